Context: an optimization exercise on an open-source flow, tuned for small area, a short achievable clock period and few clock cycles per item. The choices shown serve that exercise and are no tape-out recipe. RTL that was checked went through simulation tests only; none was proved equivalent to the original. The runs stand in the order in which they began. Some may have run side by side, so a run need not build on the results above it, and the first need not be the original design. Not every run is shown, and edits may drop behaviour that the tests do not exercise. Function not checked in runs 3 to 9 and 12: the RTL went through the layout flow alone. The clock port is modelled as an ideal driver; clocking choices that lean on that would not hold on a real chip. Power is estimated from default activity; no workload was simulated.

**config.mk**
```make
export PLATFORM = sky130hd
export DESIGN_NAME = sorted_priority_queue_unit
export DESIGN_NICKNAME = sorted_priority_queue_unit
export VERILOG_FILES = /design/flow/design.v
export SDC_FILE = /design/flow/constraint.sdc
export NUM_CORES = 4
export LEC_CHECK = 0
export CAP_MARGIN = 20
export CORE_MARGIN = 2
export CORE_UTILIZATION = 40
export SLEW_MARGIN = 20
```
**constraint.sdc**
```tcl
create_clock -name core_clock -period 5.5 [get_ports {clock}]
set_input_delay 1.1000 -clock core_clock [delete_from_list [all_inputs] [get_ports {clock}]]
set_output_delay 1.1000 -clock core_clock [all_outputs]
set_load 0.01 [all_outputs]
```
**design.v**
```verilog
`default_nettype none
package spq_pkg;
   localparam int CAPACITY  = 16;
   localparam int TAG_WIDTH = 16;
   localparam int TAG_IN_W    = 16;
   localparam int PRIO_W      = 32;
   localparam int STATUS_W    = 2;
   localparam int COUNT_OUT_W = 5;
   localparam int STORED_TAG_W = (TAG_WIDTH < TAG_IN_W) ? TAG_WIDTH : TAG_IN_W;
   localparam int ADDR_W = $clog2(CAPACITY);
   localparam int CNT_W  = $clog2(CAPACITY + 1);
   localparam logic [CNT_W-1:0] CAP_CNT = CNT_W'(CAPACITY);
   localparam logic ACT_ENQ = 1'b0;
   localparam logic ACT_DEQ = 1'b1;
   localparam logic [STATUS_W-1:0] STATUS_OK    = 2'd0;
   localparam logic [STATUS_W-1:0] STATUS_EMPTY = 2'd1;
   localparam logic [STATUS_W-1:0] STATUS_FULL  = 2'd2;
endpackage
`default_nettype wire
`default_nettype none
import spq_pkg::*;
module sorted_priority_queue_unit (
   input  wire logic                   clock,
   input  wire logic                   reset,
   input  wire logic                   req_valid,
   output wire logic                   req_ready,
   input  wire logic                   req_action,
   input  wire logic [15:0]            req_item_tag,
   input  wire logic [31:0]            req_priority,
   output wire logic                   rsp_valid,
   input  wire logic                   rsp_ready,
   output wire logic [15:0]            rsp_out_tag,
   output wire logic [31:0]            rsp_out_priority,
   output wire logic                   rsp_out_valid,
   output wire logic [1:0]             rsp_status,
   output wire logic [4:0]             rsp_entry_count
);
   localparam int ENTRY_W = PRIO_W + STORED_TAG_W;
   typedef enum logic [2:0] {
      S_IDLE,
      S_ENQ_CMP,
      S_ENQ_LAST,
      S_DEQ_HEAD,
      S_DEQ_MV,
      S_DONE
   } state_type;
   state_type state_ff, state_in;
   logic [CNT_W-1:0]        count_ff, count_in;
   logic [CNT_W-1:0]        idx_ff, idx_in;
   logic [PRIO_W-1:0]       prio_ff, prio_in;
   logic [STORED_TAG_W-1:0] tag_ff, tag_in;
   logic [STORED_TAG_W-1:0] res_tag_ff, res_tag_in;
   logic [PRIO_W-1:0]       res_prio_ff, res_prio_in;
   logic                    res_valid_ff, res_valid_in;
   logic [STATUS_W-1:0]     res_status_ff, res_status_in;
   logic                    rsp_valid_ff, rsp_valid_in;
   logic [TAG_IN_W-1:0]     out_tag_ff, out_tag_in;
   logic [PRIO_W-1:0]       out_prio_ff, out_prio_in;
   logic                    out_valid_ff, out_valid_in;
   logic [STATUS_W-1:0]     status_ff, status_in;
   logic [COUNT_OUT_W-1:0]  entry_count_ff, entry_count_in;
   logic [ENTRY_W-1:0] mem [0:CAPACITY-1];
   logic [ENTRY_W-1:0] rd_data_ff;
   logic [ENTRY_W-1:0] wr_data;
   logic              wr_en;
   logic [CNT_W-1:0]  rd_ptr;
   logic [CNT_W-1:0]  wr_ptr;
   logic              rsp_free;
   logic              req_fire;
   logic              prio_ge;
   always_ff @(posedge clock) begin
      if (wr_en) begin
         mem[wr_ptr[ADDR_W-1:0]] <= wr_data;
      end
      rd_data_ff <= mem[rd_ptr[ADDR_W-1:0]];
   end
   assign req_ready = (state_ff == S_IDLE);
   assign req_fire       = req_valid && req_ready;
   assign rsp_free       = !rsp_valid_ff || rsp_ready;
   assign prio_ge = (rd_data_ff[ENTRY_W-1:STORED_TAG_W] >= prio_ff);
   always_comb begin
      state_in       = state_ff;
      count_in       = count_ff;
      idx_in         = idx_ff;
      prio_in        = prio_ff;
      tag_in         = tag_ff;
      res_tag_in     = res_tag_ff;
      res_prio_in    = res_prio_ff;
      res_valid_in   = res_valid_ff;
      res_status_in  = res_status_ff;
      rsp_valid_in   = rsp_valid_ff;
      out_tag_in     = out_tag_ff;
      out_prio_in    = out_prio_ff;
      out_valid_in   = out_valid_ff;
      status_in      = status_ff;
      entry_count_in = entry_count_ff;
      wr_en          = 1'b0;
      wr_ptr         = '0;
      wr_data        = {prio_ff, tag_ff};
      rd_ptr         = '0;
      if (rsp_valid_ff && rsp_ready) begin
         rsp_valid_in = 1'b0;
      end
      case (state_ff)
         S_IDLE: begin
            if (req_action == ACT_ENQ) begin
               rd_ptr = count_ff - CNT_W'(1);
            end
            if (req_fire) begin
               prio_in       = req_priority;
               tag_in        = req_item_tag[STORED_TAG_W-1:0];
               res_tag_in    = '0;
               res_prio_in   = '0;
               res_valid_in  = 1'b0;
               res_status_in = STATUS_OK;
               if (req_action == ACT_ENQ) begin
                  if (count_ff == CAP_CNT) begin
                     res_status_in = STATUS_FULL;
                     state_in      = S_DONE;
                  end else if (count_ff == '0) begin
                     wr_en    = 1'b1;
                     wr_ptr   = '0;
                     wr_data  = {req_priority, req_item_tag[STORED_TAG_W-1:0]};
                     count_in = count_ff + CNT_W'(1);
                     state_in = S_DONE;
                  end else begin
                     idx_in   = count_ff - CNT_W'(1);
                     state_in = S_ENQ_CMP;
                  end
               end else begin
                  if (count_ff == '0) begin
                     res_status_in = STATUS_EMPTY;
                     state_in      = S_DONE;
                  end else begin
                     state_in = S_DEQ_HEAD;
                  end
               end
            end
         end
         S_ENQ_CMP: begin
            rd_ptr = idx_ff - CNT_W'(1);
            wr_en  = 1'b1;
            wr_ptr = idx_ff + CNT_W'(1);
            if (prio_ge) begin
               count_in = count_ff + CNT_W'(1);
               state_in = S_DONE;
            end else begin
               wr_data = rd_data_ff;
               if (idx_ff == '0) begin
                  state_in = S_ENQ_LAST;
               end else begin
                  idx_in = idx_ff - CNT_W'(1);
               end
            end
         end
         S_ENQ_LAST: begin
            wr_en    = 1'b1;
            wr_ptr   = '0;
            count_in = count_ff + CNT_W'(1);
            state_in = S_DONE;
         end
         S_DEQ_HEAD: begin
            rd_ptr       = CNT_W'(1);
            res_tag_in   = rd_data_ff[STORED_TAG_W-1:0];
            res_prio_in  = rd_data_ff[ENTRY_W-1:STORED_TAG_W];
            res_valid_in = 1'b1;
            if (count_ff == CNT_W'(1)) begin
               count_in = '0;
               state_in = S_DONE;
            end else begin
               idx_in   = CNT_W'(1);
               state_in = S_DEQ_MV;
            end
         end
         S_DEQ_MV: begin
            rd_ptr  = idx_ff + CNT_W'(1);
            wr_en   = 1'b1;
            wr_ptr  = idx_ff - CNT_W'(1);
            wr_data = rd_data_ff;
            if (idx_ff == count_ff - CNT_W'(1)) begin
               count_in = count_ff - CNT_W'(1);
               state_in = S_DONE;
            end else begin
               idx_in = idx_ff + CNT_W'(1);
            end
         end
         S_DONE: begin
            if (rsp_free) begin
               rsp_valid_in   = 1'b1;
               out_tag_in     = TAG_IN_W'(res_tag_ff);
               out_prio_in    = res_prio_ff;
               out_valid_in   = res_valid_ff;
               status_in      = res_status_ff;
               entry_count_in = COUNT_OUT_W'(count_ff);
               state_in       = S_IDLE;
            end
         end
         default: begin
            state_in = S_IDLE;
         end
      endcase
   end
   always_ff @(posedge clock) begin
      if (reset) begin
         state_ff     <= S_IDLE;
         count_ff     <= '0;
         rsp_valid_ff <= 1'b0;
      end else begin
         state_ff     <= state_in;
         count_ff     <= count_in;
         rsp_valid_ff <= rsp_valid_in;
      end
      idx_ff         <= idx_in;
      prio_ff        <= prio_in;
      tag_ff         <= tag_in;
      res_tag_ff     <= res_tag_in;
      res_prio_ff    <= res_prio_in;
      res_valid_ff   <= res_valid_in;
      res_status_ff  <= res_status_in;
      out_tag_ff     <= out_tag_in;
      out_prio_ff    <= out_prio_in;
      out_valid_ff   <= out_valid_in;
      status_ff      <= status_in;
      entry_count_ff <= entry_count_in;
   end
   assign rsp_valid        = rsp_valid_ff;
   assign rsp_out_tag      = out_tag_ff;
   assign rsp_out_priority = out_prio_ff;
   assign rsp_out_valid    = out_valid_ff;
   assign rsp_status       = status_ff;
   assign rsp_entry_count  = entry_count_ff;
endmodule
`default_nettype wire
```
**run.sh**
```bash
#!/bin/bash
# synth_recipe.tcl (not shown) runs the flow's synth.tcl, then flattens the netlist and writes it again
# the make line also repeats each setting of config.mk as NAME=value (left out here)
make -C /OpenROAD-flow-scripts/flow DESIGN_CONFIG=/design/flow/config.mk WORK_HOME=/design/flow/orfs CLKGATE_MAP_FILE= SYNTH_SCRIPT=/design/flow/synth_recipe.tcl finish
```
==> flow_summary_export.csv, run 1 <==
group,metric,value,unit
outcome,status,"timing/DRC/antenna clean",
clock_network,clk-insertion-delay-late,0.66,ns
clock_network,cts_tree,"built",
critical_path,reg2reg_depth,10,
critical_path,path_class,"reg -> reg",
routing,drcViolationCount,0,
routing,final_antenna_net_count,0,
routing,wl_per_cell,23.4,um
synth,yosysMostFrequentCell,"edfxtp_1",
placement,dpl.hpwl,52800,um
synth,synth-seq-area-share,74.0,%
final_layout,syn_to_final_growth,16.0,%
synth,syn_inst,2928,
critical_path,required,5.88,ns
global_routing,grt_use_total,20.2,%
critical_path,r2r_end,"mem[9][45]",
routing,dr.pass1.iters,5,
min_path,hold_start,"res_prio_ff[16]",
final_layout,antennaDiodeCount,0,
global_routing,grt_pass1_wl,150000,um
clock_network,cts.sinks,985,
routing,vias,24200,
synth,async_flop_share,0,%
die,die_area,100000,um^2
timing,worst_slack,1.38,ns
timing,slew_violations,0,
clock_network,hold_buffers,0,
final_layout,drive_gt1_share,8.15,%
clock_network,cts-root-buf,"clkbuf_16",
synth,synth_warnings,1,
timing,rsz0062_at_grt,"no",
synth,syn_nets,3019,
die,die_w,317,um
timing,max_clock_freq,243,MHz
critical_path,worstSetupStartpoint,"prio_ff[21]",
die,fp-row-count,114,
global_routing,grt_start_max_net_pins,113,
synth,avgSynthCellArea,13.4,um^2
clock_network,numCtsBuffers,96,
run,cap_violations,0,
critical_path,end_kind,"flop",
global_routing,antenna_found_initial,0,
routing,wirelength,102000,um
placement,io_buffers,110,
die,initial_core_util,40.5,%
clock_network,cts_resized,0,
timing,fin_crit,4.12,ns
timing,min_period_over_period,74.9,%
clock_network,clockBufferDepth,3,
synth,synthesis.area,39200,um^2
timing,slew_headroom,27.6,%
synth,netlist.top_cell.by_area,"edfxtp_1",
synth,synth_edf_count,928,
clock_network,post_cts_buffers,0,
synth,synthFlopType,"edfxtp_1",
synth,muxShareOfSynthArea,0.102,%
synth,synth_common_cells,"edfxtp_1, nand2_1, nor2_1, and2_1, o21ai_0",
die,die_y,317,um
timing,setup_violations,0,
synth,yosys.area_share.adder,1.21,%
critical_path,critical_path_arrival,4.50,ns
synth,ys_ff_latch,985,
timing,worst_slew_pin_slew,1.09,ns
placement,gp_congestion,0.803,
critical_path,cp_max_fo,34,
critical_path,r2r_slack,1.38,ns
synth,synthDominantCellAreaShare,71.1,%
final_layout,nNetsFinal,3101,
routing,via_per_inst,5.54,
synth,ys_types,65,
placement,place_ws,1.39,ns
routing,drtIter0Drc,2819,
synth,synth-simple-area-share,12.5,%
synth,synth_area_leaders,"edfxtp_1, nand2_1, nor2_1",
global_routing,grt_overflow,0,
critical_path,crit_end,"mem[9][45]",
timing,hold_viol,0,
timing,tns,0,ns
min_path,hp-class,"reg -> reg",
die,core,96900,um^2
critical_path,start_kind,"flop",
synth,synth_comb_area_leader,"simple AND/OR/NAND/NOR gates",
clock_network,clk_pin_slew,0.06,ns
final_layout,final_util,46.9,%
synth,yosys.area_share.xor_xnor,0.287,%
synth,synth-compound-area-share,9.33,%
timing,fin_skew,0.0264,ns
die,ios,111,
global_routing,first_global_vias,22900,
timing,hold_slack,0.417,ns
critical_path,reg2reg_from,"prio_ff[21]",
clock_network,htreeDepth,3,
## worst max-delay path: stages (launching register included)
cell	delay, ns
edfxtp_1	0.40
inv_1	0.08
ha_1	0.24
a21oi_1	0.12
o21ai_0	0.14
a221oi_1	0.77
nand3_1	0.42
o21ai_4	0.75
buf_12	0.35
a22oi_1	0.13
nand2_1	0.44
## worst min path at each step
stage,endpoint,cells after the start
after floorplan,out_prio_ff[0],0
after global placement,out_prio_ff[17],0
after detailed placement,out_prio_ff[30],0
after CTS,status_ff[1],0
after global routing,out_tag_ff[15],0
final,out_prio_ff[16],0
## sequential cells by signal, summed over array words and instances, names as in the netlist, 2 cells and up
name / flops
res_tag_ff: 16
entry_count_ff: 5
rd_data_ff: 48
res_prio_ff: 32
idx_ff: 5
prio_ff: 32
res_status_ff: 2
mem: 768
count_ff: 5
tag_ff: 16
out_tag_ff: 16
status_ff: 2
out_prio_ff: 32
state_ff: 3
## cells in the final DEF, fill, tap and decap left out, drive strengths merged, types with 26 or more instances in the layout
| cell | n |
|---|---|
| clkinv | 40 |
| edfxtp | 928 |
| ha | 38 |
| buf | 61 |
| clkbuf | 123 |
| o221ai | 52 |
| clkdlybuf4s50 | 110 |
| a31oi | 99 |
| a22oi | 100 |
| nand3 | 105 |
| o21ai | 115 |
| dfxtp | 57 |
| a21oi | 26 |
| and2 | 148 |
| nor2 | 327 |
| inv | 45 |
| a211oi | 100 |
| nand2 | 507 |
## logic make-up (layout without fill, tap and decap cells)
logic type / Yosys count / in the layout
xor gates and xnor gates: 8 / 8
AOI/OAI and AO/OA: 533 / 533
adders and majority gates: 38 / 38
DFF: 985 / 985
muxes: 4 / 4
and+or+nand+nor: 1129 / 1129
buffers and inverters: 231 / 396
## layer usage
layer  vias up  part of all wire [%]  global-route usage, %
li1      11000                     -                      -
met1     12100                    43                   28.4
met2       979                    47                   32.1
met3       156                   8.0                   3.15
met4         0                   2.4                   6.45
met5         -                     0                      0
## metrics by stage
step                area [um^2]  std cells
floorplan                 39200       2928
finish                    45400       4369
CTS                       45400       4368
global route              45400       4369
detailed placement        42100       4187
global placement          42100       4187
## cell type report
type / count / area, um^2
repair buffers: 172 / 1980
inverters: 43 / 161
well taps: 1276 / 1600
fillers: 8318 / 51400
flip-flops and latches: 985 / 29000
clock buffers: 122 / 2590
clock inverters: 59 / 696
multi-input cells: 1712 / 9400
Testbench counts, summed over its fixed seeds: cycles 28,231, items 4,800.
Power of run 1 is not shown: the default activity estimate is doubtful for this run.
==> inputs of run 2 (changes only) <==
==> design.v (replaced) <==
`default_nettype none
package spq_pkg;
   localparam int CAPACITY  = 16;
   localparam int TAG_WIDTH = 16;
   localparam int TAG_IN_W    = 16;
   localparam int PRIO_W      = 32;
   localparam int STATUS_W    = 2;
   localparam int COUNT_OUT_W = 5;
   localparam int STORED_TAG_W = (TAG_WIDTH < TAG_IN_W) ? TAG_WIDTH : TAG_IN_W;
   localparam int ADDR_W = $clog2(CAPACITY);
   localparam int CNT_W  = $clog2(CAPACITY + 1);
   localparam logic [CNT_W-1:0] CAP_CNT = CNT_W'(CAPACITY);
   localparam logic ACT_ENQ = 1'b0;
   localparam logic ACT_DEQ = 1'b1;
   localparam logic [STATUS_W-1:0] STATUS_OK    = 2'd0;
   localparam logic [STATUS_W-1:0] STATUS_EMPTY = 2'd1;
   localparam logic [STATUS_W-1:0] STATUS_FULL  = 2'd2;
endpackage
`default_nettype wire
`default_nettype none
import spq_pkg::*;
module sorted_priority_queue_unit (
   input  wire logic                   clock,
   input  wire logic                   reset,
   input  wire logic                   req_valid,
   output wire logic                   req_ready,
   input  wire logic                   req_action,
   input  wire logic [15:0]            req_item_tag,
   input  wire logic [31:0]            req_priority,
   output wire logic                   rsp_valid,
   input  wire logic                   rsp_ready,
   output wire logic [15:0]            rsp_out_tag,
   output wire logic [31:0]            rsp_out_priority,
   output wire logic                   rsp_out_valid,
   output wire logic [1:0]             rsp_status,
   output wire logic [4:0]             rsp_entry_count
);
   localparam int N = CAPACITY;
   logic                    z_valid;
   logic                    z_act;
   logic [STORED_TAG_W-1:0] z_tag;
   logic [PRIO_W-1:0]       z_prio;
   logic                    r_valid;
   logic                    r_act;
   logic [STORED_TAG_W-1:0] r_tag;
   logic [PRIO_W-1:0]       r_prio;
   logic                    o_valid;
   logic [TAG_IN_W-1:0]     o_tag;
   logic [PRIO_W-1:0]       o_prio;
   logic                    o_found;
   logic [STATUS_W-1:0]     o_status;
   logic [COUNT_OUT_W-1:0]  o_count;
   logic [PRIO_W-1:0]       s_prio [N];
   logic [STORED_TAG_W-1:0] s_tag  [N];
   logic [N-1:0]            s_v;
   logic [CNT_W-1:0]        count;
   logic go, take, enq_ok, deq_ok, full_rej, empty_rej;
   logic [N-1:0] ge, sel_hold, sel_left, sel_right, sel_new;
   assign req_ready = !z_valid;
   assign take      = req_valid && !z_valid;
   assign go        = r_valid && (!o_valid || rsp_ready);
   assign enq_ok    = r_valid && r_act == ACT_ENQ && !s_v[N-1];
   assign deq_ok    = r_valid && r_act == ACT_DEQ && s_v[0];
   assign full_rej  = r_act == ACT_ENQ && s_v[N-1];
   assign empty_rej = r_act == ACT_DEQ && !s_v[0];
   always_comb begin
      for (int i = 0; i < N; i++) begin
         ge[i] = s_v[i] && (s_prio[i] >= r_prio);
      end
      for (int i = 0; i < N; i++) begin
         sel_right[i] = go && deq_ok && (i < N - 1);
         sel_new[i]   = go && enq_ok && !ge[i] && (i == 0 || ge[i-1]);
         sel_left[i]  = go && enq_ok && !ge[i] && (i != 0 && !ge[i-1]);
         sel_hold[i]  = !(sel_right[i] || sel_new[i] || sel_left[i]);
      end
   end
   always_ff @(posedge clock) begin
      for (int i = 0; i < N; i++) begin
         s_prio[i] <= ({PRIO_W{sel_hold[i]}} & s_prio[i])
                    | ({PRIO_W{sel_new[i]}}  & r_prio)
                    | ({PRIO_W{sel_left[i]}} & s_prio[(i + N - 1) % N])
                    | ({PRIO_W{sel_right[i]}} & s_prio[(i + 1) % N]);
         s_tag[i]  <= ({STORED_TAG_W{sel_hold[i]}} & s_tag[i])
                    | ({STORED_TAG_W{sel_new[i]}}  & r_tag)
                    | ({STORED_TAG_W{sel_left[i]}} & s_tag[(i + N - 1) % N])
                    | ({STORED_TAG_W{sel_right[i]}} & s_tag[(i + 1) % N]);
      end
   end
   always_ff @(posedge clock) begin
      if (reset) begin
         z_valid <= 1'b0;
         r_valid <= 1'b0;
         o_valid <= 1'b0;
         s_v     <= '0;
         count   <= '0;
      end else begin
         if (z_valid) begin
            if (!r_valid || go) z_valid <= 1'b0;
         end else if (req_valid && r_valid && !go) begin
            z_valid <= 1'b1;
         end
         if (z_valid || take) begin
            if (!r_valid || go) r_valid <= 1'b1;
         end else if (go) begin
            r_valid <= 1'b0;
         end
         if (go) o_valid <= 1'b1;
         else if (rsp_ready) o_valid <= 1'b0;
         if (go && enq_ok) begin
            s_v   <= {s_v[N-2:0], 1'b1};
            count <= count + CNT_W'(1);
         end else if (go && deq_ok) begin
            s_v   <= {1'b0, s_v[N-1:1]};
            count <= count - CNT_W'(1);
         end
      end
      if (take && r_valid && !go) begin
         z_act  <= req_action;
         z_tag  <= req_item_tag[STORED_TAG_W-1:0];
         z_prio <= req_priority;
      end
      if (!r_valid || go) begin
         if (z_valid) begin
            r_act  <= z_act;
            r_tag  <= z_tag;
            r_prio <= z_prio;
         end else begin
            r_act  <= req_action;
            r_tag  <= req_item_tag[STORED_TAG_W-1:0];
            r_prio <= req_priority;
         end
      end
      if (go) begin
         o_tag    <= deq_ok ? TAG_IN_W'(s_tag[0]) : '0;
         o_prio   <= deq_ok ? s_prio[0] : '0;
         o_found  <= deq_ok;
         o_status <= full_rej ? STATUS_FULL : (empty_rej ? STATUS_EMPTY : STATUS_OK);
         o_count  <= COUNT_OUT_W'(enq_ok ? count + CNT_W'(1) :
                                  (deq_ok ? count - CNT_W'(1) : count));
      end
   end
   assign rsp_valid        = o_valid;
   assign rsp_out_tag      = o_tag;
   assign rsp_out_priority = o_prio;
   assign rsp_out_valid    = o_found;
   assign rsp_status       = o_status;
   assign rsp_entry_count  = o_count;
endmodule
`default_nettype wire
==> run 2 against run 1 <==
Against the previous run:
- global-route usage up 2.2 points
- highest routed layer unchanged
- critical path type unchanged
- still clean on timing, DRC and antenna
- worst setup slack worse by 0.48 ns
- via count up 78%
- fmax down 10%
- register-to-register slack worse by 0.48 ns
- synthesized area up 30%
- clock skew up 0.0082 ns
- final cell count up 66%
- synthesized cell count up 92%
- non-clock buffer count up 71
==> flow_summary_export.csv, run 2 <==
group,metric,value,unit
power_and_ir_drop,switchingPower,0.00801,W
critical_path,critical_path_arrival,5.16,ns
timing,fin_crit,4.60,ns
synth,synth-seq-area-share,40.3,%
power_and_ir_drop,vdd_ir_drop_max,0.000262,V
synth,syn_inst,5627,
synth,synth_edf_count,154,
power_and_ir_drop,p_comb_share,23.8,%
routing,drcViolationCount,0,
synth,synth_area_leaders,"dfxtp_1, ha_1, edfxtp_1",
die,die_w,360,um
clock_network,cts_resized,0,
clock_network,htreeDepth,3,
placement,io_buffers,110,
timing,hold_slack,0.453,ns
synth,netlist.top_cell.by_area,"dfxtp_1",
final_layout,drive_gt1_share,6.78,%
placement,post-place-cells,7058,
synth,synthDominantCellAreaShare,31.2,%
clock_network,cts-root-buf,"clkbuf_16",
run,cap_violations,0,
global_routing,grt_start_max_net_pins,128,
synth,yosysMostFrequentCell,"dfxtp_1",
synth,synthFlopType,"dfxtp_1",
synth,synthesis.area,50800,um^2
critical_path,required,6.06,ns
power_and_ir_drop,p_seq_share,46.8,%
die,core,126000,um^2
placement,dpl.hpwl,105000,um
clock_network,cts.sinks,946,
timing,slew_violations,0,
synth,syn_nets,6162,
critical_path,path_class,"reg -> reg",
timing,setup_violations,0,
clock_network,numCtsBuffers,101,
timing,worst_slew_pin_slew,1.07,ns
routing,dr.pass1.iters,5,
final_layout,largest_register_ffs,512,
final_layout,stdcell_count,7245,
die,ios,111,
outcome,status,"timing/DRC/antenna clean",
power_and_ir_drop,p_clk_share,29.4,%
timing,fin_skew,0.0346,ns
power_and_ir_drop,powerDensity,417,nW/um^2
global_routing,antenna_found_initial,1,
synth,synth_warnings,5,
global_routing,grt_overflow,0,
power_and_ir_drop,swShare,33.7,%
timing,hold_viol,0,
timing,slew_headroom,29.0,%
routing,vias,43200,
power_and_ir_drop,p_int,0.0158,W
timing,rsz0062_at_grt,"no",
synth,ys_types,64,
die,die_y,360,um
die,initial_core_util,40.3,%
min_path,hp-class,"reg -> reg",
synth,avgSynthCellArea,9.03,um^2
final_layout,fillers,12100,
final_layout,syn_to_final_growth,12.2,%
global_routing,grt_pass1_wl,238000,um
timing,max_clock_freq,217,MHz
final_layout,design_area,57000,um^2
clock_network,hold_buffers,0,
critical_path,start_kind,"flop",
synth,ys_ff_latch,946,
routing,final_antenna_net_count,0,
placement,place_area,53600,um^2
clock_network,clk-insertion-delay-late,0.72,ns
global_routing,first_global_vias,41200,
final_layout,nNetsFinal,6046,
critical_path,end_kind,"flop",
placement,gp_congestion,0.852,
die,die_area,130000,um^2
final_layout,mostFrequentLayoutCells,"dfxtp_1, nand2_1, a21oi_1",
routing,wirelength,151000,um
final_layout,layout_commonest_cell,"dfxtp_1",
clock_network,clk_pin_slew,0.06,ns
synth,async_flop_share,0,%
clock_network,cts_tree,"built",
power_and_ir_drop,leakage,23.4,nW
timing,tns,0,ns
routing,via_per_inst,5.96,
routing,wl_per_cell,20.8,um
synth,synth_common_cells,"dfxtp_1, nand2_1, a21oi_1, o21ai_0, ha_1",
global_routing,grt_use_total,22.3,%
routing,drtIter0Drc,3717,
clock_network,post_cts_buffers,0,
timing,min_period_over_period,83.6,%
clock_network,clockBufferDepth,3,
critical_path,cp_max_fo,28,
die,fp-row-count,130,
run 2: layout make-up:
type	count	area, um^2	share of cell area [%]
Inverter	110	413	0.725
Clock inverter	41	509	0.894
Antenna cell	1	2.50	0.00439
Clock buffer	145	2850	5.01
Sequential cell	946	20500	35.9
Multi-Input combinational cell	4109	28400	49.9
Timing Repair Buffer	243	2240	3.94
Tap cell	1650	2060	3.62
run 2: cells by family after synthesis:
logic type,after synthesis,share of synthesized area [%]
AO/OA/AOI/OAI,2026,26.1
AND/OR/NAND/NOR,1270,10.7
flip-flops,946,40.3
buffers and inverters,572,4.34
adder cells (fa/ha/maj),482,11.9
multiplexers,325,6.53
XOR/XNOR,6,0.103
run 2: per-layer routing:
layer  track usage (%)  vias up  wire [um]
li1                  -    21000          -
met1              32.3    20800      72800
met2              35.2     1200      66500
met3              2.37      184       7930
met4              6.15        0       3300
met5                 0        -          0
run 2: power by group through the flow:
stage                     Sequential, W  Combinational (W)  Clock [W]
final                            0.0111            0.00565    0.00700
after global routing             0.0114            0.00656    0.00737
after CTS                        0.0110            0.00566    0.00713
after detailed placement         0.0112            0.00563          0
after global placement           0.0111            0.00540          0
after floorplan                  0.0104            0.00438          0
run 2: final timing paths:
kind / startpoint / end / slack, ns / depth (start not counted)
setup / recovery: r_prio[1] / s_prio[13][26] / 0.90 / 10
hold / removal: s_tag[15][2] / s_tag[15][2] / 0.45 / 2
setup reg to reg: r_prio[1] / s_prio[13][26] / 0.90 / 10
hold reg to reg: s_tag[15][2] / s_tag[15][2] / 0.45 / 2
run 2: critical path: stages, from the launching register on:
cell and delay, ns:
edfxtp_1 0.77, inv_1 0.55, ha_1 0.44, a2111oi_0 0.41
o41ai_1 0.16, a211o_1 0.37, a311oi_1 0.72, a21oi_4 0.35
buf_4 0.36, a22oi_1 0.18, o21ai_0 0.11
run 2: through the flow:
stage,total power [W],worst slack [ns],util (%)
floorplan,0.0148,0.987,-
global placement,0.0165,0.947,42.6
detailed placement,0.0168,0.944,42.6
CTS,0.0238,0.958,45.3
global route,0.0253,0.599,45.3
finish,0.0238,0.901,45.3
Testbench counts for the RTL of run 2, summed over its fixed seeds: cycles 4,816, items 4,800.
==> inputs of run 3 (changes only) <==
==> design.v (replaced) <==
`default_nettype none
package spq_pkg;
   localparam int CAPACITY  = 16;
   localparam int TAG_WIDTH = 16;
   localparam int TAG_IN_W    = 16;
   localparam int PRIO_W      = 32;
   localparam int STATUS_W    = 2;
   localparam int COUNT_OUT_W = 5;
   localparam int STORED_TAG_W = (TAG_WIDTH < TAG_IN_W) ? TAG_WIDTH : TAG_IN_W;
   localparam int ADDR_W = $clog2(CAPACITY);
   localparam int CNT_W  = $clog2(CAPACITY + 1);
   localparam logic [CNT_W-1:0] CAP_CNT = CNT_W'(CAPACITY);
   localparam logic ACT_ENQ = 1'b0;
   localparam logic ACT_DEQ = 1'b1;
   localparam logic [STATUS_W-1:0] STATUS_OK    = 2'd0;
   localparam logic [STATUS_W-1:0] STATUS_EMPTY = 2'd1;
   localparam logic [STATUS_W-1:0] STATUS_FULL  = 2'd2;
endpackage
`default_nettype wire
`default_nettype none
import spq_pkg::*;
module sorted_priority_queue_unit (
   input  wire logic                   clock,
   input  wire logic                   reset,
   input  wire logic                   req_valid,
   output wire logic                   req_ready,
   input  wire logic                   req_action,
   input  wire logic [15:0]            req_item_tag,
   input  wire logic [31:0]            req_priority,
   output wire logic                   rsp_valid,
   input  wire logic                   rsp_ready,
   output wire logic [15:0]            rsp_out_tag,
   output wire logic [31:0]            rsp_out_priority,
   output wire logic                   rsp_out_valid,
   output wire logic [1:0]             rsp_status,
   output wire logic [4:0]             rsp_entry_count
);
   localparam int N = CAPACITY;
   logic                    a_valid;
   logic                    a_act;
   logic [STORED_TAG_W-1:0] a_tag;
   logic [PRIO_W-1:0]       a_prio;
   logic                    b_valid;
   logic                    b_enq_ok;
   logic                    b_deq_ok;
   logic [STATUS_W-1:0]     b_status;
   logic [STORED_TAG_W-1:0] b_tag;
   logic [PRIO_W-1:0]       b_prio;
   logic [N-1:0]            b_hold, b_new, b_left, b_right;
   logic                    o_valid;
   logic [TAG_IN_W-1:0]     o_tag;
   logic [PRIO_W-1:0]       o_prio;
   logic                    o_found;
   logic [STATUS_W-1:0]     o_status;
   logic [COUNT_OUT_W-1:0]  o_count;
   logic                    y_valid;
   logic [TAG_IN_W-1:0]     y_tag;
   logic [PRIO_W-1:0]       y_prio;
   logic                    y_found;
   logic [STATUS_W-1:0]     y_status;
   logic [COUNT_OUT_W-1:0]  y_count;
   logic [PRIO_W-1:0]       s_prio [N];
   logic [STORED_TAG_W-1:0] s_tag  [N];
   logic [N-1:0]            s_v;
   logic [CNT_W-1:0]        count;
   logic apply, move, take, o_free;
   logic [N-1:0] sel_hold, sel_new, sel_left, sel_right;
   logic [N-1:0] cmp, ge, v_nx;
   logic cmp_x, a_enq_ok, a_deq_ok;
   logic [N-1:0] a_hold, a_new, a_left, a_right;
   logic [STATUS_W-1:0] a_status;
   logic [CNT_W-1:0] count_nx;
   logic [TAG_IN_W-1:0]     r_tag;
   logic [PRIO_W-1:0]       r_prio;
   assign apply     = b_valid && !y_valid;
   assign move      = a_valid && (!b_valid || !y_valid);
   assign req_ready = !a_valid || !b_valid || !y_valid;
   assign take      = req_valid && req_ready;
   assign o_free    = !o_valid || rsp_ready;
   assign sel_hold  = apply ? b_hold  : '1;
   assign sel_new   = apply ? b_new   : '0;
   assign sel_left  = apply ? b_left  : '0;
   assign sel_right = apply ? b_right : '0;
   always_comb begin
      for (int i = 0; i < N; i++) begin
         cmp[i] = s_v[i] && (s_prio[i] >= a_prio);
      end
      cmp_x = b_prio >= a_prio;
      for (int i = 0; i < N; i++) begin
         ge[i] = (sel_hold[i] && cmp[i])
               || (sel_new[i] && cmp_x)
               || (sel_left[i] && i > 0 && cmp[(i + N - 1) % N])
               || (sel_right[i] && i < N - 1 && cmp[(i + 1) % N]);
         v_nx[i] = (sel_hold[i] && s_v[i])
                 || sel_new[i]
                 || (sel_left[i] && i > 0 && s_v[(i + N - 1) % N])
                 || (sel_right[i] && i < N - 1 && s_v[(i + 1) % N]);
      end
      a_enq_ok = a_act == ACT_ENQ && !v_nx[N-1];
      a_deq_ok = a_act == ACT_DEQ && v_nx[0];
      a_status = (a_act == ACT_ENQ && v_nx[N-1]) ? STATUS_FULL :
                 ((a_act == ACT_DEQ && !v_nx[0]) ? STATUS_EMPTY : STATUS_OK);
      for (int i = 0; i < N; i++) begin
         a_right[i] = a_deq_ok;
         a_new[i]   = a_enq_ok && !ge[i] && (i == 0 || ge[(i + N - 1) % N]);
         a_left[i]  = a_enq_ok && !ge[i] && (i != 0 && !ge[(i + N - 1) % N]);
         a_hold[i]  = !(a_right[i] || a_new[i] || a_left[i]);
      end
      count_nx = b_enq_ok ? count + CNT_W'(1) : (b_deq_ok ? count - CNT_W'(1) : count);
      r_tag    = b_deq_ok ? TAG_IN_W'(s_tag[0]) : '0;
      r_prio   = b_deq_ok ? s_prio[0] : '0;
   end
   always_ff @(posedge clock) begin
      for (int i = 0; i < N; i++) begin
         s_prio[i] <= ({PRIO_W{sel_hold[i]}} & s_prio[i])
                    | ({PRIO_W{sel_new[i]}}  & b_prio)
                    | ({PRIO_W{sel_left[i]}} & s_prio[(i + N - 1) % N])
                    | ({PRIO_W{sel_right[i] && i < N - 1}} & s_prio[(i + 1) % N]);
         s_tag[i]  <= ({STORED_TAG_W{sel_hold[i]}} & s_tag[i])
                    | ({STORED_TAG_W{sel_new[i]}}  & b_tag)
                    | ({STORED_TAG_W{sel_left[i]}} & s_tag[(i + N - 1) % N])
                    | ({STORED_TAG_W{sel_right[i] && i < N - 1}} & s_tag[(i + 1) % N]);
      end
   end
   always_ff @(posedge clock) begin
      if (reset) begin
         a_valid <= 1'b0;
         b_valid <= 1'b0;
         o_valid <= 1'b0;
         y_valid <= 1'b0;
         s_v     <= '0;
         count   <= '0;
      end else begin
         if (take) a_valid <= 1'b1;
         else if (move) a_valid <= 1'b0;
         if (move) b_valid <= 1'b1;
         else if (apply) b_valid <= 1'b0;
         if (y_valid) begin
            if (o_free) y_valid <= 1'b0;
         end else if (apply && !o_free) begin
            y_valid <= 1'b1;
         end
         if (y_valid || apply) begin
            if (o_free) o_valid <= 1'b1;
         end else if (rsp_ready) begin
            o_valid <= 1'b0;
         end
         s_v <= v_nx;
         if (apply) count <= count_nx;
      end
      if (take) begin
         a_act  <= req_action;
         a_tag  <= req_item_tag[STORED_TAG_W-1:0];
         a_prio <= req_priority;
      end
      if (move) begin
         b_enq_ok <= a_enq_ok;
         b_deq_ok <= a_deq_ok;
         b_status <= a_status;
         b_tag    <= a_tag;
         b_prio   <= a_prio;
         b_hold   <= a_hold;
         b_new    <= a_new;
         b_left   <= a_left;
         b_right  <= a_right;
      end
      if (y_valid) begin
         if (o_free) begin
            o_tag    <= y_tag;
            o_prio   <= y_prio;
            o_found  <= y_found;
            o_status <= y_status;
            o_count  <= y_count;
         end
      end else if (apply) begin
         if (o_free) begin
            o_tag    <= r_tag;
            o_prio   <= r_prio;
            o_found  <= b_deq_ok;
            o_status <= b_status;
            o_count  <= COUNT_OUT_W'(count_nx);
         end else begin
            y_tag    <= r_tag;
            y_prio   <= r_prio;
            y_found  <= b_deq_ok;
            y_status <= b_status;
            y_count  <= COUNT_OUT_W'(count_nx);
         end
      end
   end
   assign rsp_valid        = o_valid;
   assign rsp_out_tag      = o_tag;
   assign rsp_out_priority = o_prio;
   assign rsp_out_valid    = o_found;
   assign rsp_status       = o_status;
   assign rsp_entry_count  = o_count;
endmodule
`default_nettype wire
--- a/config.mk
+++ b/config.mk
@@ -5,7 +5,9 @@
 export SDC_FILE = /design/flow/constraint.sdc
 export NUM_CORES = 4
 export LEC_CHECK = 0
+export ABC_CLOCK_PERIOD_IN_PS = 2300
 export CAP_MARGIN = 20
 export CORE_MARGIN = 2
 export CORE_UTILIZATION = 40
+export SETUP_SLACK_MARGIN = 3.2
 export SLEW_MARGIN = 20
==> run 3 against run 2 <==
Against the previous run:
- critical path depth unchanged
- combinational power increased by 26%
- non-clock buffer count increased by 209
- synthesized cell count decreased by 0.37%
- global-route usage increased by 7.9 points
- clock power increased by 13%
- worst hold slack got worse by 0.034 ns
==> flow_summary_export.csv, run 3 <==
group,metric,value,unit
final_layout,final_util,48.8,%
global_routing,grt_overflow,0,
critical_path,reg2reg_depth,10,
routing,wl_per_cell,29.5,um
synth,synth-seq-area-share,43.9,%
die,core,134000,um^2
critical_path,r2r_end,"b_hold[6]",
routing,vias,50100,
routing,final_antenna_net_count,0,
synth,yosysMostFrequentCell,"a22oi_1",
timing,setup_violations,0,
timing,worst_slew_pin_slew,0.925,ns
clock_network,cts_tree,"built",
synth,synthFlopType,"dfxtp_1",
final_layout,drive_gt1_share,17.6,%
global_routing,grt_pass1_wl,312000,um
global_routing,grt_start_max_net_pins,103,
min_path,hold_path_depth,0,
synth,ys_ff_latch,1053,
power_and_ir_drop,vdd_ir_drop_max,0.000285,V
timing,max_clock_freq,327,MHz
critical_path,start_kind,"flop",
timing,hold_slack,0.419,ns
die,initial_core_util,40.4,%
synth,synthDominantCellAreaShare,29.4,%
critical_path,critical_path_arrival,3.54,ns
outcome,status,"timing/DRC/antenna clean",
min_path,hp-class,"reg -> reg",
timing,rsz0062_at_grt,"yes",
synth,synth_warnings,3,
timing,fin_crit,3.06,ns
placement,gp_congestion,0.959,
run,cap_violations,0,
clock_network,clk_pin_slew,0.06,ns
power_and_ir_drop,powerDensity,421,nW/um^2
clock_network,numCtsBuffers,115,
critical_path,end_kind,"flop",
routing,dr.pass1.iters,9,
final_layout,fillers,12100,
min_path,hold_start,"a_tag[4]",
die,ios,111,
clock_network,clk-insertion-delay-late,0.74,ns
final_layout,layout_commonest_cell,"a22oi_1",
timing,tns,0,ns
die,fp-row-count,134,
timing,slew_headroom,38.3,%
die,die_area,138000,um^2
critical_path,reg2reg_from,"a_prio[1]",
synth,avgSynthCellArea,9.63,um^2
routing,wirelength,224000,um
critical_path,path_class,"reg -> reg",
synth,synth_area_leaders,"dfxtp_1, a22oi_1, edfxtp_1",
placement,io_buffers,110,
routing,via_per_inst,6.58,
placement,dpl.hpwl,128000,um
critical_path,required,5.97,ns
final_layout,largest_register_ffs,512,
timing,slew_violations,0,
power_and_ir_drop,leakage,26.8,nW
clock_network,cts.sinks,1053,
synth,synth_edf_count,260,
global_routing,grt_use_total,30.2,%
clock_network,cts-root-buf,"clkbuf_16",
timing,fin_skew,0.0386,ns
timing,hold_viol,0,
synth,syn_nets,6205,
critical_path,cp_max_fo,6,
routing,drcViolationCount,0,
timing,min_period_over_period,55.7,%
clock_network,clockBufferDepth,3,
clock_network,htreeDepth,3,
routing,drtIter0Drc,7365,
global_routing,antenna_found_initial,17,
final_layout,syn_to_final_growth,20.8,%
synth,async_flop_share,0,%
die,die_y,371,um
synth,synthesis.area,54000,um^2
final_layout,mostFrequentLayoutCells,"a22oi_1, nand2_1, dfxtp_1",
synth,netlist.top_cell.by_area,"dfxtp_1",
global_routing,first_global_vias,46300,
synth,syn_inst,5606,
synth,synth_common_cells,"a22oi_1, nand2_1, dfxtp_1, ha_1, clkbuf_1",
synth,ys_types,81,
critical_path,r2r_slack,2.44,ns
final_layout,nNetsFinal,6332,
die,die_w,371,um
min_path,holdPathEnd,"b_tag[4]",
-- run 3: routing by layer --
layer  vias up  wire, um  track usage [%]
met1     24400     85900             39.2
met3       650     27300             7.02
li1      21800         -                -
met4         2     13700             15.4
met5         -         9                0
met2      3220     97400             46.8
-- run 3: power breakdown --
| part | internal (W) | switching, W |
|---|---|---|
| clock | 0.00450 | 0.00342 |
| sequential | 0.0100 | 0.00242 |
| combinational | 0.00325 | 0.00385 |
-- run 3: how the worst max path moves through the flow --
| stage | from | end | slack [ns] |
|---|---|---|---|
| floorplan | y_valid | b_deq_ok | 2.77 |
| global placement | a_prio[14] | b_hold[1] | 0.86 |
| detailed placement | a_prio[25] | b_new[11] | 1.56 |
| CTS | a_prio[25] | b_hold[9] | 2.47 |
| global route | a_prio[25] | b_hold[1] | 2.31 |
| finish | a_prio[1] | b_hold[6] | 2.44 |
-- run 3: kinds of logic after synthesis --
group,synth area share [%]
AO/OA/AOI/OAI,26.6
buffers and inverters,4.74
AND/OR/NAND/NOR,10.9
multiplexers,1.17
adder cells (fa/ha/maj),12.7
XOR/XNOR,0.0973
flip-flops,43.9
-- run 3: layout make-up --
type | instances | area (um^2) | share of cell area (%)
Clock inverter | 64 | 607 | 0.931
Clock buffer | 153 | 3190 | 4.90
Multi-Input combinational cell | 3945 | 30400 | 46.6
Timing Repair Buffer | 452 | 4380 | 6.72
Antenna cell | 2 | 5.00 | 0.00768
Sequential cell | 1053 | 23700 | 36.3
Tap cell | 1768 | 2210 | 3.39
Inverter | 166 | 743 | 1.14
-- run 3: critical path: stages, from the launching register on --
cell and delay [ns]:
edfxtp_1 0.40, clkinvlp_4 0.23, buf_6 0.20, ha_1 0.28
a2111o_1 0.49, a32oi_4 0.42, a211oi_2 0.13, a221oi_2 0.19
nand4_1 0.21, nor2_2 0.19, nor2_1 0.07
-- run 3: stage by stage --
step / power, W / instances / worst slack, ns / instance area (um^2)
2_1_floorplan: 0.0160 / 5606 / 2.77 / 54500
3_3_place_gp: 0.0182 / 7093 / 0.863 / 56600
3_5_place_dp: 0.0184 / 7093 / 1.56 / 56600
4_1_cts: 0.0270 / 7556 / 2.47 / 64200
5_1_grt: 0.0288 / 7601 / 2.31 / 65200
6_report: 0.0274 / 7603 / 2.44 / 65200
-- run 3: timing repair --
action                                  in CTS  in global routing
resized for setup                          616                124
endpoints found under the setup margin    1046                650
cloned                                      27                 17
hold buffers                                 0                  0
setup buffers                              219                 28
pin swaps                                  141                 64
==> inputs of run 4 (changes only) <==
--- a/config.mk
+++ b/config.mk
@@ -5,9 +5,7 @@
 export SDC_FILE = /design/flow/constraint.sdc
 export NUM_CORES = 4
 export LEC_CHECK = 0
-export ABC_CLOCK_PERIOD_IN_PS = 2300
 export CAP_MARGIN = 20
 export CORE_MARGIN = 2
 export CORE_UTILIZATION = 40
-export SETUP_SLACK_MARGIN = 3.2
 export SLEW_MARGIN = 20
==> run 4 against run 3 <==
Against the previous run:
- final area shrank 8.0%
- global-route usage is 2.3 points lower
- still clean on timing, DRC and antenna
- sequential share of layout area is 3.2 points higher
- first-iteration DRC count shrank 12%
==> flow_summary_export.csv, run 4 <==
group,metric,value,unit
synth,muxShareOfSynthArea,1.17,%
synth,async_flop_share,0,%
routing,wirelength,198000,um
critical_path,crit_top_cell,"and2_1",
routing,via_per_inst,6.45,
synth,synth_edf_count,260,
timing,tns,0,ns
die,core,134000,um^2
routing,dr.pass1.iters,9,
min_path,hp-class,"reg -> reg",
die,die_w,371,um
final_layout,final_util,44.9,%
critical_path,r2r_slack,1.43,ns
timing,hold_viol,0,
clock_network,cts_tree,"built",
synth,synth-compound-area-share,26.6,%
synth,synthesis.area,54000,um^2
critical_path,critical_path_arrival,4.58,ns
global_routing,grt_overflow,0,
power_and_ir_drop,powerDensity,439,nW/um^2
critical_path,path_class,"reg -> reg",
timing,rsz0062_at_grt,"no",
routing,drtIter0Drc,6480,
global_routing,first_global_vias,44500,
placement,dpl.hpwl,126000,um
timing,worst_slew_pin_slew,1.19,ns
timing,max_clock_freq,246,MHz
final_layout,syn_to_final_growth,11.1,%
global_routing,grt_start_max_net_pins,209,
timing,fin_crit,4.07,ns
run,cap_violations,0,
outcome,status,"timing/DRC/antenna clean",
power_and_ir_drop,vdd_ir_drop_max,0.000238,V
clock_network,post_cts_buffers,0,
clock_network,clk_pin_slew,0.06,ns
synth,syn_inst,5606,
placement,place_area,56200,um^2
synth,ys_types,81,
timing,min_period_over_period,74.0,%
synth,synth_comb_area_leader,"compound AO/OA/AOI/OAI gates",
clock_network,cts.sinks,1053,
synth,synth-seq-area-share,43.9,%
routing,wl_per_cell,27.0,um
final_layout,nNetsFinal,6044,
synth,avgSynthCellArea,9.63,um^2
final_layout,largest_register_ffs,512,
final_layout,design_area,60000,um^2
global_routing,antenna_found_initial,2,
clock_network,clockBufferDepth,3,
synth,yosys.area_share.adder,12.7,%
critical_path,crit_slowest_cell,"a31oi_1",
routing,vias,47200,
clock_network,clk-insertion-delay-late,0.75,ns
critical_path,start_kind,"flop",
routing,final_antenna_net_count,0,
die,ios,111,
synth,netlist.top_cell.by_area,"dfxtp_1",
routing,drcViolationCount,0,
critical_path,path_cells,"inv_1, ha_1, nand4_1, nor4_1, nand2_1, a31oi_1, o211ai_1, and4_1, and2_1, and2_1",
synth,synth_area_leaders,"dfxtp_1, a22oi_1, edfxtp_1",
synth,ys_ff_latch,1053,
critical_path,required,6.00,ns
die,initial_core_util,40.4,%
clock_network,numCtsBuffers,112,
final_layout,layout_commonest_cell,"a22oi_1",
power_and_ir_drop,leakage,24.8,nW
synth,synth-simple-area-share,10.9,%
final_layout,mostFrequentLayoutCells,"a22oi_1, nand2_1, dfxtp_1",
global_routing,grt_use_total,27.9,%
final_layout,drive_gt1_share,7.02,%
clock_network,hold_buffers,0,
timing,setup_violations,0,
synth,synthFlopType,"dfxtp_1",
clock_network,htreeDepth,3,
die,fp-row-count,134,
critical_path,crit_path_max_incr_delay,0.69,ns
power_and_ir_drop,finalPower,0.0263,W
synth,syn_nets,6205,
placement,io_buffers,110,
synth,yosys.area_share.xor_xnor,0.0973,%
placement,gp_congestion,0.928,
global_routing,grt_pass1_wl,292000,um
synth,synth_warnings,3,
die,die_area,138000,um^2
synth,synthDominantCellAreaShare,29.4,%
die,die_y,371,um
timing,slew_headroom,20.2,%
clock_network,cts_resized,0,
synth,yosysMostFrequentCell,"a22oi_1",
synth,synth_common_cells,"a22oi_1, nand2_1, dfxtp_1, ha_1, clkbuf_1",
timing,fin_skew,0.0316,ns
clock_network,cts-root-buf,"clkbuf_16",
timing,slew_violations,0,
critical_path,end_kind,"flop",
critical_path,cp_max_fo,17,
## run 4: cell count changes in the layout (fill, tap and decap cells not counted), sizes merged, moves of 2 or more
cell,before,now
clkbuf,155,158
nand2b,42,33
diode,2,4
clkdlybuf4s50,51,109
clkinvlp,41,4
bufbuf,3,0
and2,116,93
buf,396,94
clkinv,44,34
bufinv,9,11
inv,136,169
## run 4: path summary, 6_finish.rpt
path	start	to	cells after the start
worst max-delay path	a_prio[25]	b_left[3]	10
worst min-delay path	a_tag[9]	b_tag[9]	0
worst max register to register	a_prio[25]	b_left[3]	10
worst min register to register	a_tag[9]	b_tag[9]	0
## run 4: logic make-up (layout without fill, tap and decap cells)
group           count (synthesis)  in the layout
buf+inv                       644            579
other cells                     0              4
compound gates               1980           1980
mux                            56             56
xor+xnor                        6              6
simple gates                 1321           1321
flops                        1053           1053
fa+ha+maj                     546            546
## run 4: layer usage
metal  global-route usage, %  vias up  wire, um
li1                        -    21200         -
met1                    37.4    23200     81800
met2                    42.5     2407     86700
met3                    5.71      458     19700
met4                    13.7        0      9430
met5                       0        -         0
## run 4: area by class of cell
type / count / area, um^2
flip-flops and latches: 1053 / 23700
multi-input cells: 3909 / 27900
inverters: 166 / 623
clock buffers: 158 / 3160
fillers: 12600 / 73700
diodes: 4 / 10.0
clock inverters: 52 / 559
well taps: 1768 / 2210
repair buffers: 203 / 1840
## run 4: where the power goes
part / switching (W) / internal [W] / leakage (nW)
Clock: 0.00333 / 0.00451 / 1.82
Combinational: 0.00329 / 0.00276 / 13.8
Sequential: 0.00242 / 0.0100 / 9.13
Total: 0.00904 / 0.0173 / 24.8
## run 4: critical path, delay by kind of cell, from the launching register on
kind / cells / cell delay (ns)
AND/OR/NAND/NOR: 6 / 1.73
AO/OA/AOI/OAI: 2 / 0.85
buffers and inverters: 1 / 0.56
flip-flops: 1 / 0.40
adder cells (fa/ha/maj): 1 / 0.28
## run 4: stage by stage
stage               hold WS [ns]  cells  worst slack (ns)
floorplan                  0.400   5606              1.40
global placement           0.402   7099              1.22
detailed placement         0.406   7099              1.51
CTS                        0.421   7309              1.50
global route               0.424   7309              1.33
finish                     0.419   7313              1.43
==> inputs of run 5 (changes only) <==
==> design.v (replaced) <==
`default_nettype none
package spq_pkg;
   localparam int CAPACITY  = 16;
   localparam int TAG_WIDTH = 16;
   localparam int TAG_IN_W    = 16;
   localparam int PRIO_W      = 32;
   localparam int STATUS_W    = 2;
   localparam int COUNT_OUT_W = 5;
   localparam int STORED_TAG_W = (TAG_WIDTH < TAG_IN_W) ? TAG_WIDTH : TAG_IN_W;
   localparam int ADDR_W = $clog2(CAPACITY);
   localparam int CNT_W  = $clog2(CAPACITY + 1);
   localparam logic [CNT_W-1:0] CAP_CNT = CNT_W'(CAPACITY);
   localparam logic ACT_ENQ = 1'b0;
   localparam logic ACT_DEQ = 1'b1;
   localparam logic [STATUS_W-1:0] STATUS_OK    = 2'd0;
   localparam logic [STATUS_W-1:0] STATUS_EMPTY = 2'd1;
   localparam logic [STATUS_W-1:0] STATUS_FULL  = 2'd2;
endpackage
`default_nettype wire
`default_nettype none
import spq_pkg::*;
module sorted_priority_queue_unit (
   input  wire logic                   clock,
   input  wire logic                   reset,
   input  wire logic                   req_valid,
   output wire logic                   req_ready,
   input  wire logic                   req_action,
   input  wire logic [15:0]            req_item_tag,
   input  wire logic [31:0]            req_priority,
   output wire logic                   rsp_valid,
   input  wire logic                   rsp_ready,
   output wire logic [15:0]            rsp_out_tag,
   output wire logic [31:0]            rsp_out_priority,
   output wire logic                   rsp_out_valid,
   output wire logic [1:0]             rsp_status,
   output wire logic [4:0]             rsp_entry_count
);
   localparam int N = CAPACITY;
   logic                    z_valid;
   logic                    z_act;
   logic [STORED_TAG_W-1:0] z_tag;
   logic [PRIO_W-1:0]       z_prio;
   logic                    a_valid;
   logic                    a_act;
   logic [STORED_TAG_W-1:0] a_tag;
   logic [PRIO_W-1:0]       a_prio;
   logic                    b_valid;
   logic                    b_enq_ok;
   logic                    b_deq_ok;
   logic [STATUS_W-1:0]     b_status;
   logic [STORED_TAG_W-1:0] b_tag;
   logic [PRIO_W-1:0]       b_prio;
   logic [N-1:0]            b_ge;
   logic [CNT_W-1:0]        cnt;
   logic [PRIO_W-1:0]       s_prio [N];
   logic [STORED_TAG_W-1:0] s_tag  [N];
   logic apply, move, take, b_free, a_free;
   logic [N-1:0] sel_hold, sel_new, sel_left, sel_right;
   logic [N-1:0] cmp, ge;
   logic cmp_x, a_enq_ok, a_deq_ok, a_full, a_empty;
   logic [STATUS_W-1:0] a_status;
   logic [CNT_W-1:0] a_cnt;
   assign req_ready = !z_valid;
   assign take      = req_valid && !z_valid;
   assign b_free    = !b_valid || rsp_ready;
   assign apply     = b_valid && rsp_ready;
   assign move      = a_valid && b_free;
   assign a_free    = !a_valid || b_free;
   always_comb begin
      for (int i = 0; i < N; i++) begin
         sel_right[i] = apply && b_deq_ok;
         sel_new[i]   = apply && b_enq_ok && !b_ge[i] && (i == 0 || b_ge[(i + N - 1) % N]);
         sel_left[i]  = apply && b_enq_ok && !b_ge[i] && (i != 0 && !b_ge[(i + N - 1) % N]);
         sel_hold[i]  = !(sel_right[i] || sel_new[i] || sel_left[i]);
      end
   end
   always_comb begin
      for (int i = 0; i < N; i++) begin
         cmp[i] = s_prio[i] >= a_prio;
      end
      cmp_x = b_prio >= a_prio;
      for (int i = 0; i < N; i++) begin
         ge[i] = ((sel_hold[i] && cmp[i])
                  || (sel_new[i] && cmp_x)
                  || (sel_left[i] && i > 0 && cmp[(i + N - 1) % N])
                  || (sel_right[i] && i < N - 1 && cmp[(i + 1) % N]))
                 && CNT_W'(i) < cnt;
      end
      a_full   = cnt == CAP_CNT;
      a_empty  = cnt == '0;
      a_enq_ok = a_act == ACT_ENQ && !a_full;
      a_deq_ok = a_act == ACT_DEQ && !a_empty;
      a_status = (a_act == ACT_ENQ && a_full) ? STATUS_FULL :
                 ((a_act == ACT_DEQ && a_empty) ? STATUS_EMPTY : STATUS_OK);
      a_cnt    = a_enq_ok ? cnt + CNT_W'(1) : (a_deq_ok ? cnt - CNT_W'(1) : cnt);
   end
   always_ff @(posedge clock) begin
      for (int i = 0; i < N; i++) begin
         s_prio[i] <= ({PRIO_W{sel_hold[i]}} & s_prio[i])
                    | ({PRIO_W{sel_new[i]}}  & b_prio)
                    | ({PRIO_W{sel_left[i]}} & s_prio[(i + N - 1) % N])
                    | ({PRIO_W{sel_right[i] && i < N - 1}} & s_prio[(i + 1) % N]);
         s_tag[i]  <= ({STORED_TAG_W{sel_hold[i]}} & s_tag[i])
                    | ({STORED_TAG_W{sel_new[i]}}  & b_tag)
                    | ({STORED_TAG_W{sel_left[i]}} & s_tag[(i + N - 1) % N])
                    | ({STORED_TAG_W{sel_right[i] && i < N - 1}} & s_tag[(i + 1) % N]);
      end
   end
   always_ff @(posedge clock) begin
      if (reset) begin
         z_valid <= 1'b0;
         a_valid <= 1'b0;
         b_valid <= 1'b0;
         cnt     <= '0;
      end else begin
         if (z_valid) begin
            if (a_free) z_valid <= 1'b0;
         end else if (take && !a_free) begin
            z_valid <= 1'b1;
         end
         if (z_valid || take) begin
            if (a_free) a_valid <= 1'b1;
         end else if (move) begin
            a_valid <= 1'b0;
         end
         if (move) b_valid <= 1'b1;
         else if (apply) b_valid <= 1'b0;
         if (move) cnt <= a_cnt;
      end
      if (take && !a_free) begin
         z_act  <= req_action;
         z_tag  <= req_item_tag[STORED_TAG_W-1:0];
         z_prio <= req_priority;
      end
      if (a_free) begin
         if (z_valid) begin
            a_act  <= z_act;
            a_tag  <= z_tag;
            a_prio <= z_prio;
         end else begin
            a_act  <= req_action;
            a_tag  <= req_item_tag[STORED_TAG_W-1:0];
            a_prio <= req_priority;
         end
      end
      if (move) begin
         b_enq_ok <= a_enq_ok;
         b_deq_ok <= a_deq_ok;
         b_status <= a_status;
         b_tag    <= a_tag;
         b_prio   <= a_prio;
         b_ge     <= ge;
      end
   end
   assign rsp_valid        = b_valid;
   assign rsp_out_tag      = b_deq_ok ? TAG_IN_W'(s_tag[0]) : '0;
   assign rsp_out_priority = b_deq_ok ? s_prio[0] : '0;
   assign rsp_out_valid    = b_deq_ok;
   assign rsp_status       = b_status;
   assign rsp_entry_count  = COUNT_OUT_W'(cnt);
endmodule
`default_nettype wire
--- a/config.mk
+++ b/config.mk
@@ -8,4 +8,5 @@
 export CAP_MARGIN = 20
 export CORE_MARGIN = 2
 export CORE_UTILIZATION = 40
+export SETUP_SLACK_MARGIN = 3.2
 export SLEW_MARGIN = 20
==> run 5 against run 4 <==
Against the previous run:
- critical path type unchanged
- clock-buffer cell count shrank 4
- largest cell class unchanged
- routed wire length rose by 16%
- final cell count fell by 3.6%
- power shrank 8.0%
- fmax grew 24%
==> flow_summary_export.csv, run 5 <==
group,metric,value,unit
outcome,status,"timing/DRC/antenna clean",
routing,drtIter0Drc,7301,
die,fp-row-count,129,
synth,synth_warnings,3,
critical_path,critical_path_arrival,3.86,ns
die,initial_core_util,40.3,%
power_and_ir_drop,vdd_ir_drop_max,0.000322,V
final_layout,layout_commonest_cell,"dfxtp_1",
placement,gp_congestion,0.951,
global_routing,antenna_found_initial,8,
die,die_w,357,um
synth,ys_ff_latch,942,
synth,yosysMostFrequentCell,"dfxtp_1",
synth,netlist.top_cell.by_area,"dfxtp_1",
critical_path,start_kind,"flop",
placement,place_area,52800,um^2
timing,min_period_over_period,59.8,%
synth,synth-seq-area-share,41.2,%
clock_network,htreeDepth,3,
synth,synthFlopType,"dfxtp_1",
timing,max_clock_freq,304,MHz
routing,wirelength,229000,um
power_and_ir_drop,leakage,28.3,nW
critical_path,cp_max_fo,17,
routing,dr.pass1.iters,14,
clock_network,cts_tree,"built",
critical_path,r2r_slack,2.21,ns
power_and_ir_drop,powerDensity,362,nW/um^2
critical_path,end_kind,"flop",
timing,worst_slew_pin_slew,1.28,ns
final_layout,design_area,66800,um^2
routing,wl_per_cell,32.5,um
synth,async_flop_share,0,%
synth,synth_area_leaders,"dfxtp_1, ha_1, edfxtp_1",
clock_network,hold_buffers,0,
clock_network,numCtsBuffers,104,
timing,slew_headroom,13.3,%
synth,syn_nets,5562,
synth,ys_types,66,
synth,avgSynthCellArea,10.0,um^2
clock_network,cts.sinks,942,
routing,via_per_inst,6.95,
global_routing,first_global_vias,44500,
placement,io_buffers,110,
synth,synth_common_cells,"dfxtp_1, a22oi_1, ha_1, nand2_1, clkbuf_1",
die,die_area,127000,um^2
final_layout,largest_register_ffs,512,
global_routing,grt_pass1_wl,302000,um
final_layout,nNetsFinal,5920,
min_path,hold_start,"a_tag[9]",
critical_path,reg2reg_from,"a_prio[31]",
min_path,hp-class,"reg -> reg",
routing,drcViolationCount,0,
synth,syn_inst,4962,
final_layout,multi_input_area,30200,um^2
timing,slew_violations,0,
placement,dpl.hpwl,119000,um
timing,tns,0,ns
synth,synthDominantCellAreaShare,31.2,%
critical_path,required,6.07,ns
clock_network,clockBufferDepth,3,
clock_network,clk_pin_slew,0.07,ns
timing,setup_violations,0,
clock_network,clk-insertion-delay-late,0.72,ns
final_layout,drive_gt1_share,25.9,%
global_routing,grt_start_max_net_pins,70,
timing,rsz0062_at_grt,"yes",
global_routing,grt_use_total,31.4,%
routing,vias,49000,
die,die_y,357,um
routing,final_antenna_net_count,0,
final_layout,fillers,10400,
die,ios,111,
critical_path,path_class,"reg -> reg",
timing,hold_viol,0,
final_layout,seqCellArea,20500,um^2
clock_network,cts-root-buf,"clkbuf_16",
synth,synthesis.area,49800,um^2
synth,synth_edf_count,166,
final_layout,mostFrequentLayoutCells,"dfxtp_1, ha_1, nand2_1",
timing,fin_skew,0.0300,ns
critical_path,worstSetupStartpoint,"a_prio[31]",
global_routing,grt_overflow,0,
final_layout,syn_to_final_growth,34.2,%
timing,fin_crit,3.29,ns
run,cap_violations,0,
die,core,124000,um^2
## run 5: per-stage QoR
step / utilization (%) / setup WS [ns] / total power [W] / std cells / hold slack, ns
global placement: 42.7 / 1.31 / 0.0149 / 6413 / 0.404
finish: 54.0 / 2.21 / 0.0242 / 7049 / 0.415
floorplan: - / 2.24 / 0.0131 / 4962 / 0.400
CTS: 50.3 / 2.42 / 0.0233 / 6875 / 0.419
detailed placement: 42.7 / 1.20 / 0.0151 / 6413 / 0.405
global route: 54.0 / 2.18 / 0.0251 / 7045 / 0.425
## run 5: area by class of cell
| class | instances | share of cell area, % |
|---|---|---|
| multi-input combinational | 3480 | 45.2 |
| sequential | 942 | 30.7 |
| timing repair buffer | 679 | 14.6 |
| clock buffer | 154 | 4.62 |
| tap | 1637 | 3.07 |
| clock inverter | 39 | 0.918 |
| inverter | 112 | 0.773 |
| antenna | 5 | 0.0187 |
| timing repair inverter | 1 | 0.0112 |
## run 5: timing repair
action	4_1_cts	5_1_grt
setup buffers	184	95
setup endpoints to repair	964	748
gates cloned	85	74
pin swaps	80	690
gates resized for setup	710	510
## run 5: worst paths after layout
kind,endpoint,depth (start not counted)
worst max register to register,b_ge[9],7
worst min-delay path,b_tag[9],0
worst max-delay path,b_ge[9],7
worst min register to register,b_tag[9],0
## run 5: critical path, cell delays in order, from the launching register on
cell and delay [ns]:
edfxtp_1 0.57, inv_1 0.14, buf_8 0.20, ha_1 0.31, nand4_1 0.20, o311ai_0 1.14, o21ai_0 0.35, a41oi_2 0.25
## run 5: report_power, final
part	total [W]	internal, W	switching [W]
registers	0.0106	0.00857	0.00204
logic	0.00588	0.00291	0.00297
clock network	0.00773	0.00462	0.00311
## run 5: cells by family after synthesis
kind of cell | Yosys count | share of synthesized area [%]
AOI/OAI and AO/OA | 1935 | 31.1
DFF | 942 | 41.2
and+or+nand+nor | 922 | 8.38
buffers and inverters | 562 | 4.32
adders and majority gates | 547 | 13.7
muxes | 51 | 1.15
xor gates and xnor gates | 3 | 0.0528
## run 5: per-layer routing
metal  GRT usage [%]  vias to the layer above  share of wire, %
li1                -                    20500                 -
met4            15.4                        6               7.2
met3            7.50                      915                13
met2            46.7                     3587                42
met5               0                        -             0.019
met1            42.6                    24000                39
==> inputs of run 6 (changes only) <==
--- a/config.mk
+++ b/config.mk
@@ -5,6 +5,7 @@
 export SDC_FILE = /design/flow/constraint.sdc
 export NUM_CORES = 4
 export LEC_CHECK = 0
+export ABC_CLOCK_PERIOD_IN_PS = 2300
 export CAP_MARGIN = 20
 export CORE_MARGIN = 2
 export CORE_UTILIZATION = 40
==> run 6 against run 5 <==
Against the previous run:
- still clean
- sequential power is essentially flat
- fmax is the same
- synthesized cell count is the same
- critical endpoint unchanged
- largest cell class unchanged
==> flow_summary_export.csv, run 6 <==
group,metric,value,unit
placement,dpl.hpwl,119000,um
die,die_w,357,um
synth,synthDominantCellAreaShare,31.2,%
routing,drcViolationCount,0,
critical_path,required,6.07,ns
synth,async_flop_share,0,%
timing,rsz0062_at_grt,"yes",
min_path,hp-class,"reg -> reg",
final_layout,syn_to_final_growth,34.2,%
global_routing,antenna_found_initial,8,
power_and_ir_drop,p_int,0.0161,W
power_and_ir_drop,powerDensity,362,nW/um^2
clock_network,hold_buffers,0,
final_layout,mostFrequentLayoutCells,"dfxtp_1, ha_1, nand2_1",
die,die_y,357,um
power_and_ir_drop,p_seq_share,43.8,%
synth,avgSynthCellArea,10.0,um^2
timing,setup_violations,0,
final_layout,drive_gt1_share,25.9,%
routing,final_antenna_net_count,0,
global_routing,first_global_vias,44500,
die,ios,111,
timing,worst_slew_pin_slew,1.28,ns
synth,synth_common_cells,"dfxtp_1, a22oi_1, ha_1, nand2_1, clkbuf_1",
critical_path,start_kind,"flop",
critical_path,critical_path_arrival,3.86,ns
synth,syn_nets,5562,
die,core,124000,um^2
clock_network,clockBufferDepth,3,
global_routing,grt_use_total,31.4,%
timing,hold_viol,0,
routing,via_per_inst,6.95,
critical_path,path_class,"reg -> reg",
synth,ys_types,66,
synth,synthesis.area,49800,um^2
placement,post-place-cells,6413,
placement,gp_congestion,0.951,
final_layout,layout_commonest_cell,"dfxtp_1",
timing,min_period_over_period,59.8,%
synth,ys_ff_latch,942,
die,die_area,127000,um^2
routing,wirelength,229000,um
routing,vias,49000,
clock_network,cts_tree,"built",
clock_network,clk_pin_slew,0.07,ns
final_layout,largest_register_ffs,512,
power_and_ir_drop,vdd_ir_drop_max,0.000322,V
clock_network,clk-insertion-delay-late,0.72,ns
global_routing,grt_pass1_wl,302000,um
critical_path,cp_max_fo,17,
synth,syn_inst,4962,
global_routing,grt_overflow,0,
final_layout,nNetsFinal,5920,
routing,dr.pass1.iters,14,
power_and_ir_drop,switchingPower,0.00812,W
synth,synth_area_leaders,"dfxtp_1, ha_1, edfxtp_1",
timing,fin_skew,0.0300,ns
synth,synth_edf_count,166,
critical_path,end_kind,"flop",
timing,slew_violations,0,
power_and_ir_drop,leakage,28.3,nW
die,fp-row-count,129,
die,initial_core_util,40.3,%
power_and_ir_drop,swShare,33.5,%
placement,io_buffers,110,
outcome,status,"timing/DRC/antenna clean",
timing,max_clock_freq,304,MHz
clock_network,htreeDepth,3,
final_layout,stdcell_count,7049,
synth,yosysMostFrequentCell,"dfxtp_1",
global_routing,grt_start_max_net_pins,70,
synth,synth-seq-area-share,41.2,%
run,cap_violations,0,
routing,drtIter0Drc,7301,
power_and_ir_drop,p_comb_share,24.3,%
clock_network,cts-root-buf,"clkbuf_16",
timing,slew_headroom,13.3,%
clock_network,cts.sinks,942,
clock_network,numCtsBuffers,104,
routing,wl_per_cell,32.5,um
timing,fin_crit,3.29,ns
timing,tns,0,ns
synth,synth_warnings,3,
power_and_ir_drop,p_clk_share,31.9,%
synth,synthFlopType,"dfxtp_1",
synth,netlist.top_cell.by_area,"dfxtp_1",
-- run 6: cell counts in the layout (fill, tap and decap cells not counted) --
No cell type changed its count.
-- run 6: power by group through the flow --
stage                     logic, W  registers (W)  clock network [W]
after floorplan            0.00338        0.00974                  0
after CTS                  0.00525         0.0103            0.00773
after global placement     0.00448         0.0104                  0
after detailed placement   0.00466         0.0104                  0
final                      0.00588         0.0106            0.00773
after global routing       0.00637         0.0107            0.00801
-- run 6: metrics by stage --
stage | utilization, % | instance area (um^2) | total power, W | hold slack, ns | worst slack (ns)
2_1_floorplan | - | 50000 | 0.0131 | 0.400 | 2.24
3_3_place_gp | 42.7 | 52800 | 0.0149 | 0.404 | 1.31
3_5_place_dp | 42.7 | 52800 | 0.0151 | 0.405 | 1.20
4_1_cts | 50.3 | 62200 | 0.0233 | 0.419 | 2.42
5_1_grt | 54.0 | 66800 | 0.0251 | 0.425 | 2.18
6_report | 54.0 | 66800 | 0.0242 | 0.415 | 2.21
-- run 6: worst paths after layout --
| path | slack (ns) | endpoint | depth (start not counted) | from |
|---|---|---|---|---|
| worst max register to register | 2.21 | b_ge[9] | 7 | a_prio[31] |
| worst min register to register | 0.42 | b_tag[9] | 0 | a_tag[9] |
| worst min-delay path | 0.42 | b_tag[9] | 0 | a_tag[9] |
| worst max-delay path | 2.21 | b_ge[9] | 7 | a_prio[31] |
-- run 6: layout make-up --
type,count,area [um^2]
Antenna cell,5,12.5
Clock buffer,154,3090
Clock inverter,39,613
Fill cell,10400,56800
Inverter,112,517
Multi-Input combinational cell,3480,30200
Sequential cell,942,20500
Tap cell,1637,2050
Timing Repair Buffer,679,9780
Timing Repair inverter,1,7.51
-- run 6: critical path, cell delays in order, from the launching register on --
cell and delay, ns:
edfxtp_1 0.57, inv_1 0.14, buf_8 0.20, ha_1 0.31, nand4_1 0.20, o311ai_0 1.14
o21ai_0 0.35, a41oi_2 0.25
-- run 6: repair_timing --
item,in CTS,in global routing
pin swaps,80,690
setup buffers,184,95
gates cloned,85,74
endpoints found under the setup margin,964,748
gates resized for setup,710,510
-- run 6: cell families (layout without fill, tap and decap cells) --
family | count (synthesis) | after routing | synth area share (%)
other | 0 | 5 | 0
DFF | 942 | 942 | 41.2
AOI/OAI and AO/OA | 1935 | 1936 | 31.1
xor gates and xnor gates | 3 | 3 | 0.0528
and+or+nand+nor | 922 | 943 | 8.38
buffers and inverters | 562 | 985 | 4.32
adders and majority gates | 547 | 547 | 13.7
muxes | 51 | 51 | 1.15
-- run 6: layer usage --
| layer | track usage, % | up-vias | part of all wire, % |
|---|---|---|---|
| li1 | - | 20500 | - |
| met1 | 42.6 | 24000 | 39 |
| met2 | 46.7 | 3587 | 42 |
| met3 | 7.50 | 915 | 13 |
| met4 | 15.4 | 6 | 7.2 |
| met5 | 0 | - | 0.019 |
==> inputs of run 7 (changes only) <==
--- a/design.v
+++ b/design.v
@@ -50,11 +50,17 @@
    logic [STATUS_W-1:0]     b_status;
    logic [STORED_TAG_W-1:0] b_tag;
    logic [PRIO_W-1:0]       b_prio;
-   logic [N-1:0]            b_ge;
+   logic [N-1:0]            b_cmp;
+   logic                    b_cmp_x;
+   logic [CNT_W-1:0]        b_pcnt;
+   logic                    p_enq;
+   logic                    p_deq;
+   logic [N-1:0]            p_ge;
    logic [CNT_W-1:0]        cnt;
    logic [PRIO_W-1:0]       s_prio [N];
    logic [STORED_TAG_W-1:0] s_tag  [N];
    logic apply, move, take, b_free, a_free;
+   logic [N-1:0] p_hold, p_new, p_left, p_right;
    logic [N-1:0] sel_hold, sel_new, sel_left, sel_right;
    logic [N-1:0] cmp, ge;
    logic cmp_x, a_enq_ok, a_deq_ok, a_full, a_empty;
@@ -68,24 +74,9 @@
    assign a_free    = !a_valid || b_free;
    always_comb begin
       for (int i = 0; i < N; i++) begin
-         sel_right[i] = apply && b_deq_ok;
-         sel_new[i]   = apply && b_enq_ok && !b_ge[i] && (i == 0 || b_ge[(i + N - 1) % N]);
-         sel_left[i]  = apply && b_enq_ok && !b_ge[i] && (i != 0 && !b_ge[(i + N - 1) % N]);
-         sel_hold[i]  = !(sel_right[i] || sel_new[i] || sel_left[i]);
-      end
-   end
-   always_comb begin
-      for (int i = 0; i < N; i++) begin
          cmp[i] = s_prio[i] >= a_prio;
       end
-      cmp_x = b_prio >= a_prio;
-      for (int i = 0; i < N; i++) begin
-         ge[i] = ((sel_hold[i] && cmp[i])
-                  || (sel_new[i] && cmp_x)
-                  || (sel_left[i] && i > 0 && cmp[(i + N - 1) % N])
-                  || (sel_right[i] && i < N - 1 && cmp[(i + 1) % N]))
-                 && CNT_W'(i) < cnt;
-      end
+      cmp_x    = b_prio >= a_prio;
       a_full   = cnt == CAP_CNT;
       a_empty  = cnt == '0;
       a_enq_ok = a_act == ACT_ENQ && !a_full;
@@ -93,6 +84,27 @@
       a_status = (a_act == ACT_ENQ && a_full) ? STATUS_FULL :
                  ((a_act == ACT_DEQ && a_empty) ? STATUS_EMPTY : STATUS_OK);
       a_cnt    = a_enq_ok ? cnt + CNT_W'(1) : (a_deq_ok ? cnt - CNT_W'(1) : cnt);
+   end
+   always_comb begin
+      for (int i = 0; i < N; i++) begin
+         p_right[i] = p_deq;
+         p_new[i]   = p_enq && !p_ge[i] && (i == 0 || p_ge[(i + N - 1) % N]);
+         p_left[i]  = p_enq && !p_ge[i] && (i != 0 && !p_ge[(i + N - 1) % N]);
+         p_hold[i]  = !(p_right[i] || p_new[i] || p_left[i]);
+      end
+      for (int i = 0; i < N; i++) begin
+         ge[i] = ((p_hold[i] && b_cmp[i])
+                  || (p_new[i] && b_cmp_x)
+                  || (p_left[i] && i > 0 && b_cmp[(i + N - 1) % N])
+                  || (p_right[i] && i < N - 1 && b_cmp[(i + 1) % N]))
+                 && CNT_W'(i) < b_pcnt;
+      end
+      for (int i = 0; i < N; i++) begin
+         sel_right[i] = apply && b_deq_ok;
+         sel_new[i]   = apply && b_enq_ok && !ge[i] && (i == 0 || ge[(i + N - 1) % N]);
+         sel_left[i]  = apply && b_enq_ok && !ge[i] && (i != 0 && !ge[(i + N - 1) % N]);
+         sel_hold[i]  = !(sel_right[i] || sel_new[i] || sel_left[i]);
+      end
    end
    always_ff @(posedge clock) begin
       for (int i = 0; i < N; i++) begin
@@ -149,7 +161,12 @@
          b_status <= a_status;
          b_tag    <= a_tag;
          b_prio   <= a_prio;
-         b_ge     <= ge;
+         b_cmp    <= cmp;
+         b_cmp_x  <= cmp_x;
+         b_pcnt   <= cnt;
+         p_enq    <= apply && b_enq_ok;
+         p_deq    <= apply && b_deq_ok;
+         p_ge     <= ge;
       end
    end
    assign rsp_valid        = b_valid;
--- a/config.mk
+++ b/config.mk
@@ -5,9 +5,8 @@
 export SDC_FILE = /design/flow/constraint.sdc
 export NUM_CORES = 4
 export LEC_CHECK = 0
-export ABC_CLOCK_PERIOD_IN_PS = 2300
 export CAP_MARGIN = 20
 export CORE_MARGIN = 2
-export CORE_UTILIZATION = 40
-export SETUP_SLACK_MARGIN = 3.2
+export CORE_UTILIZATION = 65
+export SETUP_SLACK_MARGIN = 1.5
 export SLEW_MARGIN = 20
==> run 7 against run 6 <==
Against the previous run:
- still clean on timing, DRC and antenna
- power is 11% higher
- synthesized area is 7.1% higher
- worst setup slack worse by 0.61 ns
- core utilization is 18 points higher
- sequential share of layout area is 5.4 points higher
- via count is 4.3% lower
- first-iteration DRC count is 26% lower
- sequential power is 14% higher
- clock skew is 0.011 ns lower
- register-to-register slack worse by 0.61 ns
- critical endpoint is now b_cmp[10]
- largest cell class unchanged
- highest routed layer unchanged
==> flow_summary_export.csv, run 7 <==
group,metric,value,unit
die,core,81700,um^2
final_layout,syn_to_final_growth,10.3,%
clock_network,hold_buffers,0,
synth,synthFlopType,"dfxtp_1",
synth,yosys.area_share.adder,12.9,%
clock_network,cts_resized,0,
critical_path,required,5.89,ns
synth,syn_nets,6214,
die,die_area,84400,um^2
synth,ys_ff_latch,966,
synth,synth_warnings,3,
synth,synth-compound-area-share,22.1,%
critical_path,cp_top_family,"compound AO/OA/AOI/OAI gates",
placement,place_ws,1.09,ns
synth,synthDominantCellAreaShare,29.1,%
die,die_w,290,um
placement,gp_congestion,0.939,
final_layout,stdcell_count,6649,
clock_network,htreeDepth,3,
critical_path,critical_path_arrival,4.29,ns
final_layout,largest_register_ffs,512,
placement,io_buffers,110,
min_path,hp-class,"reg -> reg",
synth,yosys.area_share.xor_xnor,0.0821,%
timing,max_clock_freq,257,MHz
critical_path,reg2reg_from,"a_prio[3]",
timing,hold_slack,0.419,ns
clock_network,clockBufferDepth,3,
final_layout,nNetsFinal,6093,
synth,synthesis.area,53300,um^2
timing,fin_crit,3.90,ns
synth,synth-seq-area-share,39.8,%
synth,netlist.top_cell.by_area,"dfxtp_1",
clock_network,clk-insertion-delay-late,0.69,ns
routing,wirelength,177000,um
final_layout,design_area,58800,um^2
critical_path,cp_num_cells,9,
synth,synth_comb_area_leader,"compound AO/OA/AOI/OAI gates",
clock_network,cts.sinks,966,
critical_path,critical_path_buf_inv_count,2,
global_routing,grt_overflow,0,
routing,final_antenna_net_count,0,
global_routing,first_global_vias,45500,
power_and_ir_drop,powerDensity,456,nW/um^2
final_layout,mostFrequentLayoutCells,"dfxtp_1, a22oi_1, ha_1",
synth,async_flop_share,0,%
timing,tns,0,ns
power_and_ir_drop,leakage,25.7,nW
synth,muxShareOfSynthArea,9.37,%
critical_path,r2r_slack,1.60,ns
clock_network,cts_tree,"built",
global_routing,met3_usage,7.53,%
clock_network,numCtsBuffers,102,
global_routing,use_met1,53.5,%
routing,drtIter0Drc,5422,
critical_path,end_kind,"flop",
critical_path,reg2reg_depth,9,
routing,dr.pass1.iters,6,
die,fp-row-count,105,
routing,via_per_inst,7.05,
die,initial_core_util,65.3,%
clock_network,post_cts_buffers,0,
synth,synth_common_cells,"dfxtp_1, a22oi_1, ha_1, nor2_1, o21ai_0",
critical_path,path_cells,"inv_1, buf_4, ha_1, a211oi_1, o21ai_0, a21oi_1, o21ai_0, a21oi_1, o31ai_1",
run,cap_violations,0,
placement,post-place-cells,6457,
routing,drcViolationCount,0,
synth,synth_area_leaders,"dfxtp_1, ha_1, edfxtp_1",
critical_path,crit_slowest_cell,"o21ai_0",
critical_path,crit_path_max_incr_delay,0.92,ns
global_routing,top_usage_layer,"met2",
synth,synth-simple-area-share,11.6,%
global_routing,grt_start_max_net_pins,198,
synth,yosysMostFrequentCell,"dfxtp_1",
die,ios,111,
timing,setup_violations,0,
global_routing,antenna_found_initial,7,
routing,wl_per_cell,26.6,um
critical_path,cp_max_fo,11,
timing,slew_headroom,22.3,%
final_layout,layout_commonest_cell,"dfxtp_1",
placement,dpl.hpwl,115000,um
global_routing,grt_pass1_wl,271000,um
synth,ys_types,74,
timing,fin_skew,0.0195,ns
outcome,status,"timing/DRC/antenna clean",
timing,rsz0062_at_grt,"no",
routing,vias,46900,
synth,synth_edf_count,190,
timing,worst_slack,1.60,ns
timing,slew_violations,0,
final_layout,drive_gt1_share,7.14,%
die,die_y,290,um
global_routing,grt_use_total,40.9,%
critical_path,start_kind,"flop",
critical_path,r2r_end,"b_cmp[10]",
critical_path,path_class,"reg -> reg",
critical_path,crit_end,"b_cmp[10]",
timing,hold_viol,0,
power_and_ir_drop,vdd_ir_drop_max,0.000343,V
timing,min_period_over_period,70.8,%
clock_network,clk_pin_slew,0.06,ns
global_routing,grt.met2_usage,64.2,%
placement,place_area,55300,um^2
synth,avgSynthCellArea,9.50,um^2
clock_network,cts-root-buf,"clkbuf_16",
critical_path,worstSetupStartpoint,"a_prio[3]",
timing,worst_slew_pin_slew,1.15,ns
synth,syn_inst,5613,
## run 7: cell types whose count changed in the layout (fill, tap and decap cells not counted), sizes merged, moves of 65 or more
cell / before / now
nand2: 544 / 303
nor2: 109 / 521
a22o: 377 / 5
buf: 565 / 130
o21ai: 94 / 477
mux2i: 2 / 442
nor3: 32 / 220
clkbuf: 217 / 152
a221o: 383 / 243
## run 7: area by class of cell
cell class / count / area [um^2]
fill: 6339 / 22900
inverter: 71 / 275
multi-input combinational: 4111 / 30200
tap: 1070 / 1340
antenna: 3 / 7.51
clock buffer: 152 / 2970
clock inverter: 36 / 470
timing repair buffer: 240 / 2270
sequential: 966 / 21200
## run 7: stage by stage
stage               power [W]  util [%]
floorplan              0.0167         -
global placement       0.0192      67.7
detailed placement     0.0195      67.7
CTS                    0.0266      71.9
global route           0.0283      72.0
finish                 0.0268      72.0
## run 7: cell families after synthesis
kind of cell	after synthesis
buffers and inverters	536
flip-flops	966
adder cells (fa/ha/maj)	548
AO/OA/AOI/OAI	1689
AND/OR/NAND/NOR	1376
multiplexers	493
XOR/XNOR	5
## run 7: how the worst min path moves through the flow
stage                     depth (start not counted)  startpoint  slack, ns   endpoint
final                                             0    a_tag[5]       0.42   b_tag[5]
after CTS                                         0    a_tag[5]       0.42   b_tag[5]
after floorplan                                   0    a_tag[0]       0.40   b_tag[0]
after global routing                              0    a_tag[5]       0.42   b_tag[5]
after detailed placement                          0    a_tag[5]       0.41   b_tag[5]
after global placement                            0   a_tag[12]       0.40  b_tag[12]
## run 7: report_power, final
group	total [W]	internal [W]	switching, W	leakage, nW
combinational	0.00762	0.00372	0.00390	15.8
sequential	0.0121	0.00945	0.00261	8.29
clock	0.00714	0.00409	0.00305	1.67
total	0.0268	0.0173	0.00957	25.7
## run 7: metal layers
metal	wire [um]	vias to the layer above
li1	-	21100
met1	71800	22800
met2	79200	2432
met3	15900	537
met4	10100	8
met5	61	-
==> inputs of run 8 (changes only) <==
==> design.v: back to that of run 5 <==
==> run 8 against run 7 <==
Against the previous run:
- still clean on timing, DRC and antenna
- worst setup slack got worse by 0.00094 ns
- synthesized cell count is 12% lower
- final cell count shrank 11%
- core utilization grew 1.0 points
- critical endpoint is now b_ge[13]
==> flow_summary_export.csv, run 8 <==
group,metric,value,unit
global_routing,grt_use_total,41.6,%
final_layout,final_util,73.0,%
run,cap_violations,0,
global_routing,grt_start_max_net_pins,176,
synth,netlist.top_cell.by_area,"dfxtp_1",
final_layout,drive_gt1_share,8.37,%
timing,rsz0062_at_grt,"no",
clock_network,hold_buffers,0,
timing,hold_slack,0.417,ns
synth,synth-seq-area-share,41.2,%
synth,ys_ff_latch,942,
min_path,hold_start,"a_tag[4]",
critical_path,cp_max_fo,9,
min_path,hp-class,"reg -> reg",
clock_network,cts.sinks,942,
timing,slew_violations,0,
routing,via_per_inst,7.44,
clock_network,clk_pin_slew,0.07,ns
timing,min_period_over_period,70.9,%
power_and_ir_drop,leakage,24.2,nW
clock_network,numCtsBuffers,101,
synth,yosysMostFrequentCell,"dfxtp_1",
synth,synth_edf_count,166,
global_routing,antenna_found_initial,3,
synth,avgSynthCellArea,10.0,um^2
routing,wl_per_cell,28.3,um
routing,dr.pass1.iters,9,
clock_network,clk-insertion-delay-late,0.69,ns
final_layout,nNetsFinal,5466,
timing,slew_headroom,25.5,%
timing,tns,0,ns
critical_path,path_class,"reg -> reg",
clock_network,htreeDepth,3,
synth,async_flop_share,0,%
outcome,status,"timing/DRC/antenna clean",
critical_path,start_kind,"flop",
power_and_ir_drop,vdd_ir_drop_max,0.000299,V
timing,fin_crit,3.90,ns
placement,io_buffers,110,
die,die_y,281,um
routing,wirelength,168000,um
synth,synthDominantCellAreaShare,31.2,%
timing,fin_skew,0.0353,ns
timing,hold_viol,0,
die,ios,111,
die,fp-row-count,101,
final_layout,largest_register_ffs,512,
global_routing,grt_pass1_wl,253000,um
placement,dpl.hpwl,111000,um
final_layout,layout_commonest_cell,"dfxtp_1",
global_routing,grt_overflow,0,
synth,synthesis.area,49800,um^2
synth,synth_warnings,3,
critical_path,critical_path_arrival,4.44,ns
die,die_w,281,um
power_and_ir_drop,powerDensity,401,nW/um^2
synth,syn_nets,5562,
final_layout,syn_to_final_growth,11.2,%
die,core,75800,um^2
routing,drtIter0Drc,6096,
synth,synth_area_leaders,"dfxtp_1, ha_1, edfxtp_1",
routing,final_antenna_net_count,0,
die,die_area,78800,um^2
die,initial_core_util,65.7,%
final_layout,mostFrequentLayoutCells,"dfxtp_1, a22oi_1, ha_1",
synth,synth_common_cells,"dfxtp_1, a22oi_1, ha_1, nand2_1, clkbuf_1",
global_routing,first_global_vias,41600,
critical_path,required,6.04,ns
critical_path,end_kind,"flop",
placement,gp_congestion,0.992,
timing,max_clock_freq,257,MHz
synth,ys_types,66,
routing,vias,44100,
timing,setup_violations,0,
clock_network,clockBufferDepth,3,
critical_path,worstSetupStartpoint,"a_prio[23]",
routing,drcViolationCount,0,
timing,worst_slew_pin_slew,1.09,ns
critical_path,reg2reg_from,"a_prio[23]",
clock_network,cts-root-buf,"clkbuf_16",
synth,syn_inst,4962,
clock_network,cts_tree,"built",
synth,synthFlopType,"dfxtp_1",
## run 8: routing by layer
metal	share of wire [%]	vias up	GRT usage (%)	wire length [um]
met5	0.0077	-	0	13
met4	6.0	2	23.2	10100
met3	11	553	9.85	18100
met2	44	2607	64.1	73700
met1	39	21400	53.6	66100
li1	-	19500	-	-
## run 8: worst paths after layout
path | slack, ns | depth (start not counted) | to
setup / recovery | 1.60 | 10 | b_ge[13]
hold reg to reg | 0.42 | 0 | b_tag[4]
hold / removal | 0.42 | 0 | b_tag[4]
setup reg to reg | 1.60 | 10 | b_ge[13]
## run 8: worst max-delay path, cell delays in order, from the launching register on
cell,delay (ns)
edfxtp_1,0.37
inv_1,0.39
buf_4,0.28
ha_1,0.20
nand4_1,0.16
nor3_1,0.82
nand2_1,0.12
o211ai_1,0.67
a21oi_2,0.30
o22a_1,0.29
a31oi_1,0.17
## run 8: kinds of logic after synthesis
kind of cell    Yosys count  synth area share (%)
buf+inv                 562                  4.32
mux                      51                  1.15
simple gates            922                  8.38
fa+ha+maj               547                  13.7
flops                   942                  41.2
xor+xnor                  3                0.0528
compound gates         1935                  31.1
## run 8: where the power goes
group	switching (W)	leakage, nW	internal (W)	total, W
Clock	0.00296	1.66	0.00409	0.00705
Sequential	0.00179	8.00	0.00857	0.0104
Combinational	0.00245	14.5	0.00231	0.00477
## run 8: cell type report
type | instances | area, um^2
flip-flops and latches | 942 | 20500
diodes | 2 | 5.00
inverters | 112 | 422
fillers | 5707 | 20500
repair buffers | 251 | 2370
multi-input cells | 3458 | 27400
clock buffers | 136 | 2830
well taps | 978 | 1220
clock inverters | 47 | 551
## run 8: timing repair
| action | 4_1_cts | 5_1_grt |
|---|---|---|
| setup buffers | 2 | 0 |
| endpoints found under the setup margin | 28 | 9 |
| gates resized for setup | 0 | 7 |
## run 8: stage by stage
| step | power, W | instances | setup WS, ns | area [um^2] |
|---|---|---|---|---|
| after floorplan | 0.0131 | 4962 | 1.76 | 49800 |
| after global placement | 0.0148 | 5737 | 1.46 | 51800 |
| after detailed placement | 0.0150 | 5738 | 1.39 | 51800 |
| after CTS | 0.0220 | 5923 | 1.60 | 55300 |
| after global routing | 0.0231 | 5925 | 1.54 | 55300 |
| final | 0.0222 | 5926 | 1.60 | 55300 |
==> inputs of run 9 (changes only) <==
--- a/design.v
+++ b/design.v
@@ -52,6 +52,8 @@
    logic [PRIO_W-1:0]       b_prio;
    logic [N-1:0]            b_ge;
    logic [CNT_W-1:0]        cnt;
+   logic [TAG_IN_W-1:0]     o_tag;
+   logic [PRIO_W-1:0]       o_prio;
    logic [PRIO_W-1:0]       s_prio [N];
    logic [STORED_TAG_W-1:0] s_tag  [N];
    logic apply, move, take, b_free, a_free;
@@ -93,6 +95,16 @@
       a_status = (a_act == ACT_ENQ && a_full) ? STATUS_FULL :
                  ((a_act == ACT_DEQ && a_empty) ? STATUS_EMPTY : STATUS_OK);
       a_cnt    = a_enq_ok ? cnt + CNT_W'(1) : (a_deq_ok ? cnt - CNT_W'(1) : cnt);
+   end
+   logic [PRIO_W-1:0]       h_prio;
+   logic [STORED_TAG_W-1:0] h_tag;
+   always_comb begin
+      h_prio = ({PRIO_W{sel_hold[0]}} & s_prio[0])
+             | ({PRIO_W{sel_new[0]}}  & b_prio)
+             | ({PRIO_W{sel_right[0]}} & s_prio[1]);
+      h_tag  = ({STORED_TAG_W{sel_hold[0]}} & s_tag[0])
+             | ({STORED_TAG_W{sel_new[0]}}  & b_tag)
+             | ({STORED_TAG_W{sel_right[0]}} & s_tag[1]);
    end
    always_ff @(posedge clock) begin
       for (int i = 0; i < N; i++) begin
@@ -144,6 +156,8 @@
          end
       end
       if (move) begin
+         o_tag    <= a_deq_ok ? TAG_IN_W'(h_tag) : '0;
+         o_prio   <= a_deq_ok ? h_prio : '0;
          b_enq_ok <= a_enq_ok;
          b_deq_ok <= a_deq_ok;
          b_status <= a_status;
@@ -153,8 +167,8 @@
       end
    end
    assign rsp_valid        = b_valid;
-   assign rsp_out_tag      = b_deq_ok ? TAG_IN_W'(s_tag[0]) : '0;
-   assign rsp_out_priority = b_deq_ok ? s_prio[0] : '0;
+   assign rsp_out_tag      = o_tag;
+   assign rsp_out_priority = o_prio;
    assign rsp_out_valid    = b_deq_ok;
    assign rsp_status       = b_status;
    assign rsp_entry_count  = COUNT_OUT_W'(cnt);
--- a/config.mk
+++ b/config.mk
@@ -8,5 +8,6 @@
 export CAP_MARGIN = 20
 export CORE_MARGIN = 2
 export CORE_UTILIZATION = 65
-export SETUP_SLACK_MARGIN = 1.5
+export SETUP_SLACK_MARGIN = 3.0
 export SLEW_MARGIN = 20
+export TNS_END_PERCENT = 5
==> run 9 against run 8 <==
Against the previous run:
- final cell count increased by 5.2%
- fmax increased by 28%
- power increased by 6.8%
- sequential power increased by 5%
- core utilization increased by 4.7 points
- critical path depth unchanged
- global-route usage increased by 2.4 points
- critical path type unchanged
- critical endpoint is now b_ge[8]
- largest power group unchanged
- highest routed layer unchanged
==> flow_summary_export.csv, run 9 <==
group,metric,value,unit
final_layout,multi_input_area,29600,um^2
synth,synthFlopType,"dfxtp_1",
placement,place_ws,1.31,ns
clock_network,cts-root-buf,"clkbuf_16",
timing,worst_slew_pin_slew,1.11,ns
timing,fin_crit,3.04,ns
critical_path,reg2reg_depth,10,
critical_path,worstSetupStartpoint,"a_prio[9]",
final_layout,antennaDiodeCount,0,
synth,synth-seq-area-share,42.7,%
timing,hold_viol,0,
synth,synth_common_cells,"dfxtp_1, ha_1, a22oi_1, nand2_1, a221o_1",
timing,max_clock_freq,329,MHz
min_path,hold_path_depth,0,
die,core,78700,um^2
die,die_y,285,um
min_path,hp-class,"reg -> reg",
power_and_ir_drop,powerDensity,387,nW/um^2
timing,fin_skew,0.0362,ns
timing,rsz0062_at_grt,"yes",
routing,via_per_inst,7.54,
critical_path,critical_path_arrival,3.45,ns
final_layout,final_util,77.6,%
final_layout,nNetsFinal,5697,
outcome,status,"timing/DRC/antenna clean",
timing,slew_headroom,25.3,%
timing,slew_violations,0,
timing,setup_violations,0,
final_layout,largest_register_ffs,512,
synth,synthesis.area,51500,um^2
die,initial_core_util,65.4,%
placement,gp_congestion,1.00,
critical_path,end_kind,"flop",
synth,async_flop_share,0,%
timing,hold_slack,0.418,ns
synth,synth_area_leaders,"dfxtp_1, ha_1, edfxtp_1",
routing,final_antenna_net_count,0,
clock_network,clockBufferDepth,3,
clock_network,htreeDepth,3,
placement,io_buffers,110,
critical_path,critical_path_buf_inv_count,2,
clock_network,cts.sinks,990,
synth,ys_types,78,
clock_network,numCtsBuffers,105,
critical_path,cp_max_fo,6,
routing,wirelength,187000,um
placement,post-place-cells,5836,
routing,wl_per_cell,30.0,um
final_layout,stdcell_count,6237,
routing,vias,47000,
power_and_ir_drop,vdd_ir_drop_max,0.000310,V
synth,syn_nets,5580,
synth,avgSynthCellArea,10.3,um^2
routing,dr.pass1.iters,9,
critical_path,r2r_slack,2.46,ns
final_layout,layout_commonest_cell,"dfxtp_1",
critical_path,cp_top_family,"compound AO/OA/AOI/OAI gates",
synth,ys_ff_latch,990,
timing,tns,0,ns
final_layout,drive_gt1_share,16.7,%
synth,netlist.top_cell.by_area,"dfxtp_1",
critical_path,cp_num_cells,10,
die,fp-row-count,103,
final_layout,syn_to_final_growth,18.8,%
placement,dpl.hpwl,112000,um
final_layout,mostFrequentLayoutCells,"dfxtp_1, a22oi_1, ha_1",
global_routing,grt_overflow,0,
clock_network,clk_pin_slew,0.06,ns
clock_network,clk-insertion-delay-late,0.71,ns
global_routing,first_global_vias,44500,
critical_path,required,5.91,ns
power_and_ir_drop,leakage,25.8,nW
die,die_area,81500,um^2
critical_path,r2r_end,"b_ge[8]",
routing,drcViolationCount,0,
critical_path,path_cells,"clkinvlp_4, buf_12, ha_4, a2111oi_4, o211ai_1, a21oi_2, o311ai_4, a211o_4, a22oi_2, a31oi_1",
clock_network,cts_tree,"built",
critical_path,crit_path_max_incr_delay,0.44,ns
synth,synth_warnings,3,
final_layout,fillers,5215,
synth,syn_inst,4980,
synth,synthDominantCellAreaShare,30.2,%
global_routing,grt_pass1_wl,275000,um
critical_path,start_kind,"flop",
global_routing,grt_start_max_net_pins,186,
die,die_w,285,um
run,cap_violations,0,
global_routing,grt_use_total,43.9,%
critical_path,crit_slowest_cell,"a211o_4",
global_routing,antenna_found_initial,2,
synth,yosysMostFrequentCell,"dfxtp_1",
critical_path,crit_end,"b_ge[8]",
timing,min_period_over_period,55.3,%
critical_path,reg2reg_from,"a_prio[9]",
routing,drtIter0Drc,6797,
min_path,hold_start,"a_tag[8]",
synth,synth_edf_count,214,
die,ios,111,
timing,worst_slack,2.46,ns
final_layout,seqCellArea,22000,um^2
critical_path,path_class,"reg -> reg",
## run 9: worst min-delay path by stage
stage                     to
floorplan           b_tag[0]
global placement    b_tag[8]
detailed placement  b_tag[8]
CTS                 b_tag[8]
global route        b_tag[2]
finish              b_tag[8]
## run 9: cell type report
type / instances / area share [%]
flip-flops and latches: 990 / 36.0
repair inverters: 1 / 0.0123
repair buffers: 437 / 6.94
inverters: 118 / 0.874
clock inverters: 43 / 0.810
multi-input cells: 3444 / 48.4
clock buffers: 154 / 4.81
well taps: 1050 / 2.15
## run 9: routing by layer
layer  GRT usage (%)  wire [um]  vias to the layer above  part of all wire (%)
met1            54.2      69200                    22900                    37
met4            30.5      14400                        2                   7.7
li1                -          -                    20100                     -
met5               0         14                        -                0.0075
met2            67.6      83000                     3091                    44
met3            11.2      20400                      848                    11
## run 9: per-stage QoR
stage / area [um^2] / power [W]
finish: 61100 / 0.0237
global route: 61100 / 0.0246
CTS: 59800 / 0.0231
detailed placement: 53500 / 0.0154
global placement: 53500 / 0.0152
floorplan: 51500 / 0.0136
## run 9: repair_timing
action	in CTS	in global routing
pin swaps	112	103
endpoints found under the setup margin	940	697
gates cloned	25	3
setup buffers	125	51
gates resized for setup	326	159
hold buffers	0	0
hold endpoints to repair	0	0
## run 9: power by group
| group | switching (W) | leakage [nW] | internal (W) |
|---|---|---|---|
| registers | 0.00183 | 8.47 | 0.00902 |
| logic | 0.00289 | 15.7 | 0.00275 |
| clock network | 0.00312 | 1.66 | 0.00406 |
## run 9: cell families after synthesis
logic type                 after synthesis  synth area share, %
and+or+nand+nor                        884                 8.03
AOI/OAI and AO/OA                     1938                 30.4
DFF                                    990                 42.7
adders and majority gates              547                 13.3
buffers and inverters                  568                 4.50
xor gates and xnor gates                 3               0.0510
muxes                                   50                 1.09
==> inputs of run 10 (changes only) <==
--- a/design.v
+++ b/design.v
@@ -50,13 +50,19 @@
    logic [STATUS_W-1:0]     b_status;
    logic [STORED_TAG_W-1:0] b_tag;
    logic [PRIO_W-1:0]       b_prio;
-   logic [N-1:0]            b_ge;
+   logic [N-1:0]            b_cmp;
+   logic                    b_cmp_x;
+   logic [CNT_W-1:0]        b_pcnt;
+   logic                    p_enq;
+   logic                    p_deq;
+   logic [N-1:0]            p_ge;
    logic [CNT_W-1:0]        cnt;
    logic [TAG_IN_W-1:0]     o_tag;
    logic [PRIO_W-1:0]       o_prio;
    logic [PRIO_W-1:0]       s_prio [N];
    logic [STORED_TAG_W-1:0] s_tag  [N];
    logic apply, move, take, b_free, a_free;
+   logic [N-1:0] p_hold, p_new, p_left, p_right;
    logic [N-1:0] sel_hold, sel_new, sel_left, sel_right;
    logic [N-1:0] cmp, ge;
    logic cmp_x, a_enq_ok, a_deq_ok, a_full, a_empty;
@@ -70,24 +76,9 @@
    assign a_free    = !a_valid || b_free;
    always_comb begin
       for (int i = 0; i < N; i++) begin
-         sel_right[i] = apply && b_deq_ok;
-         sel_new[i]   = apply && b_enq_ok && !b_ge[i] && (i == 0 || b_ge[(i + N - 1) % N]);
-         sel_left[i]  = apply && b_enq_ok && !b_ge[i] && (i != 0 && !b_ge[(i + N - 1) % N]);
-         sel_hold[i]  = !(sel_right[i] || sel_new[i] || sel_left[i]);
-      end
-   end
-   always_comb begin
-      for (int i = 0; i < N; i++) begin
          cmp[i] = s_prio[i] >= a_prio;
       end
-      cmp_x = b_prio >= a_prio;
-      for (int i = 0; i < N; i++) begin
-         ge[i] = ((sel_hold[i] && cmp[i])
-                  || (sel_new[i] && cmp_x)
-                  || (sel_left[i] && i > 0 && cmp[(i + N - 1) % N])
-                  || (sel_right[i] && i < N - 1 && cmp[(i + 1) % N]))
-                 && CNT_W'(i) < cnt;
-      end
+      cmp_x    = b_prio >= a_prio;
       a_full   = cnt == CAP_CNT;
       a_empty  = cnt == '0;
       a_enq_ok = a_act == ACT_ENQ && !a_full;
@@ -95,6 +86,27 @@
       a_status = (a_act == ACT_ENQ && a_full) ? STATUS_FULL :
                  ((a_act == ACT_DEQ && a_empty) ? STATUS_EMPTY : STATUS_OK);
       a_cnt    = a_enq_ok ? cnt + CNT_W'(1) : (a_deq_ok ? cnt - CNT_W'(1) : cnt);
+   end
+   always_comb begin
+      for (int i = 0; i < N; i++) begin
+         p_right[i] = p_deq;
+         p_new[i]   = p_enq && !p_ge[i] && (i == 0 || p_ge[(i + N - 1) % N]);
+         p_left[i]  = p_enq && !p_ge[i] && (i != 0 && !p_ge[(i + N - 1) % N]);
+         p_hold[i]  = !(p_right[i] || p_new[i] || p_left[i]);
+      end
+      for (int i = 0; i < N; i++) begin
+         ge[i] = ((p_hold[i] && b_cmp[i])
+                  || (p_new[i] && b_cmp_x)
+                  || (p_left[i] && i > 0 && b_cmp[(i + N - 1) % N])
+                  || (p_right[i] && i < N - 1 && b_cmp[(i + 1) % N]))
+                 && CNT_W'(i) < b_pcnt;
+      end
+      for (int i = 0; i < N; i++) begin
+         sel_right[i] = apply && b_deq_ok;
+         sel_new[i]   = apply && b_enq_ok && !ge[i] && (i == 0 || ge[(i + N - 1) % N]);
+         sel_left[i]  = apply && b_enq_ok && !ge[i] && (i != 0 && !ge[(i + N - 1) % N]);
+         sel_hold[i]  = !(sel_right[i] || sel_new[i] || sel_left[i]);
+      end
    end
    logic [PRIO_W-1:0]       h_prio;
    logic [STORED_TAG_W-1:0] h_tag;
@@ -163,7 +175,12 @@
          b_status <= a_status;
          b_tag    <= a_tag;
          b_prio   <= a_prio;
-         b_ge     <= ge;
+         b_cmp    <= cmp;
+         b_cmp_x  <= cmp_x;
+         b_pcnt   <= cnt;
+         p_enq    <= apply && b_enq_ok;
+         p_deq    <= apply && b_deq_ok;
+         p_ge     <= ge;
       end
    end
    assign rsp_valid        = b_valid;
==> run 10 against run 9 <==
Against the previous run:
- routed wire length decreased by 0.19%
- critical path depth is 2 lower
- synthesized area grew 4.6%
- sequential power grew 6%
- first-iteration DRC count is 14% lower
- still clean on timing, DRC and antenna
- clock-buffer cell count down 10
- sequential cell count increased by 24
- highest routed layer unchanged
==> flow_summary_export.csv, run 10 <==
group,metric,value,unit
power_and_ir_drop,p_seq_share,45.1,%
critical_path,start_kind,"flop",
timing,hold_viol,0,
clock_network,numCtsBuffers,105,
critical_path,r2r_slack,2.58,ns
power_and_ir_drop,swShare,34.1,%
critical_path,cp_top_family,"compound AO/OA/AOI/OAI gates",
power_and_ir_drop,p_clk_share,28.7,%
timing,min_period_over_period,53.2,%
timing,fin_skew,0.0248,ns
final_layout,syn_to_final_growth,16.3,%
die,initial_core_util,65.6,%
critical_path,critical_path_buf_inv_count,1,
global_routing,grt_overflow,0,
synth,syn_nets,5946,
critical_path,required,5.93,ns
final_layout,mostFrequentLayoutCells,"a22oi_1, dfxtp_1, ha_1",
synth,synth_area_leaders,"dfxtp_1, edfxtp_1, ha_1",
routing,wirelength,187000,um
routing,vias,47300,
clock_network,cts.sinks,1014,
synth,synth-compound-area-share,24.5,%
synth,muxShareOfSynthArea,8.37,%
clock_network,cts-root-buf,"clkbuf_16",
min_path,holdPathEnd,"b_tag[3]",
timing,max_clock_freq,342,MHz
power_and_ir_drop,p_int,0.0169,W
synth,synth_warnings,3,
routing,drcViolationCount,0,
critical_path,worstSetupStartpoint,"a_prio[0]",
timing,slew_headroom,20.8,%
synth,synth-simple-area-share,8.49,%
routing,dr.pass1.iters,10,
critical_path,r2r_end,"b_cmp[9]",
placement,io_buffers,110,
synth,yosys.area_share.xor_xnor,0.0813,%
synth,ys_types,78,
synth,yosysMostFrequentCell,"a22oi_1",
synth,synthFlopType,"dfxtp_1",
critical_path,cp_max_fo,17,
critical_path,path_class,"reg -> reg",
run,cap_violations,0,
global_routing,grt_pass1_wl,275000,um
timing,setup_violations,0,
global_routing,grt_start_max_net_pins,146,
synth,synthDominantCellAreaShare,28.8,%
die,fp-row-count,105,
die,core,82100,um^2
global_routing,grt_use_total,41.7,%
critical_path,crit_path_max_incr_delay,0.47,ns
clock_network,htreeDepth,3,
min_path,hp-class,"reg -> reg",
synth,synth-seq-area-share,42.1,%
routing,final_antenna_net_count,0,
power_and_ir_drop,leakage,28.0,nW
final_layout,nNetsFinal,6046,
power_and_ir_drop,vdd_ir_drop_max,0.000335,V
die,die_area,85200,um^2
timing,slew_violations,0,
synth,synth_comb_area_leader,"compound AO/OA/AOI/OAI gates",
min_path,hold_start,"a_tag[3]",
critical_path,path_cells,"buf_6, ha_1, nand2b_1, a2111oi_1, or4_1, a41o_4, a311oi_2, or3_4",
min_path,hold_path_depth,0,
timing,fin_crit,2.92,ns
critical_path,critical_path_arrival,3.36,ns
final_layout,layout_commonest_cell,"a22oi_1",
outcome,status,"timing/DRC/antenna clean",
timing,tns,0,ns
final_layout,final_util,76.3,%
synth,avgSynthCellArea,10.1,um^2
synth,netlist.top_cell.by_area,"dfxtp_1",
die,ios,111,
final_layout,fillers,5674,
clock_network,clockBufferDepth,3,
critical_path,reg2reg_from,"a_prio[0]",
die,die_w,292,um
synth,synth_common_cells,"a22oi_1, dfxtp_1, ha_1, nand2_1, o21ai_0",
final_layout,largest_register_ffs,512,
routing,wl_per_cell,28.2,um
synth,synth_edf_count,238,
power_and_ir_drop,switchingPower,0.00871,W
power_and_ir_drop,powerDensity,408,nW/um^2
synth,synthesis.area,53900,um^2
synth,async_flop_share,0,%
clock_network,clk-insertion-delay-late,0.70,ns
global_routing,first_global_vias,45400,
critical_path,crit_slowest_cell,"a2111oi_1",
synth,syn_inst,5345,
placement,dpl.hpwl,114000,um
placement,gp_congestion,0.996,
routing,via_per_inst,7.16,
synth,ys_ff_latch,1014,
critical_path,end_kind,"flop",
clock_network,clk_pin_slew,0.06,ns
critical_path,reg2reg_depth,8,
clock_network,cts_tree,"built",
synth,yosys.area_share.adder,12.7,%
global_routing,antenna_found_initial,8,
timing,rsz0062_at_grt,"yes",
power_and_ir_drop,p_comb_share,26.2,%
final_layout,drive_gt1_share,12.9,%
timing,worst_slew_pin_slew,1.19,ns
routing,drtIter0Drc,5826,
die,die_y,292,um
## run 10: changes by cell type in the layout (fill, tap and decap cells not counted), sizes merged, moves of 65 or more
cell,delta
a21o,+112
a221o,-338
a22o,-326
a22oi,+281
buf,-66
mux2i,+391
nand3,+65
o21ai,+313
## run 10: cell families (layout without fill, tap and decap cells)
logic type,Yosys count,in the layout
DFF,1014,1014
buffers and inverters,467,650
other,0,2
and+or+nand+nor,973,975
adders and majority gates,548,548
xor gates and xnor gates,5,5
muxes,444,444
AOI/OAI and AO/OA,1894,1902
## run 10: layout make-up
class	instances	area [um^2]	area share, %
antenna	2	5.00	0.00799
clock buffer	144	3010	4.81
clock inverter	56	519	0.829
inverter	70	362	0.577
multi-input combinational	3874	30700	49.0
sequential	1014	22700	36.2
tap	1070	1340	2.14
timing repair buffer	377	3960	6.32
timing repair inverter	3	26.3	0.0420
## run 10: power by group through the flow
stage	clock (W)	combinational (W)	sequential (W)
after CTS	0.00735	0.00630	0.0114
after floorplan	0	0.00440	0.0109
final	0.00734	0.00669	0.0115
after global placement	0	0.00556	0.0115
after global routing	0.00764	0.00741	0.0117
after detailed placement	0	0.00583	0.0115
## run 10: worst max-delay path by stage
stage          slack, ns  cells past startpoint                 end
6_report            2.58                      8            b_cmp[9]
5_1_grt             2.56                      8            b_cmp[9]
4_1_cts             2.70                      1  rsp_entry_count[0]
3_5_place_dp        1.19                      7      s_prio[11][14]
3_3_place_gp        1.30                      7      s_prio[11][10]
2_1_floorplan       1.86                      2            b_cmp[0]
## run 10: metrics by stage
stage / power, W / hold slack, ns / cell area (um^2) / worst slack, ns / std cells
after global routing: 0.0267 / 0.422 / 62600 / 2.56 / 6608
after detailed placement: 0.0174 / 0.407 / 55900 / 1.19 / 6252
after CTS: 0.0250 / 0.401 / 61500 / 2.70 / 6555
after floorplan: 0.0153 / 0.400 / 53900 / 1.86 / 5345
final: 0.0256 / 0.403 / 62600 / 2.58 / 6610
after global placement: 0.0171 / 0.402 / 55900 / 1.30 / 6252
## run 10: timing repair
item / 4_1_cts / 5_1_grt
setup buffers: 86 / 47
hold buffers: 0 / 0
resized for setup: 207 / 126
setup endpoints to repair: 942 / 679
pin swaps: 45 / 36
gates cloned: 17 / 6
## run 10: layer usage
layer	part of all wire, %	GRT usage (%)
met5	0.063	0
met4	6.9	25.6
met3	9.8	9.38
met2	45	65.7
met1	39	52.2
Testbench counts for the RTL of run 10, summed over its fixed seeds: cycles 4,816, items 4,800.
==> inputs of run 11 (changes only) <==
==> flow/run.sh (new file) <==
#!/bin/bash
# Layout flow: the standard flow, with the port buffers made from
# sky130_fd_sc_hd__buf_4 instead of the delay buffer buffer_ports picks by
# default, so that repair can size them. Synthesis is the standard one.
set -euo pipefail
bash standard.sh synth > synth.log 2>&1
bash standard.sh "BUFFER_PORTS_ARGS=-buffer_cell sky130_fd_sc_hd__buf_4" finish > layout.log 2>&1
==> standard.sh (new file) <==
#!/bin/bash
# synth_recipe.tcl (not shown) runs the flow's synth.tcl, then flattens the netlist and writes it again
# the make line also repeats each setting of config.mk as NAME=value (left out here)
make -C /OpenROAD-flow-scripts/flow DESIGN_CONFIG=/design/flow/config.mk WORK_HOME=/design/flow/orfs CLKGATE_MAP_FILE= SYNTH_SCRIPT=/design/flow/synth_recipe.tcl "${@:-finish}"
removed: run.sh
==> run 11 against run 10 <==
Against the previous run:
- die area unchanged
- highest routed layer unchanged
- fmax decreased by 0.71%
- critical path depth unchanged
- worst hold slack improved by 0.015 ns
- synthesized cell count unchanged
- worst setup slack got worse by 0.021 ns
- non-clock buffer count decreased by 38
==> flow_summary_export.csv, run 11 <==
group,metric,value,unit
routing,via_per_inst,7.25,
timing,fin_crit,2.94,ns
critical_path,crit_path_max_incr_delay,0.61,ns
timing,min_period_over_period,53.5,%
synth,yosys.area_share.adder,12.7,%
final_layout,drive_gt1_share,13.6,%
critical_path,critical_path_arrival,3.46,ns
clock_network,htreeDepth,3,
synth,synth_area_leaders,"dfxtp_1, edfxtp_1, ha_1",
die,die_w,292,um
final_layout,nNetsFinal,6013,
critical_path,end_kind,"flop",
power_and_ir_drop,leakage,27.6,nW
clock_network,hold_buffers,0,
synth,synth_comb_area_leader,"compound AO/OA/AOI/OAI gates",
synth,netlist.top_cell.by_area,"dfxtp_1",
placement,dpl.hpwl,118000,um
timing,setup_violations,0,
die,die_area,85200,um^2
min_path,hp-class,"reg -> reg",
final_layout,syn_to_final_growth,13.9,%
synth,syn_nets,5946,
timing,max_clock_freq,340,MHz
routing,vias,47700,
critical_path,cp_num_cells,8,
synth,synth-simple-area-share,8.49,%
global_routing,first_global_vias,45100,
run,cap_violations,0,
power_and_ir_drop,finalPower,0.0254,W
timing,slew_headroom,21.3,%
clock_network,cts-root-buf,"clkbuf_16",
clock_network,clk-insertion-delay-late,0.70,ns
critical_path,worstSetupStartpoint,"a_prio[4]",
power_and_ir_drop,powerDensity,414,nW/um^2
outcome,status,"timing/DRC/antenna clean",
final_layout,largest_register_ffs,512,
final_layout,layout_commonest_cell,"a22oi_1",
critical_path,reg2reg_depth,8,
routing,dr.pass1.iters,9,
die,core,82100,um^2
routing,drcViolationCount,0,
clock_network,clockBufferDepth,3,
routing,final_antenna_net_count,0,
synth,yosys.area_share.xor_xnor,0.0813,%
global_routing,grt_pass1_wl,285000,um
placement,io_buffers,110,
synth,synthDominantCellAreaShare,28.8,%
synth,syn_inst,5345,
routing,drtIter0Drc,6240,
critical_path,start_kind,"flop",
synth,synthesis.area,53900,um^2
final_layout,mostFrequentLayoutCells,"a22oi_1, dfxtp_1, ha_1",
die,ios,111,
critical_path,cp_max_fo,8,
timing,worst_slew_pin_slew,1.18,ns
critical_path,cp_top_family,"compound AO/OA/AOI/OAI gates",
final_layout,fillers,5910,
clock_network,clk_pin_slew,0.06,ns
clock_network,numCtsBuffers,106,
power_and_ir_drop,vdd_ir_drop_max,0.000334,V
min_path,hold_path_depth,0,
min_path,hold_start,"a_tag[3]",
clock_network,cts.sinks,1014,
routing,wl_per_cell,29.4,um
synth,yosysMostFrequentCell,"a22oi_1",
critical_path,path_class,"reg -> reg",
timing,tns,0,ns
synth,ys_ff_latch,1014,
critical_path,crit_slowest_cell,"a2111oi_1",
critical_path,critical_path_buf_inv_count,2,
synth,synth_common_cells,"a22oi_1, dfxtp_1, ha_1, nand2_1, o21ai_0",
die,die_y,292,um
synth,muxShareOfSynthArea,8.37,%
synth,synth-seq-area-share,42.1,%
routing,wirelength,193000,um
timing,fin_skew,0.0211,ns
synth,synth_warnings,3,
timing,hold_viol,0,
synth,synth-compound-area-share,24.5,%
placement,gp_congestion,1.05,
critical_path,reg2reg_from,"a_prio[4]",
die,fp-row-count,105,
synth,avgSynthCellArea,10.1,um^2
global_routing,grt_start_max_net_pins,156,
global_routing,antenna_found_initial,7,
critical_path,path_cells,"clkinvlp_4, buf_4, ha_1, nand4_1, a211o_1, a2111oi_1, o21ai_0, nand2_1",
clock_network,cts_tree,"built",
synth,synthFlopType,"dfxtp_1",
die,initial_core_util,65.6,%
synth,async_flop_share,0,%
global_routing,grt_overflow,0,
timing,slew_violations,0,
synth,ys_types,78,
synth,synth_edf_count,238,
critical_path,required,6.02,ns
timing,rsz0062_at_grt,"yes",
global_routing,grt_use_total,44.0,%
## run 11: logic make-up (layout without fill, tap and decap cells)
| kind of cell | after synthesis | after routing |
|---|---|---|
| compound gates | 1894 | 1904 |
| buf+inv | 467 | 610 |
| flops | 1014 | 1014 |
| mux | 444 | 444 |
| fa+ha+maj | 548 | 548 |
| other cells | 0 | 4 |
| xor+xnor | 5 | 5 |
| simple gates | 973 | 980 |
## run 11: path summary, 6_finish.rpt
path              endpoint  slack, ns
setup / recovery  b_cmp[7]       2.56
hold / removal    b_tag[3]       0.42
setup reg to reg  b_cmp[7]       2.56
hold reg to reg   b_tag[3]       0.42
## run 11: where the power goes
group          internal (W)  switching (W)  total (W)
clock               0.00416        0.00315    0.00731
combinational       0.00307        0.00352    0.00659
sequential          0.00949        0.00204     0.0115
## run 11: per-stage QoR
stage | hold WS (ns) | std cells | setup slack [ns] | instance area, um^2 | utilization, %
2_1_floorplan | 0.400 | 5345 | 1.86 | 53900 | -
3_3_place_gp | 0.401 | 6247 | 1.67 | 55600 | 67.7
3_5_place_dp | 0.405 | 6247 | 1.62 | 55600 | 67.8
4_1_cts | 0.418 | 6554 | 2.70 | 60700 | 73.9
5_1_grt | 0.416 | 6575 | 2.61 | 61400 | 74.7
6_report | 0.417 | 6579 | 2.56 | 61400 | 74.7
## run 11: cell type report
| cell class | count | area (um^2) | area share (%) |
|---|---|---|---|
| multi-input combinational | 3881 | 30500 | 49.7 |
| sequential | 1014 | 22700 | 37.0 |
| clock buffer | 151 | 3100 | 5.05 |
| timing repair buffer | 339 | 3000 | 4.88 |
| tap | 1070 | 1340 | 2.18 |
| clock inverter | 50 | 418 | 0.681 |
| inverter | 70 | 322 | 0.524 |
| antenna | 4 | 10.0 | 0.0163 |
## run 11: what timing repair did
action                                  CTS  global route
setup buffers                            91            19
endpoints found under the setup margin  852           829
cloned                                   15             2
pin swaps                                30            33
endpoints found under the hold margin     0             0
resized for setup                       131            87
## run 11: routing by layer
layer | track usage (%) | part of all wire (%) | wire [um] | vias to the layer above
met5 | 0 | 0.0067 | 13 | -
met3 | 11.8 | 12 | 22700 | 692
met1 | 57.7 | 39 | 75200 | 23200
met2 | 64.6 | 42 | 81700 | 3003
met4 | 27.4 | 7.2 | 13900 | 2
li1 | - | - | - | 20800
## run 11: worst register-to-register path, stage by stage (launching register included)
cell and delay (ns):
edfxtp_1 0.39, clkinvlp_4 0.20, buf_4 0.23, ha_1 0.28
nand4_1 0.15, a211o_1 0.42, a2111oi_1 0.61, o21ai_0 0.25
nand2_1 0.23
==> inputs of run 12 (changes only) <==
--- a/design.v
+++ b/design.v
@@ -44,10 +44,8 @@
    logic                    a_act;
    logic [STORED_TAG_W-1:0] a_tag;
    logic [PRIO_W-1:0]       a_prio;
-   logic                    b_valid;
    logic                    b_enq_ok;
    logic                    b_deq_ok;
-   logic [STATUS_W-1:0]     b_status;
    logic [STORED_TAG_W-1:0] b_tag;
    logic [PRIO_W-1:0]       b_prio;
    logic [N-1:0]            b_cmp;
@@ -57,11 +55,15 @@
    logic                    p_deq;
    logic [N-1:0]            p_ge;
    logic [CNT_W-1:0]        cnt;
+   logic                    o_valid;
+   logic                    o_found;
+   logic [STATUS_W-1:0]     o_status;
+   logic [COUNT_OUT_W-1:0]  o_count;
    logic [TAG_IN_W-1:0]     o_tag;
    logic [PRIO_W-1:0]       o_prio;
    logic [PRIO_W-1:0]       s_prio [N];
    logic [STORED_TAG_W-1:0] s_tag  [N];
-   logic apply, move, take, b_free, a_free;
+   logic move, take, o_free, a_free;
    logic [N-1:0] p_hold, p_new, p_left, p_right;
    logic [N-1:0] sel_hold, sel_new, sel_left, sel_right;
    logic [N-1:0] cmp, ge;
@@ -70,10 +72,9 @@
    logic [CNT_W-1:0] a_cnt;
    assign req_ready = !z_valid;
    assign take      = req_valid && !z_valid;
-   assign b_free    = !b_valid || rsp_ready;
-   assign apply     = b_valid && rsp_ready;
-   assign move      = a_valid && b_free;
-   assign a_free    = !a_valid || b_free;
+   assign o_free    = !o_valid || rsp_ready;
+   assign move      = a_valid && o_free;
+   assign a_free    = !a_valid || o_free;
    always_comb begin
       for (int i = 0; i < N; i++) begin
          cmp[i] = s_prio[i] >= a_prio;
@@ -102,9 +103,9 @@
                  && CNT_W'(i) < b_pcnt;
       end
       for (int i = 0; i < N; i++) begin
-         sel_right[i] = apply && b_deq_ok;
-         sel_new[i]   = apply && b_enq_ok && !ge[i] && (i == 0 || ge[(i + N - 1) % N]);
-         sel_left[i]  = apply && b_enq_ok && !ge[i] && (i != 0 && !ge[(i + N - 1) % N]);
+         sel_right[i] = b_deq_ok;
+         sel_new[i]   = b_enq_ok && !ge[i] && (i == 0 || ge[(i + N - 1) % N]);
+         sel_left[i]  = b_enq_ok && !ge[i] && (i != 0 && !ge[(i + N - 1) % N]);
          sel_hold[i]  = !(sel_right[i] || sel_new[i] || sel_left[i]);
       end
    end
@@ -134,7 +135,9 @@
       if (reset) begin
          z_valid <= 1'b0;
          a_valid <= 1'b0;
-         b_valid <= 1'b0;
+         b_enq_ok <= 1'b0;
+         b_deq_ok <= 1'b0;
+         o_valid <= 1'b0;
          cnt     <= '0;
       end else begin
          if (z_valid) begin
@@ -147,8 +150,10 @@
          end else if (move) begin
             a_valid <= 1'b0;
          end
-         if (move) b_valid <= 1'b1;
-         else if (apply) b_valid <= 1'b0;
+         b_enq_ok <= move && a_enq_ok;
+         b_deq_ok <= move && a_deq_ok;
+         if (move) o_valid <= 1'b1;
+         else if (rsp_ready) o_valid <= 1'b0;
          if (move) cnt <= a_cnt;
       end
       if (take && !a_free) begin
@@ -170,24 +175,24 @@
       if (move) begin
          o_tag    <= a_deq_ok ? TAG_IN_W'(h_tag) : '0;
          o_prio   <= a_deq_ok ? h_prio : '0;
-         b_enq_ok <= a_enq_ok;
-         b_deq_ok <= a_deq_ok;
-         b_status <= a_status;
-         b_tag    <= a_tag;
-         b_prio   <= a_prio;
-         b_cmp    <= cmp;
-         b_cmp_x  <= cmp_x;
-         b_pcnt   <= cnt;
-         p_enq    <= apply && b_enq_ok;
-         p_deq    <= apply && b_deq_ok;
-         p_ge     <= ge;
+         o_found  <= a_deq_ok;
+         o_status <= a_status;
+         o_count  <= COUNT_OUT_W'(a_cnt);
       end
+      b_tag   <= a_tag;
+      b_prio  <= a_prio;
+      b_cmp   <= cmp;
+      b_cmp_x <= cmp_x;
+      b_pcnt  <= cnt;
+      p_enq   <= b_enq_ok;
+      p_deq   <= b_deq_ok;
+      p_ge    <= ge;
    end
-   assign rsp_valid        = b_valid;
+   assign rsp_valid        = o_valid;
    assign rsp_out_tag      = o_tag;
    assign rsp_out_priority = o_prio;
-   assign rsp_out_valid    = b_deq_ok;
-   assign rsp_status       = b_status;
-   assign rsp_entry_count  = COUNT_OUT_W'(cnt);
+   assign rsp_out_valid    = o_found;
+   assign rsp_status       = o_status;
+   assign rsp_entry_count  = o_count;
 endmodule
 `default_nettype wire
==> run 12 against run 11 <==
Against the previous run:
- via count up 1.8%
- clock skew up 0.0014 ns
- worst setup slack improved by 0.17 ns
- synthesized area is 2.4% higher
- clock power about the same
- core utilization fell by 0.067 points
- fmax rose by 6.0%
- first-iteration DRC count is 15% lower
- power fell by 25%
- non-clock buffer count rose by 18
- sequential power fell by 22%
- sequential share of layout area decreased by 1.8 points
- largest power group unchanged
- highest routed layer unchanged
==> flow_summary_export.csv, run 12 <==
group,metric,value,unit
power_and_ir_drop,vdd_ir_drop_max,0.000279,V
synth,synth_edf_count,154,
outcome,status,"timing/DRC/antenna clean",
global_routing,grt_use_total,39.5,%
critical_path,critical_path_arrival,3.44,ns
clock_network,clockBufferDepth,3,
synth,avgSynthCellArea,9.51,um^2
global_routing,first_global_vias,44700,
critical_path,end_kind,"flop",
final_layout,drive_gt1_share,12.9,%
routing,drcViolationCount,0,
timing,fin_skew,0.0224,ns
power_and_ir_drop,leakage,27.7,nW
critical_path,reg2reg_depth,8,
critical_path,path_cells,"clkinvlp_4, buf_4, ha_1, nand2_1, o21ai_0, o21ai_1, o211ai_1, a311o_1",
timing,worst_slew_pin_slew,0.974,ns
critical_path,reg2reg_from,"a_prio[7]",
synth,ys_ff_latch,1020,
synth,synthDominantCellAreaShare,31.4,%
power_and_ir_drop,swShare,29.1,%
timing,setup_violations,0,
synth,syn_nets,6399,
power_and_ir_drop,p_clk_share,38.0,%
critical_path,crit_slowest_cell,"o21ai_0",
final_layout,fillers,6128,
power_and_ir_drop,p_comb_share,15.0,%
global_routing,grt_overflow,0,
critical_path,critical_path_buf_inv_count,2,
die,fp-row-count,106,
clock_network,cts-root-buf,"clkbuf_16",
min_path,hold_start,"a_tag[1]",
global_routing,antenna_found_initial,3,
final_layout,seqCellArea,22000,um^2
min_path,hold_path_depth,0,
timing,tns,0,ns
die,core,83800,um^2
min_path,hp-class,"reg -> reg",
placement,dpl.hpwl,110000,um
run,cap_violations,0,
final_layout,syn_to_final_growth,13.5,%
die,die_y,295,um
final_layout,nNetsFinal,6382,
routing,drtIter0Drc,5289,
global_routing,grt_pass1_wl,268000,um
synth,synth_common_cells,"nand2_1, dfxtp_1, ha_1, mux2i_1",
critical_path,crit_path_max_incr_delay,0.68,ns
critical_path,required,6.16,ns
synth,synth_comb_area_leader,"compound AO/OA/AOI/OAI gates",
timing,rsz0062_at_grt,"yes",
synth,muxShareOfSynthArea,8.18,%
timing,hold_viol,0,
final_layout,final_util,74.7,%
die,ios,111,
die,die_area,87200,um^2
synth,yosys.area_share.xor_xnor,0.0635,%
clock_network,htreeDepth,3,
timing,min_period_over_period,50.5,%
timing,slew_headroom,35.0,%
clock_network,clk-insertion-delay-late,0.72,ns
placement,io_buffers,110,
synth,ys_types,73,
clock_network,hold_buffers,0,
power_and_ir_drop,switchingPower,0.00559,W
global_routing,grt_start_max_net_pins,181,
timing,max_clock_freq,360,MHz
clock_network,clk_pin_slew,0.06,ns
synth,synth_area_leaders,"dfxtp_1, ha_1, edfxtp_1",
timing,fin_crit,2.78,ns
routing,wl_per_cell,25.7,um
power_and_ir_drop,finalPower,0.0192,W
routing,final_antenna_net_count,0,
final_layout,layout_commonest_cell,"nand2_1",
timing,slew_violations,0,
critical_path,r2r_end,"b_cmp[1]",
die,die_w,295,um
synth,async_flop_share,0,%
synth,synth_warnings,3,
synth,synth-seq-area-share,39.8,%
synth,synth-simple-area-share,11.4,%
clock_network,cts.sinks,1020,
final_layout,multi_input_area,32000,um^2
critical_path,path_class,"reg -> reg",
routing,dr.pass1.iters,8,
routing,via_per_inst,6.92,
clock_network,numCtsBuffers,108,
synth,yosysMostFrequentCell,"nand2_1",
min_path,holdPathEnd,"b_tag[1]",
final_layout,largest_register_ffs,512,
final_layout,mostFrequentLayoutCells,"nand2_1, dfxtp_1, ha_1",
synth,synthFlopType,"dfxtp_1",
routing,vias,48500,
routing,wirelength,180000,um
critical_path,cp_max_fo,7,
synth,netlist.top_cell.by_area,"dfxtp_1",
synth,syn_inst,5800,
synth,synth-compound-area-share,23.9,%
placement,gp_congestion,0.941,
critical_path,cp_top_family,"compound AO/OA/AOI/OAI gates",
power_and_ir_drop,p_seq_share,47.0,%
synth,synthesis.area,55200,um^2
critical_path,start_kind,"flop",
power_and_ir_drop,p_int,0.0136,W
die,initial_core_util,65.8,%
synth,yosys.area_share.adder,12.4,%
clock_network,cts_tree,"built",
power_and_ir_drop,powerDensity,306,nW/um^2
critical_path,r2r_slack,2.72,ns
-- run 12: power by group through the flow --
| stage | combinational [W] | clock [W] | sequential, W |
|---|---|---|---|
| CTS | 0.00270 | 0.00732 | 0.00896 |
| finish | 0.00288 | 0.00729 | 0.00901 |
| global placement | 0.00243 | 0 | 0.00910 |
| detailed placement | 0.00253 | 0 | 0.00911 |
| floorplan | 0.00188 | 0 | 0.00879 |
| global route | 0.00317 | 0.00763 | 0.00906 |
-- run 12: cell type report --
cell class	count	share of cell area (%)
clock inverters	51	0.770
diodes	1	0.00400
repair inverters	1	0.0120
well taps	1134	2.27
flip-flops and latches	1020	35.1
clock buffers	152	4.86
inverters	84	0.670
repair buffers	357	5.18
multi-input cells	4211	51.1
-- run 12: through the flow --
stage / cell area [um^2] / worst slack, ns / hold WS [ns] / cells
6_report: 62600 / 2.72 / 0.337 / 7011
5_1_grt: 62600 / 2.75 / 0.344 / 7010
4_1_cts: 61600 / 2.79 / 0.336 / 6953
3_5_place_dp: 56500 / 1.91 / 0.328 / 6633
3_3_place_gp: 56500 / 1.95 / 0.324 / 6633
2_1_floorplan: 55200 / 2.25 / 0.323 / 5800
-- run 12: kinds of logic (layout without fill, tap and decap cells) --
| group | count (synthesis) | in the layout |
|---|---|---|
| adders and majority gates | 546 | 546 |
| DFF | 1020 | 1020 |
| and+or+nand+nor | 1435 | 1448 |
| other | 0 | 1 |
| AOI/OAI and AO/OA | 1765 | 1768 |
| buffers and inverters | 585 | 645 |
| muxes | 445 | 445 |
| xor gates and xnor gates | 4 | 4 |
-- run 12: how the worst max path moves through the flow --
stage	from	to	slack [ns]	cells past startpoint
after detailed placement	p_deq	s_tag[9][5]	1.91	8
after global routing	cnt[0]	cnt[0]	2.75	10
after CTS	a_prio[31]	b_cmp[4]	2.79	9
final	a_prio[7]	b_cmp[1]	2.72	8
after global placement	p_deq	s_tag[9][10]	1.95	8
after floorplan	rsp_ready	z_act	2.25	3
-- run 12: timing repair --
action	4_1_cts	5_1_grt
pin swaps	23	39
setup endpoints to repair	800	766
cloned	14	5
gates resized for setup	133	98
setup buffers	103	51
-- run 12: worst reg2reg max path, cell delays in order, from the launching register on --
cell and delay, ns:
edfxtp_1 0.40, clkinvlp_4 0.24, buf_4 0.21, ha_1 0.29
nand2_1 0.11, o21ai_0 0.68, o21ai_1 0.22, o211ai_1 0.31
a311o_1 0.27
-- run 12: per-layer routing --
layer / vias to the layer above / part of all wire (%) / global-route usage, %
met4: 6 / 5.4 / 19.6
met5: - / 0.019 / 0
li1: 22000 / - / -
met1: 23700 / 41 / 53.4
met2: 2450 / 43 / 59.4
met3: 455 / 9.9 / 8.81
==> inputs of run 13 (changes only) <==
--- a/design.v
+++ b/design.v
@@ -36,10 +36,6 @@
    output wire logic [4:0]             rsp_entry_count
 );
    localparam int N = CAPACITY;
-   logic                    z_valid;
-   logic                    z_act;
-   logic [STORED_TAG_W-1:0] z_tag;
-   logic [PRIO_W-1:0]       z_prio;
    logic                    a_valid;
    logic                    a_act;
    logic [STORED_TAG_W-1:0] a_tag;
@@ -70,11 +66,11 @@
    logic cmp_x, a_enq_ok, a_deq_ok, a_full, a_empty;
    logic [STATUS_W-1:0] a_status;
    logic [CNT_W-1:0] a_cnt;
-   assign req_ready = !z_valid;
-   assign take      = req_valid && !z_valid;
    assign o_free    = !o_valid || rsp_ready;
    assign move      = a_valid && o_free;
    assign a_free    = !a_valid || o_free;
+   assign req_ready = a_free;
+   assign take      = req_valid && a_free;
    always_comb begin
       for (int i = 0; i < N; i++) begin
          cmp[i] = s_prio[i] >= a_prio;
@@ -133,44 +129,24 @@
    end
    always_ff @(posedge clock) begin
       if (reset) begin
-         z_valid <= 1'b0;
          a_valid <= 1'b0;
          b_enq_ok <= 1'b0;
          b_deq_ok <= 1'b0;
          o_valid <= 1'b0;
          cnt     <= '0;
       end else begin
-         if (z_valid) begin
-            if (a_free) z_valid <= 1'b0;
-         end else if (take && !a_free) begin
-            z_valid <= 1'b1;
-         end
-         if (z_valid || take) begin
-            if (a_free) a_valid <= 1'b1;
-         end else if (move) begin
-            a_valid <= 1'b0;
-         end
+         if (take) a_valid <= 1'b1;
+         else if (move) a_valid <= 1'b0;
          b_enq_ok <= move && a_enq_ok;
          b_deq_ok <= move && a_deq_ok;
          if (move) o_valid <= 1'b1;
          else if (rsp_ready) o_valid <= 1'b0;
          if (move) cnt <= a_cnt;
       end
-      if (take && !a_free) begin
-         z_act  <= req_action;
-         z_tag  <= req_item_tag[STORED_TAG_W-1:0];
-         z_prio <= req_priority;
-      end
       if (a_free) begin
-         if (z_valid) begin
-            a_act  <= z_act;
-            a_tag  <= z_tag;
-            a_prio <= z_prio;
-         end else begin
-            a_act  <= req_action;
-            a_tag  <= req_item_tag[STORED_TAG_W-1:0];
-            a_prio <= req_priority;
-         end
+         a_act  <= req_action;
+         a_tag  <= req_item_tag[STORED_TAG_W-1:0];
+         a_prio <= req_priority;
       end
       if (move) begin
          o_tag    <= a_deq_ok ? TAG_IN_W'(h_tag) : '0;
--- a/config.mk
+++ b/config.mk
@@ -8,6 +8,7 @@
 export CAP_MARGIN = 20
 export CORE_MARGIN = 2
 export CORE_UTILIZATION = 65
+export CTS_BUF_LIST = sky130_fd_sc_hd__clkbuf_8
 export SETUP_SLACK_MARGIN = 3.0
 export SLEW_MARGIN = 20
 export TNS_END_PERCENT = 5
==> run 13 against run 12 <==
Against the previous run:
- clock skew grew 0.029 ns
- die area shrank 3.4%
- sequential cell count shrank 50
- routed wire length shrank 2.0%
- synthesized cell count shrank 1.7%
- global-route usage shrank 1.5 points
- synthesized area shrank 3.4%
- final area shrank 4.3%
- critical path type unchanged
- highest routed layer unchanged
==> flow_summary_export.csv, run 13 <==
group,metric,value,unit
placement,io_buffers,110,
final_layout,fillers,6156,
critical_path,critical_path_arrival,3.59,ns
clock_network,cts_tree,"built",
synth,yosysMostFrequentCell,"nand2_1",
power_and_ir_drop,vdd_ir_drop_max,0.000288,V
routing,final_antenna_net_count,0,
placement,gp_congestion,0.899,
clock_network,clockBufferDepth,3,
routing,drcViolationCount,0,
timing,setup_violations,0,
global_routing,grt_start_max_net_pins,200,
synth,synthesis.area,53300,um^2
clock_network,cts-root-buf,"clkbuf_8",
final_layout,drive_gt1_share,12.5,%
routing,dr.pass1.iters,9,
timing,slew_headroom,29.4,%
timing,fin_crit,2.78,ns
synth,synth_edf_count,105,
placement,post-place-cells,6449,
placement,dpl.hpwl,107000,um
timing,fin_skew,0.0512,ns
final_layout,nNetsFinal,6299,
synth,avgSynthCellArea,9.35,um^2
routing,via_per_inst,6.89,
final_layout,largest_register_ffs,512,
final_layout,stdcell_count,6907,
synth,ys_ff_latch,970,
critical_path,cp_max_fo,4,
final_layout,multi_input_area,31200,um^2
timing,max_clock_freq,360,MHz
routing,wirelength,177000,um
synth,netlist.top_cell.by_area,"dfxtp_1",
run,cap_violations,0,
final_layout,mostFrequentLayoutCells,"nand2_1, dfxtp_1, ha_1",
clock_network,clk_pin_slew,0.06,ns
synth,synth_common_cells,"nand2_1, dfxtp_1, ha_1, mux2i_1, o221ai_1",
die,ios,111,
die,die_w,290,um
critical_path,start_kind,"flop",
synth,synth_area_leaders,"dfxtp_1, ha_1, mux2i_1",
global_routing,antenna_found_initial,6,
die,initial_core_util,65.3,%
timing,slew_violations,0,
min_path,hp-class,"reg -> reg",
global_routing,first_global_vias,43700,
clock_network,clk-insertion-delay-late,0.90,ns
final_layout,seqCellArea,20500,um^2
power_and_ir_drop,leakage,26.8,nW
clock_network,hold_buffers,0,
critical_path,path_class,"reg -> reg",
global_routing,grt_pass1_wl,255000,um
routing,drtIter0Drc,5382,
synth,synthFlopType,"dfxtp_1",
die,die_area,84300,um^2
outcome,status,"timing/DRC/antenna clean",
routing,vias,47600,
global_routing,grt_use_total,37.9,%
die,die_y,290,um
die,core,81600,um^2
routing,wl_per_cell,25.6,um
die,fp-row-count,105,
final_layout,syn_to_final_growth,12.4,%
clock_network,htreeDepth,4,
global_routing,grt_overflow,0,
timing,hold_slack,0.341,ns
synth,syn_nets,6300,
critical_path,required,6.31,ns
final_layout,layout_commonest_cell,"nand2_1",
synth,syn_inst,5701,
timing,min_period_over_period,50.6,%
power_and_ir_drop,powerDensity,325,nW/um^2
synth,synth-seq-area-share,38.4,%
critical_path,end_kind,"flop",
clock_network,cts.sinks,970,
synth,async_flop_share,0,%
timing,hold_viol,0,
power_and_ir_drop,finalPower,0.0195,W
synth,ys_types,71,
synth,synthDominantCellAreaShare,32.5,%
timing,worst_slew_pin_slew,1.06,ns
final_layout,final_util,73.4,%
timing,tns,0,ns
clock_network,numCtsBuffers,164,
synth,synth_warnings,3,
timing,rsz0062_at_grt,"yes",
==> run 13: cell types whose count changed after synthesis, sizes merged, moves of 54 or more <==
cell    change
mux2i      +57
a21o       -73
nor3       +56
o221ai     +54
a22oi     -112
==> run 13: area by class of cell <==
class | count | area share, %
multi-input cells | 4129 | 52.1
well taps | 1070 | 2.23
clock inverters | 100 | 0.986
inverters | 115 | 0.898
flip-flops and latches | 970 | 34.2
diodes | 2 | 0.00835
repair buffers | 320 | 4.96
clock buffers | 201 | 4.62
==> run 13: worst max-delay path: stages, from the launching register on <==
cell and delay (ns):
edfxtp_1 0.39, clkinvlp_4 0.14, buf_4 0.18, buf_4 0.16, ha_1 0.27, nand2_1 0.04
o21ai_0 0.68, nand4_1 0.36, a31o_2 0.39, nand3_1 0.11
==> run 13: worst paths after layout <==
path | from | to | slack, ns | cells after the start
worst max-delay path | a_prio[2] | b_cmp[3] | 2.72 | 9
worst min-delay path | a_tag[8] | b_tag[8] | 0.34 | 0
worst max register to register | a_prio[2] | b_cmp[3] | 2.72 | 9
worst min register to register | a_tag[8] | b_tag[8] | 0.34 | 0
==> run 13: cells by family (layout without fill, tap and decap cells) <==
logic type      count (synthesis)  in the layout  share of synthesized area (%)
simple gates                 1508           1517                           12.5
xor+xnor                        4              4                         0.0658
compound gates               1606           1609                           22.8
mux                           453            453                           8.51
other cells                     0              2                              0
flops                         970            970                           38.4
buf+inv                       614            736                           4.82
fa+ha+maj                     546            546                           12.8
==> run 13: metrics by stage <==
step                cell area [um^2]  worst slack [ns]
floorplan                      53300              2.76
global placement               54200              1.91
detailed placement             54200              1.84
CTS                            58900              2.76
global route                   59900              2.73
finish                         59900              2.72
==> run 13: power by group <==
group | internal [W] | switching (W)
Sequential | 0.00807 | 0.00106
Clock | 0.00352 | 0.00319
Combinational | 0.00168 | 0.00196
Total | 0.0133 | 0.00621
==> run 13: layer usage <==
layer	routed length, um	vias up	global-route usage (%)
met5	25	-	0
met4	8490	4	17.4
met3	18600	460	8.09
met2	75700	2524	57.1
met1	73800	22900	52.1
li1	-	21700	-
==> run 13: repair_timing <==
action / in CTS / in global routing
setup endpoints to repair: 820 / 785
setup buffers: 88 / 49
pin swaps: 14 / 26
gates cloned: 6 / 12
gates resized for setup: 95 / 94
Testbench counts for the RTL of run 13, summed over its fixed seeds: cycles 4,816, items 4,800.
==> inputs of run 14 (changes only) <==
--- a/config.mk
+++ b/config.mk
@@ -7,7 +7,7 @@
 export LEC_CHECK = 0
 export CAP_MARGIN = 20
 export CORE_MARGIN = 2
-export CORE_UTILIZATION = 65
+export CORE_UTILIZATION = 75
 export CTS_BUF_LIST = sky130_fd_sc_hd__clkbuf_8
 export SETUP_SLACK_MARGIN = 3.0
 export SLEW_MARGIN = 20
==> run 14 against run 13 <==
Against the previous run:
- sequential power barely moved
- clock-buffer cell count down 14
- final cell count shrank 2.2%
- critical path depth down 1
- non-clock buffer count is 9 lower
- combinational power up 4%
- largest cell class unchanged
==> flow_summary_export.csv, run 14 <==
group,metric,value,unit
final_layout,layout_commonest_cell,"nand2_1",
routing,drtIter0Drc,7983,
power_and_ir_drop,vdd_ir_drop_max,0.000337,V
placement,dpl.hpwl,103000,um
timing,slew_violations,0,
synth,synthFlopType,"dfxtp_1",
power_and_ir_drop,powerDensity,324,nW/um^2
synth,yosysMostFrequentCell,"nand2_1",
clock_network,cts.sinks,970,
timing,fin_crit,2.88,ns
critical_path,r2r_end,"b_cmp[6]",
routing,drcViolationCount,0,
final_layout,syn_to_final_growth,11.5,%
synth,synth_warnings,3,
final_layout,mostFrequentLayoutCells,"nand2_1, dfxtp_1, ha_1",
die,ios,111,
synth,synth-seq-area-share,38.4,%
die,die_w,271,um
critical_path,path_class,"reg -> reg",
timing,min_period_over_period,52.3,%
final_layout,largest_register_ffs,512,
min_path,holdPathEnd,"b_tag[8]",
final_layout,fillers,4107,
min_path,hold_path_depth,0,
global_routing,grt_use_total,44.1,%
die,initial_core_util,76.0,%
synth,netlist.top_cell.by_area,"dfxtp_1",
critical_path,critical_path_arrival,3.60,ns
critical_path,cp_top_family,"compound AO/OA/AOI/OAI gates",
critical_path,path_cells,"buf_4, ha_1, nand2b_1, a21oi_1, o21ai_0, a21oi_1, a21oi_2, a211o_1",
final_layout,nNetsFinal,6283,
timing,fin_skew,0.0515,ns
routing,via_per_inst,7.38,
timing,worst_slew_pin_slew,1.06,ns
outcome,status,"timing/DRC/antenna clean",
synth,async_flop_share,0,%
synth,synth_common_cells,"nand2_1, dfxtp_1, ha_1, mux2i_1, o221ai_1",
synth,synthDominantCellAreaShare,32.5,%
critical_path,required,6.22,ns
timing,hold_viol,0,
clock_network,cts_tree,"built",
power_and_ir_drop,leakage,26.6,nW
global_routing,grt.met2_usage,65.7,%
run,cap_violations,0,
global_routing,grt_pass1_wl,257000,um
timing,setup_violations,0,
clock_network,cts-root-buf,"clkbuf_8",
critical_path,crit_path_max_incr_delay,0.69,ns
timing,tns,0,ns
routing,wl_per_cell,26.4,um
critical_path,r2r_slack,2.62,ns
synth,syn_nets,6300,
critical_path,crit_slowest_cell,"a21oi_1",
synth,synthesis.area,53300,um^2
global_routing,grt_start_max_net_pins,188,
clock_network,numCtsBuffers,157,
placement,gp_congestion,0.938,
clock_network,clk-insertion-delay-late,0.87,ns
routing,vias,49900,
die,die_y,271,um
global_routing,use_met1,56.5,%
power_and_ir_drop,finalPower,0.0193,W
critical_path,crit_top_cell,"a21oi_1",
critical_path,reg2reg_from,"a_prio[0]",
critical_path,start_kind,"flop",
die,fp-row-count,97,
timing,rsz0062_at_grt,"yes",
routing,wirelength,179000,um
synth,syn_inst,5701,
clock_network,htreeDepth,4,
min_path,hold_start,"a_tag[8]",
placement,io_buffers,110,
global_routing,antenna_found_initial,6,
critical_path,reg2reg_depth,8,
synth,avgSynthCellArea,9.35,um^2
timing,max_clock_freq,348,MHz
global_routing,first_global_vias,45900,
critical_path,cp_max_fo,8,
routing,final_antenna_net_count,0,
clock_network,hold_buffers,0,
final_layout,multi_input_area,31200,um^2
global_routing,met3_usage,13.6,%
synth,synth_area_leaders,"dfxtp_1, ha_1, mux2i_1",
synth,ys_types,71,
die,core,70100,um^2
global_routing,grt_overflow,0,
global_routing,top_usage_layer,"met2",
timing,slew_headroom,29.3,%
critical_path,critical_path_buf_inv_count,1,
critical_path,end_kind,"flop",
die,die_area,73200,um^2
min_path,hp-class,"reg -> reg",
routing,dr.pass1.iters,7,
clock_network,clockBufferDepth,3,
final_layout,drive_gt1_share,12.0,%
synth,ys_ff_latch,970,
final_layout,seqCellArea,20500,um^2
clock_network,clk_pin_slew,0.06,ns
synth,synth_edf_count,105,
==> run 14: cell counts after synthesis <==
No cell type changed its count.
==> run 14: cell families (layout without fill, tap and decap cells) <==
kind of cell             count (synthesis)  after routing  share of synthesized area [%]
AO/OA/AOI/OAI                         1606           1610                           22.8
AND/OR/NAND/NOR                       1508           1515                           12.5
flip-flops                             970            970                           38.4
buffers and inverters                  614            714                           4.82
adder cells (fa/ha/maj)                546            546                           12.8
multiplexers                           453            453                           8.51
XOR/XNOR                                 4              4                         0.0658
other                                    0              6                              0
==> run 14: how the worst max path moves through the flow <==
stage,startpoint,to,slack (ns),cells after the start
6_report,a_prio[0],b_cmp[6],2.62,8
5_1_grt,b_pcnt[0],s_prio[4][7],2.67,6
4_1_cts,o_valid,req_ready,2.75,3
3_5_place_dp,p_deq,s_tag[14][7],2.12,6
3_3_place_gp,a_prio[28],b_cmp[5],2.14,7
2_1_floorplan,rsp_ready,cnt[1],2.76,6
==> run 14: area by class of cell <==
class	instances	share of cell area [%]
Timing Repair inverter	1	0.0126
Tap cell	940	1.98
Clock inverter	100	0.948
Timing Repair Buffer	311	4.76
Clock buffer	187	4.33
Multi-Input combinational cell	4128	52.5
Antenna cell	6	0.0253
Inverter	115	0.916
Sequential cell	970	34.5
==> run 14: metrics by stage <==
| stage | worst slack, ns | util (%) | hold slack [ns] | area [um^2] | cells |
|---|---|---|---|---|---|
| global route | 2.67 | 84.7 | 0.351 | 59400 | 6753 |
| global placement | 2.14 | 77.0 | 0.325 | 54000 | 6320 |
| floorplan | 2.76 | - | 0.323 | 53300 | 5701 |
| finish | 2.62 | 84.7 | 0.335 | 59400 | 6758 |
| CTS | 2.75 | 83.2 | 0.338 | 58300 | 6700 |
| detailed placement | 2.12 | 77.0 | 0.327 | 54000 | 6320 |
==> run 14: worst reg2reg max path, cell delays in order (launching register included) <==
cell      delay (ns)
edfxtp_1        0.38
buf_4           0.19
ha_1            0.29
nand2b_1        0.17
a21oi_1         0.25
o21ai_0         0.23
a21oi_1         0.69
a21oi_2         0.25
a211o_1         0.32
==> run 14: routing by layer <==
metal | vias up | part of all wire, %
met5 | - | 0.023
met2 | 3677 | 42
met1 | 23700 | 37
met3 | 880 | 14
met4 | 8 | 6.7
li1 | 21600 | -
==> run 14: power breakdown <==
group | switching (W) | internal, W | leakage [nW]
clock network | 0.00315 | 0.00318 | 1.85
registers | 0.00106 | 0.00807 | 8.12
logic | 0.00210 | 0.00169 | 16.7
==> run 14: repair_timing <==
action	in CTS	in global routing
setup buffers	85	43
gates resized for setup	84	113
endpoints found under the setup margin	853	807
endpoints found under the hold margin	0	0
gates cloned	8	9
pin swaps	12	20
==> inputs of run 15 (changes only) <==
--- a/design.v
+++ b/design.v
@@ -40,6 +40,8 @@
    logic                    a_act;
    logic [STORED_TAG_W-1:0] a_tag;
    logic [PRIO_W-1:0]       a_prio;
+   logic [PRIO_W-1:0]       a_prio_n;    
+   logic                    a_room;      
    logic                    b_enq_ok;
    logic                    b_deq_ok;
    logic [STORED_TAG_W-1:0] b_tag;
@@ -69,13 +71,13 @@
    assign o_free    = !o_valid || rsp_ready;
    assign move      = a_valid && o_free;
    assign a_free    = !a_valid || o_free;
-   assign req_ready = a_free;
+   assign req_ready = a_room || rsp_ready;
    assign take      = req_valid && a_free;
    always_comb begin
       for (int i = 0; i < N; i++) begin
-         cmp[i] = s_prio[i] >= a_prio;
+         cmp[i] = s_prio[i] >= ~a_prio_n;
       end
-      cmp_x    = b_prio >= a_prio;
+      cmp_x    = b_prio >= ~a_prio_n;
       a_full   = cnt == CAP_CNT;
       a_empty  = cnt == '0;
       a_enq_ok = a_act == ACT_ENQ && !a_full;
@@ -133,6 +135,7 @@
          b_enq_ok <= 1'b0;
          b_deq_ok <= 1'b0;
          o_valid <= 1'b0;
+         a_room  <= 1'b1;
          cnt     <= '0;
       end else begin
          if (take) a_valid <= 1'b1;
@@ -141,12 +144,14 @@
          b_deq_ok <= move && a_deq_ok;
          if (move) o_valid <= 1'b1;
          else if (rsp_ready) o_valid <= 1'b0;
+         a_room <= !(take || (a_valid && !move)) || !(move || (o_valid && !rsp_ready));
          if (move) cnt <= a_cnt;
       end
       if (a_free) begin
          a_act  <= req_action;
          a_tag  <= req_item_tag[STORED_TAG_W-1:0];
-         a_prio <= req_priority;
+         a_prio   <= req_priority;
+         a_prio_n <= ~req_priority;
       end
       if (move) begin
          o_tag    <= a_deq_ok ? TAG_IN_W'(h_tag) : '0;
==> run 15 against run 14 <==
Against the previous run:
- critical path type unchanged
- combinational power decreased by 8.4%
- final cell count increased by 0.62%
- still clean on timing, DRC and antenna
- clock power increased by 3.8%
- clock-buffer cell count increased by 13
- critical path depth increased by 2
- critical endpoint is now b_cmp[14]
- sequential power increased by 4.7%
==> flow_summary_export.csv, run 15 <==
group,metric,value,unit
final_layout,largest_register_ffs,512,
critical_path,crit_end,"b_cmp[14]",
critical_path,crit_slowest_cell,"o21ai_0",
critical_path,critical_path_buf_inv_count,3,
global_routing,grt_start_max_net_pins,208,
critical_path,end_kind,"flop",
timing,min_period_over_period,54.4,%
critical_path,reg2reg_from,"a_prio_n[0]",
clock_network,cts_tree,"built",
critical_path,cp_max_fo,16,
critical_path,worstSetupStartpoint,"a_prio_n[0]",
synth,synth_area_leaders,"dfxtp_1, ha_1, mux2i_1",
critical_path,start_kind,"flop",
die,die_y,272,um
synth,synthesis.area,53700,um^2
critical_path,path_cells,"inv_1, buf_8, buf_12, ha_1, nand2b_1, a31oi_1, o31ai_1, a21oi_1, o21ai_0, a41o_1",
placement,gp_congestion,0.943,
routing,via_per_inst,7.04,
timing,setup_violations,0,
placement,post-place-cells,6441,
timing,rsz0062_at_grt,"yes",
timing,fin_skew,0.0394,ns
final_layout,syn_to_final_growth,9.98,%
synth,netlist.top_cell.by_area,"dfxtp_1",
final_layout,mostFrequentLayoutCells,"nand2_1, dfxtp_1, ha_1",
global_routing,grt_overflow,0,
synth,async_flop_share,0,%
synth,avgSynthCellArea,9.37,um^2
global_routing,antenna_found_initial,7,
clock_network,cts.sinks,1003,
final_layout,nNetsFinal,6310,
die,core,71200,um^2
synth,synth_warnings,3,
routing,drcViolationCount,0,
global_routing,first_global_vias,45600,
synth,synth_edf_count,137,
timing,hold_viol,0,
routing,dr.pass1.iters,8,
die,ios,111,
synth,synth_common_cells,"nand2_1, dfxtp_1, ha_1, mux2i_1, o221ai_1",
global_routing,grt_use_total,42.7,%
clock_network,numCtsBuffers,164,
final_layout,stdcell_count,6800,
routing,wirelength,163000,um
timing,slew_violations,0,
critical_path,path_class,"reg -> reg",
global_routing,grt_pass1_wl,252000,um
final_layout,layout_commonest_cell,"nand2_1",
synth,ys_ff_latch,1003,
run,cap_violations,0,
routing,final_antenna_net_count,0,
timing,tns,0,ns
power_and_ir_drop,vdd_ir_drop_max,0.000262,V
min_path,hp-class,"reg -> reg",
placement,io_buffers,110,
critical_path,cp_num_cells,10,
critical_path,r2r_slack,2.51,ns
timing,max_clock_freq,335,MHz
clock_network,htreeDepth,4,
power_and_ir_drop,powerDensity,332,nW/um^2
critical_path,required,6.26,ns
synth,ys_types,73,
routing,wl_per_cell,24.0,um
critical_path,reg2reg_depth,10,
placement,dpl.hpwl,103000,um
clock_network,clk_pin_slew,0.06,ns
synth,synthFlopType,"dfxtp_1",
final_layout,final_util,82.9,%
outcome,status,"timing/DRC/antenna clean",
routing,drtIter0Drc,6209,
final_layout,drive_gt1_share,9.54,%
critical_path,r2r_end,"b_cmp[14]",
die,initial_core_util,75.4,%
synth,yosysMostFrequentCell,"nand2_1",
critical_path,cp_top_family,"compound AO/OA/AOI/OAI gates",
clock_network,clockBufferDepth,3,
synth,synth-seq-area-share,39.9,%
routing,vias,47900,
clock_network,clk-insertion-delay-late,0.84,ns
power_and_ir_drop,leakage,26.5,nW
clock_network,hold_buffers,0,
critical_path,crit_path_max_incr_delay,0.67,ns
die,fp-row-count,98,
die,die_w,272,um
timing,fin_crit,2.99,ns
clock_network,cts-root-buf,"clkbuf_8",
synth,syn_nets,6332,
timing,worst_slew_pin_slew,1.10,ns
critical_path,critical_path_arrival,3.75,ns
synth,syn_inst,5733,
die,die_area,73800,um^2
timing,slew_headroom,26.8,%
synth,synthDominantCellAreaShare,32.3,%
==> run 15: cell types whose count changed in the layout (fill, tap and decap cells not counted), moves of 29 or more <==
cell      previous run  this run
buf_4              257       208
edfxtp_1           105       137
a22oi_1            176       384
mux2i_1            453       486
nand3b_1            54         8
nor2_1              78       132
a22o_1              99        49
nor3_1              64        29
a221o_1            191        51
o21ai_0            278       144
nand2_1           1019      1222
a211oi_1            16        45
==> run 15: logic make-up after synthesis <==
group,Yosys count,share of synthesized area [%]
AOI/OAI and AO/OA,1504,21.1
xor gates and xnor gates,4,0.0652
adders and majority gates,546,12.7
buffers and inverters,506,4.00
DFF,1003,39.9
muxes,488,9.10
and+or+nand+nor,1682,13.1
==> run 15: how the worst min path moves through the flow <==
stage / startpoint / endpoint / slack, ns / cells after the start
5_1_grt: a_prio[7] / b_prio[7] / 0.34 / 0
3_5_place_dp: a_prio[6] / b_prio[6] / 0.33 / 0
4_1_cts: a_prio[7] / b_prio[7] / 0.34 / 0
6_report: a_tag[10] / b_tag[10] / 0.34 / 0
3_3_place_gp: a_tag[6] / b_tag[6] / 0.32 / 0
2_1_floorplan: a_prio[0] / b_prio[0] / 0.32 / 0
==> run 15: cell type report <==
type                       count  area (um^2)
timing repair buffer         239         2090
antenna                        3         7.51
multi-input combinational   4231        30700
inverter                      72          278
sequential                  1003        21500
fill                        4459        12200
clock buffer                 200         2750
tap                          950         1190
clock inverter               102          574
==> run 15: power by group <==
| part | internal, W | switching, W | leakage, nW |
|---|---|---|---|
| registers | 0.00840 | 0.00116 | 8.45 |
| logic | 0.00158 | 0.00189 | 16.1 |
| clock network | 0.00342 | 0.00315 | 1.95 |
==> run 15: routing by layer <==
layer / track usage [%] / vias to the layer above / share of wire, %
met1: 54.2 / 23100 / 39
met3: 10.1 / 564 / 11
met5: 0 / - / 0.0080
met4: 23.2 / 2 / 5.0
met2: 67.3 / 2674 / 46
li1: - / 21600 / -
==> run 15: worst register-to-register path, cell delays in order, from the launching register on <==
cell      delay, ns
edfxtp_1       0.31
inv_1          0.05
buf_8          0.12
buf_12         0.14
ha_1           0.27
nand2b_1       0.13
a31oi_1        0.14
o31ai_1        0.63
a21oi_1        0.20
o21ai_0        0.67
a41o_1         0.27
==> run 15: stage by stage <==
| step | setup WS, ns | area [um^2] | total power (W) | hold slack (ns) |
|---|---|---|---|---|
| finish | 2.51 | 59100 | 0.0196 | 0.337 |
| floorplan | 2.80 | 53800 | 0.0116 | 0.323 |
| CTS | 2.59 | 58600 | 0.0194 | 0.337 |
| global route | 2.53 | 59100 | 0.0204 | 0.340 |
| detailed placement | 1.93 | 54900 | 0.0128 | 0.327 |
| global placement | 1.76 | 54900 | 0.0126 | 0.323 |
==> run 15: what timing repair did <==
action                     4_1_cts  5_1_grt
pin swaps                       12        8
setup endpoints to repair      869      743
setup buffers                   17       30
resized for setup               44       39
gates cloned                     5        2
Testbench counts for the RTL of run 15, summed over its fixed seeds: cycles 4,816, items 4,800.
==> inputs of run 16 (changes only) <==
==> flow/run.sh (replaced) <==
#!/bin/bash
# Layout flow: the standard flow (standard synthesis unchanged) with two
# changes to the layout steps:
#  - the port buffers are sky130_fd_sc_hd__buf_4 instead of the delay buffer
#    buffer_ports picks by default, so that repair can size them;
#  - flow/post_cts.tcl runs one more setup repair after clock tree synthesis.
# Each call's full output goes to its own log in this folder; ORFS also keeps
# per-step logs under orfs/logs.
set -euo pipefail
here=$(pwd)
bash standard.sh synth > synth.log 2>&1
bash standard.sh "BUFFER_PORTS_ARGS=-buffer_cell sky130_fd_sc_hd__buf_4" \
  "POST_CTS_TCL=$here/flow/post_cts.tcl" finish > layout.log 2>&1
==> flow/post_cts.tcl (new file) <==
# Extra setup repair after clock tree synthesis. The standard CTS step repairs
# timing only with same-footprint cell swaps; this pass may resize freely,
# buffer and clone, then legalizes the placement again.
estimate_parasitics -placement
repair_timing -setup -setup_margin $::env(SETUP_SLACK_MARGIN) -repair_tns 100 -max_passes 20
detailed_placement
estimate_parasitics -placement
--- a/config.mk
+++ b/config.mk
@@ -7,8 +7,7 @@
 export LEC_CHECK = 0
 export CAP_MARGIN = 20
 export CORE_MARGIN = 2
-export CORE_UTILIZATION = 75
-export CTS_BUF_LIST = sky130_fd_sc_hd__clkbuf_8
+export CORE_UTILIZATION = 65
 export SETUP_SLACK_MARGIN = 3.0
 export SLEW_MARGIN = 20
 export TNS_END_PERCENT = 5
==> run 16 against run 15 <==
Against the previous run:
- power grew 4.1%
- synthesized cell count unchanged
- first-iteration DRC count shrank 12%
- critical endpoint is now req_ready
==> flow_summary_export.csv, run 16 <==
group,metric,value,unit
timing,fin_skew,0.0420,ns
synth,netlist.top_cell.by_area,"dfxtp_1",
routing,vias,47000,
die,ios,111,
power_and_ir_drop,vdd_ir_drop_max,0.000322,V
final_layout,stdcell_count,6856,
critical_path,cp_max_fo,2,
die,die_y,292,um
die,fp-row-count,105,
global_routing,antenna_found_initial,9,
timing,rsz0062_at_grt,"yes",
synth,synth_common_cells,"nand2_1, dfxtp_1, ha_1, mux2i_1, o221ai_1",
final_layout,nNetsFinal,6293,
routing,drcViolationCount,0,
synth,synth_area_leaders,"dfxtp_1, ha_1, mux2i_1",
critical_path,start_kind,"input pin",
synth,synth_warnings,3,
synth,ys_types,73,
routing,final_antenna_net_count,0,
timing,setup_violations,0,
synth,async_flop_share,0,%
timing,max_clock_freq,378,MHz
timing,worst_slew_pin_slew,1.18,ns
timing,slew_violations,0,
placement,io_buffers,110,
global_routing,grt_use_total,38.9,%
timing,min_period_over_period,48.1,%
clock_network,clk_pin_slew,0.06,ns
die,initial_core_util,65.5,%
timing,tns,0,ns
synth,synthFlopType,"dfxtp_1",
synth,synthesis.area,53700,um^2
routing,wirelength,170000,um
clock_network,cts_tree,"built",
critical_path,critical_path_arrival,1.55,ns
outcome,status,"timing/DRC/antenna clean",
final_layout,drive_gt1_share,9.90,%
placement,post-place-cells,6563,
min_path,hp-class,"reg -> reg",
die,die_w,292,um
routing,via_per_inst,6.85,
final_layout,layout_commonest_cell,"nand2_1",
timing,hold_viol,0,
synth,syn_nets,6332,
final_layout,syn_to_final_growth,11.8,%
global_routing,grt_start_max_net_pins,250,
final_layout,mostFrequentLayoutCells,"nand2_1, dfxtp_1, ha_1",
synth,syn_inst,5733,
power_and_ir_drop,powerDensity,340,nW/um^2
placement,gp_congestion,0.904,
run,cap_violations,0,
timing,slew_headroom,21.3,%
placement,dpl.hpwl,108000,um
clock_network,cts.sinks,1003,
synth,yosysMostFrequentCell,"nand2_1",
routing,wl_per_cell,24.8,um
critical_path,required,4.40,ns
synth,synth_edf_count,137,
synth,synthDominantCellAreaShare,32.3,%
synth,ys_ff_latch,1003,
critical_path,end_kind,"output pin",
synth,synth-seq-area-share,39.9,%
final_layout,largest_register_ffs,512,
routing,drtIter0Drc,5475,
synth,avgSynthCellArea,9.37,um^2
critical_path,path_class,"in -> out",
timing,fin_crit,2.65,ns
die,die_area,85000,um^2
global_routing,grt_pass1_wl,261000,um
routing,dr.pass1.iters,10,
power_and_ir_drop,leakage,26.5,nW
global_routing,first_global_vias,44000,
clock_network,clk-insertion-delay-late,0.70,ns
global_routing,grt_overflow,0,
die,core,82000,um^2
## run 16: cell types whose count changed in the layout (fill, tap and decap cells not counted), sizes merged
cell,delta
nor2,-1
clkbuf,-49
o21ba,+1
a21oi,+2
nand2b,+3
bufinv,+6
and3,+1
clkinv,+12
a31o,-1
inv,-72
diode,-2
buf,+35
a32o,+1
## run 16: final timing paths
kind | startpoint | endpoint | slack (ns) | cells after the start
max reg2reg | b_enq_ok | s_tag[4][0] | 2.88 | 8
min reg2reg | a_tag[10] | b_tag[10] | 0.34 | 0
min | a_tag[10] | b_tag[10] | 0.34 | 0
max | rsp_ready | req_ready | 2.85 | 3
## run 16: power by group
part | switching, W | total (W) | internal, W | leakage (nW)
Combinational | 0.00193 | 0.00354 | 0.00161 | 16.3
Clock | 0.00311 | 0.00731 | 0.00420 | 1.73
Sequential | 0.00114 | 0.00954 | 0.00840 | 8.45
Total | 0.00619 | 0.0204 | 0.0142 | 26.5
## run 16: logic make-up (layout without fill, tap and decap cells)
| kind of cell | count (synthesis) | after routing | synth area share (%) |
|---|---|---|---|
| AO/OA/AOI/OAI | 1504 | 1508 | 21.1 |
| flip-flops | 1003 | 1003 | 39.9 |
| other | 0 | 1 | 0 |
| XOR/XNOR | 4 | 4 | 0.0652 |
| multiplexers | 488 | 488 | 9.10 |
| AND/OR/NAND/NOR | 1682 | 1691 | 13.1 |
| adder cells (fa/ha/maj) | 546 | 546 | 12.7 |
| buffers and inverters | 506 | 545 | 4.00 |
## run 16: cell type report
cell class                      instances  area [um^2]
Antenna cell                            1         2.50
Clock buffer                          150         3010
Clock inverter                         48          524
Fill cell                            6192        21900
Inverter                               72          282
Multi-Input combinational cell       4237        31000
Sequential cell                      1003        21500
Tap cell                             1070         1340
Timing Repair Buffer                  275         2420
## run 16: per-layer routing
metal / track usage (%) / vias up / share of wire (%)
li1: - / 21500 / -
met1: 53.5 / 22600 / 42
met2: 59.6 / 2402 / 44
met3: 7.79 / 376 / 10
met4: 16.1 / 12 / 4.3
met5: 0 / - / 0.046
## run 16: through the flow
stage / worst slack (ns) / cell area, um^2 / hold slack (ns) / power, W / utilization, %
floorplan: 2.80 / 53800 / 0.323 / 0.0116 / -
global placement: 1.58 / 55000 / 0.324 / 0.0127 / 67.1
detailed placement: 2.05 / 55000 / 0.327 / 0.0129 / 67.1
global route: 2.83 / 60100 / 0.348 / 0.0212 / 73.3
finish: 2.85 / 60100 / 0.336 / 0.0204 / 73.3
## run 16: critical path: stages
cell and delay, ns:
buf_8 0.10, or2_4 0.23, buf_6 0.12
==> inputs of run 17 (changes only) <==
--- a/config.mk
+++ b/config.mk
@@ -8,6 +8,7 @@
 export CAP_MARGIN = 20
 export CORE_MARGIN = 2
 export CORE_UTILIZATION = 65
+export CTS_BUF_LIST = sky130_fd_sc_hd__clkbuf_8
 export SETUP_SLACK_MARGIN = 3.0
 export SLEW_MARGIN = 20
 export TNS_END_PERCENT = 5
==> run 17 against run 16 <==
Against the previous run:
- die area did not move
- sequential share of layout area about the same
- highest routed layer unchanged
- critical path type unchanged
- core utilization about the same
- clock power is about 10% lower
- sequential power is essentially flat
- sequential cell count stayed put
- worst hold slack gained 0.0014 ns
- via count increased by 0.53%
- clock skew shrank 0.010 ns
- routed wire length increased by 0.40%
==> flow_summary_export.csv, run 17 <==
group,metric,value,unit
power_and_ir_drop,switchingPower,0.00617,W
global_routing,antenna_found_initial,9,
die,initial_core_util,65.5,%
critical_path,critical_path_arrival,1.55,ns
min_path,hp-class,"reg -> reg",
timing,setup_violations,0,
critical_path,cp_max_fo,2,
synth,avgSynthCellArea,9.37,um^2
routing,via_per_inst,6.77,
global_routing,first_global_vias,44200,
global_routing,grt_start_max_net_pins,250,
global_routing,grt_use_total,39.1,%
synth,async_flop_share,0,%
power_and_ir_drop,swShare,31.5,%
power_and_ir_drop,p_clk_share,33.4,%
synth,syn_inst,5733,
die,ios,111,
timing,hold_viol,0,
routing,drcViolationCount,0,
outcome,status,"timing/DRC/antenna clean",
routing,wl_per_cell,24.5,um
placement,io_buffers,110,
die,fp-row-count,105,
routing,drtIter0Drc,5788,
synth,yosysMostFrequentCell,"nand2_1",
timing,slew_headroom,10.8,%
timing,min_period_over_period,48.1,%
synth,syn_nets,6332,
final_layout,layout_commonest_cell,"nand2_1",
critical_path,path_class,"in -> out",
routing,final_antenna_net_count,0,
synth,synthFlopType,"dfxtp_1",
placement,place_area,55000,um^2
power_and_ir_drop,vdd_ir_drop_max,0.000276,V
timing,worst_slew_pin_slew,1.34,ns
routing,wirelength,171000,um
run,cap_violations,0,
synth,synth_warnings,3,
global_routing,grt_pass1_wl,261000,um
placement,gp_congestion,0.904,
timing,fin_crit,2.65,ns
synth,synthesis.area,53700,um^2
power_and_ir_drop,p_int,0.0135,W
synth,netlist.top_cell.by_area,"dfxtp_1",
critical_path,end_kind,"output pin",
synth,synth-seq-area-share,39.9,%
die,die_y,292,um
synth,synth_edf_count,137,
final_layout,syn_to_final_growth,11.7,%
synth,synth_area_leaders,"dfxtp_1, ha_1, mux2i_1",
final_layout,drive_gt1_share,11.0,%
power_and_ir_drop,powerDensity,327,nW/um^2
power_and_ir_drop,leakage,26.7,nW
final_layout,largest_register_ffs,512,
die,core,82000,um^2
die,die_w,292,um
final_layout,mostFrequentLayoutCells,"nand2_1, dfxtp_1, ha_1",
power_and_ir_drop,p_seq_share,48.7,%
clock_network,clk-insertion-delay-late,0.86,ns
clock_network,clk_pin_slew,0.06,ns
placement,post-place-cells,6563,
power_and_ir_drop,p_comb_share,17.9,%
final_layout,design_area,60000,um^2
placement,dpl.hpwl,108000,um
synth,ys_ff_latch,1003,
clock_network,cts_tree,"built",
critical_path,required,4.40,ns
synth,ys_types,73,
critical_path,start_kind,"input pin",
die,die_area,85000,um^2
timing,max_clock_freq,378,MHz
final_layout,nNetsFinal,6365,
routing,dr.pass1.iters,8,
final_layout,stdcell_count,6973,
synth,synthDominantCellAreaShare,32.3,%
timing,slew_violations,0,
timing,tns,0,ns
timing,fin_skew,0.0316,ns
synth,synth_common_cells,"nand2_1, dfxtp_1, ha_1, mux2i_1, o221ai_1",
global_routing,grt_overflow,0,
routing,vias,47200,
clock_network,cts.sinks,1003,
timing,rsz0062_at_grt,"yes",
run 17: cell count changes in the layout (fill, tap and decap cells not counted), moves of 5 or more:
cell       change
buf_6         +33
clkbuf_16    -105
inv_1         +66
clkbuf_1      -26
buf_4         -24
bufinv_16      -5
clkbuf_8     +184
run 17: area by class of cell:
cell class                      instances  area, um^2
Timing Repair Buffer                  286        2670
Tap cell                             1070        1340
Fill cell                            6239       22000
Clock buffer                          201        2770
Multi-Input combinational cell       4236       31000
Antenna cell                            3        7.51
Clock inverter                        102         517
Inverter                               72         282
Sequential cell                      1003       21500
run 17: per-layer routing:
metal	part of all wire [%]	GRT usage, %	vias to the layer above
li1	-	-	21700
met1	42	52.9	22600
met2	43	59.4	2458
met3	10	8.76	424
met4	4.4	18.0	6
met5	0.025	0	-
run 17: worst paths after layout:
kind,from,endpoint,slack (ns),cells after the start
worst min register to register,a_tag[12],b_tag[12],0.34,0
worst max-delay path,rsp_ready,req_ready,2.85,3
worst max register to register,b_prio[12],b_cmp_x,2.88,7
worst min-delay path,a_tag[12],b_tag[12],0.34,0
run 17: cell families after synthesis:
group | count (synthesis) | share of synthesized area, %
compound gates | 1504 | 21.1
mux | 488 | 9.10
simple gates | 1682 | 13.1
fa+ha+maj | 546 | 12.7
buf+inv | 506 | 4.00
xor+xnor | 4 | 0.0652
flops | 1003 | 39.9
run 17: critical path, stage by stage:
cell	delay, ns
buf_8	0.10
or2_4	0.23
buf_6	0.12
run 17: power by group through the flow:
| stage | sequential, W | clock, W | combinational [W] |
|---|---|---|---|
| after detailed placement | 0.00965 | 0 | 0.00321 |
| after floorplan | 0.00924 | 0 | 0.00240 |
| after global routing | 0.00964 | 0.00692 | 0.00395 |
| final | 0.00955 | 0.00656 | 0.00352 |
| after global placement | 0.00963 | 0 | 0.00307 |
run 17: through the flow:
stage | hold slack (ns) | utilization, % | total power [W] | worst slack [ns]
finish | 0.338 | 73.2 | 0.0196 | 2.85
global route | 0.346 | 73.2 | 0.0205 | 2.76
detailed placement | 0.327 | 67.1 | 0.0129 | 2.05
global placement | 0.324 | 67.1 | 0.0127 | 1.58
floorplan | 0.323 | - | 0.0116 | 2.80

-- separate check: timing with driven ports --
How much do the figures lean on ideal ports? The routed layouts below were timed once more, with nothing changed but the port constraints.
Step 1 (the two cells are an assumption about what drives the block):
set clk [get_ports {clock}]
set_driving_cell -lib_cell sky130_fd_sc_hd__clkbuf_16 $clk
set_driving_cell -lib_cell sky130_fd_sc_hd__buf_2 [delete_from_list [all_inputs] $clk]
Step 2, shift: input delay + t, output delay - t, t = (earliest + latest rising clock arrival at the registers) / 2. This alone moves slack from input paths to output paths.
Slacks: no drivers / after step 1 / after step 2; pairs: no drivers / after step 1.
run	t, ns	setup WS [ns]	hold slack, ns	worst setup path at the end
run 1	0.720	1.381 / 1.381 / 1.319	0.417 / 0.417 / 0.417	input to register
run 2	0.779	0.901 / 0.901 / 0.901	0.453 / 0.453 / 0.453	register to register
run 3	0.806	2.437 / 2.437 / 2.437	0.419 / 0.419 / 0.419	register to register
run 4	0.810	1.429 / 1.429 / 1.429	0.419 / 0.419 / 0.419	register to register
run 5	0.782	2.208 / 2.208 / 2.203	0.415 / 0.415 / 0.415	input to register
run 6	0.782	2.208 / 2.208 / 2.203	0.415 / 0.415 / 0.415	input to register
run 7	0.752	1.603 / 1.603 / 0.917	0.419 / 0.419 / 0.419	input to register
run 8	0.748	1.602 / 1.602 / 1.306	0.417 / 0.417 / 0.417	input to register
run 9	0.767	2.460 / 2.460 / 1.916	0.418 / 0.418 / 0.418	input to register
run 10	0.761	2.576 / 2.576 / 1.995	0.403 / 0.403 / 0.403	input to register
run 11	0.762	2.555 / 2.555 / 1.909	0.417 / 0.417 / 0.417	input to register
run 12	0.782	2.721 / 2.721 / 2.341	0.337 / 0.337 / 0.337	input to register
run 13	0.952	2.718 / 2.685 / 2.339	0.341 / 0.327 / 0.341	input to register
run 14	0.907	2.623 / 2.623 / 1.941	0.335 / 0.335 / 0.335	input to register
run 15	0.893	2.511 / 2.511 / 2.511	0.337 / 0.337 / 0.337	register to register
run 16	0.749	2.852 / 2.805 / 2.489	0.336 / 0.336 / 0.336	input to register
run 17	0.920	2.852 / 2.804 / 2.489	0.338 / 0.338 / 0.338	input to register
After both steps setup and hold are still met in every run listed. The setup slack of run 7, which loses most, moves by 0.000 ns with the drivers and by -0.686 ns with both steps.
